From an optimization exercise on the open Yosys and OpenROAD flow, aimed at small area, a short achievable clock period and few clock cycles per item; shortcuts taken in it are not production practice. Where RTL was checked, it was by simulation tests only, not by an equivalence proof against the original. Runs are listed by start time; runs that overlapped did not see each other's results, and the first one shown may already differ from the original design. The series may have gaps, and a smaller design here may also do less where the tests do not look. Function not checked in runs 5, 6, 12, 13, 23, 27 and 28: the RTL went through the layout flow alone. Power is estimated from default activity; no workload was simulated.

`design/flow/config.mk`:
```
export PLATFORM = sky130hd
export DESIGN_NAME = texel_stream_to_bgra_decoder_core
export DESIGN_NICKNAME = texel_stream_to_bgra_decoder_core
export VERILOG_FILES = /design/flow/design.v
export SDC_FILE = /design/flow/constraint.sdc
export NUM_CORES = 4
export LEC_CHECK = 0
export CAP_MARGIN = 20
export CORE_MARGIN = 2
export CORE_UTILIZATION = 40
export SLEW_MARGIN = 20
```
`design/flow/constraint.sdc`:
```
create_clock -name core_clock -period 6.5 [get_ports {aclk}]
set_input_delay 1.3000 -clock core_clock [delete_from_list [all_inputs] [get_ports {aclk}]]
set_output_delay 1.3000 -clock core_clock [all_outputs]
set_load 0.01 [all_outputs]
```
`design/flow/design.v`:
```
package tsbd_pkg;
    localparam int DEFAULT_MAX_DIMENSION = 4096;
    localparam int DEFAULT_TILE_SIDE     = 32;
    localparam int TEXEL_W    = 32;
    localparam int INDEX_W    = 24;
    localparam int CHANNEL_W  = 8;
    localparam int CFG_ADDR_W = 3;
    localparam int CFG_DATA_W = 14;
    localparam int FORMAT_W   = 2;
    localparam int DIM_REG_W  = 13;
    localparam int PITCH_REG_W = 14;
    typedef enum logic [FORMAT_W-1:0] {
        FMT_RGBA8888 = 2'd0,
        FMT_RGBA4444 = 2'd1,
        FMT_RGB565   = 2'd2,
        FMT_RGBA5551 = 2'd3
    } pixel_format_t;
    localparam logic [CFG_ADDR_W-1:0] REG_PIXEL_FORMAT = 3'd0;
    localparam logic [CFG_ADDR_W-1:0] REG_TILED_LAYOUT = 3'd1;
    localparam logic [CFG_ADDR_W-1:0] REG_IMAGE_WIDTH  = 3'd2;
    localparam logic [CFG_ADDR_W-1:0] REG_IMAGE_HEIGHT = 3'd3;
    localparam logic [CFG_ADDR_W-1:0] REG_ROW_PITCH    = 3'd4;
    localparam logic [CHANNEL_W-1:0] ALPHA_OPAQUE = 8'hFF;
    localparam logic [CHANNEL_W-1:0] ALPHA_CLEAR  = 8'h00;
    function automatic logic [CHANNEL_W-1:0] rep4(input logic [3:0] t);
        rep4 = {t, t};
    endfunction
    function automatic logic [CHANNEL_W-1:0] rep5(input logic [4:0] t);
        rep5 = {t, t[4:2]};
    endfunction
    function automatic logic [CHANNEL_W-1:0] rep6(input logic [5:0] t);
        rep6 = {t, t[5:4]};
    endfunction
endpackage
module texel_stream_to_bgra_decoder_core #(
    parameter int MAX_DIMENSION = tsbd_pkg::DEFAULT_MAX_DIMENSION,
    parameter int TILE_SIDE     = tsbd_pkg::DEFAULT_TILE_SIDE
) (
    input  logic                               aclk,
    input  logic                               aresetn,
    input  logic                               cfg_wr_en,
    input  logic [tsbd_pkg::CFG_ADDR_W-1:0]    cfg_addr,
    input  logic [tsbd_pkg::CFG_DATA_W-1:0]    cfg_wdata,
    input  logic                               s_valid,
    output logic                               s_ready,
    input  logic [tsbd_pkg::TEXEL_W-1:0]       s_texel_word,
    output logic                               m_valid,
    input  logic                               m_ready,
    output logic [tsbd_pkg::INDEX_W-1:0]       m_pixel_index,
    output logic [tsbd_pkg::CHANNEL_W-1:0]     m_blue,
    output logic [tsbd_pkg::CHANNEL_W-1:0]     m_green,
    output logic [tsbd_pkg::CHANNEL_W-1:0]     m_red,
    output logic [tsbd_pkg::CHANNEL_W-1:0]     m_alpha,
    output logic                               m_image_end
);
    localparam int DIM_W   = $clog2(MAX_DIMENSION + 1);
    localparam int POS_W   = $clog2(MAX_DIMENSION);
    localparam int TILE_W  = $clog2(TILE_SIDE);
    localparam int ROW_W   = (POS_W > TILE_W) ? POS_W : TILE_W;
    localparam int COL_W   = $clog2(2 * MAX_DIMENSION);
    localparam int PITCH_W = $clog2(2 * MAX_DIMENSION + 1);
    localparam int CMP_W   = (COL_W + 2 > tsbd_pkg::CFG_DATA_W + 1) ?
                             COL_W + 2 : tsbd_pkg::CFG_DATA_W + 1;
    localparam int IDX_W   = POS_W + DIM_W + 1;
    localparam int AREA_W  = 2 * DIM_W;
    tsbd_pkg::pixel_format_t                format_reg;
    logic                                   tiled_reg;
    logic [tsbd_pkg::DIM_REG_W-1:0]         width_reg;
    logic [tsbd_pkg::DIM_REG_W-1:0]         height_reg;
    logic [tsbd_pkg::PITCH_REG_W-1:0]       pitch_reg;
    logic [COL_W-1:0]  col_reg,  col_next;
    logic [ROW_W-1:0]  row_reg,  row_next;
    logic [POS_W-1:0]  tcb_reg,  tcb_next;
    logic [POS_W-1:0]  trb_reg,  trb_next;
    logic                           s1_valid_reg;
    logic [tsbd_pkg::TEXEL_W-1:0]   s1_word_reg;
    logic [POS_W-1:0]               s1_x_reg;
    logic [POS_W-1:0]               s1_y_reg;
    logic                           m_valid_reg;
    logic [tsbd_pkg::INDEX_W-1:0]   m_index_reg;
    logic [tsbd_pkg::CHANNEL_W-1:0] m_blue_reg, m_green_reg, m_red_reg, m_alpha_reg;
    logic                           m_end_reg;
    logic [DIM_W-1:0]   w_clamp, h_clamp;
    logic [PITCH_W-1:0] pitch_eff;
    logic               s_accept, s1_advance, out_free, cfg_hit;
    logic [CMP_W-1:0]   x_wide, y_wide;
    logic               keep;
    logic [tsbd_pkg::CHANNEL_W-1:0] dec_b, dec_g, dec_r, dec_a;
    logic [IDX_W-1:0]               index_full;
    always_comb begin
        if (width_reg == '0) begin
            w_clamp = DIM_W'(1);
        end else if (CMP_W'(width_reg) > CMP_W'(MAX_DIMENSION)) begin
            w_clamp = DIM_W'(MAX_DIMENSION);
        end else begin
            w_clamp = DIM_W'(width_reg);
        end
        if (height_reg == '0) begin
            h_clamp = DIM_W'(1);
        end else if (CMP_W'(height_reg) > CMP_W'(MAX_DIMENSION)) begin
            h_clamp = DIM_W'(MAX_DIMENSION);
        end else begin
            h_clamp = DIM_W'(height_reg);
        end
        if (CMP_W'(pitch_reg) < CMP_W'(w_clamp)) begin
            pitch_eff = PITCH_W'(w_clamp);
        end else if (CMP_W'(pitch_reg) > CMP_W'(2 * MAX_DIMENSION)) begin
            pitch_eff = PITCH_W'(2 * MAX_DIMENSION);
        end else begin
            pitch_eff = PITCH_W'(pitch_reg);
        end
    end
    assign out_free   = !m_valid_reg || m_ready;
    assign s1_advance = s1_valid_reg && out_free;
    assign s_ready    = !s1_valid_reg || out_free;
    assign s_accept   = s_valid && s_ready;
    assign cfg_hit    = cfg_wr_en && (cfg_addr <= tsbd_pkg::REG_ROW_PITCH);
    always_comb begin
        if (tiled_reg) begin
            x_wide = CMP_W'(tcb_reg) + CMP_W'(col_reg);
            y_wide = CMP_W'(trb_reg) + CMP_W'(row_reg);
            keep   = (CMP_W'(col_reg) < CMP_W'(TILE_SIDE)) &&
                     (CMP_W'(row_reg) < CMP_W'(TILE_SIDE)) &&
                     (x_wide < CMP_W'(w_clamp)) && (y_wide < CMP_W'(h_clamp));
        end else begin
            x_wide = CMP_W'(col_reg);
            y_wide = CMP_W'(row_reg);
            keep   = (x_wide < CMP_W'(w_clamp)) && (y_wide < CMP_W'(h_clamp));
        end
    end
    always_comb begin
        col_next = col_reg;
        row_next = row_reg;
        tcb_next = tcb_reg;
        trb_next = trb_reg;
        if (cfg_hit) begin
            col_next = '0;
            row_next = '0;
            tcb_next = '0;
            trb_next = '0;
        end else if (s_accept) begin
            if (tiled_reg) begin
                if (CMP_W'(col_reg) + CMP_W'(1) >= CMP_W'(TILE_SIDE)) begin
                    col_next = '0;
                    if (CMP_W'(row_reg) + CMP_W'(1) >= CMP_W'(TILE_SIDE)) begin
                        row_next = '0;
                        if (CMP_W'(tcb_reg) + CMP_W'(TILE_SIDE) >= CMP_W'(w_clamp)) begin
                            tcb_next = '0;
                            if (CMP_W'(trb_reg) + CMP_W'(TILE_SIDE) >= CMP_W'(h_clamp)) begin
                                trb_next = '0;
                            end else begin
                                trb_next = POS_W'(CMP_W'(trb_reg) + CMP_W'(TILE_SIDE));
                            end
                        end else begin
                            tcb_next = POS_W'(CMP_W'(tcb_reg) + CMP_W'(TILE_SIDE));
                        end
                    end else begin
                        row_next = row_reg + ROW_W'(1);
                    end
                end else begin
                    col_next = col_reg + COL_W'(1);
                end
            end else begin
                if (CMP_W'(col_reg) + CMP_W'(1) >= CMP_W'(pitch_eff)) begin
                    col_next = '0;
                    if (CMP_W'(row_reg) + CMP_W'(1) >= CMP_W'(h_clamp)) begin
                        row_next = '0;
                    end else begin
                        row_next = row_reg + ROW_W'(1);
                    end
                end else begin
                    col_next = col_reg + COL_W'(1);
                end
            end
        end
    end
    always_ff @(posedge aclk) begin
        if (!aresetn) begin
            format_reg <= tsbd_pkg::FMT_RGBA4444;
            tiled_reg  <= 1'b0;
            width_reg  <= tsbd_pkg::DIM_REG_W'(1);
            height_reg <= tsbd_pkg::DIM_REG_W'(1);
            pitch_reg  <= tsbd_pkg::PITCH_REG_W'(1);
            col_reg    <= '0;
            row_reg    <= '0;
            tcb_reg    <= '0;
            trb_reg    <= '0;
        end else begin
            if (cfg_wr_en) begin
                case (cfg_addr)
                    tsbd_pkg::REG_PIXEL_FORMAT: begin
                        format_reg <= tsbd_pkg::pixel_format_t'(cfg_wdata[tsbd_pkg::FORMAT_W-1:0]);
                    end
                    tsbd_pkg::REG_TILED_LAYOUT: tiled_reg <= cfg_wdata[0];
                    tsbd_pkg::REG_IMAGE_WIDTH:  width_reg <= cfg_wdata[tsbd_pkg::DIM_REG_W-1:0];
                    tsbd_pkg::REG_IMAGE_HEIGHT: height_reg <= cfg_wdata[tsbd_pkg::DIM_REG_W-1:0];
                    tsbd_pkg::REG_ROW_PITCH:    pitch_reg <= cfg_wdata[tsbd_pkg::PITCH_REG_W-1:0];
                    default: ;
                endcase
            end
            col_reg <= col_next;
            row_reg <= row_next;
            tcb_reg <= tcb_next;
            trb_reg <= trb_next;
        end
    end
    always_ff @(posedge aclk) begin
        if (!aresetn) begin
            s1_valid_reg <= 1'b0;
        end else if (s_accept) begin
            s1_valid_reg <= keep;
        end else if (s1_advance) begin
            s1_valid_reg <= 1'b0;
        end
    end
    always_ff @(posedge aclk) begin
        if (s_accept) begin
            s1_word_reg <= s_texel_word;
            s1_x_reg    <= x_wide[POS_W-1:0];
            s1_y_reg    <= y_wide[POS_W-1:0];
        end
    end
    always_comb begin
        case (format_reg)
            tsbd_pkg::FMT_RGBA8888: begin
                dec_r = s1_word_reg[7:0];
                dec_g = s1_word_reg[15:8];
                dec_b = s1_word_reg[23:16];
                dec_a = s1_word_reg[31:24];
            end
            tsbd_pkg::FMT_RGBA4444: begin
                dec_a = tsbd_pkg::rep4(s1_word_reg[3:0]);
                dec_b = tsbd_pkg::rep4(s1_word_reg[7:4]);
                dec_g = tsbd_pkg::rep4(s1_word_reg[11:8]);
                dec_r = tsbd_pkg::rep4(s1_word_reg[15:12]);
            end
            tsbd_pkg::FMT_RGB565: begin
                dec_b = tsbd_pkg::rep5(s1_word_reg[4:0]);
                dec_g = tsbd_pkg::rep6(s1_word_reg[10:5]);
                dec_r = tsbd_pkg::rep5(s1_word_reg[15:11]);
                dec_a = tsbd_pkg::ALPHA_OPAQUE;
            end
            default: begin
                dec_a = s1_word_reg[0] ? tsbd_pkg::ALPHA_OPAQUE : tsbd_pkg::ALPHA_CLEAR;
                dec_b = tsbd_pkg::rep5(s1_word_reg[5:1]);
                dec_g = tsbd_pkg::rep5(s1_word_reg[10:6]);
                dec_r = tsbd_pkg::rep5(s1_word_reg[15:11]);
            end
        endcase
    end
    assign index_full = IDX_W'(s1_y_reg) * IDX_W'(w_clamp) + IDX_W'(s1_x_reg);
    always_ff @(posedge aclk) begin
        if (!aresetn) begin
            m_valid_reg <= 1'b0;
        end else if (out_free) begin
            m_valid_reg <= s1_valid_reg;
        end
    end
    always_ff @(posedge aclk) begin
        if (s1_advance) begin
            m_index_reg <= tsbd_pkg::INDEX_W'(index_full);
            m_blue_reg  <= dec_b;
            m_green_reg <= dec_g;
            m_red_reg   <= dec_r;
            m_alpha_reg <= dec_a;
            m_end_reg   <= (DIM_W'(s1_x_reg) == w_clamp - DIM_W'(1)) &&
                           (DIM_W'(s1_y_reg) == h_clamp - DIM_W'(1));
        end
    end
    assign m_valid       = m_valid_reg;
    assign m_pixel_index = m_index_reg;
    assign m_blue        = m_blue_reg;
    assign m_green       = m_green_reg;
    assign m_red         = m_red_reg;
    assign m_alpha       = m_alpha_reg;
    assign m_image_end   = m_end_reg;
endmodule
```
`design/flow/run.sh`:
```
#!/bin/bash
# synth_recipe.tcl (not shown) runs the flow's synth.tcl, then flattens the netlist and writes it again
# the make line also repeats each setting of config.mk as NAME=value (left out here)
make -C /OpenROAD-flow-scripts/flow DESIGN_CONFIG=/design/flow/config.mk WORK_HOME=/design/flow/orfs CLKGATE_MAP_FILE= SYNTH_SCRIPT=/design/flow/synth_recipe.tcl finish
```
==> results of run 1 <==
per-stage QoR:
step / total power, mW / setup TNS [ps]
after floorplan: 1.84 / 0
after global placement: 2.07 / 0
after detailed placement: 2.08 / 0
after CTS: 3.25 / 0
after global routing: 3.37 / -30.4
final: 3.21 / 0
cells in the final DEF, fill, tap and decap left out, types with 7 or more instances in the layout:
cell	count
a31oi_1	15
o31ai_1	7
o211ai_1	15
and3_1	26
xnor2_1	51
a21o_1	22
o21a_1	32
and2_1	83
mux4_2	8
or3_1	7
nor2b_1	27
clkbuf_16	17
buf_4	51
inv_1	210
clkdlybuf4s50_1	112
nand2b_1	14
nand4_1	14
ha_1	193
mux2_2	26
o31a_1	7
xor2_1	26
fa_1	120
edfxtp_1	113
a21oi_1	72
dfxtp_1	83
nor2_1	111
mux2i_1	13
nor3_1	33
nand3_1	56
nor4_1	14
a211oi_1	12
and4_1	10
nand2_1	249
o21ai_0	68
a21boi_0	39
synthesized netlist by cell type (7+ instances only):
master,instances
a211oi_1,12
a21boi_0,39
a21o_1,22
a21oi_1,72
a31oi_1,16
and2_1,83
and3_1,26
and4_1,10
buf_2,13
clkbuf_1,91
dfxtp_1,84
edfxtp_1,113
fa_1,120
ha_1,193
inv_1,211
mux2_2,26
mux2i_1,13
mux4_2,8
nand2_1,249
nand2b_1,14
nand3_1,56
nand4_1,14
nor2_1,113
nor2b_1,29
nor3_1,33
nor4_1,15
o211ai_1,15
o21a_1,32
o21ai_0,69
o31a_1,7
o31ai_1,7
or3_1,7
xnor2_1,51
xor2_1,26
cells by family after synthesis:
kind of cell             count (synthesis)  synth area share [%]
flip-flops                             197                  28.0
XOR/XNOR                                77                  3.72
AND/OR/NAND/NOR                        684                  18.7
multiplexers                            48                  3.41
buffers and inverters                  326                  7.04
adder cells (fa/ha/maj)                313                  26.6
AO/OA/AOI/OAI                          343                  12.6
how the worst max path moves through the flow:
stage,start,end,slack [ps]
finish,width_reg[1],m_index_reg[21],320
global placement,width_reg[1],m_index_reg[21],240
CTS,width_reg[1],m_index_reg[21],60
floorplan,width_reg[12],m_index_reg[23],410
global route,width_reg[1],m_index_reg[20],-20
detailed placement,width_reg[1],m_index_reg[21],90
final cells by class:
class	count	area (sq um)	area share, %
well taps	600	751	3.65
inverters	212	796	3.87
clock inverters	15	201	0.979
repair buffers	163	1500	7.31
multi-input cells	1465	11800	57.5
flip-flops and latches	197	5080	24.7
clock buffers	17	425	2.07
what timing repair did:
item | 4_1_cts | 5_1_grt
hold buffers | 0 | 0
setup endpoints to repair | 0 | 6
gates resized for setup | 0 | 10
setup buffers | 0 | 1
hold endpoints to repair | 0 | 0
routing by layer:
layer	track usage [%]	part of all wire, %	routed length, um	vias up
met2	35.9	47	23200	342
met4	6.69	2.0	988	0
met5	0	0	0	-
li1	-	-	-	6931
met3	3.98	4.5	2230	65
met1	29.0	46	22700	6977
where the power goes:
part | total, mW | switching (mW) | internal (mW) | leakage (nW)
clock | 1.16 | 0.569 | 0.589 | 0.306
combinational | 0.608 | 0.344 | 0.264 | 6.86
sequential | 1.45 | 0.0521 | 1.39 | 1.78
critical path: stages (launching register included):
cell and delay [ps]:
dfxtp_1 350, nor4_2 390, a41oi_2 200, nor2_2 260
nand2_1 120, fa_1 520, fa_1 540, inv_1 50
fa_1 440, fa_1 510, inv_1 50, fa_1 520
inv_1 40, ha_1 340, nand2_1 170, a2bb2oi_1 270
a31oi_2 210, a311oi_2 410, buf_4 180, o21bai_1 60
a21oi_1 180, xnor2_1 80
==> flow_summary_export.csv, run 1 <==
group,metric,value,unit
run_status,status,"complete, no violations",
global_routing,gr-usage-all-layers,21.7,%
layout,diodes,0,
die,die_h,217,um
global_routing,grt_max_degree,58,
cts,cts-htree-levels,4,
synthesis,ys_ff_latch,197,
sta,period_needed,6180,ps
worst_setup_path,end_kind,"flip-flop",
sta,finalCritPeriodShare,95.0,%
layout,fin_nets,2423,
layout,largest_reg_flops,32,
global_routing,grt_pass1_wl,79600,um
power_and_ir_drop,p_leak,8.95,nW
layout,final_cells,2669,
sta,max_slew.worst_pin.slew,874,ps
worst_hold_path,min_from,"width_reg[7]",
synthesis,synthFlopType,"edfxtp_1",
drt,vias,14300,
placement,dp_slack,92.7,ps
sta,final_hold_viol_count,0,
worst_hold_path,hold_end,"width_reg[7]",
cts,cts.sinks,197,
worst_hold_path,min_path_type,"flip-flop to flip-flop",
placement,placed_area,19900,sq um
sta,fin_worst_hold_slack,497,ps
power_and_ir_drop,ir_drop,192,uV
synthesis,yosys_warnings,1,
cts,clk_pin_slew_worst_paths,90,ps
cts,cts_root_buffer,"clkbuf_16",
placement,hpwl,38000,um
die,die_area,47100,sq um
sta,fin_skew,16.9,ps
drt,firstDrtPassIters,5,
sta,setup_slack,323,ps
drt,drcViolationCount,0,
die,die_x,217,um
placement,dp.cells,2636,
sta,relSlewSlack,41.0,%
synthesis,async_reset_ff_share,0,%
synthesis,netlist_top_cells_area,"edfxtp_1, ha_1, fa_1, dfxtp_1, nand2_1",
synthesis,yosysSeqAreaShare,28.0,%
global_routing,grt_pass1_vias,14600,
global_routing,grt_overflow_total,0,
cts,cts_tree,"done",
synthesis,synth_edf_count,113,
synthesis,synth_cells,1988,
layout,post-route-util,45.7,%
cts,clk_latency,510,ps
synthesis,yosysTopAreaCellShare,18.7,%
die,initial_core_util,40.2,%
worst_setup_path,r2r_start,"width_reg[1]",
flow_run,cap_violations,0,
worst_setup_path,worst-setup-path-type,"flip-flop to flip-flop",
die,core-area,45100,sq um
drt,routed_wl,49200,um
drt,drt_iter0_markers,905,
placement,gp_congestion,0.924,
drt,drtAntennaViolNets,0,
worst_setup_path,arrival,6440,ps
worst_setup_path,start_kind,"flip-flop",
sta,final-max-slew-violation-count,0,
worst_setup_path,r2r.worst_path.cells,21,
die,io_pins,113,
synthesis,synth_area_leader_cell,"edfxtp_1",
cts,clk_path_buf_depth,2,
sta,setup_viol,0,
power_and_ir_drop,p_per_area,156,nW/um^2
worst_setup_path,critPathMaxFanout,5,
global_routing,antenna_found_initial,0,
layout,area_growth,13.5,%
drt,viasPerCell,5.36,
worst_setup_path,r2r_end,"m_index_reg[21]",
worst_setup_path,critPathRequiredTime,6760,ps
worst_setup_path,regToRegSetupSlack,320,ps
layout,fillCellCount,4305,
layout,stdcell_area,20600,sq um
drt,post_drt_wl_per_cell,18.4,um
worst_hold_path,min_path_cells,2,
die,rows,78,
placement,port-buffer-count,112,
synthesis,synth_area,18100,sq um
synthesis,synth.distinct_cells,85,
layout,drive_gt1_share,7.15,%
cts,cts_buffers,17,
sta,max_freq,162,MHz
synthesis,syn_area_per_cell,9.12,sq um
synthesis,syn-num-nets,2355,
Testbench counts, summed over its fixed seeds: cycles 210,391, pixels 165,777.
==> run 2: changes to the inputs <==
==> design/flow/design.v (replaced) <==
package tsbd_pkg;
    localparam logic [1:0] FMT_RGBA8888 = 2'd0;
    localparam logic [1:0] FMT_RGBA4444 = 2'd1;
    localparam logic [1:0] FMT_RGB565   = 2'd2;
    localparam logic [1:0] FMT_RGBA5551 = 2'd3;
endpackage
module texel_stream_to_bgra_decoder_core (
    input  logic        aclk,
    input  logic        aresetn,
    input  logic        cfg_wr_en,
    input  logic [2:0]  cfg_addr,
    input  logic [13:0] cfg_wdata,
    input  logic        s_valid,
    output logic        s_ready,
    input  logic [31:0] s_texel_word,
    output logic        m_valid,
    input  logic        m_ready,
    output logic [23:0] m_pixel_index,
    output logic [7:0]  m_blue,
    output logic [7:0]  m_green,
    output logic [7:0]  m_red,
    output logic [7:0]  m_alpha,
    output logic        m_image_end
);
    logic [1:0]  fmt_reg;
    logic        tiled_reg;
    logic [11:0] wm1_reg;    
    logic [11:0] hm1_reg;    
    logic [12:0] pm1_reg;    
    logic [12:0] x_reg;
    logic [11:0] y_reg;
    logic [23:0] l_reg;
    logic [23:0] t_reg;
    logic        skid_v;
    logic [31:0] skid_word;
    logic        m_v;
    logic [23:0] m_idx;
    logic [7:0]  m_b, m_g, m_r, m_a;
    logic        m_end;
    logic        cfg_hit, acc, out_free, keep, endp, adv, load_out;
    logic        lend, lwrap, cend, rend, tcend, trend;
    logic [23:0] l_plus_w;
    logic [31:0] src_word;
    logic [7:0]  dec_b, dec_g, dec_r, dec_a;
    assign cfg_hit  = cfg_wr_en && (cfg_addr <= 3'd4);
    assign s_ready  = !skid_v;
    assign acc      = s_valid && !skid_v;
    assign out_free = !m_v || m_ready;
    assign keep = ({1'b0, x_reg} <= {2'b0, wm1_reg}) && (y_reg <= hm1_reg);
    assign endp = (x_reg == {1'b0, wm1_reg}) && (y_reg == hm1_reg);
    assign load_out = out_free && (skid_v || (acc && keep));
    assign adv      = (skid_v && out_free) || (acc && (!keep || out_free));
    assign lend  = (x_reg >= {1'b0, wm1_reg}) && (x_reg >= pm1_reg);
    assign lwrap = (y_reg >= hm1_reg);
    assign cend  = &x_reg[4:0];
    assign rend  = &y_reg[4:0];
    assign tcend = (x_reg[11:5] >= wm1_reg[11:5]);
    assign trend = (y_reg[11:5] >= hm1_reg[11:5]);
    assign l_plus_w = l_reg + {12'd0, wm1_reg} + 24'd1;
    always_ff @(posedge aclk) begin
        if (!aresetn) begin
            fmt_reg   <= 2'd1;
            tiled_reg <= 1'b0;
            wm1_reg   <= '0;
            hm1_reg   <= '0;
            pm1_reg   <= '0;
        end else if (cfg_wr_en) begin
            case (cfg_addr)
                3'd0: fmt_reg   <= cfg_wdata[1:0];
                3'd1: tiled_reg <= cfg_wdata[0];
                3'd2: wm1_reg   <= (cfg_wdata[12:0] == 13'd0) ? 12'd0 :
                                   cfg_wdata[12] ? 12'hFFF : 12'(cfg_wdata[11:0] - 12'd1);
                3'd3: hm1_reg   <= (cfg_wdata[12:0] == 13'd0) ? 12'd0 :
                                   cfg_wdata[12] ? 12'hFFF : 12'(cfg_wdata[11:0] - 12'd1);
                3'd4: pm1_reg   <= (cfg_wdata == 14'd0) ? 13'd0 :
                                   cfg_wdata[13] ? 13'h1FFF : 13'(cfg_wdata[12:0] - 13'd1);
                default: ;
            endcase
        end
    end
    always_ff @(posedge aclk) begin
        if (!aresetn || cfg_hit) begin
            x_reg <= '0;
            y_reg <= '0;
            l_reg <= '0;
            t_reg <= '0;
        end else if (adv) begin
            if (!tiled_reg) begin
                if (lend) begin
                    x_reg <= '0;
                    if (lwrap) begin
                        y_reg <= '0;
                        l_reg <= '0;
                    end else begin
                        y_reg <= y_reg + 12'd1;
                        l_reg <= l_plus_w;
                    end
                end else begin
                    x_reg <= x_reg + 13'd1;
                end
            end else begin
                if (!cend) begin
                    x_reg <= x_reg + 13'd1;
                end else if (!rend) begin
                    x_reg <= {x_reg[12:5], 5'd0};
                    y_reg <= y_reg + 12'd1;
                    l_reg <= l_plus_w;
                end else if (!tcend) begin
                    x_reg <= x_reg + 13'd1;
                    y_reg <= {y_reg[11:5], 5'd0};
                    l_reg <= t_reg;
                end else if (!trend) begin
                    x_reg <= '0;
                    y_reg <= y_reg + 12'd1;
                    l_reg <= l_plus_w;
                    t_reg <= l_plus_w;
                end else begin
                    x_reg <= '0;
                    y_reg <= '0;
                    l_reg <= '0;
                    t_reg <= '0;
                end
            end
        end
    end
    assign src_word = skid_v ? skid_word : s_texel_word;
    always_comb begin
        case (fmt_reg)
            2'd0: begin
                dec_r = src_word[7:0];
                dec_g = src_word[15:8];
                dec_b = src_word[23:16];
                dec_a = src_word[31:24];
            end
            2'd1: begin
                dec_a = {src_word[3:0], src_word[3:0]};
                dec_b = {src_word[7:4], src_word[7:4]};
                dec_g = {src_word[11:8], src_word[11:8]};
                dec_r = {src_word[15:12], src_word[15:12]};
            end
            2'd2: begin
                dec_b = {src_word[4:0], src_word[4:2]};
                dec_g = {src_word[10:5], src_word[10:9]};
                dec_r = {src_word[15:11], src_word[15:13]};
                dec_a = 8'hFF;
            end
            default: begin
                dec_a = src_word[0] ? 8'hFF : 8'h00;
                dec_b = {src_word[5:1], src_word[5:3]};
                dec_g = {src_word[10:6], src_word[10:8]};
                dec_r = {src_word[15:11], src_word[15:13]};
            end
        endcase
    end
    always_ff @(posedge aclk) begin
        if (!aresetn) begin
            skid_v <= 1'b0;
            m_v    <= 1'b0;
        end else begin
            if (skid_v) skid_v <= !out_free;
            else        skid_v <= acc && keep && !out_free;
            if (out_free) m_v <= skid_v || (acc && keep);
        end
    end
    always_ff @(posedge aclk) begin
        if (!skid_v) skid_word <= s_texel_word;
    end
    always_ff @(posedge aclk) begin
        if (load_out) begin
            m_idx <= l_reg + {12'd0, x_reg[11:0]};
            m_end <= endp;
            m_b   <= dec_b;
            m_g   <= dec_g;
            m_r   <= dec_r;
            m_a   <= dec_a;
        end
    end
    assign m_valid       = m_v;
    assign m_pixel_index = m_idx;
    assign m_blue        = m_b;
    assign m_green       = m_g;
    assign m_red         = m_r;
    assign m_alpha       = m_a;
    assign m_image_end   = m_end;
endmodule
==> flow_summary_export.csv, run 2 <==
group,metric,value,unit
run_status,status,"complete, no violations",
layout,area_growth,20.1,%
placement,placed_area,12300,sq um
worst_setup_path,end_kind,"flip-flop",
synthesis,synthAdderAreaFrac,8.27,%
drt,firstDrtPassIters,5,
drt,post_drt_wl_per_cell,17.5,um
global_routing,grt_pass1_vias,8553,
placement,dp.cells,1589,
synthesis,ys_ff_latch,204,
power_and_ir_drop,ir_drop,176,uV
synthesis,synth-xor-area-share,4.33,%
sta,period_needed,3860,ps
die,die_h,169,um
layout,largest_reg_flops,32,
layout,final_cell_mix,"dfxtp_1, clkdlybuf4s50_1, nor2_1",
global_routing,grtUsageMet3,2.89,%
cts,cts-htree-levels,1,
placement,dp_slack,2290,ps
cts,clk_pin_slew_worst_paths,60,ps
flow_run,cap_violations,0,
synthesis,synthFlopType,"dfxtp_1",
layout,multi_input_area,5740,sq um
die,core-area,26900,sq um
global_routing,antenna_found_initial,0,
worst_setup_path,worst-setup-path-type,"flip-flop to flip-flop",
synthesis,synth_cells,1188,
die,die_x,169,um
synthesis,synth_simple_gate_area_share,14.9,%
layout,regArea,4650,sq um
synthesis,yosys_warnings,1,
synthesis,yosysTopAreaCellShare,27.0,%
sta,final_hold_viol_count,0,
synthesis,synth_comb_area_leader,"compound AO/OA/AOI/OAI gates",
synthesis,synthMostInstantiatedCell,"dfxtp_1",
drt,vias,8968,
global_routing,met2_usage,33.2,%
synthesis,synth-compound-area-share,20.8,%
cts,holdBufCountCts,0,
power_and_ir_drop,p_per_area,269,nW/um^2
layout,stdcell_area,13100,sq um
synthesis,async_reset_ff_share,0,%
worst_setup_path,arrival,4310,ps
sta,setup_viol,0,
synthesis,synth_edf_count,57,
worst_setup_path,critPathRequiredTime,6950,ps
drt,viasPerCell,5.49,
layout,diodes,0,
cts,cts_root_buffer,"clkbuf_16",
placement,hpwl,20100,um
global_routing,grt_pass1_wl,45400,um
die,die_area,28600,sq um
sta,finalCritPeriodShare,59.4,%
sta,grt_setup_unrepaired,"false",
sta,max_freq,259,MHz
cts,cts_repair_resize_count,0,
worst_hold_path,min_path_type,"flip-flop to flip-flop",
sta,fin_worst_hold_slack,450,ps
placement,port-buffer-count,112,
synthesis,synth.cells.most_frequent,"dfxtp_1, nor2_1, nand2_1, inv_1, ha_1",
global_routing,grt_overflow_total,0,
layout,fillCellCount,2579,
synthesis,synth_mux_area_share,4.16,%
global_routing,grt_max_degree,56,
sta,setup_slack,2640,ps
cts,cts_buffers,24,
synthesis,synth_area,10900,sq um
power_and_ir_drop,p_leak,5.22,nW
cts,post-cts-setup-buffers,0,
synthesis,yosysSeqAreaShare,42.6,%
global_routing,busiest_layer,"met2",
layout,drive_gt1_share,8.13,%
placement,gp_congestion,0.839,
cts,clk_path_buf_depth,3,
synthesis,syn-num-nets,1313,
worst_setup_path,start_kind,"flip-flop",
synthesis,netlist_top_cells_area,"dfxtp_1, edfxtp_1, ha_1, nor2_1, nand2_1",
global_routing,gr-usage-all-layers,19.6,%
die,rows,60,
drt,routed_wl,28600,um
layout,final_common_cell,"dfxtp_1",
layout,fin_nets,1399,
cts,cts_tree,"done",
sta,setup_tns,0,ps
die,initial_core_util,40.6,%
die,io_pins,113,
sta,relSlewSlack,22.4,%
worst_setup_path,critPathMaxFanout,24,
synthesis,syn_area_per_cell,9.19,sq um
drt,drtAntennaViolNets,0,
sta,max_slew.worst_pin.slew,1160,ps
cts,cts.sinks,204,
sta,fin_skew,11.6,ps
global_routing,met1_usage,26.3,%
synthesis,synth_area_leader_cell,"dfxtp_1",
cts,clk_latency,520,ps
drt,drt_iter0_markers,730,
layout,final_cells,1633,
synthesis,synth.distinct_cells,62,
sta,final-max-slew-violation-count,0,
drt,drcViolationCount,0,
run 2: changes by cell type in the layout (fill, tap and decap cells not counted), sizes merged, moves of 29 or more:
cell and delta:
edfxtp -56, dfxtp +63, fa -118, nand2 -149, and2 -72, nand3 -29
ha -124, buf -39, inv -144
run 2: through the flow:
| stage | power [mW] | util, % |
|---|---|---|
| 2_1_floorplan | 1.91 | - |
| 3_3_place_gp | 2.19 | 45.8 |
| 3_5_place_dp | 2.20 | 45.8 |
| 4_1_cts | 3.57 | 48.8 |
| 5_1_grt | 3.69 | 48.8 |
| 6_report | 3.53 | 48.8 |
run 2: final cells by class:
| class | instances | area share [%] |
|---|---|---|
| sequential | 204 | 35.5 |
| multi-input combinational | 848 | 43.8 |
| timing repair buffer | 124 | 9.23 |
| tap | 341 | 3.25 |
| clock buffer | 27 | 4.99 |
| clock inverter | 17 | 1.18 |
| inverter | 72 | 2.06 |
run 2: where the power goes:
part,internal (mW),total (mW),switching [mW]
sequential,1.44,1.50,0.0599
combinational,0.289,0.671,0.382
clock,0.808,1.36,0.552
run 2: path summary, 6_finish.rpt:
path / start / endpoint / slack, ps / cells past startpoint
setup / recovery: wm1_reg[10] / t_reg[13] / 2640 / 10
hold / removal: pm1_reg[7] / pm1_reg[7] / 450 / 2
setup reg to reg: wm1_reg[10] / t_reg[13] / 2640 / 10
hold reg to reg: pm1_reg[7] / pm1_reg[7] / 450 / 2
run 2: layer usage:
metal  up-vias  wire length [um]
met5         -                 0
met4         0               550
met3        40              1730
met2       247             13100
met1      4200             13200
li1       4481                 -
run 2: kinds of logic (layout without fill, tap and decap cells):
logic type,Yosys count,in the layout
AO/OA/AOI/OAI,332,332
XOR/XNOR,54,54
adder cells (fa/ha/maj),71,71
buffers and inverters,136,240
flip-flops,204,204
multiplexers,42,42
AND/OR/NAND/NOR,349,349
run 2: worst max-delay path: stages (launching register included):
cell and delay (ps):
dfxtp_1 470, inv_1 80, ha_1 320, and3_1 210
nand4_1 220, a21oi_1 180, o22ai_1 150, o22ai_1 780
o21a_1 960, o21ai_0 220, a21oi_1 200
Testbench counts for the RTL of run 2, summed over its fixed seeds: cycles 210,358, pixels 165,777.
==> run 3: changes to the inputs <==
--- a/design/flow/config.mk
+++ b/design/flow/config.mk
@@ -8,4 +8,5 @@
 export CAP_MARGIN = 20
 export CORE_MARGIN = 2
 export CORE_UTILIZATION = 40
+export SETUP_SLACK_MARGIN = 4.2
 export SLEW_MARGIN = 20
==> flow_summary_export.csv, run 3 <==
group,metric,value,unit
run_status,status,"complete, no violations",
global_routing,grt_pass1_vias,9642,
worst_setup_path,critPathMaxFanout,5,
global_routing,grt_overflow_total,0,
power_and_ir_drop,p_leak,6.18,nW
placement,hpwl,21200,um
worst_setup_path,crit_family,"simple AND/OR/NAND/NOR gates",
layout,diodes,0,
layout,fin_nets,1502,
worst_setup_path,end_kind,"flip-flop",
synthesis,netlist_top_cells_area,"dfxtp_1, edfxtp_1, ha_1, nor2_1, nand2_1",
placement,dp.cells,1588,
sta,fin_worst_hold_slack,453,ps
worst_setup_path,start_kind,"primary input",
global_routing,grt_pass1_wl,54000,um
cts,cts_buffers,24,
synthesis,synth_cells,1188,
die,die_x,169,um
layout,regArea,4750,sq um
layout,final_cell_mix,"dfxtp_1, nor2_1, nand2_1",
drt,viasPerCell,5.64,
drt,vias,9793,
synthesis,synth_edf_count,57,
synthesis,synth.distinct_cells,62,
sta,setup_viol,0,
worst_hold_path,min_path_cells,2,
sta,setup_tns,0,ps
layout,final_cells,1736,
power_and_ir_drop,switching_share,29.2,%
drt,drtAntennaViolNets,0,
flow_run,cap_violations,0,
global_routing,grt_max_degree,55,
sta,finalCritPeriodShare,45.8,%
drt,drcViolationCount,0,
sta,setup_slack,3520,ps
worst_setup_path,path_common_cell,"or4_4",
layout,drive_gt1_share,32.8,%
sta,final-max-slew-violation-count,0,
layout,final_common_cell,"dfxtp_1",
die,die_area,28600,sq um
die,rows,60,
die,io_pins,113,
placement,port-buffer-count,112,
sta,period_needed,2980,ps
die,core-area,26900,sq um
power_and_ir_drop,ir_drop,154,uV
synthesis,synth.cells.most_frequent,"dfxtp_1, nor2_1, nand2_1, inv_1, ha_1",
drt,post_drt_wl_per_cell,20.1,um
global_routing,antenna_found_initial,0,
placement,gp_congestion,0.874,
synthesis,yosys_warnings,1,
synthesis,syn-num-nets,1313,
synthesis,yosysTopAreaCellShare,27.0,%
layout,area_growth,40.2,%
drt,routed_wl,34900,um
layout,stdcell_area,15300,sq um
synthesis,yosysSeqAreaShare,42.6,%
sta,fin_skew,16.0,ps
worst_setup_path,r2r.worst_path.cells,16,
power_and_ir_drop,p_int,2.78,mW
layout,largest_reg_flops,32,
power_and_ir_drop,p_comb_share,26.7,%
worst_hold_path,min_path_type,"flip-flop to flip-flop",
worst_setup_path,worst-setup-path-type,"primary input to flip-flop",
placement,placed_area,12700,sq um
drt,drt_iter0_markers,731,
cts,cts_root_buffer,"clkbuf_16",
synthesis,syn_area_per_cell,9.19,sq um
synthesis,synth_area_leader_cell,"dfxtp_1",
global_routing,gr-usage-all-layers,24.0,%
synthesis,synth-xor-area-share,4.33,%
power_and_ir_drop,p_switching,1.15,mW
worst_setup_path,crit_chain,"buf_6, or4_4, or4_4, or3_4, buf_4, a21oi_2, nand2_1, o211a_1",
synthesis,async_reset_ff_share,0,%
drt,firstDrtPassIters,7,
worst_setup_path,arrival,3400,ps
sta,grt_setup_unrepaired,"true",
worst_setup_path,critPathRequiredTime,6920,ps
placement,dp_slack,2310,ps
power_and_ir_drop,power,3.93,mW
cts,clk_pin_slew_worst_paths,70,ps
sta,relSlewSlack,39.2,%
synthesis,synthMostInstantiatedCell,"dfxtp_1",
sta,max_freq,336,MHz
synthesis,synth_simple_gate_area_share,14.9,%
synthesis,ys_ff_latch,204,
synthesis,synthFlopType,"dfxtp_1",
cts,cts.sinks,204,
power_and_ir_drop,p_per_area,257,nW/um^2
die,initial_core_util,40.6,%
synthesis,synth_comb_area_leader,"compound AO/OA/AOI/OAI gates",
worst_setup_path,critical_path.max_stage_delay,530,ps
power_and_ir_drop,power_frac_clock,35.1,%
synthesis,synthAdderAreaFrac,8.27,%
synthesis,synth_area,10900,sq um
synthesis,synth_mux_area_share,4.16,%
die,die_h,169,um
sta,max_slew.worst_pin.slew,911,ps
cts,clk_path_buf_depth,3,
layout,post-route-util,57.0,%
power_and_ir_drop,pwr-share-seq,38.1,%
cts,cts_tree,"done",
cts,cts-htree-levels,1,
worst_setup_path,crit_buf_inv,2,
cts,clk_latency,530,ps
worst_setup_path,cp_num_cells,8,
synthesis,synth-compound-area-share,20.8,%
layout,multi_input_area,6930,sq um
worst_setup_path,critPathSlowestCell,"or4_4",
sta,final_hold_viol_count,0,
layout,fillCellCount,2310,
==> run 3: worst paths after layout <==
path | startpoint | end | slack, ps
worst max register to register | wm1_reg[2] | m_end | 3670
worst max-delay path | cfg_wdata[4] | wm1_reg[1] | 3520
worst min-delay path | pm1_reg[3] | pm1_reg[3] | 450
worst min register to register | pm1_reg[3] | pm1_reg[3] | 450
==> run 3: layout make-up <==
class | count | share of cell area [%]
multi-input combinational | 851 | 45.3
sequential | 204 | 31.0
timing repair buffer | 224 | 13.9
clock buffer | 35 | 4.40
tap | 341 | 2.79
inverter | 72 | 1.81
clock inverter | 9 | 0.842
==> run 3: power by group through the flow <==
stage | Sequential (mW) | Combinational [mW] | Clock [mW]
5_1_grt | 1.51 | 1.12 | 1.47
2_1_floorplan | 1.54 | 0.429 | 0
3_3_place_gp | 1.53 | 0.705 | 0
6_report | 1.50 | 1.05 | 1.38
3_5_place_dp | 1.53 | 0.710 | 0
4_1_cts | 1.50 | 0.968 | 1.41
==> run 3: cell families after synthesis <==
kind of cell / Yosys count
fa+ha+maj: 71
buf+inv: 136
xor+xnor: 54
compound gates: 332
flops: 204
simple gates: 349
mux: 42
==> run 3: worst reg2reg max path, stage by stage, from the launching register on <==
cell,delay [ps]
dfxtp_2,380
inv_1,60
ha_1,280
and3_4,180
nand4b_1,170
buf_4,200
buf_4,130
buf_4,130
buf_4,130
buf_4,120
buf_4,120
buf_4,120
buf_4,120
buf_4,120
buf_4,120
buf_4,120
nor3_1,180
==> run 3: timing repair <==
action / in CTS / in global routing
pin swaps: 50 / 33
endpoints found under the setup margin: 244 / 249
hold buffers: 0 / 0
gates resized for setup: 418 / 76
gates cloned: 12 / 0
setup buffers: 77 / 15
==> run 3: layer usage <==
metal / routed length, um / GRT usage, % / up-vias
met5: 0 / 0 / -
met1: 15200 / 31.1 / 4728
met3: 1990 / 3.87 / 65
li1: - / - / 4702
met4: 1140 / 8.51 / 0
met2: 16600 / 40.6 / 298
==> run 4: changes to the inputs <==
--- a/design/flow/config.mk
+++ b/design/flow/config.mk
@@ -8,5 +8,5 @@
 export CAP_MARGIN = 20
 export CORE_MARGIN = 2
 export CORE_UTILIZATION = 40
-export SETUP_SLACK_MARGIN = 4.2
+export SETUP_SLACK_MARGIN = 3.5
 export SLEW_MARGIN = 20
==> flow_summary_export.csv, run 4 <==
group,metric,value,unit
run_status,status,"complete, no violations",
drt,viasPerCell,5.54,
drt,drcViolationCount,0,
die,initial_core_util,40.6,%
synthesis,ys_ff_latch,204,
global_routing,grt_pass1_vias,8714,
worst_setup_path,path_common_cell,"or4_4",
synthesis,synth.cells.most_frequent,"dfxtp_1, nor2_1, nand2_1, inv_1, ha_1",
layout,final_cell_mix,"dfxtp_1, nor2_1, clkdlybuf4s50_1",
layout,stdcell_area,13700,sq um
synthesis,netlist_top_cells_area,"dfxtp_1, edfxtp_1, ha_1, nor2_1, nand2_1",
layout,diodes,0,
power_and_ir_drop,p_comb_share,21.5,%
drt,routed_wl,30500,um
drt,drtAntennaViolNets,0,
drt,vias,9189,
cts,clk_pin_slew_worst_paths,60,ps
power_and_ir_drop,pwr-share-seq,41.8,%
sta,final_hold_viol_count,0,
worst_setup_path,worst-setup-path-type,"primary input to flip-flop",
global_routing,gr-usage-all-layers,20.7,%
synthesis,synth_area,10900,sq um
sta,period_needed,3010,ps
placement,gp_congestion,0.839,
sta,finalCritPeriodShare,46.2,%
power_and_ir_drop,p_leak,5.45,nW
cts,cts.sinks,204,
worst_setup_path,regToRegSetupSlack,3570,ps
synthesis,yosys_warnings,1,
sta,setup_tns,0,ps
synthesis,synth_edf_count,57,
die,core-area,26900,sq um
global_routing,grt_pass1_wl,47600,um
synthesis,syn-num-nets,1313,
die,die_area,28600,sq um
cts,cts-htree-levels,1,
worst_setup_path,critPathSlowestCell,"or4_4",
die,die_h,169,um
drt,met3_length,1810,um
power_and_ir_drop,p_switching,1.02,mW
worst_setup_path,crit_buf_inv,2,
cts,cts_tree,"done",
die,rows,60,
synthesis,yosysSeqAreaShare,42.6,%
layout,area_growth,25.2,%
sta,fin_skew,14.9,ps
power_and_ir_drop,power_frac_clock,36.8,%
placement,port-buffer-count,112,
sta,relSlewSlack,37.1,%
placement,hpwl,20700,um
global_routing,grt_overflow_total,0,
sta,grt_setup_unrepaired,"true",
worst_setup_path,end_kind,"flip-flop",
placement,dp_slack,2060,ps
worst_setup_path,arrival,3460,ps
drt,wl_met1,13600,um
drt,dr_wl_met2,14500,um
layout,final_cells,1660,
cts,cts_buffers,23,
synthesis,syn_area_per_cell,9.19,sq um
power_and_ir_drop,switching_share,28.4,%
synthesis,synth_area_leader_cell,"dfxtp_1",
die,die_x,169,um
drt,firstDrtPassIters,5,
worst_setup_path,crit_family,"simple AND/OR/NAND/NOR gates",
worst_setup_path,start_kind,"primary input",
synthesis,yosysTopAreaCellShare,27.0,%
drt,post_drt_wl_per_cell,18.4,um
placement,dp.cells,1589,
worst_hold_path,min_path_type,"flip-flop to flip-flop",
layout,largest_reg_flops,32,
power_and_ir_drop,p_per_area,263,nW/um^2
cts,clk_path_buf_depth,3,
flow_run,cap_violations,0,
drt,top_layer,"met4",
power_and_ir_drop,power,3.59,mW
sta,final-max-slew-violation-count,0,
cts,clk_latency,520,ps
drt,drt_iter0_markers,800,
worst_setup_path,critical_path.max_stage_delay,530,ps
worst_setup_path,critPathRequiredTime,6960,ps
synthesis,synth_cells,1188,
die,io_pins,113,
sta,setup_viol,0,
synthesis,synthFlopType,"dfxtp_1",
layout,fin_nets,1427,
worst_setup_path,crit_chain,"buf_8, or4_4, or4_4, buf_4, nor3_1, xor2_1, a21oi_2, nand2_1, o211a_1",
power_and_ir_drop,p_int,2.57,mW
synthesis,synth.distinct_cells,62,
synthesis,synthMostInstantiatedCell,"dfxtp_1",
cts,cts_root_buffer,"clkbuf_16",
global_routing,antenna_found_initial,0,
global_routing,grt_max_degree,56,
sta,max_freq,333,MHz
sta,setup_slack,3490,ps
synthesis,async_reset_ff_share,0,%
placement,placed_area,12300,sq um
layout,final_common_cell,"dfxtp_1",
worst_setup_path,critPathMaxFanout,3,
sta,max_slew.worst_pin.slew,943,ps
power_and_ir_drop,ir_drop,171,uV
layout,drive_gt1_share,13.9,%
run 4: stage by stage:
stage | hold WS [ps] | utilization (%)
after floorplan | 431 | -
after global placement | 443 | 45.8
after detailed placement | 448 | 45.9
after CTS | 457 | 49.7
after global routing | 483 | 50.9
final | 455 | 50.9
run 4: routing by layer:
metal / GRT usage (%) / vias to the layer above
li1: - / 4522
met1: 28.2 / 4363
met2: 34.9 / 266
met3: 2.80 / 38
met4: 5.20 / 0
met5: 0 / -
run 4: path summary, 6_finish.rpt:
path,endpoint,startpoint,depth (start not counted)
setup / recovery,hm1_reg[10],cfg_wdata[3],9
hold / removal,pm1_reg[7],pm1_reg[7],2
setup reg to reg,y_reg[6],wm1_reg[9],12
hold reg to reg,pm1_reg[7],pm1_reg[7],2
run 4: timing repair:
| action | CTS | global route |
|---|---|---|
| endpoints found under the hold margin | 0 | 0 |
| setup buffers | 12 | 13 |
| setup endpoints to repair | 160 | 162 |
| cloned | 3 | 1 |
| pin swaps | 11 | 20 |
| hold buffers | 0 | 0 |
| resized for setup | 52 | 50 |
run 4: cell type report:
class,count,area [sq um]
multi-input cells,851,6020
clock buffers,34,657
fillers,2462,13200
flip-flops and latches,204,4680
clock inverters,8,104
well taps,341,427
repair buffers,150,1510
inverters,72,274
run 4: worst min-delay path: cells and delay by family, from the launching register on:
family           cells  cell delay [ps]
AO/OA/AOI/OAI        1               50
flip-flops           1              310
AND/OR/NAND/NOR      1               50
run 4: kinds of logic (layout without fill, tap and decap cells):
| logic type | after synthesis | count (layout) | synth area share [%] |
|---|---|---|---|
| xor+xnor | 54 | 54 | 4.33 |
| mux | 42 | 42 | 4.16 |
| flops | 204 | 204 | 42.6 |
| compound gates | 332 | 333 | 20.8 |
| simple gates | 349 | 351 | 14.9 |
| fa+ha+maj | 71 | 71 | 8.27 |
| buf+inv | 136 | 264 | 4.93 |
run 4: power by group through the flow:
stage               logic (mW)  registers [mW]  clock network, mW
floorplan                0.365            1.54                  0
detailed placement       0.681            1.53                  0
global route             0.839            1.51               1.40
finish                   0.770            1.50               1.32
global placement         0.662            1.53                  0
CTS                      0.718            1.50               1.35
==> run 5: changes to the inputs <==
--- a/design/flow/design.v
+++ b/design/flow/design.v
@@ -24,13 +24,16 @@
 );
     logic [1:0]  fmt_reg;
     logic        tiled_reg;
-    logic [11:0] wm1_reg;    
-    logic [11:0] hm1_reg;    
-    logic [12:0] pm1_reg;    
+    logic [12:0] w_reg;      
+    logic [12:0] h_reg;      
+    logic [13:0] p_reg;      
     logic [12:0] x_reg;
     logic [11:0] y_reg;
     logic [23:0] l_reg;
     logic [23:0] t_reg;
+    logic        xin_reg;    
+    logic        yin_reg;    
+    logic        pge_reg;    
     logic        skid_v;
     logic [31:0] skid_word;
     logic        m_v;
@@ -38,88 +41,98 @@
     logic [7:0]  m_b, m_g, m_r, m_a;
     logic        m_end;
     logic        cfg_hit, acc, out_free, keep, endp, adv, load_out;
-    logic        lend, lwrap, cend, rend, tcend, trend;
+    logic        xw, yh, xp, x_last, y_last, cend, rend;
+    logic [13:0] xp1;
+    logic [12:0] yp1;
     logic [23:0] l_plus_w;
     logic [31:0] src_word;
     logic [7:0]  dec_b, dec_g, dec_r, dec_a;
+    function automatic logic [12:0] clamp_dim(input logic [12:0] d);
+        clamp_dim = {d[12], d[12] ? 11'd0 : d[11:1],
+                     !d[12] && (d[0] || (d[11:1] == 11'd0))};
+    endfunction
+    function automatic logic [13:0] clamp_pitch(input logic [13:0] d);
+        clamp_pitch = {d[13], d[13] ? 12'd0 : d[12:1],
+                       !d[13] && (d[0] || (d[12:1] == 12'd0))};
+    endfunction
     assign cfg_hit  = cfg_wr_en && (cfg_addr <= 3'd4);
     assign s_ready  = !skid_v;
     assign acc      = s_valid && !skid_v;
     assign out_free = !m_v || m_ready;
-    assign keep = ({1'b0, x_reg} <= {2'b0, wm1_reg}) && (y_reg <= hm1_reg);
-    assign endp = (x_reg == {1'b0, wm1_reg}) && (y_reg == hm1_reg);
+    assign xp1 = {1'b0, x_reg} + 14'd1;
+    assign yp1 = {1'b0, y_reg} + 13'd1;
+    assign xw  = (xp1 == {1'b0, w_reg});
+    assign yh  = (yp1 == h_reg);
+    assign xp  = (xp1 == p_reg);
+    assign keep = xin_reg && yin_reg;
+    assign endp = xw && yh;
     assign load_out = out_free && (skid_v || (acc && keep));
     assign adv      = (skid_v && out_free) || (acc && (!keep || out_free));
-    assign lend  = (x_reg >= {1'b0, wm1_reg}) && (x_reg >= pm1_reg);
-    assign lwrap = (y_reg >= hm1_reg);
-    assign cend  = &x_reg[4:0];
-    assign rend  = &y_reg[4:0];
-    assign tcend = (x_reg[11:5] >= wm1_reg[11:5]);
-    assign trend = (y_reg[11:5] >= hm1_reg[11:5]);
-    assign l_plus_w = l_reg + {12'd0, wm1_reg} + 24'd1;
+    assign x_last = xw || !xin_reg;
+    assign y_last = yh || !yin_reg;
+    assign cend   = tiled_reg ? (&x_reg[4:0]) : (x_last && (xp || pge_reg));
+    assign rend   = tiled_reg ? (&y_reg[4:0]) : 1'b1;
+    assign l_plus_w = l_reg + {11'd0, w_reg};
     always_ff @(posedge aclk) begin
         if (!aresetn) begin
             fmt_reg   <= 2'd1;
             tiled_reg <= 1'b0;
-            wm1_reg   <= '0;
-            hm1_reg   <= '0;
-            pm1_reg   <= '0;
+            w_reg     <= 13'd1;
+            h_reg     <= 13'd1;
+            p_reg     <= 14'd1;
         end else if (cfg_wr_en) begin
             case (cfg_addr)
                 3'd0: fmt_reg   <= cfg_wdata[1:0];
                 3'd1: tiled_reg <= cfg_wdata[0];
-                3'd2: wm1_reg   <= (cfg_wdata[12:0] == 13'd0) ? 12'd0 :
-                                   cfg_wdata[12] ? 12'hFFF : 12'(cfg_wdata[11:0] - 12'd1);
-                3'd3: hm1_reg   <= (cfg_wdata[12:0] == 13'd0) ? 12'd0 :
-                                   cfg_wdata[12] ? 12'hFFF : 12'(cfg_wdata[11:0] - 12'd1);
-                3'd4: pm1_reg   <= (cfg_wdata == 14'd0) ? 13'd0 :
-                                   cfg_wdata[13] ? 13'h1FFF : 13'(cfg_wdata[12:0] - 13'd1);
+                3'd2: w_reg     <= clamp_dim(cfg_wdata[12:0]);
+                3'd3: h_reg     <= clamp_dim(cfg_wdata[12:0]);
+                3'd4: p_reg     <= clamp_pitch(cfg_wdata);
                 default: ;
             endcase
         end
     end
     always_ff @(posedge aclk) begin
         if (!aresetn || cfg_hit) begin
-            x_reg <= '0;
-            y_reg <= '0;
-            l_reg <= '0;
-            t_reg <= '0;
+            x_reg   <= '0;
+            y_reg   <= '0;
+            l_reg   <= '0;
+            t_reg   <= '0;
+            xin_reg <= 1'b1;
+            yin_reg <= 1'b1;
+            pge_reg <= 1'b0;
         end else if (adv) begin
-            if (!tiled_reg) begin
-                if (lend) begin
-                    x_reg <= '0;
-                    if (lwrap) begin
-                        y_reg <= '0;
-                        l_reg <= '0;
-                    end else begin
-                        y_reg <= y_reg + 12'd1;
-                        l_reg <= l_plus_w;
-                    end
-                end else begin
-                    x_reg <= x_reg + 13'd1;
-                end
+            if (!cend) begin
+                x_reg   <= xp1[12:0];
+                xin_reg <= xin_reg && !xw;
+                pge_reg <= pge_reg || xp;
+            end else if (tiled_reg && !rend) begin
+                x_reg   <= {x_reg[12:5], 5'd0};
+                xin_reg <= 1'b1;
+                y_reg   <= yp1[11:0];
+                yin_reg <= yin_reg && !yh;
+                l_reg   <= l_plus_w;
+            end else if (tiled_reg && !x_last) begin
+                x_reg   <= xp1[12:0];
+                xin_reg <= 1'b1;
+                y_reg   <= {y_reg[11:5], 5'd0};
+                yin_reg <= 1'b1;
+                l_reg   <= t_reg;
+            end else if (!y_last) begin
+                x_reg   <= '0;
+                xin_reg <= 1'b1;
+                pge_reg <= 1'b0;
+                y_reg   <= yp1[11:0];
+                yin_reg <= 1'b1;
+                l_reg   <= l_plus_w;
+                t_reg   <= l_plus_w;
             end else begin
-                if (!cend) begin
-                    x_reg <= x_reg + 13'd1;
-                end else if (!rend) begin
-                    x_reg <= {x_reg[12:5], 5'd0};
-                    y_reg <= y_reg + 12'd1;
-                    l_reg <= l_plus_w;
-                end else if (!tcend) begin
-                    x_reg <= x_reg + 13'd1;
-                    y_reg <= {y_reg[11:5], 5'd0};
-                    l_reg <= t_reg;
-                end else if (!trend) begin
-                    x_reg <= '0;
-                    y_reg <= y_reg + 12'd1;
-                    l_reg <= l_plus_w;
-                    t_reg <= l_plus_w;
-                end else begin
-                    x_reg <= '0;
-                    y_reg <= '0;
-                    l_reg <= '0;
-                    t_reg <= '0;
-                end
+                x_reg   <= '0;
+                xin_reg <= 1'b1;
+                pge_reg <= 1'b0;
+                y_reg   <= '0;
+                yin_reg <= 1'b1;
+                l_reg   <= '0;
+                t_reg   <= '0;
             end
         end
     end
--- a/design/flow/config.mk
+++ b/design/flow/config.mk
@@ -8,5 +8,5 @@
 export CAP_MARGIN = 20
 export CORE_MARGIN = 2
 export CORE_UTILIZATION = 40
-export SETUP_SLACK_MARGIN = 3.5
+export SETUP_SLACK_MARGIN = 4.0
 export SLEW_MARGIN = 20
==> flow_summary_export.csv, run 5 <==
group,metric,value,unit
worst_setup_path,arrival,3610,ps
worst_setup_path,crit_chain,"ha_4, nand3_4, inv_4, ha_4, xor2_2, nor3_2, buf_4, nand4_1, nor3_2, nand3b_1, o31ai_4, a31o_4, buf_12, nor2_4, a22oi_1, nor2_1",
power_and_ir_drop,ir_drop,198,uV
drt,routed_wl,35100,um
global_routing,grt_overflow_total,0,
synthesis,synth_edf_count,57,
power_and_ir_drop,p_per_area,239,nW/um^2
die,rows,61,
layout,final_common_cell,"nand2_1",
placement,hpwl,21900,um
drt,firstDrtPassIters,5,
layout,fillCellCount,2451,
global_routing,met2_usage,35.9,%
drt,drtAntennaViolNets,0,
layout,final_cell_mix,"nand2_1, dfxtp_1, buf_4",
die,die_x,172,um
sta,final-max-slew-violation-count,0,
flow_run,cap_violations,0,
placement,dp_slack,2250,ps
worst_setup_path,critPathSlowestCell,"o31ai_4",
cts,cts_root_buffer,"clkbuf_16",
global_routing,grt_pass1_wl,52400,um
cts,clk_path_buf_depth,3,
global_routing,grt_pass1_vias,9578,
cts,cts.sinks,210,
sta,fin_skew,11.7,ps
die,initial_core_util,40.7,%
cts,clk_latency,540,ps
power_and_ir_drop,p_leak,5.85,nW
worst_setup_path,critPathMaxFanout,8,
sta,setup_tns,0,ps
synthesis,async_reset_ff_share,0,%
sta,max_freq,312,MHz
synthesis,synth.distinct_cells,80,
synthesis,synth_area,11300,sq um
drt,drcViolationCount,0,
worst_setup_path,worst-setup-path-type,"flip-flop to flip-flop",
layout,final_cells,1839,
sta,max_slew.worst_pin.slew,776,ps
cts,cts_tree,"done",
global_routing,antenna_found_initial,0,
synthesis,synth.cells.most_frequent,"dfxtp_1, nand2_1, o21ai_0, nor2_1, a21oi_1",
worst_hold_path,min_path_type,"flip-flop to flip-flop",
synthesis,yosysTopAreaCellShare,27.0,%
synthesis,yosys_warnings,1,
sta,finalCritPeriodShare,49.4,%
synthesis,yosysSeqAreaShare,42.1,%
synthesis,netlist_top_cells_area,"dfxtp_1, edfxtp_1, nand2_1, o21ai_0, xnor2_1",
sta,setup_slack,3290,ps
worst_setup_path,end_kind,"flip-flop",
cts,cts_buffers,25,
synthesis,syn_area_per_cell,9.03,sq um
layout,area_growth,37.8,%
global_routing,met1_usage,30.7,%
synthesis,ys_ff_latch,210,
sta,relSlewSlack,48.3,%
die,die_area,29700,sq um
run_status,status,"complete, no violations",
global_routing,busiest_layer,"met2",
synthesis,synth_area_leader_cell,"dfxtp_1",
die,die_h,172,um
layout,largest_reg_flops,32,
synthesis,syn-num-nets,1340,
drt,vias,10300,
cts,cts-htree-levels,1,
sta,period_needed,3210,ps
synthesis,synthMostInstantiatedCell,"dfxtp_1",
sta,final_hold_viol_count,0,
sta,grt_setup_unrepaired,"true",
drt,post_drt_wl_per_cell,19.1,um
worst_setup_path,critical_path.max_stage_delay,400,ps
die,io_pins,113,
sta,setup_viol,0,
placement,port-buffer-count,112,
die,core-area,27900,sq um
global_routing,grtUsageMet3,3.23,%
global_routing,gr-usage-all-layers,22.4,%
layout,post-route-util,56.1,%
drt,drt_iter0_markers,708,
placement,dp.cells,1676,
layout,diodes,0,
drt,viasPerCell,5.58,
cts,clk_pin_slew_worst_paths,60,ps
placement,gp_congestion,0.991,
global_routing,grt_max_degree,58,
layout,fin_nets,1528,
worst_setup_path,start_kind,"flip-flop",
synthesis,synth_cells,1255,
layout,drive_gt1_share,25.9,%
cts,holdBufCountCts,0,
worst_setup_path,critPathRequiredTime,6900,ps
synthesis,synthFlopType,"dfxtp_1",
run 5: layout make-up:
class	instances	area, sq um	area share (%)
Multi-Input combinational cell	934	7060	45.2
Sequential cell	210	4820	30.9
Timing Repair Buffer	233	2280	14.6
Clock buffer	37	762	4.88
Tap cell	378	473	3.03
Inverter	39	149	0.953
Clock inverter	8	68.8	0.441
run 5: report_power, final:
group / leakage [nW] / internal (mW) / switching, mW
sequential: 1.82 / 1.43 / 0.0318
combinational: 3.62 / 0.425 / 0.431
clock: 0.409 / 0.847 / 0.568
run 5: cell families (layout without fill, tap and decap cells):
group / count (synthesis) / after routing / share of synthesized area, %
AO/OA/AOI/OAI: 342 / 345 / 20.0
XOR/XNOR: 83 / 83 / 6.41
adder cells (fa/ha/maj): 31 / 31 / 3.56
buffers and inverters: 116 / 317 / 4.27
flip-flops: 210 / 210 / 42.1
multiplexers: 50 / 50 / 4.71
AND/OR/NAND/NOR: 423 / 425 / 19.0
run 5: metal layers:
metal  vias to the layer above  wire, um
met1                      4861     15800
met5                         -         0
met4                         0      1160
met3                        85      2010
li1                       4959         -
met2                       362     16200
run 5: path summary, 6_finish.rpt:
| check | startpoint | to | slack [ps] | depth (start not counted) |
|---|---|---|---|---|
| min reg2reg | t_reg[8] | t_reg[8] | 460 | 2 |
| max reg2reg | x_reg[0] | x_reg[5] | 3290 | 16 |
| max | x_reg[0] | x_reg[5] | 3290 | 16 |
| min | t_reg[8] | t_reg[8] | 460 | 2 |
run 5: metrics by stage:
stage,hold WS [ps],power (mW),cell area (sq um)
finish,457,3.73,15600
CTS,450,3.63,14900
floorplan,425,1.81,11600
detailed placement,442,2.02,12900
global placement,436,2.01,12900
global route,475,3.86,15600
run 5: worst max-delay path, delay by kind of cell (launching register included):
kind / cells / cell delay, ps
adders and majority gates: 2 / 360
DFF: 1 / 370
and+or+nand+nor: 7 / 860
xor gates and xnor gates: 1 / 150
buffers and inverters: 3 / 380
AOI/OAI and AO/OA: 3 / 960
run 5: timing repair:
item | 4_1_cts | 5_1_grt
pin swaps | 71 | 63
resized for setup | 220 | 136
setup buffers | 82 | 26
endpoints found under the setup margin | 232 | 210
cloned | 6 | 4
==> run 6: changes to the inputs <==
--- a/design/flow/config.mk
+++ b/design/flow/config.mk
@@ -8,5 +8,7 @@
 export CAP_MARGIN = 20
 export CORE_MARGIN = 2
 export CORE_UTILIZATION = 40
+export CTS_CLUSTER_DIAMETER = 100
+export CTS_CLUSTER_SIZE = 30
 export SETUP_SLACK_MARGIN = 4.0
 export SLEW_MARGIN = 20
==> flow_summary_export.csv, run 6 <==
group,metric,value,unit
run_status,status,"complete, no violations",
power_and_ir_drop,p_per_area,209,nW/um^2
placement,gp_congestion,0.991,
synthesis,synth.cells.most_frequent,"dfxtp_1, nand2_1, o21ai_0, nor2_1, a21oi_1",
worst_setup_path,critical_path.max_stage_delay,500,ps
drt,drcViolationCount,0,
synthesis,synth_area,11300,sq um
synthesis,syn-num-nets,1340,
sta,setup_slack,3300,ps
worst_setup_path,crit_chain,"and4_1, nand4_1, buf_4, a32oi_1, nand4_1, nor4_4, o21ai_2, buf_6, nor2_4, nor2b_4, buf_6, nand2_2, a31oi_1",
die,io_pins,113,
placement,dp_slack,2250,ps
worst_setup_path,critPathMaxFanout,10,
worst_setup_path,end_kind,"flip-flop",
synthesis,yosysTopAreaCellShare,27.0,%
die,die_x,172,um
synthesis,synth_area_leader_cell,"dfxtp_1",
placement,hpwl,21900,um
power_and_ir_drop,p_leak,5.54,nW
synthesis,yosys_warnings,1,
global_routing,grt_overflow_total,0,
cts,cts_buffers,12,
sta,period_needed,3200,ps
worst_setup_path,critPathRequiredTime,6910,ps
synthesis,synth.distinct_cells,80,
sta,max_freq,313,MHz
die,die_h,172,um
drt,vias,9978,
drt,post_drt_wl_per_cell,18.9,um
sta,setup_tns,0,ps
die,die_area,29700,sq um
global_routing,grt_max_degree,58,
synthesis,synth_cells,1255,
worst_setup_path,arrival,3610,ps
layout,drive_gt1_share,23.2,%
drt,drt_iter0_markers,733,
sta,finalCritPeriodShare,49.2,%
die,core-area,27900,sq um
cts,clk_path_buf_depth,3,
synthesis,netlist_top_cells_area,"dfxtp_1, edfxtp_1, nand2_1, o21ai_0, xnor2_1",
layout,area_growth,32.6,%
worst_hold_path,min_path_type,"flip-flop to flip-flop",
sta,final_hold_viol_count,0,
global_routing,gr-usage-all-layers,21.9,%
cts,cts_tree,"done",
layout,diodes,0,
synthesis,syn_area_per_cell,9.03,sq um
global_routing,grt_pass1_wl,51300,um
cts,clk_latency,490,ps
layout,final_cell_mix,"nand2_1, dfxtp_1, o21ai_0",
synthesis,synthMostInstantiatedCell,"dfxtp_1",
flow_run,cap_violations,0,
cts,cts-htree-levels,1,
die,rows,61,
cts,cts_root_buffer,"clkbuf_16",
drt,drtAntennaViolNets,0,
worst_setup_path,worst-setup-path-type,"flip-flop to flip-flop",
synthesis,async_reset_ff_share,0,%
layout,largest_reg_flops,32,
cts,clk_pin_slew_worst_paths,120,ps
sta,final-max-slew-violation-count,0,
layout,fin_nets,1490,
sta,grt_setup_unrepaired,"true",
worst_setup_path,critPathSlowestCell,"dfxtp_2",
sta,relSlewSlack,50.3,%
synthesis,synthFlopType,"dfxtp_1",
drt,firstDrtPassIters,5,
synthesis,yosysSeqAreaShare,42.1,%
cts,cts.sinks,210,
power_and_ir_drop,ir_drop,127,uV
layout,fillCellCount,2530,
global_routing,grt_pass1_vias,9264,
sta,fin_skew,17.3,ps
drt,routed_wl,33900,um
global_routing,antenna_found_initial,0,
die,initial_core_util,40.7,%
synthesis,synth_edf_count,57,
synthesis,ys_ff_latch,210,
drt,viasPerCell,5.58,
worst_setup_path,start_kind,"flip-flop",
sta,max_slew.worst_pin.slew,745,ps
placement,port-buffer-count,112,
layout,final_common_cell,"nand2_1",
sta,setup_viol,0,
sta,fin_worst_hold_slack,473,ps
==> run 6: cell type report <==
class | instances | area, sq um | share of cell area, %
clock buffers | 14 | 329 | 2.19
repair buffers | 209 | 2110 | 14.0
inverters | 39 | 149 | 0.991
multi-input cells | 933 | 7060 | 47.0
flip-flops and latches | 210 | 4840 | 32.2
well taps | 378 | 473 | 3.15
clock inverters | 6 | 67.6 | 0.450
==> run 6: per-layer routing <==
layer | share of wire (%) | vias up | track usage (%)
met5 | 0 | - | 0
met4 | 1.9 | 0 | 5.92
met3 | 4.9 | 48 | 2.54
met2 | 47 | 296 | 35.3
met1 | 46 | 4773 | 31.1
li1 | - | 4861 | -
==> run 6: power by group <==
| part | leakage [nW] | internal [mW] | total, mW | switching (mW) |
|---|---|---|---|---|
| sequential | 1.82 | 1.42 | 1.45 | 0.0305 |
| combinational | 3.52 | 0.394 | 0.807 | 0.414 |
| clock | 0.194 | 0.390 | 0.873 | 0.483 |
| total | 5.54 | 2.21 | 3.14 | 0.927 |
==> run 6: through the flow <==
step	cell area (sq um)	power (mW)	utilization [%]	instances
finish	15000	3.14	53.9	1789
global placement	12900	2.01	46.3	1676
global route	15000	3.26	53.9	1789
floorplan	11600	1.81	-	1255
detailed placement	12900	2.02	46.3	1676
CTS	14400	3.04	51.6	1765
==> run 6: kinds of logic after synthesis <==
group,share of synthesized area [%]
fa+ha+maj,3.56
flops,42.1
simple gates,19.0
compound gates,20.0
mux,4.71
buf+inv,4.27
xor+xnor,6.41
==> run 6: worst max-delay path: cells and delay by family, from the launching register on <==
| family | cells | cell delay [ps] |
|---|---|---|
| simple gates | 7 | 1590 |
| buf+inv | 3 | 510 |
| flops | 1 | 500 |
| compound gates | 3 | 500 |
==> run 6: path summary, 6_finish.rpt <==
path / start / endpoint / slack (ps) / cells past startpoint
worst max-delay path: x_reg[9] / l_reg[11] / 3300 / 13
worst min-delay path: t_reg[20] / t_reg[20] / 470 / 2
worst max register to register: x_reg[9] / l_reg[11] / 3300 / 13
worst min register to register: t_reg[20] / t_reg[20] / 470 / 2
==> run 6: what timing repair did <==
| action | in CTS | in global routing |
|---|---|---|
| pin swaps | 54 | 45 |
| cloned | 7 | 3 |
| setup endpoints to repair | 231 | 144 |
| gates resized for setup | 194 | 118 |
| hold buffers | 0 | 0 |
| setup buffers | 62 | 21 |
==> run 7: changes to the inputs <==
--- a/design/flow/design.v
+++ b/design/flow/design.v
@@ -24,9 +24,9 @@
 );
     logic [1:0]  fmt_reg;
     logic        tiled_reg;
-    logic [12:0] w_reg;      
-    logic [12:0] h_reg;      
-    logic [13:0] p_reg;      
+    logic [11:0] wm1_reg;    
+    logic [11:0] hm1_reg;    
+    logic [12:0] pm1_reg;    
     logic [12:0] x_reg;
     logic [11:0] y_reg;
     logic [23:0] l_reg;
@@ -35,6 +35,7 @@
     logic        yin_reg;    
     logic        pge_reg;    
     logic        skid_v;
+    logic        rdy_reg;    
     logic [31:0] skid_word;
     logic        m_v;
     logic [23:0] m_idx;
@@ -42,28 +43,30 @@
     logic        m_end;
     logic        cfg_hit, acc, out_free, keep, endp, adv, load_out;
     logic        xw, yh, xp, x_last, y_last, cend, rend;
-    logic [13:0] xp1;
-    logic [12:0] yp1;
+    logic [12:0] xp1;
+    logic [11:0] yp1;
     logic [23:0] l_plus_w;
     logic [31:0] src_word;
     logic [7:0]  dec_b, dec_g, dec_r, dec_a;
-    function automatic logic [12:0] clamp_dim(input logic [12:0] d);
-        clamp_dim = {d[12], d[12] ? 11'd0 : d[11:1],
-                     !d[12] && (d[0] || (d[11:1] == 11'd0))};
+    function automatic logic [11:0] dim_m1(input logic [12:0] d);
+        if (d[12])              dim_m1 = 12'hFFF;
+        else if (d[11:0] == '0) dim_m1 = 12'd0;
+        else                    dim_m1 = d[11:0] - 12'd1;
     endfunction
-    function automatic logic [13:0] clamp_pitch(input logic [13:0] d);
-        clamp_pitch = {d[13], d[13] ? 12'd0 : d[12:1],
-                       !d[13] && (d[0] || (d[12:1] == 12'd0))};
+    function automatic logic [12:0] pitch_m1(input logic [13:0] d);
+        if (d[13])              pitch_m1 = 13'h1FFF;
+        else if (d[12:0] == '0) pitch_m1 = 13'd0;
+        else                    pitch_m1 = d[12:0] - 13'd1;
     endfunction
     assign cfg_hit  = cfg_wr_en && (cfg_addr <= 3'd4);
-    assign s_ready  = !skid_v;
+    assign s_ready  = rdy_reg;
     assign acc      = s_valid && !skid_v;
     assign out_free = !m_v || m_ready;
-    assign xp1 = {1'b0, x_reg} + 14'd1;
-    assign yp1 = {1'b0, y_reg} + 13'd1;
-    assign xw  = (xp1 == {1'b0, w_reg});
-    assign yh  = (yp1 == h_reg);
-    assign xp  = (xp1 == p_reg);
+    assign xp1 = x_reg + 13'd1;
+    assign yp1 = y_reg + 12'd1;
+    assign xw  = (x_reg == {1'b0, wm1_reg});
+    assign yh  = (y_reg == hm1_reg);
+    assign xp  = (x_reg == pm1_reg);
     assign keep = xin_reg && yin_reg;
     assign endp = xw && yh;
     assign load_out = out_free && (skid_v || (acc && keep));
@@ -72,21 +75,21 @@
     assign y_last = yh || !yin_reg;
     assign cend   = tiled_reg ? (&x_reg[4:0]) : (x_last && (xp || pge_reg));
     assign rend   = tiled_reg ? (&y_reg[4:0]) : 1'b1;
-    assign l_plus_w = l_reg + {11'd0, w_reg};
+    assign l_plus_w = l_reg + {12'd0, wm1_reg} + 24'd1;
     always_ff @(posedge aclk) begin
         if (!aresetn) begin
             fmt_reg   <= 2'd1;
             tiled_reg <= 1'b0;
-            w_reg     <= 13'd1;
-            h_reg     <= 13'd1;
-            p_reg     <= 14'd1;
+            wm1_reg   <= 12'd0;
+            hm1_reg   <= 12'd0;
+            pm1_reg   <= 13'd0;
         end else if (cfg_wr_en) begin
             case (cfg_addr)
                 3'd0: fmt_reg   <= cfg_wdata[1:0];
                 3'd1: tiled_reg <= cfg_wdata[0];
-                3'd2: w_reg     <= clamp_dim(cfg_wdata[12:0]);
-                3'd3: h_reg     <= clamp_dim(cfg_wdata[12:0]);
-                3'd4: p_reg     <= clamp_pitch(cfg_wdata);
+                3'd2: wm1_reg   <= dim_m1(cfg_wdata[12:0]);
+                3'd3: hm1_reg   <= dim_m1(cfg_wdata[12:0]);
+                3'd4: pm1_reg   <= pitch_m1(cfg_wdata);
                 default: ;
             endcase
         end
@@ -102,17 +105,17 @@
             pge_reg <= 1'b0;
         end else if (adv) begin
             if (!cend) begin
-                x_reg   <= xp1[12:0];
+                x_reg   <= xp1;
                 xin_reg <= xin_reg && !xw;
                 pge_reg <= pge_reg || xp;
             end else if (tiled_reg && !rend) begin
                 x_reg   <= {x_reg[12:5], 5'd0};
                 xin_reg <= 1'b1;
-                y_reg   <= yp1[11:0];
+                y_reg   <= yp1;
                 yin_reg <= yin_reg && !yh;
                 l_reg   <= l_plus_w;
             end else if (tiled_reg && !x_last) begin
-                x_reg   <= xp1[12:0];
+                x_reg   <= xp1;
                 xin_reg <= 1'b1;
                 y_reg   <= {y_reg[11:5], 5'd0};
                 yin_reg <= 1'b1;
@@ -121,7 +124,7 @@
                 x_reg   <= '0;
                 xin_reg <= 1'b1;
                 pge_reg <= 1'b0;
-                y_reg   <= yp1[11:0];
+                y_reg   <= yp1;
                 yin_reg <= 1'b1;
                 l_reg   <= l_plus_w;
                 t_reg   <= l_plus_w;
@@ -167,11 +170,17 @@
     end
     always_ff @(posedge aclk) begin
         if (!aresetn) begin
-            skid_v <= 1'b0;
-            m_v    <= 1'b0;
+            skid_v  <= 1'b0;
+            rdy_reg <= 1'b1;
+            m_v     <= 1'b0;
         end else begin
-            if (skid_v) skid_v <= !out_free;
-            else        skid_v <= acc && keep && !out_free;
+            if (skid_v) begin
+                skid_v  <= !out_free;
+                rdy_reg <= out_free;
+            end else begin
+                skid_v  <= acc && keep && !out_free;
+                rdy_reg <= !(acc && keep && !out_free);
+            end
             if (out_free) m_v <= skid_v || (acc && keep);
         end
     end
--- a/design/flow/config.mk
+++ b/design/flow/config.mk
@@ -8,7 +8,5 @@
 export CAP_MARGIN = 20
 export CORE_MARGIN = 2
 export CORE_UTILIZATION = 40
-export CTS_CLUSTER_DIAMETER = 100
-export CTS_CLUSTER_SIZE = 30
 export SETUP_SLACK_MARGIN = 4.0
 export SLEW_MARGIN = 20
==> flow_summary_export.csv, run 7 <==
group,metric,value,unit
synthesis,syn-num-nets,1237,
global_routing,grt_pass1_wl,47900,um
synthesis,netlist_top_cells_area,"dfxtp_1, edfxtp_1, nor2_1, xor2_1, ha_1",
sta,finalCritPeriodShare,39.9,%
sta,setup_tns,0,ps
drt,post_drt_wl_per_cell,19.2,um
synthesis,synthFlopType,"dfxtp_1",
worst_setup_path,arrival,3000,ps
cts,clk_pin_slew_worst_paths,60,ps
synthesis,synth.distinct_cells,77,
flow_run,cap_violations,0,
layout,final_cell_mix,"dfxtp_1, nor2_1, nand2_1",
power_and_ir_drop,p_per_area,225,nW/um^2
worst_setup_path,end_kind,"flip-flop",
sta,fin_skew,17.0,ps
layout,final_cells,1650,
layout,area_growth,33.2,%
worst_setup_path,crit_family,"simple AND/OR/NAND/NOR gates",
die,io_pins,113,
placement,gp_congestion,0.896,
worst_setup_path,r2r.worst_path.cells,11,
sta,relSlewSlack,49.1,%
synthesis,ys_ff_latch,208,
power_and_ir_drop,p_leak,5.57,nW
worst_setup_path,critPathMaxFanout,6,
die,die_x,168,um
sta,final_hold_viol_count,0,
global_routing,grt_max_degree,56,
synthesis,yosysSeqAreaShare,43.9,%
global_routing,antenna_found_initial,0,
synthesis,synth_area_leader_cell,"dfxtp_1",
die,die_h,168,um
placement,port-buffer-count,112,
power_and_ir_drop,p_switching,0.853,mW
layout,fillCellCount,2375,
cts,cts_buffers,24,
synthesis,synth_cells,1151,
drt,viasPerCell,5.69,
synthesis,async_reset_ff_share,0,%
synthesis,synth_edf_count,57,
drt,drt_iter0_markers,798,
cts,cts_root_buffer,"clkbuf_16",
synthesis,syn_area_per_cell,9.37,sq um
power_and_ir_drop,power_frac_clock,39.9,%
drt,vias,9389,
global_routing,grt_pass1_vias,8638,
global_routing,grt_overflow_total,0,
cts,clk_latency,530,ps
power_and_ir_drop,p_int,2.37,mW
sta,grt_setup_unrepaired,"true",
cts,clk_path_buf_depth,3,
die,die_area,28300,sq um
worst_setup_path,start_kind,"primary input",
worst_setup_path,critical_path.max_stage_delay,540,ps
power_and_ir_drop,switching_share,26.4,%
layout,diodes,0,
drt,drtAntennaViolNets,0,
worst_setup_path,critPathRequiredTime,6910,ps
sta,max_slew.worst_pin.slew,762,ps
worst_setup_path,worst-setup-path-type,"primary input to flip-flop",
power_and_ir_drop,p_comb_share,15.1,%
die,core-area,26700,sq um
power_and_ir_drop,ir_drop,175,uV
worst_setup_path,critPathSlowestCell,"or4_4",
layout,fin_nets,1377,
worst_hold_path,min_path_type,"flip-flop to flip-flop",
synthesis,synth.cells.most_frequent,"dfxtp_1, nor2_1, nand2_1, o21ai_0, edfxtp_1",
cts,cts-htree-levels,1,
layout,largest_reg_flops,32,
synthesis,yosysTopAreaCellShare,28.0,%
sta,period_needed,2590,ps
power_and_ir_drop,pwr-share-seq,45.0,%
drt,routed_wl,31700,um
worst_setup_path,crit_buf_inv,2,
placement,dp.cells,1547,
synthesis,yosys_warnings,1,
sta,final-max-slew-violation-count,0,
drt,drcViolationCount,0,
run_status,status,"complete, no violations",
sta,setup_viol,0,
cts,cts_tree,"done",
layout,final_common_cell,"dfxtp_1",
worst_setup_path,cp_num_cells,8,
drt,firstDrtPassIters,7,
die,rows,60,
layout,drive_gt1_share,26.1,%
worst_hold_path,min_path_cells,1,
placement,hpwl,21300,um
synthesis,synthMostInstantiatedCell,"dfxtp_1",
sta,max_freq,386,MHz
global_routing,gr-usage-all-layers,21.1,%
layout,post-route-util,53.7,%
die,initial_core_util,40.4,%
cts,cts.sinks,208,
worst_setup_path,crit_chain,"buf_8, or4_4, nor3_4, and4b_4, nor2_4, buf_6, o22ai_2, nor2_1",
synthesis,synth_area,10800,sq um
cts,holdBufCountCts,0,
-- run 7: worst register-to-register path, stage by stage (launching register included) --
cell and delay [ps]:
dfxtp_2 350, inv_2 50, ha_4 150, fa_2 350, nand2b_4 160, a2111o_1 440, nand2_4 150, buf_4 130
mux2i_2 230, nand3_2 160, a21oi_2 180, o31a_1 140
-- run 7: power groups by stage --
stage               clock network (mW)  registers, mW  logic (mW)
floorplan                            0           1.49       0.231
global placement                     0           1.48       0.417
detailed placement                   0           1.48       0.419
CTS                               1.31           1.45       0.442
global route                      1.36           1.46       0.525
finish                            1.29           1.45       0.488
-- run 7: what timing repair did --
item / CTS / global route
pin swaps: 43 / 56
setup buffers: 31 / 22
cloned: 4 / 2
gates resized for setup: 224 / 180
setup endpoints to repair: 238 / 135
-- run 7: through the flow --
step / hold slack (ps) / power, mW / instance area [sq um] / worst slack [ps]
5_1_grt: 471 / 3.35 / 14400 / 3850
6_report: 454 / 3.23 / 14400 / 3910
2_1_floorplan: 425 / 1.72 / 10900 / 3660
3_5_place_dp: 441 / 1.90 / 12200 / 2710
4_1_cts: 453 / 3.20 / 13600 / 3970
3_3_place_gp: 436 / 1.89 / 12200 / 2680
-- run 7: routing by layer --
layer | track usage, % | part of all wire, % | up-vias
li1 | - | - | 4529
met5 | 0 | 0 | -
met4 | 5.92 | 2.2 | 0
met1 | 29.6 | 46 | 4535
met2 | 34.2 | 47 | 275
met3 | 2.77 | 4.8 | 50
-- run 7: cell type report --
cell class / instances / area [sq um] / share of cell area, %
Clock buffer: 36 / 669 / 4.66
Clock inverter: 8 / 75.1 / 0.523
Inverter: 32 / 123 / 0.854
Multi-Input combinational cell: 848 / 6690 / 46.5
Sequential cell: 208 / 4770 / 33.2
Tap cell: 341 / 427 / 2.97
Timing Repair Buffer: 177 / 1610 / 11.2
-- run 7: worst paths after layout --
path / startpoint / to / slack, ps
worst max-delay path: cfg_wdata[5] / pm1_reg[10] / 3910
worst min register to register: t_reg[15] / t_reg[15] / 450
worst min-delay path: t_reg[15] / t_reg[15] / 450
worst max register to register: wm1_reg[0] / l_reg[12] / 3930
-- run 7: kinds of logic after synthesis --
family	synth area share, %
XOR/XNOR	7.31
flip-flops	43.9
AND/OR/NAND/NOR	15.5
buffers and inverters	4.07
multiplexers	4.78
AO/OA/AOI/OAI	20.6
adder cells (fa/ha/maj)	3.85
Testbench counts for the RTL of run 7, summed over its fixed seeds: cycles 210,358, pixels 165,777.
==> run 8: changes to the inputs <==
--- a/design/flow/config.mk
+++ b/design/flow/config.mk
@@ -8,5 +8,7 @@
 export CAP_MARGIN = 20
 export CORE_MARGIN = 2
 export CORE_UTILIZATION = 40
+export CTS_CLUSTER_DIAMETER = 80
+export CTS_CLUSTER_SIZE = 24
 export SETUP_SLACK_MARGIN = 4.0
 export SLEW_MARGIN = 20
==> flow_summary_export.csv, run 8 <==
group,metric,value,unit
global_routing,gr-usage-all-layers,21.1,%
power_and_ir_drop,ir_drop,128,uV
worst_hold_path,min_path_cells,1,
synthesis,synth.distinct_cells,77,
synthesis,synth_area_leader_cell,"dfxtp_1",
worst_setup_path,r2r.worst_path.cells,10,
synthesis,async_reset_ff_share,0,%
layout,drive_gt1_share,22.5,%
global_routing,antenna_found_initial,0,
die,io_pins,113,
layout,diodes,0,
drt,viasPerCell,5.71,
sta,setup_tns,0,ps
placement,dp.cells,1547,
synthesis,ys_ff_latch,208,
die,core-area,26700,sq um
layout,area_growth,27.5,%
sta,fin_worst_hold_slack,461,ps
synthesis,syn-num-nets,1237,
layout,fillCellCount,2462,
global_routing,grt_max_degree,56,
power_and_ir_drop,p_leak,5.35,nW
worst_setup_path,worst-setup-path-type,"primary input to flip-flop",
worst_hold_path,hold_end,"t_reg[15]",
worst_setup_path,crit_buf_inv,2,
drt,firstDrtPassIters,5,
worst_setup_path,critical_path.max_stage_delay,560,ps
layout,stdcell_area,13800,sq um
synthesis,synth_edf_count,57,
sta,finalCritPeriodShare,40.2,%
synthesis,synthFlopType,"dfxtp_1",
die,die_x,168,um
flow_run,cap_violations,0,
sta,setup_viol,0,
synthesis,synthMostInstantiatedCell,"dfxtp_1",
sta,max_slew.worst_pin.slew,926,ps
placement,hpwl,21300,um
run_status,status,"complete, no violations",
cts,cts.sinks,208,
sta,max_freq,383,MHz
sta,final-max-slew-violation-count,0,
drt,drtAntennaViolNets,0,
die,rows,60,
global_routing,grt_pass1_vias,8533,
worst_setup_path,crit_chain,"buf_8, or4_4, nor3_4, and4b_4, nor2_4, buf_6, o22ai_2, nor2_1",
placement,placed_area,12200,sq um
worst_setup_path,end_kind,"flip-flop",
cts,clk_latency,490,ps
synthesis,yosysSeqAreaShare,43.9,%
drt,vias,9229,
layout,largest_reg_flops,32,
drt,drcViolationCount,0,
sta,final_hold_viol_count,0,
worst_setup_path,regToRegSetupSlack,3970,ps
die,die_h,168,um
drt,routed_wl,30700,um
synthesis,synth_area,10800,sq um
worst_setup_path,critPathSlowestCell,"or4_4",
sta,grt_setup_unrepaired,"true",
cts,cts_root_buffer,"clkbuf_16",
worst_setup_path,crit_family,"simple AND/OR/NAND/NOR gates",
synthesis,netlist_top_cells_area,"dfxtp_1, edfxtp_1, nor2_1, xor2_1, ha_1",
placement,gp_congestion,0.896,
worst_setup_path,r2r_start,"l_reg[0]",
worst_hold_path,min_from,"t_reg[15]",
synthesis,synth_cells,1151,
cts,cts_tree,"done",
cts,holdBufCountCts,0,
layout,final_cells,1615,
drt,drt_iter0_markers,747,
worst_setup_path,critPathRequiredTime,6870,ps
synthesis,synth.cells.most_frequent,"dfxtp_1, nor2_1, nand2_1, o21ai_0, edfxtp_1",
sta,period_needed,2610,ps
power_and_ir_drop,p_per_area,206,nW/um^2
sta,fin_skew,13.0,ps
placement,port-buffer-count,112,
global_routing,grt_overflow_total,0,
synthesis,yosys_warnings,1,
cts,cts_buffers,14,
layout,final_cell_mix,"dfxtp_1, nor2_1, nand2_1",
worst_setup_path,r2r_end,"t_reg[16]",
sta,relSlewSlack,38.2,%
global_routing,grt_pass1_wl,47900,um
die,initial_core_util,40.4,%
die,die_area,28300,sq um
cts,clk_path_buf_depth,3,
cts,clk_pin_slew_worst_paths,80,ps
worst_setup_path,start_kind,"primary input",
layout,fin_nets,1353,
synthesis,yosysTopAreaCellShare,28.0,%
worst_setup_path,critPathMaxFanout,6,
layout,final_common_cell,"dfxtp_1",
cts,cts-htree-levels,1,
worst_hold_path,min_path_type,"flip-flop to flip-flop",
drt,post_drt_wl_per_cell,19.0,um
synthesis,syn_area_per_cell,9.37,sq um
worst_setup_path,arrival,2990,ps
-- run 8: cell types whose count changed in the layout (fill, tap and decap cells not counted), sizes merged, moves of 4 or more --
cell           before  now
dlygate4sd2        24   51
buf                71   58
inv                32   36
clkdlybuf4s15      37   18
clkinv              6    0
clkbuf             44   20
-- run 8: worst max-delay path by stage --
stage | from | endpoint | cells after the start
6_report | cfg_wdata[4] | pm1_reg[10] | 8
5_1_grt | cfg_wdata[1] | hm1_reg[8] | 9
4_1_cts | l_reg[0] | l_reg[18] | 11
3_5_place_dp | aresetn | t_reg[22] | 8
3_3_place_gp | aresetn | t_reg[22] | 8
2_1_floorplan | cfg_wdata[5] | hm1_reg[5] | 7
-- run 8: final cells by class --
| type | count | area [sq um] | share of cell area, % |
|---|---|---|---|
| Multi-Input combinational cell | 846 | 6450 | 46.9 |
| Sequential cell | 208 | 4770 | 34.7 |
| Timing Repair Buffer | 165 | 1540 | 11.2 |
| Tap cell | 341 | 427 | 3.10 |
| Clock buffer | 19 | 400 | 2.91 |
| Inverter | 32 | 123 | 0.892 |
| Clock inverter | 4 | 40.0 | 0.291 |
-- run 8: kinds of logic after synthesis --
family | after synthesis | synth area share (%)
compound gates | 315 | 20.6
xor+xnor | 90 | 7.31
fa+ha+maj | 32 | 3.85
buf+inv | 99 | 4.07
flops | 208 | 43.9
mux | 48 | 4.78
simple gates | 359 | 15.5
-- run 8: metal layers --
metal / vias up / track usage, % / wire length [um]
li1: 4461 / - / -
met1: 4458 / 30.2 / 14400
met2: 273 / 34.8 / 14400
met3: 37 / 1.88 / 1430
met4: 0 / 4.54 / 541
met5: - / 0 / 0
-- run 8: per-stage QoR --
step | setup WS (ps) | power [mW] | utilization (%)
after floorplan | 3660 | 1.72 | -
final | 3890 | 2.84 | 51.5
after detailed placement | 2710 | 1.90 | 45.6
after global routing | 3810 | 2.96 | 51.5
after CTS | 3970 | 2.85 | 49.8
after global placement | 2680 | 1.89 | 45.6
-- run 8: worst register-to-register path, delay by kind of cell, from the launching register on --
family | cells | cell delay (ps)
AOI/OAI and AO/OA | 3 | 820
adders and majority gates | 2 | 500
DFF | 1 | 380
and+or+nand+nor | 2 | 320
xor gates and xnor gates | 1 | 210
buffers and inverters | 2 | 200
-- run 8: repair_timing --
action / CTS / global route
setup buffers: 35 / 6
cloned: 4 / 0
gates resized for setup: 224 / 105
pin swaps: 49 / 39
endpoints found under the setup margin: 238 / 121
-- run 8: power by group --
group          switching (mW)  internal [mW]
clock                   0.476          0.448
sequential             0.0409           1.41
combinational           0.265          0.201
total                   0.781           2.06
==> run 9: changes to the inputs <==
==> design/flow/flow/run.sh (new file) <==
#!/bin/bash
# Standard layout, with the port buffers inserted as buf_2 cells.
cp standard.sh standard_sh.log
cp config.mk config_mk.log
export BUFFER_PORTS_ARGS="-buffer_cell sky130_fd_sc_hd__buf_2"
bash standard.sh > standard.log 2>&1
==> design/flow/standard.sh (new file) <==
#!/bin/bash
# synth_recipe.tcl (not shown) runs the flow's synth.tcl, then flattens the netlist and writes it again
# the make line also repeats each setting of config.mk as NAME=value (left out here)
make -C /OpenROAD-flow-scripts/flow DESIGN_CONFIG=/design/flow/config.mk WORK_HOME=/design/flow/orfs CLKGATE_MAP_FILE= SYNTH_SCRIPT=/design/flow/synth_recipe.tcl "${@:-finish}"
removed: design/flow/run.sh
==> flow_summary_export.csv, run 9 <==
group,metric,value,unit
synthesis,ys_ff_latch,208,
drt,drtAntennaViolNets,0,
global_routing,antenna_found_initial,0,
flow_run,cap_violations,0,
worst_setup_path,crit_chain,"buf_6, or4_4, nor3_4, and4b_4, buf_6, a21oi_4, nor2_4, a211oi_2",
layout,final_common_cell,"dfxtp_1",
die,die_h,168,um
die,core-area,26700,sq um
power_and_ir_drop,p_per_area,208,nW/um^2
die,initial_core_util,40.4,%
die,die_x,168,um
layout,area_growth,22.3,%
worst_setup_path,arrival,2970,ps
sta,fin_skew,16.6,ps
worst_hold_path,min_path_cells,1,
sta,finalCritPeriodShare,40.0,%
drt,drcViolationCount,0,
worst_setup_path,path_common_cell,"buf_6",
synthesis,synth_cells,1151,
worst_hold_path,min_path_type,"flip-flop to flip-flop",
sta,period_needed,2600,ps
drt,drt_iter0_markers,716,
synthesis,yosysSeqAreaShare,43.9,%
cts,cts-htree-levels,1,
worst_setup_path,critPathRequiredTime,6860,ps
synthesis,async_reset_ff_share,0,%
placement,port-buffer-count,112,
sta,grt_setup_unrepaired,"true",
worst_setup_path,start_kind,"primary input",
sta,setup_tns,0,ps
power_and_ir_drop,ir_drop,129,uV
synthesis,syn_area_per_cell,9.37,sq um
worst_setup_path,crit_buf_inv,2,
synthesis,syn-num-nets,1237,
worst_setup_path,r2r.worst_path.cells,12,
synthesis,synth.cells.most_frequent,"dfxtp_1, nor2_1, nand2_1, o21ai_0, edfxtp_1",
cts,cts_tree,"done",
worst_setup_path,end_kind,"flip-flop",
sta,relSlewSlack,47.6,%
synthesis,synth_area,10800,sq um
sta,final-max-slew-violation-count,0,
layout,drive_gt1_share,30.6,%
die,rows,60,
global_routing,grt_overflow_total,0,
cts,clk_pin_slew_worst_paths,90,ps
sta,setup_viol,0,
global_routing,grt_pass1_wl,47600,um
power_and_ir_drop,p_leak,5.20,nW
drt,vias,9032,
cts,cts.sinks,208,
layout,final_cell_mix,"dfxtp_1, nor2_1, buf_2",
sta,final_hold_viol_count,0,
synthesis,synth_edf_count,57,
cts,cts_buffers,13,
die,die_area,28300,sq um
sta,max_freq,384,MHz
global_routing,grt_max_degree,56,
drt,routed_wl,30500,um
drt,post_drt_wl_per_cell,18.9,um
worst_setup_path,worst-setup-path-type,"primary input to flip-flop",
global_routing,gr-usage-all-layers,20.7,%
placement,gp_congestion,0.918,
cts,cts_root_buffer,"clkbuf_16",
global_routing,grt_pass1_vias,8542,
drt,firstDrtPassIters,5,
synthesis,synth_area_leader_cell,"dfxtp_1",
synthesis,synth.distinct_cells,77,
worst_setup_path,critPathMaxFanout,6,
synthesis,yosys_warnings,1,
cts,clk_path_buf_depth,3,
die,io_pins,113,
sta,setup_slack,3900,ps
run_status,status,"complete, no violations",
placement,hpwl,21100,um
synthesis,synthFlopType,"dfxtp_1",
synthesis,yosysTopAreaCellShare,28.0,%
cts,clk_latency,490,ps
cts,holdBufCountCts,0,
layout,diodes,0,
synthesis,netlist_top_cells_area,"dfxtp_1, edfxtp_1, nor2_1, xor2_1, ha_1",
synthesis,synthMostInstantiatedCell,"dfxtp_1",
sta,max_slew.worst_pin.slew,779,ps
worst_setup_path,crit_family,"simple AND/OR/NAND/NOR gates",
worst_setup_path,cp_num_cells,8,
layout,largest_reg_flops,32,
placement,dp_slack,3150,ps
worst_setup_path,critical_path.max_stage_delay,550,ps
drt,viasPerCell,5.61,
layout,fin_nets,1347,
worst_setup_path,critPathSlowestCell,"or4_4",
run 9: cell types whose count changed in the layout (fill, tap and decap cells not counted), sizes merged:
cell / delta
clkinv: +1
dlygate4sd2: -51
bufinv: +1
clkdlybuf4s50: -37
clkdlybuf4s15: -18
buf: +102
clkbuf: -4
run 9: cells by family after synthesis:
family	count (synthesis)	share of synthesized area, %
simple gates	359	15.5
compound gates	315	20.6
flops	208	43.9
buf+inv	99	4.07
xor+xnor	90	7.31
mux	48	4.78
fa+ha+maj	32	3.85
run 9: per-layer routing:
metal	GRT usage (%)	part of all wire (%)
met4	3.86	1.3
met5	0	0
met1	29.7	47
met3	1.88	4.6
met2	34.3	47
run 9: final timing paths:
path	start	endpoint	slack (ps)
worst max-delay path	cfg_wdata[5]	wm1_reg[8]	3900
worst min-delay path	t_reg[15]	t_reg[15]	460
worst max register to register	l_reg[0]	l_reg[16]	3960
worst min register to register	t_reg[15]	t_reg[15]	460
run 9: timing repair:
item / CTS / global route
setup buffers: 21 / 17
setup endpoints to repair: 119 / 86
pin swaps: 45 / 35
resized for setup: 96 / 119
cloned: 2 / 1
run 9: power by group:
group          internal [mW]  total (mW)  switching, mW
Sequential              1.41        1.45         0.0391
Clock                  0.405       0.863          0.458
Combinational          0.170       0.440          0.270
run 9: area by class of cell:
cell class | count | area (sq um)
sequential | 208 | 4790
clock inverter | 6 | 66.3
multi-input combinational | 846 | 6460
timing repair buffer | 160 | 997
fill | 2531 | 13500
clock buffer | 16 | 337
inverter | 32 | 123
tap | 341 | 427
run 9: through the flow:
step / area (sq um) / hold WS [ps] / instances / utilization [%] / power [mW]
floorplan: 10900 / 425 / 1151 / - / 1.72
global placement: 11600 / 437 / 1546 / 43.5 / 1.84
detailed placement: 11600 / 439 / 1546 / 43.5 / 1.85
CTS: 12600 / 461 / 1591 / 47.0 / 2.74
global route: 13200 / 481 / 1609 / 49.4 / 2.86
finish: 13200 / 459 / 1609 / 49.4 / 2.75
==> run 10: changes to the inputs <==
--- a/design/flow/config.mk
+++ b/design/flow/config.mk
@@ -10,5 +10,5 @@
 export CORE_UTILIZATION = 40
 export CTS_CLUSTER_DIAMETER = 80
 export CTS_CLUSTER_SIZE = 24
-export SETUP_SLACK_MARGIN = 4.0
+export SETUP_SLACK_MARGIN = 4.4
 export SLEW_MARGIN = 20
==> flow_summary_export.csv, run 10 <==
group,metric,value,unit
run_status,status,"complete, no violations",
synthesis,netlist_top_cells_area,"dfxtp_1, edfxtp_1, nor2_1, xor2_1, ha_1",
global_routing,grt_max_degree,54,
die,die_h,168,um
layout,largest_reg_flops,32,
global_routing,grt_pass1_vias,9383,
synthesis,synth_area,10800,sq um
placement,dp_slack,3170,ps
die,io_pins,113,
die,initial_core_util,40.4,%
placement,gp_congestion,0.920,
cts,cts_buffers,15,
layout,multi_input_area,7470,sq um
synthesis,synth_cells,1151,
synthesis,synth_edf_count,57,
worst_setup_path,r2r_start,"wm1_reg[0]",
worst_setup_path,crit_chain,"buf_8, or4_4, nor3_4, and4b_4, a21oi_4, nor2_4, a211oi_2",
power_and_ir_drop,p_comb_share,23.0,%
drt,drcViolationCount,0,
power_and_ir_drop,pwr-share-seq,46.7,%
drt,routed_wl,36300,um
worst_setup_path,regToRegSetupSlack,3950,ps
cts,clk_latency,490,ps
worst_setup_path,r2r_end,"t_reg[10]",
global_routing,antenna_found_initial,0,
global_routing,grt_pass1_wl,52500,um
drt,viasPerCell,5.83,
cts,cts.sinks,208,
cts,cts_root_buffer,"clkbuf_16",
cts,clk_path_buf_depth,3,
layout,stdcell_area,15500,sq um
power_and_ir_drop,switching_share,29.3,%
cts,cts_tree,"done",
drt,drt_iter0_markers,849,
synthesis,yosysSeqAreaShare,43.9,%
worst_setup_path,r2r.worst_path.cells,12,
die,die_area,28300,sq um
sta,max_slew.worst_pin.slew,758,ps
power_and_ir_drop,p_int,2.19,mW
die,core-area,26700,sq um
layout,fin_nets,1461,
placement,hpwl,21400,um
flow_run,cap_violations,0,
drt,firstDrtPassIters,5,
power_and_ir_drop,p_per_area,199,nW/um^2
sta,setup_slack,3880,ps
synthesis,ys_ff_latch,208,
worst_setup_path,start_kind,"primary input",
sta,relSlewSlack,49.4,%
power_and_ir_drop,p_leak,6.14,nW
sta,max_freq,382,MHz
sta,period_needed,2620,ps
layout,drive_gt1_share,46.5,%
synthesis,synthFlopType,"dfxtp_1",
synthesis,syn-num-nets,1237,
layout,area_growth,44.1,%
cts,holdBufCountCts,0,
sta,grt_setup_unrepaired,"true",
synthesis,yosys_warnings,1,
worst_setup_path,critPathMaxFanout,6,
synthesis,synth.cells.most_frequent,"dfxtp_1, nor2_1, nand2_1, o21ai_0, edfxtp_1",
placement,dp.cells,1547,
power_and_ir_drop,p_switching,0.908,mW
cts,cts-htree-levels,1,
layout,final_cell_mix,"dfxtp_1, buf_2, nor2_1",
sta,setup_tns,0,ps
drt,drtAntennaViolNets,0,
drt,vias,10000,
power_and_ir_drop,ir_drop,132,uV
die,rows,60,
sta,final_hold_viol_count,0,
layout,diodes,0,
synthesis,synthMostInstantiatedCell,"dfxtp_1",
sta,final-max-slew-violation-count,0,
layout,regArea,4820,sq um
worst_setup_path,critical_path.max_stage_delay,550,ps
sta,setup_viol,0,
placement,port-buffer-count,112,
cts,clk_pin_slew_worst_paths,90,ps
placement,placed_area,11800,sq um
synthesis,synth_area_leader_cell,"dfxtp_1",
synthesis,yosysTopAreaCellShare,28.0,%
worst_setup_path,end_kind,"flip-flop",
global_routing,grt_overflow_total,0,
worst_setup_path,critPathRequiredTime,6850,ps
layout,final_cells,1724,
layout,fillCellCount,2167,
power_and_ir_drop,power_frac_clock,30.3,%
synthesis,async_reset_ff_share,0,%
worst_setup_path,critPathSlowestCell,"or4_4",
worst_hold_path,min_path_type,"flip-flop to flip-flop",
synthesis,syn_area_per_cell,9.37,sq um
die,die_x,168,um
sta,finalCritPeriodShare,40.2,%
global_routing,gr-usage-all-layers,23.1,%
sta,fin_skew,16.5,ps
worst_setup_path,worst-setup-path-type,"primary input to flip-flop",
worst_setup_path,cp-endpoint,"hm1_reg[8]",
drt,post_drt_wl_per_cell,21.0,um
layout,final_common_cell,"dfxtp_1",
synthesis,synth.distinct_cells,77,
worst_setup_path,arrival,2970,ps
worst_setup_path,critPathLaunch,"cfg_wdata[4]",
==> run 10: cell counts after synthesis <==
Identical to the previous run, type by type.
==> run 10: critical path, delay by kind of cell <==
kind / cells / cell delay, ps
compound gates: 2 / 150
buf+inv: 1 / 100
simple gates: 4 / 1410
==> run 10: power groups by stage <==
| stage | logic [mW] | registers (mW) | clock network [mW] |
|---|---|---|---|
| finish | 0.711 | 1.45 | 0.937 |
| global route | 0.746 | 1.45 | 1.00 |
| CTS | 0.586 | 1.44 | 0.951 |
| detailed placement | 0.390 | 1.48 | 0 |
| global placement | 0.385 | 1.47 | 0 |
| floorplan | 0.256 | 1.49 | 0 |
==> run 10: repair_timing <==
item	4_1_cts	5_1_grt
gates cloned	6	2
endpoints found under the setup margin	232	188
setup buffers	104	40
endpoints found under the hold margin	0	0
pin swaps	105	101
resized for setup	263	179
==> run 10: area by class of cell <==
| cell class | instances | share of cell area (%) |
|---|---|---|
| inverters | 32 | 0.773 |
| clock buffers | 17 | 2.46 |
| flip-flops and latches | 208 | 31.0 |
| repair buffers | 269 | 14.6 |
| multi-input cells | 849 | 48.1 |
| well taps | 341 | 2.74 |
| clock inverters | 8 | 0.426 |
==> run 10: cell families (layout without fill, tap and decap cells) <==
kind of cell | count (synthesis) | after routing | synth area share (%)
compound gates | 315 | 318 | 20.6
buf+inv | 99 | 326 | 4.07
mux | 48 | 48 | 4.78
simple gates | 359 | 361 | 15.5
xor+xnor | 90 | 90 | 7.31
fa+ha+maj | 32 | 32 | 3.85
flops | 208 | 208 | 43.9
==> run 10: worst min-delay path by stage <==
stage                         start   endpoint  slack, ps  cells after the start
final                     t_reg[15]  t_reg[15]        470                      1
after global routing      t_reg[17]  t_reg[17]        490                      1
after CTS                 t_reg[15]  t_reg[15]        470                      1
after detailed placement  t_reg[18]  t_reg[18]        440                      2
after global placement    t_reg[15]  t_reg[15]        440                      1
after floorplan           t_reg[15]  t_reg[15]        430                      1
==> run 10: per-layer routing <==
| metal | global-route usage (%) | vias up | part of all wire (%) |
|---|---|---|---|
| li1 | - | 4673 | - |
| met1 | 31.6 | 4919 | 43 |
| met2 | 38.4 | 370 | 48 |
| met3 | 2.75 | 82 | 6.1 |
| met4 | 7.23 | 0 | 2.9 |
| met5 | 0 | - | 0 |
==> run 10: per-stage QoR <==
step | hold WS, ps | utilization, % | power (mW)
global route | 486 | 58.2 | 3.20
finish | 471 | 58.2 | 3.09
floorplan | 426 | - | 1.74
detailed placement | 445 | 44.3 | 1.87
global placement | 436 | 44.3 | 1.86
CTS | 470 | 53.7 | 2.98
==> run 11: changes to the inputs <==
--- a/design/flow/config.mk
+++ b/design/flow/config.mk
@@ -7,8 +7,9 @@
 export LEC_CHECK = 0
 export CAP_MARGIN = 20
 export CORE_MARGIN = 2
-export CORE_UTILIZATION = 40
+export CORE_UTILIZATION = 65
 export CTS_CLUSTER_DIAMETER = 80
 export CTS_CLUSTER_SIZE = 24
-export SETUP_SLACK_MARGIN = 4.4
+export PLACE_DENSITY = 0.75
+export SETUP_SLACK_MARGIN = 4.0
 export SLEW_MARGIN = 20
==> flow_summary_export.csv, run 11 <==
group,metric,value,unit
run_status,status,"complete, no violations",
cts,clk_pin_slew_worst_paths,100,ps
worst_hold_path,min_from,"t_reg[15]",
placement,dp_slack,3180,ps
global_routing,grt_pass1_vias,8641,
worst_setup_path,critPathLaunch,"cfg_wdata[7]",
sta,max_freq,385,MHz
global_routing,gr-usage-all-layers,32.4,%
synthesis,synth.cells.most_frequent,"dfxtp_1, nor2_1, nand2_1, o21ai_0, edfxtp_1",
global_routing,grt_pass1_wl,45600,um
sta,grt_setup_unrepaired,"true",
synthesis,yosysTopAreaCellShare,28.0,%
worst_setup_path,critPathMaxFanout,4,
synthesis,synth.distinct_cells,77,
worst_setup_path,r2r_start,"wm1_reg[0]",
worst_setup_path,worst-setup-path-type,"primary input to flip-flop",
power_and_ir_drop,p_per_area,207,nW/um^2
die,die_area,17600,sq um
die,die_x,133,um
drt,post_drt_wl_per_cell,20.1,um
synthesis,synth_cells,1151,
cts,cts_buffers,12,
sta,setup_slack,3900,ps
layout,final_cell_mix,"dfxtp_1, nor2_1, buf_2",
worst_setup_path,end_kind,"flip-flop",
cts,cts_root_buffer,"clkbuf_16",
die,initial_core_util,65.7,%
sta,max_slew.worst_pin.slew,788,ps
synthesis,async_reset_ff_share,0,%
placement,gp_congestion,0.978,
synthesis,ys_ff_latch,208,
layout,final_common_cell,"dfxtp_1",
global_routing,antenna_found_initial,0,
sta,final-max-slew-violation-count,0,
worst_setup_path,crit_buf_inv,2,
layout,fin_nets,1355,
cts,clk_path_buf_depth,3,
power_and_ir_drop,ir_drop,215,uV
synthesis,syn_area_per_cell,9.37,sq um
synthesis,synth_area_leader_cell,"dfxtp_1",
sta,setup_viol,0,
cts,cts-htree-levels,1,
cts,cts_tree,"done",
sta,setup_tns,0,ps
die,core-area,16400,sq um
sta,fin_worst_hold_slack,471,ps
sta,fin_skew,18.4,ps
drt,vias,9363,
cts,clk_latency,480,ps
worst_setup_path,crit_chain,"buf_6, or4_4, nor3_4, buf_6, nand2_4, xor2_2, nor2_2, nor2_2, a211oi_2",
worst_setup_path,critPathRequiredTime,6900,ps
layout,drive_gt1_share,29.6,%
synthesis,synth_area,10800,sq um
placement,port-buffer-count,112,
drt,firstDrtPassIters,5,
worst_setup_path,crit_family,"simple AND/OR/NAND/NOR gates",
sta,finalCritPeriodShare,40.0,%
synthesis,synthMostInstantiatedCell,"dfxtp_1",
worst_setup_path,critPathSlowestCell,"or4_4",
synthesis,synth_edf_count,57,
cts,cts.sinks,208,
die,rows,47,
synthesis,synthFlopType,"dfxtp_1",
synthesis,yosys_warnings,1,
synthesis,netlist_top_cells_area,"dfxtp_1, edfxtp_1, nor2_1, xor2_1, ha_1",
drt,drcViolationCount,0,
synthesis,syn-num-nets,1237,
sta,relSlewSlack,47.5,%
cts,holdBufCountCts,0,
sta,final_hold_viol_count,0,
synthesis,yosysSeqAreaShare,43.9,%
placement,hpwl,20000,um
global_routing,grt_max_degree,58,
global_routing,grt_overflow_total,0,
flow_run,cap_violations,0,
worst_hold_path,min_path_type,"flip-flop to flip-flop",
layout,diodes,0,
layout,area_growth,20.8,%
drt,viasPerCell,6.26,
drt,routed_wl,30100,um
sta,period_needed,2600,ps
drt,drtAntennaViolNets,0,
worst_setup_path,arrival,3000,ps
die,die_h,133,um
die,io_pins,113,
worst_setup_path,start_kind,"primary input",
drt,drt_iter0_markers,834,
layout,largest_reg_flops,32,
power_and_ir_drop,p_leak,5.23,nW
worst_setup_path,critical_path.max_stage_delay,560,ps
[run 11: cell counts after synthesis]
Identical to the previous run, type by type.
[run 11: final timing paths]
kind,cells after the start,end,slack (ps)
max,9,hm1_reg[11],3900
min,1,t_reg[15],470
max reg2reg,10,l_reg[16],3930
min reg2reg,1,t_reg[15],470
[run 11: what timing repair did]
item | CTS | global route
setup buffers | 27 | 21
setup endpoints to repair | 119 | 107
resized for setup | 88 | 114
pin swaps | 43 | 29
cloned | 2 | 0
[run 11: worst register-to-register path: cells and delay by family (launching register included)]
family	cells	cell delay, ps
flip-flops	1	370
XOR/XNOR	1	210
adder cells (fa/ha/maj)	2	500
AND/OR/NAND/NOR	2	300
AO/OA/AOI/OAI	4	1010
buffers and inverters	1	60
[run 11: area by class of cell]
type	count	area (sq um)
clock buffers	19	348
clock inverters	1	8.76
fillers	1102	3370
inverters	32	120
multi-input cells	846	6420
flip-flops and latches	208	4770
well taps	220	275
repair buffers	169	1090
[run 11: power breakdown]
group | internal, mW | switching [mW]
clock network | 0.376 | 0.423
logic | 0.178 | 0.271
registers | 1.41 | 0.0389
[run 11: logic make-up after synthesis]
kind of cell,Yosys count,synth area share (%)
XOR/XNOR,90,7.31
AND/OR/NAND/NOR,359,15.5
adder cells (fa/ha/maj),32,3.85
flip-flops,208,43.9
AO/OA/AOI/OAI,315,20.6
buffers and inverters,99,4.07
multiplexers,48,4.78
[run 11: routing by layer]
metal  global-route usage, %  vias to the layer above  share of wire [%]
li1                        -                     4445                  -
met3                    5.63                       82                7.1
met2                    53.1                      387                 47
met5                       0                        -                  0
met4                    12.8                        0                4.3
met1                    43.0                     4449                 41
[run 11: stage by stage]
| stage | instance area (sq um) | instances | util [%] | power, mW |
|---|---|---|---|---|
| after floorplan | 10900 | 1151 | - | 1.72 |
| after global placement | 11500 | 1425 | 69.9 | 1.83 |
| after detailed placement | 11500 | 1425 | 69.9 | 1.84 |
| after CTS | 12400 | 1474 | 75.4 | 2.66 |
| after global routing | 13000 | 1495 | 79.4 | 2.79 |
| final | 13000 | 1495 | 79.4 | 2.70 |
==> run 12: changes to the inputs <==
--- a/design/flow/design.v
+++ b/design/flow/design.v
@@ -46,17 +46,25 @@
     logic [12:0] xp1;
     logic [11:0] yp1;
     logic [23:0] l_plus_w;
+    logic [13:0] lw_lo;
+    logic [12:0] ix_lo;
+    logic [10:0] l_hi13_inc;
+    logic [11:0] l_hi12_inc;
     logic [31:0] src_word;
     logic [7:0]  dec_b, dec_g, dec_r, dec_a;
     function automatic logic [11:0] dim_m1(input logic [12:0] d);
+        logic [11:0] dec;
+        for (int i = 0; i < 12; i++) dec[i] = d[i] ^ !(|(d[11:0] & ((12'd1 << i) - 12'd1)));
         if (d[12])              dim_m1 = 12'hFFF;
         else if (d[11:0] == '0) dim_m1 = 12'd0;
-        else                    dim_m1 = d[11:0] - 12'd1;
+        else                    dim_m1 = dec;
     endfunction
     function automatic logic [12:0] pitch_m1(input logic [13:0] d);
+        logic [12:0] dec;
+        for (int i = 0; i < 13; i++) dec[i] = d[i] ^ !(|(d[12:0] & ((13'd1 << i) - 13'd1)));
         if (d[13])              pitch_m1 = 13'h1FFF;
         else if (d[12:0] == '0) pitch_m1 = 13'd0;
-        else                    pitch_m1 = d[12:0] - 13'd1;
+        else                    pitch_m1 = dec;
     endfunction
     assign cfg_hit  = cfg_wr_en && (cfg_addr <= 3'd4);
     assign s_ready  = rdy_reg;
@@ -75,7 +83,11 @@
     assign y_last = yh || !yin_reg;
     assign cend   = tiled_reg ? (&x_reg[4:0]) : (x_last && (xp || pge_reg));
     assign rend   = tiled_reg ? (&y_reg[4:0]) : 1'b1;
-    assign l_plus_w = l_reg + {12'd0, wm1_reg} + 24'd1;
+    assign lw_lo      = {1'b0, l_reg[12:0]} + {2'b0, wm1_reg} + 14'd1;
+    assign l_hi13_inc = l_reg[23:13] + 11'd1;
+    assign l_plus_w   = {lw_lo[13] ? l_hi13_inc : l_reg[23:13], lw_lo[12:0]};
+    assign ix_lo      = {1'b0, l_reg[11:0]} + {1'b0, x_reg[11:0]};
+    assign l_hi12_inc = l_reg[23:12] + 12'd1;
     always_ff @(posedge aclk) begin
         if (!aresetn) begin
             fmt_reg   <= 2'd1;
@@ -189,7 +201,7 @@
     end
     always_ff @(posedge aclk) begin
         if (load_out) begin
-            m_idx <= l_reg + {12'd0, x_reg[11:0]};
+            m_idx <= {ix_lo[12] ? l_hi12_inc : l_reg[23:12], ix_lo[11:0]};
             m_end <= endp;
             m_b   <= dec_b;
             m_g   <= dec_g;
--- a/design/flow/config.mk
+++ b/design/flow/config.mk
@@ -7,9 +7,8 @@
 export LEC_CHECK = 0
 export CAP_MARGIN = 20
 export CORE_MARGIN = 2
-export CORE_UTILIZATION = 65
+export CORE_UTILIZATION = 40
 export CTS_CLUSTER_DIAMETER = 80
 export CTS_CLUSTER_SIZE = 24
-export PLACE_DENSITY = 0.75
 export SETUP_SLACK_MARGIN = 4.0
 export SLEW_MARGIN = 20
==> flow_summary_export.csv, run 12 <==
group,metric,value,unit
drt,drt_iter0_markers,830,
worst_setup_path,cp_num_cells,10,
cts,clk_pin_slew_worst_paths,100,ps
worst_setup_path,start_kind,"primary input",
die,io_pins,113,
sta,final-max-slew-violation-count,0,
synthesis,async_reset_ff_share,0,%
drt,post_drt_wl_per_cell,19.0,um
synthesis,yosys_warnings,1,
sta,relSlewSlack,43.6,%
cts,cts_root_buffer,"clkbuf_16",
drt,drcViolationCount,0,
worst_setup_path,crit_chain,"buf_12, inv_12, ha_4, nand2_4, or4b_4, or4_4, or2_4, a21oi_2, nand2_1, o211a_1",
synthesis,yosysSeqAreaShare,44.7,%
sta,max_freq,332,MHz
global_routing,grt_pass1_vias,8343,
synthesis,syn_area_per_cell,9.52,sq um
layout,fin_nets,1349,
power_and_ir_drop,p_switching,0.810,mW
die,initial_core_util,40.7,%
layout,drive_gt1_share,31.7,%
power_and_ir_drop,switching_share,28.5,%
synthesis,synth_area,10600,sq um
die,die_h,167,um
die,core-area,26000,sq um
drt,wl_met1,13200,um
global_routing,gr-usage-all-layers,20.2,%
sta,setup_viol,0,
drt,firstDrtPassIters,6,
drt,routed_wl,30400,um
layout,largest_reg_flops,32,
sta,finalCritPeriodShare,46.4,%
sta,max_slew.worst_pin.slew,846,ps
die,rows,59,
cts,holdBufCountCts,0,
power_and_ir_drop,power_frac_clock,29.9,%
layout,final_common_cell,"dfxtp_1",
placement,hpwl,19900,um
cts,clk_path_buf_depth,3,
drt,top_layer,"met4",
sta,setup_tns,0,ps
layout,area_growth,28.0,%
placement,port-buffer-count,112,
power_and_ir_drop,ir_drop,167,uV
cts,clk_latency,480,ps
layout,diodes,0,
global_routing,grt_pass1_wl,45800,um
global_routing,grt_max_degree,45,
placement,gp_congestion,0.834,
drt,vias,8909,
worst_hold_path,min_path_type,"flip-flop to flip-flop",
sta,fin_skew,16.9,ps
sta,period_needed,3020,ps
sta,final_hold_viol_count,0,
cts,cts.sinks,208,
worst_setup_path,end_kind,"flip-flop",
power_and_ir_drop,p_per_area,210,nW/um^2
layout,final_cell_mix,"dfxtp_1, buf_2, nand2_1",
worst_setup_path,critPathRequiredTime,6880,ps
worst_hold_path,min_path_cells,1,
synthesis,netlist_top_cells_area,"dfxtp_1, edfxtp_1, xor2_1, ha_1, nand2_1",
synthesis,syn-num-nets,1202,
die,die_area,27800,sq um
flow_run,cap_violations,0,
die,die_x,167,um
power_and_ir_drop,p_leak,5.65,nW
power_and_ir_drop,p_comb_share,19.5,%
synthesis,synth_area_leader_cell,"dfxtp_1",
drt,met3_length,1940,um
cts,cts_buffers,13,
worst_setup_path,critPathSlowestCell,"or4b_4",
run_status,status,"complete, no violations",
synthesis,synth.distinct_cells,71,
cts,cts_tree,"done",
worst_setup_path,r2r.worst_path.cells,10,
synthesis,synthFlopType,"dfxtp_1",
power_and_ir_drop,pwr-share-seq,50.6,%
cts,cts-htree-levels,1,
worst_setup_path,crit_buf_inv,2,
worst_setup_path,critPathMaxFanout,7,
drt,dr_wl_met2,14500,um
worst_setup_path,crit_family,"simple AND/OR/NAND/NOR gates",
synthesis,ys_ff_latch,208,
worst_setup_path,worst-setup-path-type,"primary input to flip-flop",
global_routing,antenna_found_initial,0,
power_and_ir_drop,p_int,2.04,mW
synthesis,yosysTopAreaCellShare,28.6,%
power_and_ir_drop,power,2.85,mW
drt,viasPerCell,5.57,
drt,drtAntennaViolNets,0,
synthesis,synth_cells,1112,
synthesis,synth_edf_count,57,
sta,grt_setup_unrepaired,"true",
synthesis,synth.cells.most_frequent,"dfxtp_1, nand2_1, nor2_1, a21oi_1",
synthesis,synthMostInstantiatedCell,"dfxtp_1",
worst_setup_path,critical_path.max_stage_delay,530,ps
worst_setup_path,arrival,3390,ps
global_routing,grt_overflow_total,0,
==> run 12: worst paths after layout <==
check	from	to	slack [ps]
max	cfg_wdata[0]	hm1_reg[5]	3480
min	t_reg[15]	t_reg[15]	460
max reg2reg	x_reg[9]	l_reg[15]	3860
min reg2reg	t_reg[15]	t_reg[15]	460
==> run 12: area by class of cell <==
class,instances,area [sq um]
clock buffer,18,354
fill,2287,12400
timing repair buffer,193,1380
inverter,35,156
multi-input combinational,808,6400
sequential,208,4790
tap,335,419
clock inverter,3,41.3
==> run 12: power by group through the flow <==
stage	clock network (mW)	logic [mW]	registers, mW
floorplan	0	0.223	1.48
finish	0.852	0.556	1.44
detailed placement	0	0.366	1.47
global route	0.928	0.595	1.45
CTS	0.878	0.445	1.44
global placement	0	0.363	1.47
==> run 12: worst register-to-register path, stage by stage, from the launching register on <==
cell and delay, ps:
dfxtp_4 370, xor2_1 170, nor4_2 380, a41oi_2 180, buf_4 170, buf_6 120, a211o_4 360, or3_1 330
mux2_4 280, a21oi_4 140, a21o_1 100
==> run 12: what timing repair did <==
item	in CTS	in global routing
setup buffers	29	38
cloned	3	7
setup endpoints to repair	164	159
resized for setup	104	117
pin swaps	29	63
==> run 12: through the flow <==
stage	worst slack [ps]	hold WS, ps	utilization [%]	cells	area [sq um]
2_1_floorplan	3120	426	-	1112	10800
3_3_place_gp	2830	434	44.3	1502	11500
3_5_place_dp	2800	440	44.3	1502	11500
4_1_cts	3530	463	48.3	1555	12500
5_1_grt	3440	487	52.1	1600	13500
6_report	3480	458	52.1	1600	13500
==> run 12: cell families after synthesis <==
family,share of synthesized area (%)
mux,4.90
fa+ha+maj,4.40
flops,44.7
simple gates,15.0
compound gates,19.1
buf+inv,3.96
xor+xnor,7.86
==> run 12: routing by layer <==
layer / track usage (%) / vias to the layer above
li1: - / 4335
met1: 27.4 / 4238
met2: 34.5 / 281
met3: 2.78 / 55
met4: 4.27 / 0
met5: 0 / -
==> run 13: changes to the inputs <==
--- a/design/flow/design.v
+++ b/design/flow/design.v
@@ -35,6 +35,9 @@
     logic        yin_reg;    
     logic        pge_reg;    
     logic        skid_v;
+    logic        cfg_we_r;
+    logic [2:0]  cfg_addr_r;
+    logic [13:0] cfg_wdata_r;
     logic        rdy_reg;    
     logic [31:0] skid_word;
     logic        m_v;
@@ -46,29 +49,21 @@
     logic [12:0] xp1;
     logic [11:0] yp1;
     logic [23:0] l_plus_w;
-    logic [13:0] lw_lo;
-    logic [12:0] ix_lo;
-    logic [10:0] l_hi13_inc;
-    logic [11:0] l_hi12_inc;
     logic [31:0] src_word;
     logic [7:0]  dec_b, dec_g, dec_r, dec_a;
     function automatic logic [11:0] dim_m1(input logic [12:0] d);
-        logic [11:0] dec;
-        for (int i = 0; i < 12; i++) dec[i] = d[i] ^ !(|(d[11:0] & ((12'd1 << i) - 12'd1)));
         if (d[12])              dim_m1 = 12'hFFF;
         else if (d[11:0] == '0) dim_m1 = 12'd0;
-        else                    dim_m1 = dec;
+        else                    dim_m1 = d[11:0] - 12'd1;
     endfunction
     function automatic logic [12:0] pitch_m1(input logic [13:0] d);
-        logic [12:0] dec;
-        for (int i = 0; i < 13; i++) dec[i] = d[i] ^ !(|(d[12:0] & ((13'd1 << i) - 13'd1)));
         if (d[13])              pitch_m1 = 13'h1FFF;
         else if (d[12:0] == '0) pitch_m1 = 13'd0;
-        else                    pitch_m1 = dec;
+        else                    pitch_m1 = d[12:0] - 13'd1;
     endfunction
-    assign cfg_hit  = cfg_wr_en && (cfg_addr <= 3'd4);
+    assign cfg_hit  = cfg_we_r && (cfg_addr_r <= 3'd4);
     assign s_ready  = rdy_reg;
-    assign acc      = s_valid && !skid_v;
+    assign acc      = s_valid && rdy_reg;
     assign out_free = !m_v || m_ready;
     assign xp1 = x_reg + 13'd1;
     assign yp1 = y_reg + 12'd1;
@@ -83,11 +78,14 @@
     assign y_last = yh || !yin_reg;
     assign cend   = tiled_reg ? (&x_reg[4:0]) : (x_last && (xp || pge_reg));
     assign rend   = tiled_reg ? (&y_reg[4:0]) : 1'b1;
-    assign lw_lo      = {1'b0, l_reg[12:0]} + {2'b0, wm1_reg} + 14'd1;
-    assign l_hi13_inc = l_reg[23:13] + 11'd1;
-    assign l_plus_w   = {lw_lo[13] ? l_hi13_inc : l_reg[23:13], lw_lo[12:0]};
-    assign ix_lo      = {1'b0, l_reg[11:0]} + {1'b0, x_reg[11:0]};
-    assign l_hi12_inc = l_reg[23:12] + 12'd1;
+    logic [24:0] l_plus_w_c;
+    assign l_plus_w_c = {l_reg, 1'b1} + {12'd0, wm1_reg, 1'b1};
+    assign l_plus_w   = l_plus_w_c[24:1];
+    always_ff @(posedge aclk) begin
+        cfg_we_r    <= aresetn && cfg_wr_en;
+        cfg_addr_r  <= cfg_addr;
+        cfg_wdata_r <= cfg_wdata;
+    end
     always_ff @(posedge aclk) begin
         if (!aresetn) begin
             fmt_reg   <= 2'd1;
@@ -95,13 +93,13 @@
             wm1_reg   <= 12'd0;
             hm1_reg   <= 12'd0;
             pm1_reg   <= 13'd0;
-        end else if (cfg_wr_en) begin
-            case (cfg_addr)
-                3'd0: fmt_reg   <= cfg_wdata[1:0];
-                3'd1: tiled_reg <= cfg_wdata[0];
-                3'd2: wm1_reg   <= dim_m1(cfg_wdata[12:0]);
-                3'd3: hm1_reg   <= dim_m1(cfg_wdata[12:0]);
-                3'd4: pm1_reg   <= pitch_m1(cfg_wdata);
+        end else if (cfg_we_r) begin
+            case (cfg_addr_r)
+                3'd0: fmt_reg   <= cfg_wdata_r[1:0];
+                3'd1: tiled_reg <= cfg_wdata_r[0];
+                3'd2: wm1_reg   <= dim_m1(cfg_wdata_r[12:0]);
+                3'd3: hm1_reg   <= dim_m1(cfg_wdata_r[12:0]);
+                3'd4: pm1_reg   <= pitch_m1(cfg_wdata_r);
                 default: ;
             endcase
         end
@@ -191,7 +189,8 @@
                 rdy_reg <= out_free;
             end else begin
                 skid_v  <= acc && keep && !out_free;
-                rdy_reg <= !(acc && keep && !out_free);
+                rdy_reg <= !(acc && keep && !out_free) &&
+                           !(cfg_wr_en && (cfg_addr <= 3'd4));
             end
             if (out_free) m_v <= skid_v || (acc && keep);
         end
@@ -201,7 +200,7 @@
     end
     always_ff @(posedge aclk) begin
         if (load_out) begin
-            m_idx <= {ix_lo[12] ? l_hi12_inc : l_reg[23:12], ix_lo[11:0]};
+            m_idx <= l_reg + {12'd0, x_reg[11:0]};
             m_end <= endp;
             m_b   <= dec_b;
             m_g   <= dec_g;
--- a/design/flow/config.mk
+++ b/design/flow/config.mk
@@ -7,8 +7,9 @@
 export LEC_CHECK = 0
 export CAP_MARGIN = 20
 export CORE_MARGIN = 2
-export CORE_UTILIZATION = 40
+export CORE_UTILIZATION = 65
 export CTS_CLUSTER_DIAMETER = 80
 export CTS_CLUSTER_SIZE = 24
+export PLACE_DENSITY = 0.75
 export SETUP_SLACK_MARGIN = 4.0
 export SLEW_MARGIN = 20
==> flow_summary_export.csv, run 13 <==
group,metric,value,unit
sta,setup_viol,0,
sta,final-max-slew-violation-count,0,
synthesis,synth.cells.most_frequent,"dfxtp_1, nor2_1, nand2_1, edfxtp_1, o21ai_0",
global_routing,antenna_found_initial,0,
drt,met3_length,2210,um
sta,period_needed,2770,ps
run_status,status,"complete, no violations",
global_routing,grt_pass1_vias,8150,
drt,firstDrtPassIters,7,
synthesis,yosys_warnings,1,
worst_setup_path,start_kind,"primary input",
global_routing,grt_max_degree,58,
drt,drcViolationCount,0,
drt,dr_wl_met2,13300,um
layout,final_cell_mix,"dfxtp_1, buf_2, nor2_1",
global_routing,grt_overflow_total,0,
drt,viasPerCell,6.21,
cts,clk_latency,480,ps
layout,largest_reg_flops,32,
layout,drive_gt1_share,29.1,%
placement,hpwl,17600,um
cts,clk_path_buf_depth,3,
synthesis,async_reset_ff_share,0,%
placement,dp.cells,1367,
sta,grt_setup_unrepaired,"true",
layout,multi_input_area,5940,sq um
worst_setup_path,worst-setup-path-type,"primary input to flip-flop",
worst_setup_path,end_kind,"flip-flop",
layout,final_cells,1437,
synthesis,yosysSeqAreaShare,47.5,%
die,die_h,132,um
drt,drtAntennaViolNets,0,
die,die_x,132,um
power_and_ir_drop,p_per_area,223,nW/um^2
sta,final_hold_viol_count,0,
flow_run,cap_violations,0,
layout,regArea,5130,sq um
synthesis,syn_area_per_cell,9.88,sq um
cts,cts_root_buffer,"clkbuf_16",
global_routing,gr-usage-all-layers,29.5,%
worst_setup_path,arrival,3140,ps
layout,fillCellCount,1021,
synthesis,yosysTopAreaCellShare,31.5,%
drt,wl_met1,11100,um
synthesis,ys_ff_latch,226,
sta,max_slew.worst_pin.slew,985,ps
sta,max_freq,361,MHz
cts,cts.sinks,226,
worst_setup_path,regToRegSetupSlack,3800,ps
power_and_ir_drop,power,2.88,mW
synthesis,synthMostInstantiatedCell,"dfxtp_1",
layout,final_common_cell,"dfxtp_1",
cts,holdBufCountCts,0,
synthesis,synth.distinct_cells,77,
placement,port-buffer-count,112,
power_and_ir_drop,p_leak,5.42,nW
worst_setup_path,critPathMaxFanout,8,
worst_setup_path,critPathRequiredTime,6870,ps
synthesis,synth_cells,1085,
cts,cts_tree,"done",
synthesis,synthFlopType,"dfxtp_1",
global_routing,grt_pass1_wl,42000,um
drt,drt_iter0_markers,946,
sta,fin_skew,23.0,ps
synthesis,synth_area,10700,sq um
cts,cts_buffers,13,
synthesis,synth_area_leader_cell,"dfxtp_1",
die,initial_core_util,67.0,%
layout,area_growth,20.7,%
sta,relSlewSlack,34.3,%
die,die_area,17500,sq um
die,rows,46,
synthesis,synth_edf_count,57,
drt,routed_wl,27700,um
drt,top_layer,"met4",
sta,finalCritPeriodShare,42.6,%
cts,clk_pin_slew_worst_paths,110,ps
power_and_ir_drop,ir_drop,261,uV
drt,vias,8921,
worst_hold_path,min_path_type,"flip-flop to flip-flop",
die,core-area,16000,sq um
sta,setup_tns,0,ps
layout,fin_nets,1303,
placement,gp_congestion,0.999,
die,io_pins,113,
drt,post_drt_wl_per_cell,19.2,um
synthesis,netlist_top_cells_area,"dfxtp_1, edfxtp_1, xor2_1, nor2_1, xnor2_1",
synthesis,syn-num-nets,1171,
cts,cts-htree-levels,1,
layout,diodes,0,
run 13: layout make-up:
type | count | share of cell area [%]
repair buffers | 167 | 8.62
flip-flops and latches | 226 | 39.6
well taps | 216 | 2.09
multi-input cells | 777 | 45.9
inverters | 32 | 0.928
clock buffers | 18 | 2.66
clock inverters | 1 | 0.126
run 13: where the power goes:
group | internal, mW | switching [mW]
Combinational | 0.194 | 0.288
Sequential | 1.53 | 0.0418
Clock | 0.379 | 0.451
run 13: worst paths after layout:
kind / cells after the start / from / endpoint
setup / recovery: 11 / m_ready / t_reg[18]
setup reg to reg: 11 / y_reg[0] / t_reg[18]
hold reg to reg: 2 / t_reg[21] / t_reg[21]
hold / removal: 2 / t_reg[21] / t_reg[21]
run 13: metrics by stage:
stage | hold WS, ps | setup WS (ps) | instance area, sq um | utilization (%)
floorplan | 425 | 3460 | 10800 | -
global placement | 436 | 2510 | 11500 | 71.6
detailed placement | 445 | 2440 | 11500 | 71.6
CTS | 469 | 3820 | 12500 | 77.9
global route | 496 | 3730 | 12900 | 80.9
finish | 467 | 3730 | 12900 | 80.9
run 13: cell families (layout without fill, tap and decap cells):
logic type,count (synthesis),after routing,synth area share (%)
adders and majority gates,32,32,3.87
DFF,226,226,47.5
xor gates and xnor gates,98,98,8.00
buffers and inverters,87,218,3.34
AOI/OAI and AO/OA,255,256,17.9
muxes,42,42,4.24
and+or+nand+nor,345,349,15.2
run 13: critical path, stage by stage:
cell	delay, ps
buf_6	70
nand2b_4	120
or3_4	140
a32o_2	240
nand2_4	80
buf_4	140
buf_6	110
a21oi_4	430
nand2_4	240
a32oi_1	220
nor2_1	50
run 13: timing repair:
action | 4_1_cts | 5_1_grt
resized for setup | 87 | 72
endpoints found under the setup margin | 106 | 107
setup buffers | 28 | 16
pin swaps | 22 | 42
gates cloned | 5 | 2
run 13: routing by layer:
metal | global-route usage (%) | vias to the layer above
met2 | 50.0 | 455
li1 | - | 4183
met1 | 39.4 | 4181
met3 | 3.91 | 102
met5 | 0 | -
met4 | 9.44 | 0
==> run 14: changes to the inputs <==
==> design/flow/design.v: back to that of run 7 <==
--- a/design/flow/config.mk
+++ b/design/flow/config.mk
@@ -11,5 +11,5 @@
 export CTS_CLUSTER_DIAMETER = 80
 export CTS_CLUSTER_SIZE = 24
 export PLACE_DENSITY = 0.75
-export SETUP_SLACK_MARGIN = 4.0
+export SETUP_SLACK_MARGIN = 3.4
 export SLEW_MARGIN = 20
==> flow_summary_export.csv, run 14 <==
group,metric,value,unit
cts,clk_latency,480,ps
worst_setup_path,start_kind,"flip-flop",
synthesis,synth.cells.most_frequent,"dfxtp_1, nor2_1, nand2_1, o21ai_0, edfxtp_1",
worst_setup_path,worst-setup-path-type,"flip-flop to flip-flop",
placement,port-buffer-count,112,
die,rows,47,
synthesis,syn_area_per_cell,9.37,sq um
worst_setup_path,end_kind,"flip-flop",
cts,cts_repair_resize_count,1,
synthesis,synth.distinct_cells,77,
worst_setup_path,r2r.worst_path.cells,10,
synthesis,async_reset_ff_share,0,%
layout,final_cells,1446,
cts,clk_path_buf_depth,3,
power_and_ir_drop,p_int,1.96,mW
cts,cts.sinks,208,
drt,routed_wl,27000,um
power_and_ir_drop,p_switching,0.716,mW
synthesis,synthMostInstantiatedCell,"dfxtp_1",
placement,dp.cells,1426,
worst_setup_path,crit_buf_inv,1,
cts,post-cts-setup-buffers,0,
die,core-area,16400,sq um
synthesis,syn-num-nets,1237,
synthesis,yosysTopAreaCellShare,28.0,%
worst_hold_path,min_path_cells,1,
layout,final_cell_mix,"dfxtp_1, nor2_1, buf_2",
sta,fin_skew,23.7,ps
synthesis,netlist_top_cells_area,"dfxtp_1, edfxtp_1, nor2_1, xor2_1, ha_1",
synthesis,yosysSeqAreaShare,43.9,%
power_and_ir_drop,p_per_area,226,nW/um^2
sta,period_needed,3030,ps
cts,cts-htree-levels,1,
power_and_ir_drop,p_comb_share,13.6,%
synthesis,synth_area,10800,sq um
die,initial_core_util,65.7,%
layout,final_common_cell,"dfxtp_1",
cts,cts_root_buffer,"clkbuf_16",
worst_hold_path,min_from,"t_reg[15]",
worst_setup_path,r2r_end,"l_reg[16]",
global_routing,grt_pass1_wl,42800,um
die,die_h,133,um
drt,drtAntennaViolNets,0,
power_and_ir_drop,switching_share,26.8,%
worst_setup_path,r2r_start,"wm1_reg[0]",
drt,viasPerCell,6.21,
drt,firstDrtPassIters,5,
layout,diodes,0,
worst_setup_path,critPathSlowestCell,"a2111o_1",
synthesis,synth-compound-area-share,20.6,%
layout,fillCellCount,1300,
worst_setup_path,regToRegSetupSlack,3470,ps
synthesis,synth-xor-area-share,7.31,%
worst_setup_path,critPathRequiredTime,6850,ps
flow_run,cap_violations,0,
worst_setup_path,crit_chain,"inv_1, ha_1, fa_1, nand2b_1, a2111o_1, nand2_1, o211ai_1, xnor2_1, a22oi_1, o22ai_1",
placement,gp_congestion,0.910,
power_and_ir_drop,p_leak,4.85,nW
sta,finalCritPeriodShare,46.6,%
power_and_ir_drop,power_frac_clock,32.4,%
sta,setup_viol,0,
layout,drive_gt1_share,16.7,%
synthesis,yosys_warnings,1,
worst_setup_path,critical_path.max_stage_delay,440,ps
sta,max_slew.worst_pin.slew,911,ps
die,die_x,133,um
layout,stdcell_area,11800,sq um
synthesis,synth_comb_area_leader,"compound AO/OA/AOI/OAI gates",
die,io_pins,113,
synthesis,synth_mux_area_share,4.78,%
global_routing,grt_max_degree,57,
synthesis,synth_simple_gate_area_share,15.5,%
cts,holdBufCountCts,0,
global_routing,grt_pass1_vias,8049,
synthesis,synth_area_leader_cell,"dfxtp_1",
worst_setup_path,critPathMaxFanout,7,
synthesis,synthFlopType,"dfxtp_1",
synthesis,ys_ff_latch,208,
power_and_ir_drop,ir_drop,204,uV
global_routing,grt_overflow_total,0,
layout,fin_nets,1307,
cts,clk_pin_slew_worst_paths,90,ps
sta,relSlewSlack,37.7,%
global_routing,antenna_found_initial,0,
synthesis,synth_edf_count,57,
synthesis,synthAdderAreaFrac,3.85,%
drt,drcViolationCount,0,
run_status,status,"complete, no violations",
worst_setup_path,crit_family,"compound AO/OA/AOI/OAI gates",
worst_hold_path,min_path_type,"flip-flop to flip-flop",
drt,vias,8979,
drt,drt_iter0_markers,889,
die,die_area,17600,sq um
global_routing,gr-usage-all-layers,30.2,%
cts,cts_tree,"done",
worst_hold_path,hold_end,"t_reg[15]",
layout,largest_reg_flops,32,
cts,cts_buffers,13,
sta,grt_setup_unrepaired,"true",
sta,setup_tns,0,ps
placement,hpwl,19500,um
layout,area_growth,9.81,%
placement,dp_slack,2980,ps
placement,placed_area,11400,sq um
power_and_ir_drop,pwr-share-seq,54.0,%
sta,max_freq,330,MHz
sta,final-max-slew-violation-count,0,
power_and_ir_drop,power,2.67,mW
worst_setup_path,arrival,3380,ps
sta,setup_slack,3470,ps
sta,final_hold_viol_count,0,
synthesis,synth_cells,1151,
drt,post_drt_wl_per_cell,18.7,um
run 14: cell types whose count changed after synthesis, moves of 8 or more:
cell / delta
o221a_2: -11
o21ai_0: +18
nand2_1: -23
a22oi_1: +15
o22ai_1: +14
a2bb2oi_1: -9
nor3_1: +19
a21o_1: +8
nor2_1: +33
o211a_1: -20
dfxtp_1: -18
xnor2_1: -12
a211oi_1: +23
run 14: final cells by class:
type | instances | area [sq um] | share of cell area [%]
repair buffers | 122 | 636 | 5.37
clock inverters | 2 | 31.3 | 0.264
clock buffers | 18 | 375 | 3.17
flip-flops and latches | 208 | 4730 | 40.0
inverters | 32 | 120 | 1.01
multi-input cells | 844 | 5670 | 47.9
well taps | 220 | 275 | 2.32
run 14: stage by stage:
step	util [%]	hold WS, ps
floorplan	-	425
global placement	69.4	437
detailed placement	69.4	444
CTS	71.9	465
global route	72.2	484
finish	72.2	463
run 14: power groups by stage:
stage | Sequential (mW) | Combinational [mW] | Clock, mW
after global placement | 1.47 | 0.350 | 0
after global routing | 1.45 | 0.395 | 0.927
final | 1.44 | 0.363 | 0.867
after floorplan | 1.48 | 0.221 | 0
after CTS | 1.44 | 0.357 | 0.884
after detailed placement | 1.47 | 0.355 | 0
run 14: cell families (layout without fill, tap and decap cells):
| kind of cell | after synthesis | count (layout) |
|---|---|---|
| xor+xnor | 90 | 90 |
| buf+inv | 99 | 174 |
| fa+ha+maj | 32 | 32 |
| mux | 48 | 48 |
| flops | 208 | 208 |
| compound gates | 315 | 315 |
| simple gates | 359 | 359 |
run 14: worst max-delay path by stage:
stage / from / endpoint / slack, ps / depth (start not counted)
global placement: m_ready / l_reg[23] / 3010 / 7
finish: wm1_reg[0] / l_reg[16] / 3470 / 10
global route: wm1_reg[0] / l_reg[16] / 3380 / 10
CTS: wm1_reg[0] / l_reg[22] / 3430 / 10
detailed placement: m_ready / y_reg[4] / 2980 / 7
floorplan: cfg_wdata[6] / pm1_reg[6] / 3480 / 6
run 14: metal layers:
layer	global-route usage, %	wire length [um]
met1	42.4	11700
met2	48.8	12500
met3	4.18	1970
met4	9.14	777
met5	0	0
run 14: worst reg2reg max path: stages, from the launching register on:
cell	delay, ps
dfxtp_1	410
inv_1	70
ha_1	220
fa_1	390
nand2b_1	220
a2111o_1	440
nand2_1	240
o211ai_1	240
xnor2_1	240
a22oi_1	290
o22ai_1	130
Testbench counts for the RTL of run 14, summed over its fixed seeds: cycles 210,358, pixels 165,777.
==> run 15: changes to the inputs <==
--- a/design/flow/config.mk
+++ b/design/flow/config.mk
@@ -11,5 +11,5 @@
 export CTS_CLUSTER_DIAMETER = 80
 export CTS_CLUSTER_SIZE = 24
 export PLACE_DENSITY = 0.75
-export SETUP_SLACK_MARGIN = 3.4
+export SETUP_SLACK_MARGIN = 3.7
 export SLEW_MARGIN = 20
==> flow_summary_export.csv, run 15 <==
group,metric,value,unit
layout,fin_nets,1312,
worst_setup_path,end_kind,"flip-flop",
die,initial_core_util,65.7,%
placement,placed_area,11400,sq um
sta,grt_setup_unrepaired,"false",
worst_setup_path,crit_family,"simple AND/OR/NAND/NOR gates",
layout,diodes,0,
worst_setup_path,arrival,3140,ps
drt,routed_wl,27400,um
synthesis,yosysTopAreaCellShare,28.0,%
synthesis,yosysSeqAreaShare,43.9,%
layout,final_cells,1451,
worst_hold_path,min_path_cells,1,
synthesis,syn-num-nets,1237,
global_routing,grt_max_degree,55,
drt,post_drt_wl_per_cell,18.9,um
sta,period_needed,2760,ps
synthesis,synth_area_leader_cell,"dfxtp_1",
drt,drcViolationCount,0,
global_routing,antenna_found_initial,0,
sta,final_hold_viol_count,0,
drt,drtAntennaViolNets,0,
layout,regArea,4740,sq um
worst_setup_path,crit_buf_inv,3,
synthesis,synth_edf_count,57,
worst_hold_path,min_from,"t_reg[15]",
synthesis,synthMostInstantiatedCell,"dfxtp_1",
die,rows,47,
cts,cts-htree-levels,1,
die,die_area,17600,sq um
synthesis,synth_cells,1151,
layout,fillCellCount,1232,
synthesis,async_reset_ff_share,0,%
synthesis,synth_area,10800,sq um
die,io_pins,113,
worst_setup_path,crit_chain,"buf_2, inv_1, ha_2, inv_1, or3_1, or3_1, a21oi_1, nor2_1, a211oi_1",
synthesis,synth.distinct_cells,77,
placement,hpwl,19700,um
worst_setup_path,r2r.worst_path.cells,11,
layout,largest_reg_flops,32,
cts,cts_root_buffer,"clkbuf_16",
cts,clk_pin_slew_worst_paths,90,ps
power_and_ir_drop,p_leak,4.92,nW
worst_hold_path,min_path_type,"flip-flop to flip-flop",
worst_setup_path,critPathSlowestCell,"or3_1",
power_and_ir_drop,p_per_area,222,nW/um^2
layout,stdcell_area,12000,sq um
drt,firstDrtPassIters,5,
cts,clk_path_buf_depth,3,
sta,final-max-slew-violation-count,0,
worst_setup_path,regToRegSetupSlack,3790,ps
worst_setup_path,r2r_start,"l_reg[0]",
cts,cts_tree,"done",
global_routing,grt_overflow_total,0,
worst_setup_path,critPathRequiredTime,6880,ps
layout,area_growth,11.4,%
die,die_x,133,um
sta,max_slew.worst_pin.slew,787,ps
sta,relSlewSlack,47.4,%
layout,post-route-util,73.2,%
worst_hold_path,hold_end,"t_reg[15]",
sta,fin_skew,29.6,ps
run_status,status,"complete, no violations",
sta,setup_tns,0,ps
worst_setup_path,worst-setup-path-type,"primary input to flip-flop",
sta,setup_viol,0,
synthesis,synthFlopType,"dfxtp_1",
cts,cts.sinks,208,
synthesis,syn_area_per_cell,9.37,sq um
global_routing,grt_pass1_wl,43600,um
drt,drt_iter0_markers,709,
layout,final_common_cell,"dfxtp_1",
synthesis,ys_ff_latch,208,
synthesis,yosys_warnings,1,
synthesis,netlist_top_cells_area,"dfxtp_1, edfxtp_1, nor2_1, xor2_1, ha_1",
power_and_ir_drop,ir_drop,218,uV
placement,dp.cells,1427,
cts,cts_buffers,13,
cts,clk_latency,480,ps
drt,viasPerCell,6.21,
sta,finalCritPeriodShare,42.4,%
die,core-area,16400,sq um
global_routing,gr-usage-all-layers,30.7,%
layout,drive_gt1_share,19.0,%
sta,max_freq,363,MHz
layout,multi_input_area,5800,sq um
drt,vias,9012,
layout,final_cell_mix,"dfxtp_1, nor2_1, buf_2",
global_routing,grt_pass1_vias,8178,
worst_setup_path,start_kind,"primary input",
placement,port-buffer-count,112,
worst_setup_path,critical_path.max_stage_delay,360,ps
placement,gp_congestion,0.932,
power_and_ir_drop,power,2.67,mW
cts,holdBufCountCts,0,
die,die_h,133,um
synthesis,synth.cells.most_frequent,"dfxtp_1, nor2_1, nand2_1, o21ai_0, edfxtp_1",
flow_run,cap_violations,0,
worst_setup_path,critPathMaxFanout,6,
worst_setup_path,r2r_end,"l_reg[16]",
## run 15: cell families (layout without fill, tap and decap cells)
kind of cell,Yosys count,count (layout),synth area share [%]
XOR/XNOR,90,90,7.31
flip-flops,208,208,43.9
multiplexers,48,48,4.78
AO/OA/AOI/OAI,315,315,20.6
adder cells (fa/ha/maj),32,32,3.85
AND/OR/NAND/NOR,359,359,15.5
buffers and inverters,99,179,4.07
## run 15: layout make-up
type	count	share of cell area, %
clock buffers	18	3.04
clock inverters	2	0.271
inverters	32	1.00
multi-input cells	844	48.3
flip-flops and latches	208	39.5
well taps	220	2.29
repair buffers	127	5.60
## run 15: worst max-delay path by stage
stage | startpoint | end | slack [ps] | cells past startpoint
floorplan | cfg_wdata[5] | hm1_reg[5] | 3660 | 7
global placement | m_ready | l_reg[23] | 3030 | 7
detailed placement | m_ready | l_reg[23] | 2940 | 7
CTS | x_reg[0] | l_reg[23] | 3710 | 8
global route | cfg_wdata[5] | hm1_reg[11] | 3670 | 7
finish | cfg_wdata[0] | hm1_reg[8] | 3740 | 9
## run 15: power by group
group	leakage, nW	internal, mW	switching [mW]
clock	0.191	0.407	0.446
combinational	2.93	0.137	0.240
sequential	1.80	1.41	0.0339
total	4.92	1.95	0.720
## run 15: repair_timing
item / 4_1_cts / 5_1_grt
endpoints found under the setup margin: 75 / 80
pin swaps: 0 / 5
resized for setup: 24 / 24
setup buffers: 0 / 4
cloned: 0 / 0
endpoints found under the hold margin: 0 / 0
## run 15: layer usage
metal | global-route usage (%) | up-vias | wire length (um)
li1 | - | 4357 | -
met1 | 42.9 | 4269 | 12000
met2 | 52.1 | 340 | 13200
met3 | 3.10 | 46 | 1610
met4 | 6.21 | 0 | 616
met5 | 0 | - | 0
## run 15: through the flow
step	hold slack (ps)	setup WS [ps]
finish	466	3740
global route	468	3670
CTS	463	3710
detailed placement	443	2940
global placement	434	3030
floorplan	425	3660
==> run 16: changes to the inputs <==
--- a/design/flow/design.v
+++ b/design/flow/design.v
@@ -30,11 +30,14 @@
     logic [12:0] x_reg;
     logic [11:0] y_reg;
     logic [23:0] l_reg;
-    logic [23:0] t_reg;
+    logic [23:5] t_reg;
     logic        xin_reg;    
     logic        yin_reg;    
     logic        pge_reg;    
     logic        skid_v;
+    logic        cfg_we_r;
+    logic [2:0]  cfg_addr_r;
+    logic [13:0] cfg_wdata_r;
     logic        rdy_reg;    
     logic [31:0] skid_word;
     logic        m_v;
@@ -58,9 +61,9 @@
         else if (d[12:0] == '0) pitch_m1 = 13'd0;
         else                    pitch_m1 = d[12:0] - 13'd1;
     endfunction
-    assign cfg_hit  = cfg_wr_en && (cfg_addr <= 3'd4);
+    assign cfg_hit  = cfg_we_r && (cfg_addr_r <= 3'd4);
     assign s_ready  = rdy_reg;
-    assign acc      = s_valid && !skid_v;
+    assign acc      = s_valid && rdy_reg;
     assign out_free = !m_v || m_ready;
     assign xp1 = x_reg + 13'd1;
     assign yp1 = y_reg + 12'd1;
@@ -75,7 +78,14 @@
     assign y_last = yh || !yin_reg;
     assign cend   = tiled_reg ? (&x_reg[4:0]) : (x_last && (xp || pge_reg));
     assign rend   = tiled_reg ? (&y_reg[4:0]) : 1'b1;
-    assign l_plus_w = l_reg + {12'd0, wm1_reg} + 24'd1;
+    logic [24:0] l_plus_w_c;
+    assign l_plus_w_c = {l_reg, 1'b1} + {12'd0, wm1_reg, 1'b1};
+    assign l_plus_w   = l_plus_w_c[24:1];
+    always_ff @(posedge aclk) begin
+        cfg_we_r    <= aresetn && cfg_wr_en;
+        cfg_addr_r  <= cfg_addr;
+        cfg_wdata_r <= cfg_wdata;
+    end
     always_ff @(posedge aclk) begin
         if (!aresetn) begin
             fmt_reg   <= 2'd1;
@@ -83,13 +93,13 @@
             wm1_reg   <= 12'd0;
             hm1_reg   <= 12'd0;
             pm1_reg   <= 13'd0;
-        end else if (cfg_wr_en) begin
-            case (cfg_addr)
-                3'd0: fmt_reg   <= cfg_wdata[1:0];
-                3'd1: tiled_reg <= cfg_wdata[0];
-                3'd2: wm1_reg   <= dim_m1(cfg_wdata[12:0]);
-                3'd3: hm1_reg   <= dim_m1(cfg_wdata[12:0]);
-                3'd4: pm1_reg   <= pitch_m1(cfg_wdata);
+        end else if (cfg_we_r) begin
+            case (cfg_addr_r)
+                3'd0: fmt_reg   <= cfg_wdata_r[1:0];
+                3'd1: tiled_reg <= cfg_wdata_r[0];
+                3'd2: wm1_reg   <= dim_m1(cfg_wdata_r[12:0]);
+                3'd3: hm1_reg   <= dim_m1(cfg_wdata_r[12:0]);
+                3'd4: pm1_reg   <= pitch_m1(cfg_wdata_r);
                 default: ;
             endcase
         end
@@ -119,7 +129,7 @@
                 xin_reg <= 1'b1;
                 y_reg   <= {y_reg[11:5], 5'd0};
                 yin_reg <= 1'b1;
-                l_reg   <= t_reg;
+                l_reg   <= {t_reg, 5'd0};
             end else if (!y_last) begin
                 x_reg   <= '0;
                 xin_reg <= 1'b1;
@@ -127,7 +137,7 @@
                 y_reg   <= yp1;
                 yin_reg <= 1'b1;
                 l_reg   <= l_plus_w;
-                t_reg   <= l_plus_w;
+                t_reg   <= l_plus_w[23:5];
             end else begin
                 x_reg   <= '0;
                 xin_reg <= 1'b1;
@@ -179,7 +189,8 @@
                 rdy_reg <= out_free;
             end else begin
                 skid_v  <= acc && keep && !out_free;
-                rdy_reg <= !(acc && keep && !out_free);
+                rdy_reg <= !(acc && keep && !out_free) &&
+                           !(cfg_wr_en && (cfg_addr <= 3'd4));
             end
             if (out_free) m_v <= skid_v || (acc && keep);
         end
==> flow_summary_export.csv, run 16 <==
group,metric,value,unit
cts,clk_path_buf_depth,3,
worst_setup_path,cp-endpoint,"y_reg[7]",
global_routing,grt_overflow_total,0,
sta,final_hold_viol_count,0,
worst_setup_path,critical_path.max_stage_delay,650,ps
drt,firstDrtPassIters,5,
worst_setup_path,end_kind,"flip-flop",
cts,cts_root_buffer,"clkbuf_16",
synthesis,syn-num-nets,1178,
power_and_ir_drop,power,2.93,mW
cts,cts_buffers,13,
sta,fin_skew,19.7,ps
placement,hpwl,17100,um
synthesis,synth_cells,1092,
synthesis,syn_area_per_cell,9.75,sq um
flow_run,cap_violations,0,
worst_setup_path,r2r_end,"y_reg[7]",
layout,drive_gt1_share,19.5,%
global_routing,gr-usage-all-layers,27.8,%
placement,gp_congestion,0.919,
global_routing,antenna_found_initial,0,
worst_setup_path,regToRegSetupSlack,3810,ps
sta,setup_slack,3810,ps
cts,cts-htree-levels,1,
die,die_h,132,um
power_and_ir_drop,power_frac_clock,28.6,%
sta,relSlewSlack,40.7,%
die,initial_core_util,66.8,%
layout,largest_reg_flops,32,
synthesis,synth.distinct_cells,73,
power_and_ir_drop,p_leak,4.85,nW
die,rows,46,
worst_setup_path,critPathMaxFanout,12,
die,die_area,17400,sq um
synthesis,synth_area_leader_cell,"dfxtp_1",
layout,post-route-util,74.8,%
layout,final_cell_mix,"dfxtp_1, buf_2, nand2_1",
drt,drtAntennaViolNets,0,
placement,port-buffer-count,112,
layout,diodes,0,
power_and_ir_drop,p_int,2.11,mW
placement,dp.cells,1368,
power_and_ir_drop,switching_share,27.9,%
die,die_x,132,um
sta,finalCritPeriodShare,41.4,%
sta,setup_viol,0,
synthesis,synth.cells.most_frequent,"dfxtp_1, nand2_1, nor2_1, xnor2_1, o21ai_0",
synthesis,yosysSeqAreaShare,46.9,%
cts,clk_latency,480,ps
synthesis,synth_area,10700,sq um
worst_hold_path,min_path_type,"flip-flop to flip-flop",
synthesis,netlist_top_cells_area,"dfxtp_1, edfxtp_1, xnor2_1, nand2_1, nor2_1",
cts,cts.sinks,221,
synthesis,yosysTopAreaCellShare,30.8,%
worst_setup_path,arrival,3040,ps
sta,grt_setup_unrepaired,"true",
drt,drcViolationCount,0,
cts,clk_pin_slew_worst_paths,100,ps
cts,holdBufCountCts,0,
synthesis,synthMostInstantiatedCell,"dfxtp_1",
layout,final_common_cell,"dfxtp_1",
power_and_ir_drop,p_comb_share,17.8,%
synthesis,async_reset_ff_share,0,%
synthesis,synth_edf_count,57,
drt,viasPerCell,6.03,
drt,vias,8437,
drt,routed_wl,24900,um
layout,multi_input_area,5450,sq um
power_and_ir_drop,p_per_area,245,nW/um^2
global_routing,grt_pass1_vias,7886,
synthesis,yosys_warnings,1,
worst_setup_path,start_kind,"flip-flop",
drt,drt_iter0_markers,636,
synthesis,synthFlopType,"dfxtp_1",
die,io_pins,113,
sta,max_slew.worst_pin.slew,889,ps
synthesis,ys_ff_latch,221,
power_and_ir_drop,pwr-share-seq,53.6,%
global_routing,grt_pass1_wl,40000,um
layout,fin_nets,1264,
worst_setup_path,r2r_start,"x_reg[5]",
layout,final_cells,1400,
sta,final-max-slew-violation-count,0,
placement,dp_slack,2670,ps
run_status,status,"complete, no violations",
die,core-area,15900,sq um
worst_setup_path,critPathLaunch,"x_reg[5]",
worst_setup_path,crit_chain,"xnor2_1, nand3_1, or4_4, a221o_4, o31ai_4, nor2_1",
sta,max_freq,371,MHz
drt,post_drt_wl_per_cell,17.8,um
cts,cts_tree,"done",
layout,regArea,5010,sq um
sta,period_needed,2690,ps
global_routing,grt_max_degree,55,
worst_setup_path,r2r.worst_path.cells,6,
worst_setup_path,critPathSlowestCell,"or4_4",
layout,area_growth,12.0,%
worst_setup_path,worst-setup-path-type,"flip-flop to flip-flop",
power_and_ir_drop,p_switching,0.818,mW
power_and_ir_drop,ir_drop,213,uV
layout,fillCellCount,1200,
sta,setup_tns,0,ps
worst_setup_path,critPathRequiredTime,6850,ps
run 16: cell types whose count changed in the layout (fill, tap and decap cells not counted), sizes merged, moves of 11 or more:
cell / previous run / this run
nand2: 80 / 112
dfxtp: 151 / 164
nor3: 32 / 20
xnor2: 35 / 71
a211oi: 25 / 7
a22oi: 24 / 2
o211a: 3 / 22
a21o: 13 / 2
nor2: 143 / 110
xor2: 55 / 30
and3: 22 / 7
run 16: worst max-delay path: cells and delay by family, from the launching register on:
| family | cells | cell delay (ps) |
|---|---|---|
| compound gates | 2 | 950 |
| simple gates | 3 | 880 |
| flops | 1 | 570 |
| xor+xnor | 1 | 170 |
run 16: final cells by class:
cell class	instances	share of cell area, %
Clock buffer	18	2.97
Clock inverter	3	0.189
Inverter	25	0.786
Multi-Input combinational cell	787	45.6
Sequential cell	221	42.0
Tap cell	216	2.26
Timing Repair Buffer	130	6.20
run 16: worst min-delay path by stage:
stage	start	to	slack, ps	cells past startpoint
global route	t_reg[23]	t_reg[23]	480	2
CTS	t_reg[23]	t_reg[23]	460	2
global placement	t_reg[23]	t_reg[23]	440	2
finish	t_reg[23]	t_reg[23]	460	2
floorplan	t_reg[21]	t_reg[21]	420	2
detailed placement	t_reg[23]	t_reg[23]	440	2
run 16: cells by family after synthesis:
group	share of synthesized area, %
and+or+nand+nor	15.5
AOI/OAI and AO/OA	17.7
DFF	46.9
xor gates and xnor gates	8.31
buffers and inverters	3.37
muxes	4.36
adders and majority gates	3.90
run 16: power by group through the flow:
stage               Sequential [mW]  Combinational (mW)  Clock (mW)
global route                   1.58               0.563       0.899
finish                         1.57               0.520       0.836
detailed placement             1.60               0.455           0
global placement               1.60               0.448           0
CTS                            1.57               0.484       0.855
floorplan                      1.61               0.298           0
run 16: what timing repair did:
action / CTS / global route
setup buffers: 6 / 3
pin swaps: 4 / 4
cloned: 1 / 1
setup endpoints to repair: 63 / 57
gates resized for setup: 14 / 20
run 16: per-layer routing:
metal,GRT usage [%],vias to the layer above,routed length (um)
met3,3.27,43,1390
met1,36.9,3995,10900
li1,-,4092,-
met4,8.45,0,622
met2,47.9,307,12000
met5,0,-,0
run 16: stage by stage:
| step | hold WS, ps | instance area [sq um] |
|---|---|---|
| global placement | 439 | 11300 |
| CTS | 458 | 11800 |
| floorplan | 423 | 10700 |
| global route | 480 | 11900 |
| detailed placement | 443 | 11300 |
| finish | 458 | 11900 |
Testbench counts for the RTL of run 16, summed over its fixed seeds: cycles 210,454, pixels 165,777.
==> run 17: changes to the inputs <==
==> design/flow/design.v: back to that of run 7 <==
--- a/design/flow/config.mk
+++ b/design/flow/config.mk
@@ -5,11 +5,12 @@
 export SDC_FILE = /design/flow/constraint.sdc
 export NUM_CORES = 4
 export LEC_CHECK = 0
-export CAP_MARGIN = 20
+export CAP_MARGIN = 0
 export CORE_MARGIN = 2
 export CORE_UTILIZATION = 65
 export CTS_CLUSTER_DIAMETER = 80
 export CTS_CLUSTER_SIZE = 24
 export PLACE_DENSITY = 0.75
 export SETUP_SLACK_MARGIN = 3.7
-export SLEW_MARGIN = 20
+export SLEW_MARGIN = 0
+export TNS_END_PERCENT = 10
==> flow_summary_export.csv, run 17 <==
group,metric,value,unit
run_status,status,"complete, no violations",
synthesis,yosys_warnings,1,
sta,max_freq,356,MHz
cts,post-cts-setup-buffers,0,
synthesis,synth_area,10800,sq um
die,die_x,133,um
synthesis,ys_ff_latch,208,
worst_setup_path,critPathRequiredTime,6860,ps
global_routing,gr-usage-all-layers,30.2,%
synthesis,synth.cells.most_frequent,"dfxtp_1, nor2_1, nand2_1, o21ai_0, edfxtp_1",
worst_hold_path,min_path_type,"flip-flop to flip-flop",
worst_hold_path,min_path_cells,2,
synthesis,yosysSeqAreaShare,43.9,%
power_and_ir_drop,p_per_area,225,nW/um^2
layout,fin_nets,1307,
worst_setup_path,start_kind,"flip-flop",
die,rows,47,
drt,drcViolationCount,0,
layout,area_growth,10.5,%
drt,post_drt_wl_per_cell,18.7,um
sta,setup_tns,0,ps
worst_setup_path,crit_chain,"ha_1, nand2_1, o21a_1, a2111oi_0, or2_2, o21ai_0, a221o_1",
power_and_ir_drop,ir_drop,203,uV
layout,diodes,0,
drt,drt_iter0_markers,865,
worst_setup_path,critPathLaunch,"wm1_reg[6]",
sta,final-max-slew-violation-count,0,
power_and_ir_drop,power,2.68,mW
synthesis,yosysTopAreaCellShare,28.0,%
cts,cts.sinks,208,
drt,firstDrtPassIters,5,
synthesis,synth_area_leader_cell,"dfxtp_1",
layout,drive_gt1_share,17.8,%
placement,dp_slack,2980,ps
worst_setup_path,arrival,3170,ps
worst_setup_path,crit_buf_inv,0,
layout,largest_reg_flops,32,
die,die_h,133,um
cts,clk_pin_slew_worst_paths,100,ps
sta,max_slew.worst_pin.slew,937,ps
global_routing,antenna_found_initial,0,
placement,port-buffer-count,112,
drt,routed_wl,27100,um
cts,clk_latency,480,ps
cts,cts_root_buffer,"clkbuf_16",
worst_setup_path,r2r_end,"l_reg[15]",
worst_setup_path,regToRegSetupSlack,3690,ps
flow_run,cap_violations,0,
worst_setup_path,r2r_start,"wm1_reg[6]",
cts,cts_buffers,13,
synthesis,syn_area_per_cell,9.37,sq um
global_routing,grt_pass1_vias,8049,
worst_setup_path,crit_family,"compound AO/OA/AOI/OAI gates",
synthesis,synthMostInstantiatedCell,"dfxtp_1",
sta,setup_slack,3690,ps
worst_hold_path,hold_end,"t_reg[18]",
worst_setup_path,critPathSlowestCell,"a2111oi_0",
drt,vias,9025,
sta,setup_viol,0,
layout,final_cell_mix,"dfxtp_1, nor2_1, buf_2",
layout,final_common_cell,"dfxtp_1",
layout,post-route-util,72.6,%
die,initial_core_util,65.7,%
placement,hpwl,19500,um
cts,cts_tree,"done",
die,io_pins,113,
synthesis,syn-num-nets,1237,
sta,period_needed,2810,ps
global_routing,grt_max_degree,57,
sta,final_hold_viol_count,0,
synthesis,synthFlopType,"dfxtp_1",
cts,clk_path_buf_depth,3,
worst_setup_path,critPathMaxFanout,5,
sta,finalCritPeriodShare,43.2,%
synthesis,netlist_top_cells_area,"dfxtp_1, edfxtp_1, nor2_1, xor2_1, ha_1",
drt,viasPerCell,6.24,
layout,fillCellCount,1291,
worst_setup_path,worst-setup-path-type,"flip-flop to flip-flop",
global_routing,grt_pass1_wl,42800,um
synthesis,synth.distinct_cells,77,
sta,grt_setup_unrepaired,"true",
worst_setup_path,end_kind,"flip-flop",
sta,relSlewSlack,35.9,%
synthesis,synth_edf_count,57,
synthesis,synth_cells,1151,
cts,cts-htree-levels,1,
worst_hold_path,min_from,"t_reg[18]",
die,core-area,16400,sq um
placement,gp_congestion,0.910,
global_routing,grt_overflow_total,0,
power_and_ir_drop,p_leak,4.88,nW
drt,drtAntennaViolNets,0,
sta,fin_skew,24.8,ps
worst_setup_path,critical_path.max_stage_delay,830,ps
synthesis,async_reset_ff_share,0,%
die,die_area,17600,sq um
worst_setup_path,r2r.worst_path.cells,7,
-- run 17: changes by cell type after synthesis, moves of 11 or more --
| cell | previous run | this run |
|---|---|---|
| and3_1 | 7 | 20 |
| o211a_1 | 22 | 3 |
| xor2_1 | 30 | 55 |
| nand2_1 | 112 | 79 |
| xnor2_1 | 71 | 35 |
| a211oi_1 | 6 | 25 |
| a22oi_1 | 2 | 24 |
| dfxtp_1 | 164 | 151 |
| nor2_1 | 107 | 143 |
| nor3_1 | 20 | 32 |
| a21o_1 | 2 | 13 |
-- run 17: what timing repair did --
action | 4_1_cts | 5_1_grt
hold buffers | 0 | 0
setup endpoints to repair | 88 | 115
gates resized for setup | 4 | 30
pin swaps | 0 | 3
-- run 17: per-layer routing --
metal,up-vias,wire (um),GRT usage [%]
met1,4269,11600,42.4
met2,364,12800,48.8
met3,39,1930,4.18
li1,4353,-,-
met4,0,710,9.14
met5,-,0,0
-- run 17: worst max path at each step --
stage / end / slack (ps) / depth (start not counted)
6_report: l_reg[15] / 3690 / 7
2_1_floorplan: pm1_reg[6] / 3480 / 6
4_1_cts: l_reg[23] / 3480 / 7
5_1_grt: l_reg[16] / 3580 / 10
3_5_place_dp: y_reg[4] / 2980 / 7
3_3_place_gp: l_reg[23] / 3010 / 7
-- run 17: area by class of cell --
| class | count | area [sq um] | share of cell area [%] |
|---|---|---|---|
| Timing Repair Buffer | 122 | 636 | 5.33 |
| Multi-Input combinational cell | 844 | 5740 | 48.2 |
| Tap cell | 220 | 275 | 2.31 |
| Inverter | 32 | 120 | 1.01 |
| Sequential cell | 208 | 4740 | 39.8 |
| Clock buffer | 18 | 375 | 3.15 |
| Clock inverter | 2 | 31.3 | 0.262 |
-- run 17: worst register-to-register path, cell delays in order, from the launching register on --
cell,delay (ps)
dfxtp_1,400
ha_1,400
nand2_1,140
o21a_1,230
a2111oi_0,830
or2_2,250
o21ai_0,90
a221o_1,340
-- run 17: report_power, final --
group / total, mW / leakage (nW) / internal (mW) / switching [mW]
Combinational: 0.370 / 2.89 / 0.132 / 0.238
Sequential: 1.44 / 1.80 / 1.41 / 0.0343
Clock: 0.869 / 0.199 / 0.419 / 0.450
-- run 17: metrics by stage --
stage               hold slack (ps)  area, sq um  instances
floorplan                       425        10800       1151
global placement                437        11400       1426
detailed placement              444        11400       1426
CTS                             465        11800       1446
global route                    484        11900       1446
finish                          462        11900       1446
-- run 17: logic make-up after synthesis --
family / count (synthesis) / synth area share, %
xor+xnor: 90 / 7.31
simple gates: 359 / 15.5
fa+ha+maj: 32 / 3.85
compound gates: 315 / 20.6
buf+inv: 99 / 4.07
mux: 48 / 4.78
flops: 208 / 43.9
Testbench counts for the RTL of run 17, summed over its fixed seeds: cycles 210,358, pixels 165,777.
==> run 18: changes to the inputs <==
==> design/flow/design.v: back to that of run 16 <==
==> design/flow/flow/run.sh (replaced) <==
#!/bin/bash
# Standard layout, with the port buffers inserted as buf_1 cells.
cp standard.sh standard_sh.log
cp config.mk config_mk.log
export BUFFER_PORTS_ARGS="-buffer_cell sky130_fd_sc_hd__buf_1"
bash standard.sh > standard.log 2>&1
--- a/design/flow/config.mk
+++ b/design/flow/config.mk
@@ -5,12 +5,11 @@
 export SDC_FILE = /design/flow/constraint.sdc
 export NUM_CORES = 4
 export LEC_CHECK = 0
-export CAP_MARGIN = 0
+export CAP_MARGIN = 20
 export CORE_MARGIN = 2
 export CORE_UTILIZATION = 65
 export CTS_CLUSTER_DIAMETER = 80
 export CTS_CLUSTER_SIZE = 24
 export PLACE_DENSITY = 0.75
 export SETUP_SLACK_MARGIN = 3.7
-export SLEW_MARGIN = 0
-export TNS_END_PERCENT = 10
+export SLEW_MARGIN = 20
==> flow_summary_export.csv, run 18 <==
group,metric,value,unit
synthesis,yosysTopAreaCellShare,30.8,%
synthesis,syn-num-nets,1178,
cts,cts_tree,"done",
power_and_ir_drop,p_per_area,247,nW/um^2
layout,largest_reg_flops,32,
synthesis,yosys_warnings,1,
synthesis,netlist_top_cells_area,"dfxtp_1, edfxtp_1, xnor2_1, nand2_1, nor2_1",
layout,drive_gt1_share,9.65,%
sta,setup_viol,0,
cts,clk_pin_slew_worst_paths,90,ps
synthesis,synth.cells.most_frequent,"dfxtp_1, nand2_1, nor2_1, xnor2_1, o21ai_0",
cts,clk_latency,480,ps
synthesis,synth_area,10700,sq um
synthesis,async_reset_ff_share,0,%
cts,clk_path_buf_depth,3,
synthesis,synth_area_leader_cell,"dfxtp_1",
placement,hpwl,17400,um
die,die_h,132,um
layout,diodes,0,
sta,fin_worst_hold_slack,448,ps
power_and_ir_drop,switching_share,27.8,%
sta,setup_tns,0,ps
layout,multi_input_area,5410,sq um
synthesis,synthMostInstantiatedCell,"dfxtp_1",
synthesis,synth-xor-area-share,8.31,%
synthesis,synth_comb_area_leader,"compound AO/OA/AOI/OAI gates",
power_and_ir_drop,power_frac_clock,29.1,%
sta,period_needed,2710,ps
placement,gp_congestion,0.905,
drt,post_drt_wl_per_cell,17.7,um
power_and_ir_drop,p_comb_share,16.5,%
synthesis,synth_simple_gate_area_share,15.5,%
cts,cts-htree-levels,1,
global_routing,grt_overflow_total,0,
sta,max_freq,369,MHz
synthesis,synthFlopType,"dfxtp_1",
worst_setup_path,critPathRequiredTime,6870,ps
sta,final-max-slew-violation-count,0,
placement,dp_slack,3080,ps
sta,max_slew.worst_pin.slew,859,ps
sta,grt_setup_unrepaired,"true",
layout,final_common_cell,"dfxtp_1",
drt,vias,8355,
worst_hold_path,min_path_type,"flip-flop to flip-flop",
synthesis,synth_cells,1092,
synthesis,synth.distinct_cells,73,
sta,final_hold_viol_count,0,
layout,regArea,5000,sq um
cts,holdBufCountCts,0,
drt,routed_wl,24800,um
worst_setup_path,worst-setup-path-type,"primary input to flip-flop",
worst_setup_path,arrival,3080,ps
power_and_ir_drop,pwr-share-seq,54.4,%
sta,finalCritPeriodShare,41.7,%
die,die_x,132,um
die,initial_core_util,66.8,%
global_routing,grt_pass1_wl,39600,um
layout,fin_nets,1261,
worst_setup_path,end_kind,"flip-flop",
sta,relSlewSlack,42.7,%
flow_run,cap_violations,0,
global_routing,grt_max_degree,55,
power_and_ir_drop,p_int,2.09,mW
sta,fin_skew,17.9,ps
die,io_pins,113,
layout,area_growth,10.0,%
synthesis,synth-compound-area-share,17.7,%
global_routing,antenna_found_initial,0,
placement,dp.cells,1371,
cts,cts_root_buffer,"clkbuf_16",
die,rows,46,
placement,port-buffer-count,112,
power_and_ir_drop,ir_drop,258,uV
layout,post-route-util,73.5,%
global_routing,gr-usage-all-layers,27.7,%
power_and_ir_drop,p_switching,0.804,mW
die,die_area,17400,sq um
synthesis,synth_edf_count,57,
worst_setup_path,start_kind,"primary input",
layout,final_cells,1397,
run_status,status,"complete, no violations",
synthesis,ys_ff_latch,221,
die,core-area,15900,sq um
cts,cts_buffers,13,
drt,drcViolationCount,0,
drt,drtAntennaViolNets,0,
sta,setup_slack,3790,ps
synthesis,synthAdderAreaFrac,3.90,%
power_and_ir_drop,p_leak,4.50,nW
cts,cts.sinks,221,
layout,fillCellCount,1253,
worst_setup_path,critPathMaxFanout,18,
layout,final_cell_mix,"dfxtp_1, buf_1, nand2_1",
drt,firstDrtPassIters,5,
global_routing,grt_pass1_vias,7726,
drt,drt_iter0_markers,632,
synthesis,syn_area_per_cell,9.75,sq um
synthesis,synth_mux_area_share,4.36,%
drt,viasPerCell,5.98,
synthesis,yosysSeqAreaShare,46.9,%
[run 18: cell count changes after synthesis, sizes merged, moves of 10 or more]
cell and delta:
a211oi -18, a21o -11, a22o -10, a22oi -22, and3 -15, dfxtp +13
nand2 +32, nand3 +10, nor2 -33, nor3 -12, o211a +19, xnor2 +36
xor2 -25
[run 18: logic make-up after synthesis]
logic type / Yosys count
multiplexers: 43
flip-flops: 221
AND/OR/NAND/NOR: 351
AO/OA/AOI/OAI: 258
buffers and inverters: 86
XOR/XNOR: 101
adder cells (fa/ha/maj): 32
[run 18: per-layer routing]
layer  GRT usage (%)  vias to the layer above  share of wire [%]
li1                -                     4085                  -
met1            37.5                     3925                 44
met2            46.0                      289                 47
met3            3.46                       56                5.1
met4            9.66                        0                3.4
met5               0                        -                  0
[run 18: power by group through the flow]
stage	logic, mW	clock network (mW)	registers (mW)
final	0.477	0.840	1.57
after floorplan	0.298	0	1.61
after global placement	0.435	0	1.60
after detailed placement	0.440	0	1.60
after global routing	0.520	0.911	1.58
after CTS	0.447	0.862	1.57
[run 18: metrics by stage]
step	power, mW	cell area, sq um
final	2.89	11700
after global routing	3.01	11700
after CTS	2.88	11600
after detailed placement	2.04	11200
after global placement	2.04	11200
after floorplan	1.91	10700
[run 18: final cells by class]
cell class / count / share of cell area [%]
clock inverter: 2 / 0.171
inverter: 25 / 0.801
clock buffer: 19 / 3.14
multi-input combinational: 786 / 46.2
tap: 216 / 2.31
timing repair buffer: 128 / 4.72
sequential: 221 / 42.7
[run 18: worst paths after layout]
kind / slack, ps / depth (start not counted) / startpoint / to
worst max register to register: 3830 / 8 / x_reg[10] / l_reg[19]
worst min register to register: 450 / 2 / t_reg[21] / t_reg[21]
worst max-delay path: 3790 / 9 / m_ready / l_reg[19]
worst min-delay path: 450 / 2 / t_reg[21] / t_reg[21]
[run 18: what timing repair did]
action                                  CTS  global route
pin swaps                                 1             4
endpoints found under the setup margin   59            69
setup buffers                             0             4
resized for setup                         9            18
gates cloned                              0             1
[run 18: worst max-delay path, cell delays in order]
cell	delay, ps
buf_1	110
nand4b_1	240
a32oi_2	260
buf_4	300
a2111oi_4	70
buf_4	200
or2_2	270
a32oi_1	220
o22ai_2	90
Testbench counts for the RTL of run 18, summed over its fixed seeds: cycles 210,454, pixels 165,777.
==> run 19: changes to the inputs <==
--- a/design/flow/config.mk
+++ b/design/flow/config.mk
@@ -11,5 +11,5 @@
 export CTS_CLUSTER_DIAMETER = 80
 export CTS_CLUSTER_SIZE = 24
 export PLACE_DENSITY = 0.75
-export SETUP_SLACK_MARGIN = 3.7
+export SETUP_SLACK_MARGIN = 4.1
 export SLEW_MARGIN = 20
==> flow_summary_export.csv, run 19 <==
group,metric,value,unit
run_status,status,"complete, no violations",
worst_setup_path,end_kind,"flip-flop",
drt,vias,9072,
power_and_ir_drop,p_per_area,240,nW/um^2
layout,fin_nets,1313,
cts,clk_pin_slew_worst_paths,100,ps
synthesis,synth_edf_count,57,
die,die_h,132,um
global_routing,grt_max_degree,58,
synthesis,synthFlopType,"dfxtp_1",
layout,final_cell_mix,"dfxtp_1, buf_1, nand2_1",
worst_setup_path,start_kind,"flip-flop",
worst_setup_path,critPathRequiredTime,6900,ps
layout,final_common_cell,"dfxtp_1",
layout,fillCellCount,967,
worst_setup_path,path_common_cell,"buf_6",
layout,final_cells,1449,
layout,drive_gt1_share,23.6,%
die,core-area,15900,sq um
drt,drcViolationCount,0,
sta,max_slew.worst_pin.slew,855,ps
drt,firstDrtPassIters,6,
layout,diodes,0,
worst_setup_path,crit_chain,"xor2_4, nor4_4, a41oi_4, buf_6, a221oi_4, buf_6, buf_16, nand2_1, a21oi_1",
global_routing,grt_pass1_wl,40800,um
sta,setup_viol,0,
drt,drtAntennaViolNets,0,
drt,post_drt_wl_per_cell,19.8,um
cts,cts_buffers,13,
sta,relSlewSlack,43.0,%
placement,dp.cells,1370,
global_routing,grt_pass1_vias,8212,
synthesis,synth.cells.most_frequent,"dfxtp_1, nand2_1, nor2_1, xnor2_1, o21ai_0",
synthesis,synthMostInstantiatedCell,"dfxtp_1",
global_routing,grt_overflow_total,0,
placement,port-buffer-count,112,
synthesis,yosys_warnings,1,
synthesis,syn-num-nets,1178,
cts,cts_tree,"done",
sta,period_needed,2510,ps
worst_setup_path,critical_path.max_stage_delay,420,ps
layout,stdcell_area,13000,sq um
synthesis,yosysTopAreaCellShare,30.8,%
die,initial_core_util,66.8,%
cts,cts_root_buffer,"clkbuf_16",
placement,placed_area,11200,sq um
cts,cts.sinks,221,
die,rows,46,
die,die_area,17400,sq um
sta,setup_slack,3990,ps
worst_setup_path,arrival,2920,ps
placement,gp_congestion,0.916,
worst_setup_path,regToRegSetupSlack,3990,ps
power_and_ir_drop,p_leak,4.98,nW
sta,final-max-slew-violation-count,0,
power_and_ir_drop,ir_drop,186,uV
synthesis,ys_ff_latch,221,
sta,setup_tns,0,ps
sta,grt_setup_unrepaired,"true",
cts,clk_latency,490,ps
die,io_pins,113,
layout,multi_input_area,6070,sq um
worst_setup_path,critPathMaxFanout,7,
global_routing,gr-usage-all-layers,28.7,%
synthesis,synth_cells,1092,
die,die_x,132,um
placement,dp_slack,2940,ps
cts,cts-htree-levels,1,
synthesis,syn_area_per_cell,9.75,sq um
layout,largest_reg_flops,32,
worst_setup_path,crit_family,"compound AO/OA/AOI/OAI gates",
worst_hold_path,min_path_type,"flip-flop to flip-flop",
flow_run,cap_violations,0,
synthesis,netlist_top_cells_area,"dfxtp_1, edfxtp_1, xnor2_1, nand2_1, nor2_1",
global_routing,antenna_found_initial,0,
synthesis,synth.distinct_cells,73,
sta,fin_skew,33.3,ps
sta,finalCritPeriodShare,38.7,%
synthesis,yosysSeqAreaShare,46.9,%
sta,final_hold_viol_count,0,
layout,regArea,5070,sq um
worst_setup_path,worst-setup-path-type,"flip-flop to flip-flop",
synthesis,synth_area_leader_cell,"dfxtp_1",
drt,routed_wl,28800,um
drt,drt_iter0_markers,1040,
synthesis,synth_area,10700,sq um
placement,hpwl,17100,um
layout,area_growth,22.0,%
drt,viasPerCell,6.26,
worst_setup_path,critPathSlowestCell,"dfxtp_4",
worst_setup_path,crit_buf_inv,3,
synthesis,async_reset_ff_share,0,%
sta,max_freq,398,MHz
cts,clk_path_buf_depth,3,
run 19: cell counts after synthesis:
No cell type changed its count.
run 19: cell type report:
type                       instances  area share [%]
timing repair buffer             178            8.45
inverter                          25           0.722
tap                              216            2.08
sequential                       221            39.1
clock inverter                     2           0.135
multi-input combinational        788            46.7
clock buffer                      19            2.84
run 19: per-stage QoR:
step                      utilization, %  power (mW)  hold slack [ps]
after global placement              70.5        2.05              439
after floorplan                        -        1.93              423
after detailed placement            70.5        2.06              446
after global routing                81.5        3.22              493
after CTS                           76.8        2.99              459
final                               81.5        3.12              469
run 19: worst min-delay path, cell delays in order, from the launching register on:
cell and delay [ps]:
dfxtp_1 340, nand2_1 60, nand2_1 40
run 19: cell families (layout without fill, tap and decap cells):
group | after synthesis | count (layout) | share of synthesized area, %
AOI/OAI and AO/OA | 258 | 260 | 17.7
adders and majority gates | 32 | 32 | 3.90
buffers and inverters | 86 | 224 | 3.37
DFF | 221 | 221 | 46.9
xor gates and xnor gates | 101 | 101 | 8.31
and+or+nand+nor | 351 | 352 | 15.5
muxes | 43 | 43 | 4.36
run 19: metal layers:
| metal | wire [um] | global-route usage, % |
|---|---|---|
| met3 | 1950 | 3.23 |
| met4 | 1620 | 11.5 |
| met5 | 0 | 0 |
| met2 | 13700 | 49.4 |
| met1 | 11500 | 37.0 |
run 19: worst paths after layout:
path | from | endpoint | cells past startpoint
setup / recovery | x_reg[3] | y_reg[1] | 9
setup reg to reg | x_reg[3] | y_reg[1] | 9
hold / removal | t_reg[21] | t_reg[21] | 2
hold reg to reg | t_reg[21] | t_reg[21] | 2
run 19: repair_timing:
action | CTS | global route
setup endpoints to repair | 110 | 155
hold buffers | 0 | 0
gates cloned | 4 | 2
setup buffers | 26 | 26
pin swaps | 23 | 45
resized for setup | 95 | 121
run 19: report_power, final:
part | internal [mW] | switching (mW) | leakage [nW]
sequential | 1.51 | 0.0656 | 1.92
clock | 0.404 | 0.454 | 0.189
combinational | 0.288 | 0.394 | 2.87
==> run 20: changes to the inputs <==
--- a/design/flow/config.mk
+++ b/design/flow/config.mk
@@ -11,5 +11,5 @@
 export CTS_CLUSTER_DIAMETER = 80
 export CTS_CLUSTER_SIZE = 24
 export PLACE_DENSITY = 0.75
-export SETUP_SLACK_MARGIN = 4.1
+export SETUP_SLACK_MARGIN = 3.9
 export SLEW_MARGIN = 20
==> flow_summary_export.csv, run 20 <==
group,metric,value,unit
sta,max_slew.worst_pin.slew,970,ps
synthesis,synthFlopType,"dfxtp_1",
worst_setup_path,regToRegSetupSlack,3980,ps
layout,final_cell_mix,"dfxtp_1, buf_1, nand2_1",
drt,drtAntennaViolNets,0,
sta,finalCritPeriodShare,39.9,%
sta,setup_slack,3910,ps
worst_setup_path,worst-setup-path-type,"primary input to flip-flop",
synthesis,synth_cells,1092,
sta,max_freq,386,MHz
run_status,status,"complete, no violations",
synthesis,ys_ff_latch,221,
layout,regArea,5020,sq um
global_routing,grt_pass1_wl,40000,um
power_and_ir_drop,power,2.92,mW
worst_setup_path,r2r_start,"x_reg[0]",
layout,largest_reg_flops,32,
layout,diodes,0,
worst_hold_path,min_path_cells,2,
layout,post-route-util,75.6,%
worst_setup_path,r2r.worst_path.cells,9,
worst_setup_path,arrival,3000,ps
layout,fin_nets,1283,
cts,cts-htree-levels,1,
cts,clk_latency,480,ps
cts,holdBufCountCts,0,
worst_hold_path,hold_end,"t_reg[21]",
synthesis,synth_edf_count,57,
synthesis,synth.cells.most_frequent,"dfxtp_1, nand2_1, nor2_1, xnor2_1, o21ai_0",
die,rows,46,
global_routing,grt_pass1_vias,7950,
drt,wl_met1,10700,um
worst_setup_path,r2r_end,"l_reg[23]",
worst_setup_path,critical_path.max_stage_delay,530,ps
synthesis,syn_area_per_cell,9.75,sq um
cts,cts_tree,"done",
drt,dr_wl_met2,12800,um
synthesis,yosys_warnings,1,
cts,cts.sinks,221,
die,die_x,132,um
worst_setup_path,end_kind,"flip-flop",
synthesis,synth.distinct_cells,73,
worst_hold_path,min_path_type,"flip-flop to flip-flop",
layout,final_common_cell,"dfxtp_1",
worst_setup_path,critPathMaxFanout,12,
sta,grt_setup_unrepaired,"true",
sta,fin_skew,29.1,ps
global_routing,antenna_found_initial,0,
cts,cts_root_buffer,"clkbuf_16",
layout,multi_input_area,5550,sq um
placement,port-buffer-count,112,
power_and_ir_drop,p_leak,4.63,nW
drt,drcViolationCount,0,
cts,clk_path_buf_depth,3,
die,io_pins,113,
drt,post_drt_wl_per_cell,18.0,um
synthesis,synthMostInstantiatedCell,"dfxtp_1",
placement,gp_congestion,0.893,
sta,relSlewSlack,35.3,%
drt,met3_length,1170,um
placement,dp_slack,2990,ps
drt,top_layer,"met4",
sta,final_hold_viol_count,0,
flow_run,cap_violations,0,
worst_setup_path,critPathRequiredTime,6910,ps
sta,final-max-slew-violation-count,0,
layout,drive_gt1_share,13.7,%
power_and_ir_drop,p_per_area,242,nW/um^2
drt,viasPerCell,6.04,
drt,routed_wl,25500,um
sta,setup_tns,0,ps
cts,clk_pin_slew_worst_paths,100,ps
worst_setup_path,crit_chain,"buf_1, nand4b_1, a32o_1, nand2_2, or3_1, a21oi_1",
synthesis,synth_area,10700,sq um
synthesis,yosysTopAreaCellShare,30.8,%
drt,vias,8560,
global_routing,grt_max_degree,51,
synthesis,synth_area_leader_cell,"dfxtp_1",
layout,area_growth,13.2,%
die,die_h,132,um
worst_hold_path,min_from,"t_reg[21]",
synthesis,syn-num-nets,1178,
worst_setup_path,critPathSlowestCell,"a32o_1",
power_and_ir_drop,ir_drop,251,uV
sta,setup_viol,0,
global_routing,grt_overflow_total,0,
synthesis,yosysSeqAreaShare,46.9,%
drt,firstDrtPassIters,6,
drt,drt_iter0_markers,634,
synthesis,netlist_top_cells_area,"dfxtp_1, edfxtp_1, xnor2_1, nand2_1, nor2_1",
cts,cts_buffers,13,
die,core-area,15900,sq um
worst_setup_path,start_kind,"primary input",
placement,hpwl,17500,um
sta,period_needed,2590,ps
die,die_area,17400,sq um
global_routing,gr-usage-all-layers,27.9,%
synthesis,async_reset_ff_share,0,%
layout,fillCellCount,1177,
die,initial_core_util,66.8,%
## run 20: cell types whose count changed in the layout (fill, tap and decap cells not counted), moves of 6 or more
| cell | change |
|---|---|
| dfxtp_1 | +18 |
| o21ai_0 | +17 |
| buf_4 | -14 |
| dfxtp_4 | -11 |
| o21ai_2 | -10 |
| a21oi_1 | +9 |
| buf_6 | -8 |
| nand2_1 | +8 |
| a21oi_2 | -7 |
| dfxtp_2 | -7 |
| ha_1 | +7 |
| nor2_1 | +7 |
| o21ai_1 | -6 |
## run 20: report_power, final
group	internal, mW	total, mW	switching, mW
Clock	0.393	0.839	0.445
Sequential	1.52	1.57	0.0579
Combinational	0.188	0.504	0.316
## run 20: cells by family (layout without fill, tap and decap cells)
family	after synthesis	after routing	synth area share [%]
AND/OR/NAND/NOR	351	351	15.5
AO/OA/AOI/OAI	258	259	17.7
flip-flops	221	221	46.9
XOR/XNOR	101	101	8.31
buffers and inverters	86	195	3.37
multiplexers	43	43	4.36
adder cells (fa/ha/maj)	32	32	3.90
## run 20: worst max-delay path by stage
stage / start / slack, ps / end / cells after the start
finish: m_ready / 3910 / t_reg[7] / 6
global route: m_ready / 3860 / t_reg[7] / 6
CTS: x_reg[6] / 3900 / y_reg[7] / 6
detailed placement: m_ready / 2990 / l_reg[1] / 6
global placement: m_ready / 3030 / l_reg[0] / 6
floorplan: s_valid / 3820 / m_a[0] / 2
## run 20: layer usage
| layer | global-route usage [%] | vias to the layer above |
|---|---|---|
| li1 | - | 4134 |
| met5 | 0 | - |
| met4 | 8.57 | 0 |
| met2 | 50.1 | 284 |
| met1 | 35.4 | 4086 |
| met3 | 3.04 | 56 |
## run 20: area by class of cell
type	count	share of cell area [%]
flip-flops and latches	221	41.7
clock inverters	1	0.166
inverters	25	0.779
multi-input cells	786	46.1
repair buffers	150	6.09
well taps	216	2.24
clock buffers	19	2.97
## run 20: through the flow
| stage | hold WS [ps] | area, sq um | cells |
|---|---|---|---|
| final | 452 | 12100 | 1418 |
| after floorplan | 423 | 10700 | 1092 |
| after global routing | 483 | 12100 | 1418 |
| after CTS | 455 | 11700 | 1398 |
| after global placement | 438 | 11200 | 1370 |
| after detailed placement | 440 | 11200 | 1370 |
## run 20: worst max-delay path: cells and delay by family
family,cells,cell delay [ps]
compound gates,2,700
buf+inv,1,100
simple gates,3,890
## run 20: repair_timing
action / CTS / global route
pin swaps: 5 / 8
cloned: 1 / 1
setup endpoints to repair: 86 / 123
setup buffers: 7 / 19
gates resized for setup: 31 / 39
==> run 21: changes to the inputs <==
==> design/flow/flow/run.sh (replaced) <==
#!/bin/bash
# Standard layout, with the port buffers inserted as buf_2 cells.
cp standard.sh standard_sh.log
cp config.mk config_mk.log
export BUFFER_PORTS_ARGS="-buffer_cell sky130_fd_sc_hd__buf_2"
bash standard.sh > standard.log 2>&1
==> flow_summary_export.csv, run 21 <==
group,metric,value,unit
layout,final_cell_mix,"dfxtp_1, buf_2, nand2_1",
run_status,status,"complete, no violations",
worst_setup_path,critPathRequiredTime,6860,ps
layout,stdcell_area,12200,sq um
cts,cts_tree,"done",
synthesis,synthMostInstantiatedCell,"dfxtp_1",
placement,placed_area,11300,sq um
global_routing,gr-usage-all-layers,27.7,%
drt,post_drt_wl_per_cell,17.7,um
drt,viasPerCell,6.03,
drt,drt_iter0_markers,724,
synthesis,synth-xor-area-share,8.31,%
synthesis,synth_comb_area_leader,"compound AO/OA/AOI/OAI gates",
power_and_ir_drop,ir_drop,194,uV
die,die_area,17400,sq um
layout,final_common_cell,"dfxtp_1",
synthesis,synth_mux_area_share,4.36,%
cts,cts-htree-levels,1,
sta,grt_setup_unrepaired,"true",
global_routing,grt_pass1_wl,39500,um
drt,drtAntennaViolNets,0,
sta,setup_tns,0,ps
synthesis,synthFlopType,"dfxtp_1",
drt,firstDrtPassIters,5,
power_and_ir_drop,power,2.93,mW
synthesis,synth.distinct_cells,73,
sta,setup_viol,0,
synthesis,netlist_top_cells_area,"dfxtp_1, edfxtp_1, xnor2_1, nand2_1, nor2_1",
synthesis,synth_edf_count,57,
cts,clk_pin_slew_worst_paths,100,ps
die,rows,46,
sta,period_needed,2560,ps
worst_setup_path,start_kind,"primary input",
synthesis,synth_area,10700,sq um
placement,gp_congestion,0.876,
layout,largest_reg_flops,32,
sta,finalCritPeriodShare,39.5,%
synthesis,yosysSeqAreaShare,46.9,%
global_routing,grt_overflow_total,0,
synthesis,synth_area_leader_cell,"dfxtp_1",
layout,fin_nets,1280,
worst_setup_path,critPathSlowestCell,"a32oi_4",
drt,vias,8538,
worst_setup_path,end_kind,"flip-flop",
placement,hpwl,17200,um
drt,drcViolationCount,0,
die,io_pins,113,
layout,area_growth,14.3,%
worst_setup_path,critical_path.max_stage_delay,480,ps
worst_setup_path,arrival,2930,ps
cts,clk_latency,470,ps
synthesis,synthAdderAreaFrac,3.90,%
power_and_ir_drop,p_leak,4.92,nW
synthesis,synth_simple_gate_area_share,15.5,%
flow_run,cap_violations,0,
synthesis,syn-num-nets,1178,
die,core-area,15900,sq um
worst_setup_path,worst-setup-path-type,"primary input to flip-flop",
worst_hold_path,min_path_type,"flip-flop to flip-flop",
synthesis,syn_area_per_cell,9.75,sq um
placement,dp_slack,2930,ps
sta,setup_slack,3940,ps
die,initial_core_util,66.8,%
global_routing,antenna_found_initial,0,
drt,routed_wl,25000,um
sta,max_slew.worst_pin.slew,985,ps
cts,clk_path_buf_depth,3,
worst_setup_path,crit_chain,"buf_2, nand4b_1, a32oi_4, buf_4, a221oi_4, buf_6, nand2_1, o22ai_1",
synthesis,yosysTopAreaCellShare,30.8,%
layout,drive_gt1_share,22.9,%
placement,port-buffer-count,112,
cts,cts_root_buffer,"clkbuf_16",
synthesis,synth_cells,1092,
synthesis,synth.cells.most_frequent,"dfxtp_1, nand2_1, nor2_1, xnor2_1, o21ai_0",
layout,fillCellCount,1146,
global_routing,grt_max_degree,55,
worst_setup_path,crit_buf_inv,3,
cts,cts_buffers,13,
worst_setup_path,crit_family,"compound AO/OA/AOI/OAI gates",
sta,max_freq,390,MHz
cts,cts.sinks,221,
synthesis,async_reset_ff_share,0,%
layout,diodes,0,
synthesis,ys_ff_latch,221,
global_routing,grt_pass1_vias,7720,
synthesis,synth-compound-area-share,17.7,%
synthesis,yosys_warnings,1,
sta,final-max-slew-violation-count,0,
sta,fin_skew,16.3,ps
die,die_x,132,um
sta,final_hold_viol_count,0,
die,die_h,132,um
power_and_ir_drop,p_per_area,241,nW/um^2
worst_setup_path,critPathMaxFanout,27,
sta,relSlewSlack,34.3,%
## run 21: area by class of cell
cell class | instances | area [sq um] | share of cell area (%)
inverter | 25 | 93.8 | 0.771
timing repair buffer | 146 | 822 | 6.76
clock inverter | 2 | 25.0 | 0.206
sequential | 221 | 5020 | 41.3
tap | 216 | 270 | 2.22
multi-input combinational | 787 | 5580 | 45.8
clock buffer | 19 | 358 | 2.94
## run 21: cells by family (layout without fill, tap and decap cells)
kind of cell             count (synthesis)  in the layout
flip-flops                             221            221
AO/OA/AOI/OAI                          258            260
adder cells (fa/ha/maj)                 32             32
multiplexers                            43             43
XOR/XNOR                               101            101
buffers and inverters                   86            192
AND/OR/NAND/NOR                        351            351
## run 21: worst paths after layout
check,startpoint,to,slack [ps],depth (start not counted)
max,m_ready,l_reg[12],3940,8
min,t_reg[21],t_reg[21],460,2
max reg2reg,wm1_reg[0],l_reg[16],3980,11
min reg2reg,t_reg[21],t_reg[21],460,2
## run 21: layer usage
| layer | track usage, % | up-vias | share of wire, % |
|---|---|---|---|
| met4 | 7.79 | 0 | 2.7 |
| li1 | - | 4126 | - |
| met3 | 2.85 | 50 | 5.4 |
| met1 | 37.2 | 4068 | 43 |
| met2 | 47.8 | 294 | 49 |
| met5 | 0 | - | 0 |
## run 21: through the flow
step	instances	hold slack, ps	utilization (%)
6_report	1416	457	76.3
5_1_grt	1416	475	76.3
4_1_cts	1403	456	74.9
3_5_place_dp	1369	441	71.1
3_3_place_gp	1369	439	71.1
2_1_floorplan	1092	423	-
## run 21: worst min-delay path: stages (launching register included)
cell and delay [ps]:
dfxtp_1 320, nand2_1 50, nand2_1 50
## run 21: what timing repair did
action / 4_1_cts / 5_1_grt
setup endpoints to repair: 72 / 75
setup buffers: 11 / 13
pin swaps: 6 / 9
cloned: 2 / 0
endpoints found under the hold margin: 0 / 0
gates resized for setup: 35 / 31
hold buffers: 0 / 0
## run 21: where the power goes
| part | internal [mW] | leakage (nW) | switching [mW] |
|---|---|---|---|
| Sequential | 1.52 | 1.90 | 0.0587 |
| Clock | 0.392 | 0.184 | 0.444 |
| Combinational | 0.205 | 2.84 | 0.319 |
==> run 22: changes to the inputs <==
--- a/design/flow/config.mk
+++ b/design/flow/config.mk
@@ -7,9 +7,9 @@
 export LEC_CHECK = 0
 export CAP_MARGIN = 20
 export CORE_MARGIN = 2
-export CORE_UTILIZATION = 65
+export CORE_UTILIZATION = 75
 export CTS_CLUSTER_DIAMETER = 80
 export CTS_CLUSTER_SIZE = 24
-export PLACE_DENSITY = 0.75
+export PLACE_DENSITY = 0.85
 export SETUP_SLACK_MARGIN = 3.9
 export SLEW_MARGIN = 20
==> flow_summary_export.csv, run 22 <==
group,metric,value,unit
die,core-area,13900,sq um
worst_setup_path,critPathMaxFanout,12,
run_status,status,"complete, no violations",
worst_setup_path,critPathRequiredTime,6890,ps
power_and_ir_drop,p_comb_share,18.4,%
synthesis,yosys_warnings,1,
power_and_ir_drop,p_leak,4.93,nW
synthesis,syn-num-nets,1178,
worst_setup_path,critPathSlowestCell,"a32o_1",
synthesis,syn_area_per_cell,9.75,sq um
global_routing,grt_max_degree,52,
layout,final_common_cell,"dfxtp_1",
global_routing,grt_pass1_wl,42500,um
cts,clk_latency,470,ps
placement,gp_congestion,0.933,
cts,cts_root_buffer,"clkbuf_16",
layout,largest_reg_flops,32,
worst_setup_path,worst-setup-path-type,"primary input to flip-flop",
layout,fin_nets,1278,
worst_setup_path,start_kind,"primary input",
power_and_ir_drop,p_int,2.11,mW
drt,routed_wl,28200,um
flow_run,cap_violations,0,
layout,area_growth,14.3,%
drt,drtAntennaViolNets,0,
drt,post_drt_wl_per_cell,20.4,um
sta,final_hold_viol_count,0,
cts,clk_pin_slew_worst_paths,100,ps
die,rows,43,
synthesis,synthFlopType,"dfxtp_1",
synthesis,ys_ff_latch,221,
placement,port-buffer-count,112,
synthesis,async_reset_ff_share,0,%
sta,finalCritPeriodShare,41.1,%
worst_setup_path,regToRegSetupSlack,3870,ps
die,die_h,123,um
cts,cts_tree,"done",
power_and_ir_drop,p_per_area,242,nW/um^2
global_routing,grt_overflow_total,0,
global_routing,antenna_found_initial,0,
power_and_ir_drop,power_frac_clock,28.1,%
synthesis,synth_area,10700,sq um
power_and_ir_drop,ir_drop,287,uV
worst_setup_path,arrival,3070,ps
placement,dp_slack,2970,ps
synthesis,yosysSeqAreaShare,46.9,%
sta,setup_viol,0,
synthesis,synth.distinct_cells,73,
sta,setup_tns,0,ps
die,die_area,15200,sq um
worst_setup_path,crit_chain,"buf_2, nand4b_1, a32o_1, nand2_2, or3_1, a21oi_1",
sta,final-max-slew-violation-count,0,
global_routing,grt_pass1_vias,8603,
sta,relSlewSlack,34.9,%
die,io_pins,113,
sta,max_slew.worst_pin.slew,976,ps
sta,setup_slack,3830,ps
cts,cts_buffers,13,
drt,firstDrtPassIters,8,
die,initial_core_util,76.7,%
drt,vias,9181,
layout,drive_gt1_share,23.5,%
global_routing,gr-usage-all-layers,35.2,%
sta,grt_setup_unrepaired,"true",
layout,stdcell_area,12200,sq um
sta,max_freq,374,MHz
synthesis,netlist_top_cells_area,"dfxtp_1, edfxtp_1, xnor2_1, nand2_1, nor2_1",
cts,cts.sinks,221,
placement,hpwl,17900,um
synthesis,yosysTopAreaCellShare,30.8,%
cts,cts-htree-levels,1,
synthesis,synth.cells.most_frequent,"dfxtp_1, nand2_1, nor2_1, xnor2_1, o21ai_0",
drt,drt_iter0_markers,1436,
power_and_ir_drop,switching_share,28.6,%
layout,final_cell_mix,"dfxtp_1, buf_2, nand2_1",
layout,post-route-util,87.7,%
die,die_x,123,um
cts,clk_path_buf_depth,3,
sta,period_needed,2670,ps
synthesis,synth_cells,1092,
power_and_ir_drop,pwr-share-seq,53.5,%
worst_setup_path,end_kind,"flip-flop",
worst_setup_path,critical_path.max_stage_delay,580,ps
placement,placed_area,11300,sq um
drt,drcViolationCount,0,
synthesis,synthMostInstantiatedCell,"dfxtp_1",
power_and_ir_drop,p_switching,0.842,mW
worst_hold_path,min_path_type,"flip-flop to flip-flop",
synthesis,synth_edf_count,57,
drt,viasPerCell,6.66,
layout,diodes,0,
synthesis,synth_area_leader_cell,"dfxtp_1",
sta,fin_skew,24.0,ps
-- run 22: area by class of cell --
class	count	area, sq um
Fill cell	728	1710
Timing Repair Buffer	143	833
Tap cell	180	225
Multi-Input combinational cell	788	5610
Clock buffer	20	352
Inverter	25	93.8
Sequential cell	221	5030
Clock inverter	1	20.0
-- run 22: per-stage QoR --
step                      power, mW  hold slack, ps  std cells
after global placement         2.04             439       1332
final                          2.95             462       1378
after detailed placement       2.06             446       1332
after floorplan                1.91             423       1092
after CTS                      2.90             460       1368
after global routing           3.04             480       1378
-- run 22: per-layer routing --
metal,vias up,part of all wire [%],routed length (um),GRT usage [%]
met5,-,0,0,0
met1,4303,38,10700,43.0
met4,0,5.1,1440,15.3
met3,151,8.5,2400,4.98
met2,592,49,13700,62.1
li1,4135,-,-,-
-- run 22: cells by family (layout without fill, tap and decap cells) --
kind of cell / count (synthesis) / after routing / share of synthesized area [%]
simple gates: 351 / 351 / 15.5
compound gates: 258 / 261 / 17.7
flops: 221 / 221 / 46.9
xor+xnor: 101 / 101 / 8.31
buf+inv: 86 / 189 / 3.37
mux: 43 / 43 / 4.36
fa+ha+maj: 32 / 32 / 3.90
-- run 22: worst paths after layout --
| check | cells after the start | start | to |
|---|---|---|---|
| min | 2 | t_reg[17] | t_reg[17] |
| max reg2reg | 10 | x_reg[0] | x_reg[12] |
| min reg2reg | 2 | t_reg[17] | t_reg[17] |
| max | 6 | m_ready | t_reg[7] |
-- run 22: timing repair --
| item | 4_1_cts | 5_1_grt |
|---|---|---|
| gates resized for setup | 33 | 48 |
| hold buffers | 0 | 0 |
| pin swaps | 8 | 8 |
| endpoints found under the setup margin | 71 | 91 |
| setup buffers | 13 | 9 |
| cloned | 2 | 1 |
-- run 22: worst max-delay path: cells and delay by family --
kind	cells	cell delay, ps
AO/OA/AOI/OAI	2	760
buffers and inverters	1	100
AND/OR/NAND/NOR	3	900
-- run 22: power groups by stage --
stage,clock network [mW],logic [mW],registers [mW]
5_1_grt,0.882,0.578,1.59
6_report,0.830,0.542,1.58
3_5_place_dp,0,0.454,1.60
2_1_floorplan,0,0.304,1.61
4_1_cts,0.833,0.498,1.57
3_3_place_gp,0,0.442,1.60
==> run 23: changes to the inputs <==
--- a/design/flow/design.v
+++ b/design/flow/design.v
@@ -51,16 +51,15 @@
     logic [23:0] l_plus_w;
     logic [31:0] src_word;
     logic [7:0]  dec_b, dec_g, dec_r, dec_a;
-    function automatic logic [11:0] dim_m1(input logic [12:0] d);
-        if (d[12])              dim_m1 = 12'hFFF;
-        else if (d[11:0] == '0) dim_m1 = 12'd0;
-        else                    dim_m1 = d[11:0] - 12'd1;
-    endfunction
-    function automatic logic [12:0] pitch_m1(input logic [13:0] d);
-        if (d[13])              pitch_m1 = 13'h1FFF;
-        else if (d[12:0] == '0) pitch_m1 = 13'd0;
-        else                    pitch_m1 = d[12:0] - 13'd1;
-    endfunction
+    logic [11:0] wd_dec, dim_m1;
+    logic [12:0] pitch_m1;
+    logic        wd_zero;
+    assign wd_dec  = cfg_wdata_r[11:0] - 12'd1;
+    assign wd_zero = (cfg_wdata_r[11:0] == 12'd0);
+    assign dim_m1  = cfg_wdata_r[12] ? 12'hFFF : (wd_zero ? 12'd0 : wd_dec);
+    assign pitch_m1 = cfg_wdata_r[13] ? 13'h1FFF :
+                      wd_zero ? (cfg_wdata_r[12] ? 13'h0FFF : 13'd0) :
+                      {cfg_wdata_r[12], wd_dec};
     assign cfg_hit  = cfg_we_r && (cfg_addr_r <= 3'd4);
     assign s_ready  = rdy_reg;
     assign acc      = s_valid && rdy_reg;
@@ -97,9 +96,9 @@
             case (cfg_addr_r)
                 3'd0: fmt_reg   <= cfg_wdata_r[1:0];
                 3'd1: tiled_reg <= cfg_wdata_r[0];
-                3'd2: wm1_reg   <= dim_m1(cfg_wdata_r[12:0]);
-                3'd3: hm1_reg   <= dim_m1(cfg_wdata_r[12:0]);
-                3'd4: pm1_reg   <= pitch_m1(cfg_wdata_r);
+                3'd2: wm1_reg   <= dim_m1;
+                3'd3: hm1_reg   <= dim_m1;
+                3'd4: pm1_reg   <= pitch_m1;
                 default: ;
             endcase
         end
--- a/design/flow/config.mk
+++ b/design/flow/config.mk
@@ -7,9 +7,9 @@
 export LEC_CHECK = 0
 export CAP_MARGIN = 20
 export CORE_MARGIN = 2
-export CORE_UTILIZATION = 75
+export CORE_UTILIZATION = 65
 export CTS_CLUSTER_DIAMETER = 80
 export CTS_CLUSTER_SIZE = 24
-export PLACE_DENSITY = 0.85
+export PLACE_DENSITY = 0.75
 export SETUP_SLACK_MARGIN = 3.9
 export SLEW_MARGIN = 20
==> flow_summary_export.csv, run 23 <==
group,metric,value,unit
sta,final-max-slew-violation-count,0,
layout,final_common_cell,"dfxtp_1",
worst_setup_path,critical_path.max_stage_delay,560,ps
drt,routed_wl,26900,um
worst_setup_path,r2r.worst_path.cells,9,
cts,cts_root_buffer,"clkbuf_16",
worst_setup_path,arrival,3120,ps
layout,final_cell_mix,"dfxtp_1, nor2_1, buf_2",
placement,gp_congestion,0.926,
worst_setup_path,r2r_start,"wm1_reg[10]",
worst_setup_path,cp-endpoint,"l_reg[19]",
placement,port-buffer-count,112,
synthesis,yosysTopAreaCellShare,31.4,%
drt,drtAntennaViolNets,0,
run_status,status,"complete, no violations",
global_routing,grt_overflow_total,0,
sta,max_slew.worst_pin.slew,1020,ps
power_and_ir_drop,p_per_area,239,nW/um^2
sta,period_needed,2730,ps
sta,setup_tns,0,ps
layout,final_cells,1456,
drt,vias,8927,
global_routing,antenna_found_initial,0,
synthesis,synthFlopType,"dfxtp_1",
synthesis,syn_area_per_cell,9.56,sq um
worst_setup_path,critPathRequiredTime,6890,ps
drt,drt_iter0_markers,907,
synthesis,yosysSeqAreaShare,47.8,%
worst_setup_path,critPathLaunch,"wm1_reg[10]",
layout,diodes,0,
cts,cts-htree-levels,1,
synthesis,synth_edf_count,57,
die,die_x,131,um
cts,cts.sinks,221,
sta,grt_setup_unrepaired,"true",
synthesis,synth.cells.most_frequent,"dfxtp_1, nor2_1, nand2_1, a21oi_1, o21ai_0",
die,core-area,15800,sq um
power_and_ir_drop,ir_drop,276,uV
power_and_ir_drop,power_frac_clock,27.1,%
cts,clk_path_buf_depth,3,
drt,post_drt_wl_per_cell,18.5,um
global_routing,gr-usage-all-layers,29.8,%
drt,viasPerCell,6.13,
worst_setup_path,r2r_end,"l_reg[19]",
worst_hold_path,min_path_type,"flip-flop to flip-flop",
global_routing,grt_pass1_vias,7716,
layout,post-route-util,80.3,%
layout,largest_reg_flops,32,
drt,drcViolationCount,0,
cts,holdBufCountCts,0,
power_and_ir_drop,p_leak,5.03,nW
cts,cts_tree,"done",
sta,max_freq,366,MHz
drt,firstDrtPassIters,5,
sta,finalCritPeriodShare,42.0,%
power_and_ir_drop,p_switching,0.870,mW
die,rows,46,
layout,drive_gt1_share,27.9,%
worst_setup_path,worst-setup-path-type,"flip-flop to flip-flop",
power_and_ir_drop,p_int,2.17,mW
flow_run,cap_violations,0,
power_and_ir_drop,switching_share,28.6,%
synthesis,ys_ff_latch,221,
layout,fin_nets,1319,
sta,relSlewSlack,31.0,%
sta,fin_skew,25.7,ps
die,die_area,17100,sq um
power_and_ir_drop,p_comb_share,21.3,%
die,initial_core_util,66.1,%
global_routing,grt_pass1_wl,40100,um
placement,dp.cells,1372,
cts,cts_buffers,13,
synthesis,syn-num-nets,1179,
synthesis,async_reset_ff_share,0,%
placement,hpwl,17500,um
global_routing,grt_max_degree,53,
synthesis,synth_cells,1094,
sta,final_hold_viol_count,0,
worst_setup_path,crit_chain,"xor2_2, nor4_2, nand4_2, and3_4, or4_4, buf_12, o32ai_4, o21ai_1, a311oi_1",
worst_setup_path,start_kind,"flip-flop",
die,die_h,131,um
cts,clk_latency,480,ps
synthesis,synth.distinct_cells,63,
die,io_pins,113,
sta,setup_viol,0,
worst_hold_path,min_from,"t_reg[11]",
synthesis,synth_area,10500,sq um
synthesis,synth_area_leader_cell,"dfxtp_1",
synthesis,yosys_warnings,1,
cts,clk_pin_slew_worst_paths,100,ps
layout,fillCellCount,1017,
layout,area_growth,21.5,%
worst_setup_path,end_kind,"flip-flop",
synthesis,netlist_top_cells_area,"dfxtp_1, edfxtp_1, xnor2_1, nor2_1, xor2_1",
synthesis,synthMostInstantiatedCell,"dfxtp_1",
worst_setup_path,critPathSlowestCell,"or4_4",
worst_setup_path,critPathMaxFanout,5,
power_and_ir_drop,pwr-share-seq,51.6,%
worst_setup_path,regToRegSetupSlack,3770,ps
-- run 23: changes by cell type after synthesis, sizes merged, moves of 9 or more --
cell	change
nand2	-26
nand3	+9
o221a	-12
a21oi	+15
a211oi	+23
xnor2	-18
xor2	+18
o211a	-22
nor2	+14
-- run 23: stage by stage --
stage	instance area (sq um)	hold WS [ps]	total power [mW]	setup slack, ps
final	12700	465	3.04	3770
after global routing	12700	480	3.15	3700
after CTS	12200	464	2.98	3820
after detailed placement	11200	447	2.05	2960
after global placement	11200	441	2.05	2980
after floorplan	10600	426	1.90	3580
-- run 23: area by class of cell --
type	instances	area [sq um]	share of cell area, %
clock buffer	19	348	2.74
clock inverter	2	21.3	0.167
inverter	31	116	0.916
multi-input combinational	784	5680	44.7
sequential	221	5040	39.7
tap	216	270	2.13
timing repair buffer	183	1220	9.63
-- run 23: routing by layer --
layer | vias to the layer above | share of wire (%) | track usage [%]
li1 | 4198 | - | -
met1 | 4192 | 41 | 40.3
met2 | 429 | 47 | 48.5
met3 | 108 | 7.1 | 4.23
met4 | 0 | 4.7 | 12.1
met5 | - | 0 | 0
-- run 23: timing repair --
| item | in CTS | in global routing |
|---|---|---|
| hold endpoints to repair | 0 | 0 |
| setup endpoints to repair | 92 | 138 |
| gates resized for setup | 70 | 81 |
| setup buffers | 38 | 20 |
| pin swaps | 26 | 27 |
| gates cloned | 3 | 2 |
-- run 23: power by group through the flow --
stage	clock network (mW)	logic, mW	registers (mW)
after floorplan	0	0.298	1.60
after global placement	0	0.446	1.60
after detailed placement	0	0.454	1.60
after CTS	0.841	0.573	1.57
after global routing	0.884	0.694	1.58
final	0.824	0.648	1.57
-- run 23: how the worst min path moves through the flow --
stage          depth (start not counted)  slack [ps]   endpoint
3_5_place_dp                           2         450  t_reg[22]
6_report                               2         460  t_reg[11]
3_3_place_gp                           2         440  t_reg[11]
5_1_grt                                1         480  t_reg[21]
2_1_floorplan                          1         430  t_reg[20]
4_1_cts                                2         460   t_reg[8]
-- run 23: logic make-up (layout without fill, tap and decap cells) --
family / count (synthesis) / after routing / synth area share, %
muxes: 45 / 45 / 4.63
buffers and inverters: 90 / 235 / 3.54
and+or+nand+nor: 347 / 348 / 15.8
DFF: 221 / 221 / 47.8
adders and majority gates: 31 / 31 / 3.85
xor gates and xnor gates: 101 / 101 / 8.46
AOI/OAI and AO/OA: 259 / 259 / 15.9
-- run 23: worst max-delay path, delay by kind of cell, from the launching register on --
family                    cells  cell delay [ps]
xor gates and xnor gates      1              180
buffers and inverters         1              160
and+or+nand+nor               4             1310
DFF                           1              370
AOI/OAI and AO/OA             3              630
==> run 24: changes to the inputs <==
--- a/design/flow/design.v
+++ b/design/flow/design.v
@@ -51,15 +51,16 @@
     logic [23:0] l_plus_w;
     logic [31:0] src_word;
     logic [7:0]  dec_b, dec_g, dec_r, dec_a;
-    logic [11:0] wd_dec, dim_m1;
-    logic [12:0] pitch_m1;
-    logic        wd_zero;
-    assign wd_dec  = cfg_wdata_r[11:0] - 12'd1;
-    assign wd_zero = (cfg_wdata_r[11:0] == 12'd0);
-    assign dim_m1  = cfg_wdata_r[12] ? 12'hFFF : (wd_zero ? 12'd0 : wd_dec);
-    assign pitch_m1 = cfg_wdata_r[13] ? 13'h1FFF :
-                      wd_zero ? (cfg_wdata_r[12] ? 13'h0FFF : 13'd0) :
-                      {cfg_wdata_r[12], wd_dec};
+    function automatic logic [11:0] dim_m1(input logic [12:0] d);
+        if (d[12])              dim_m1 = 12'hFFF;
+        else if (d[11:0] == '0) dim_m1 = 12'd0;
+        else                    dim_m1 = d[11:0] - 12'd1;
+    endfunction
+    function automatic logic [12:0] pitch_m1(input logic [13:0] d);
+        if (d[13])              pitch_m1 = 13'h1FFF;
+        else if (d[12:0] == '0) pitch_m1 = 13'd0;
+        else                    pitch_m1 = d[12:0] - 13'd1;
+    endfunction
     assign cfg_hit  = cfg_we_r && (cfg_addr_r <= 3'd4);
     assign s_ready  = rdy_reg;
     assign acc      = s_valid && rdy_reg;
@@ -96,9 +97,9 @@
             case (cfg_addr_r)
                 3'd0: fmt_reg   <= cfg_wdata_r[1:0];
                 3'd1: tiled_reg <= cfg_wdata_r[0];
-                3'd2: wm1_reg   <= dim_m1;
-                3'd3: hm1_reg   <= dim_m1;
-                3'd4: pm1_reg   <= pitch_m1;
+                3'd2: wm1_reg   <= dim_m1(cfg_wdata_r[12:0]);
+                3'd3: hm1_reg   <= dim_m1(cfg_wdata_r[12:0]);
+                3'd4: pm1_reg   <= pitch_m1(cfg_wdata_r);
                 default: ;
             endcase
         end
--- a/design/flow/config.mk
+++ b/design/flow/config.mk
@@ -8,8 +8,8 @@
 export CAP_MARGIN = 20
 export CORE_MARGIN = 2
 export CORE_UTILIZATION = 65
-export CTS_CLUSTER_DIAMETER = 80
-export CTS_CLUSTER_SIZE = 24
+export CTS_CLUSTER_DIAMETER = 100
+export CTS_CLUSTER_SIZE = 30
 export PLACE_DENSITY = 0.75
 export SETUP_SLACK_MARGIN = 3.9
 export SLEW_MARGIN = 20
==> flow_summary_export.csv, run 24 <==
group,metric,value,unit
synthesis,synth_edf_count,57,
cts,clk_path_buf_depth,3,
synthesis,synth_area_leader_cell,"dfxtp_1",
die,die_area,17400,sq um
die,die_h,132,um
sta,setup_viol,0,
global_routing,grt_max_degree,55,
placement,port-buffer-count,112,
drt,post_drt_wl_per_cell,18.3,um
sta,final_hold_viol_count,0,
cts,cts-htree-levels,1,
power_and_ir_drop,p_leak,4.92,nW
layout,largest_reg_flops,32,
layout,drive_gt1_share,23.5,%
layout,diodes,0,
worst_setup_path,arrival,2970,ps
sta,setup_slack,3940,ps
synthesis,synth.distinct_cells,73,
global_routing,grt_pass1_vias,7839,
synthesis,synth.cells.most_frequent,"dfxtp_1, nand2_1, nor2_1, xnor2_1, o21ai_0",
die,core-area,15900,sq um
synthesis,async_reset_ff_share,0,%
sta,max_slew.worst_pin.slew,997,ps
layout,area_growth,14.3,%
die,io_pins,113,
sta,final-max-slew-violation-count,0,
drt,firstDrtPassIters,6,
sta,period_needed,2560,ps
cts,cts_buffers,11,
placement,gp_congestion,0.876,
worst_setup_path,worst-setup-path-type,"primary input to flip-flop",
cts,cts_root_buffer,"clkbuf_16",
worst_setup_path,regToRegSetupSlack,3950,ps
layout,final_cell_mix,"dfxtp_1, buf_2, nand2_1",
worst_setup_path,critPathMaxFanout,12,
cts,clk_pin_slew_worst_paths,120,ps
drt,drt_iter0_markers,717,
global_routing,gr-usage-all-layers,27.9,%
worst_setup_path,start_kind,"primary input",
die,rows,46,
worst_hold_path,min_path_type,"flip-flop to flip-flop",
worst_setup_path,critPathSlowestCell,"a32o_1",
sta,relSlewSlack,33.5,%
sta,setup_tns,0,ps
drt,routed_wl,25900,um
run_status,status,"complete, no violations",
synthesis,syn_area_per_cell,9.75,sq um
synthesis,yosysTopAreaCellShare,30.8,%
global_routing,grt_overflow_total,0,
synthesis,synthMostInstantiatedCell,"dfxtp_1",
global_routing,antenna_found_initial,0,
drt,drtAntennaViolNets,0,
worst_setup_path,critical_path.max_stage_delay,560,ps
power_and_ir_drop,p_per_area,236,nW/um^2
synthesis,synth_cells,1092,
synthesis,ys_ff_latch,221,
drt,drcViolationCount,0,
cts,clk_latency,470,ps
power_and_ir_drop,ir_drop,194,uV
die,die_x,132,um
sta,fin_skew,32.0,ps
worst_setup_path,crit_chain,"buf_2, nand4b_1, a32o_1, nand2_2, or3_1, a21oi_1",
layout,fin_nets,1282,
worst_setup_path,critPathRequiredTime,6910,ps
synthesis,netlist_top_cells_area,"dfxtp_1, edfxtp_1, xnor2_1, nand2_1, nor2_1",
flow_run,cap_violations,0,
power_and_ir_drop,power,2.87,mW
synthesis,synthFlopType,"dfxtp_1",
drt,vias,8642,
sta,max_freq,391,MHz
placement,hpwl,17200,um
synthesis,synth_area,10700,sq um
synthesis,yosysSeqAreaShare,46.9,%
die,initial_core_util,66.8,%
global_routing,grt_pass1_wl,39900,um
sta,grt_setup_unrepaired,"true",
synthesis,yosys_warnings,1,
cts,cts_tree,"done",
cts,cts.sinks,221,
drt,viasPerCell,6.10,
placement,dp_slack,2930,ps
worst_setup_path,end_kind,"flip-flop",
synthesis,syn-num-nets,1178,
layout,final_common_cell,"dfxtp_1",
sta,finalCritPeriodShare,39.3,%
cts,holdBufCountCts,0,
run 24: cell types whose count changed in the layout (fill, tap and decap cells not counted), moves of 7 or more:
cell and delta:
dfxtp_4 -7, xor2_1 -17, o221a_2 +12, a21oi_1 -13
a211oi_1 -19, o21ai_0 +8, buf_4 -18, o21ai_1 -7
o211a_1 +22, xnor2_1 +19, buf_6 -10, nor2_1 -10
nand2_1 +28
run 24: kinds of logic after synthesis:
family / after synthesis / share of synthesized area (%)
xor gates and xnor gates: 101 / 8.31
AOI/OAI and AO/OA: 258 / 17.7
adders and majority gates: 32 / 3.90
DFF: 221 / 46.9
and+or+nand+nor: 351 / 15.5
buffers and inverters: 86 / 3.37
muxes: 43 / 4.36
run 24: layer usage:
metal | vias up | track usage [%] | routed length [um]
met5 | - | 0 | 0
met4 | 0 | 7.97 | 843
met3 | 75 | 2.88 | 1410
met2 | 324 | 49.2 | 12700
met1 | 4115 | 36.5 | 10900
li1 | 4128 | - | -
run 24: layout make-up:
class                      instances  area (sq um)
inverter                          25          93.8
sequential                       221          5020
clock buffer                      16           294
clock inverter                     1          20.0
tap                              216           270
fill                            1147          3770
multi-input combinational        787          5610
timing repair buffer             150           861
run 24: where the power goes:
group / leakage (nW) / internal, mW / switching [mW]
clock network: 0.151 / 0.328 / 0.433
logic: 2.86 / 0.211 / 0.325
registers: 1.90 / 1.52 / 0.0589
total: 4.92 / 2.05 / 0.818
run 24: what timing repair did:
action                                  4_1_cts  5_1_grt
pin swaps                                     5        7
setup buffers                                13       15
endpoints found under the setup margin       77       81
gates resized for setup                      34       43
gates cloned                                  2        0
run 24: final timing paths:
kind	start	end	cells past startpoint
setup / recovery	m_ready	t_reg[7]	6
hold / removal	t_reg[21]	t_reg[21]	2
setup reg to reg	x_reg[1]	l_reg[23]	8
hold reg to reg	t_reg[21]	t_reg[21]	2
run 24: critical path, delay by kind of cell:
kind / cells / cell delay (ps)
AND/OR/NAND/NOR: 3 / 870
buffers and inverters: 1 / 90
AO/OA/AOI/OAI: 2 / 700
run 24: through the flow:
step                      utilization, %  cell area, sq um  hold WS, ps  instances
after global routing                76.3             12200          479       1416
after CTS                           74.5             11900          458       1401
after global placement              71.1             11300          439       1369
final                               76.3             12200          462       1416
after detailed placement            71.1             11300          441       1369
after floorplan                        -             10700          423       1092
Testbench counts for the RTL of run 24, summed over its fixed seeds: cycles 210,454, pixels 165,777.
==> run 25: changes to the inputs <==
--- a/design/flow/config.mk
+++ b/design/flow/config.mk
@@ -8,8 +8,8 @@
 export CAP_MARGIN = 20
 export CORE_MARGIN = 2
 export CORE_UTILIZATION = 65
-export CTS_CLUSTER_DIAMETER = 100
-export CTS_CLUSTER_SIZE = 30
+export CTS_CLUSTER_DIAMETER = 80
+export CTS_CLUSTER_SIZE = 24
 export PLACE_DENSITY = 0.75
-export SETUP_SLACK_MARGIN = 3.9
+export SETUP_SLACK_MARGIN = 3.8
 export SLEW_MARGIN = 20
==> flow_summary_export.csv, run 25 <==
group,metric,value,unit
placement,gp_congestion,0.897,
sta,setup_viol,0,
layout,final_cell_mix,"dfxtp_1, buf_2, nand2_1",
cts,cts_root_buffer,"clkbuf_16",
synthesis,ys_ff_latch,221,
sta,period_needed,2590,ps
synthesis,synth_simple_gate_area_share,15.5,%
synthesis,yosysSeqAreaShare,46.9,%
power_and_ir_drop,p_leak,4.82,nW
power_and_ir_drop,p_per_area,243,nW/um^2
die,initial_core_util,66.8,%
global_routing,grt_overflow_total,0,
synthesis,synthAdderAreaFrac,3.90,%
layout,fillCellCount,1198,
cts,cts.sinks,221,
sta,final-max-slew-violation-count,0,
sta,setup_slack,3910,ps
synthesis,synth-xor-area-share,8.31,%
global_routing,grt_max_degree,58,
global_routing,antenna_found_initial,0,
synthesis,netlist_top_cells_area,"dfxtp_1, edfxtp_1, xnor2_1, nand2_1, nor2_1",
synthesis,synthFlopType,"dfxtp_1",
synthesis,yosys_warnings,1,
sta,finalCritPeriodShare,39.9,%
synthesis,synth.cells.most_frequent,"dfxtp_1, nand2_1, nor2_1, xnor2_1, o21ai_0",
cts,cts_buffers,13,
die,rows,46,
cts,cts_tree,"done",
placement,port-buffer-count,112,
drt,routed_wl,24400,um
drt,drcViolationCount,0,
drt,firstDrtPassIters,8,
layout,fin_nets,1264,
die,io_pins,113,
synthesis,synth_edf_count,57,
global_routing,grt_pass1_vias,7683,
cts,clk_path_buf_depth,3,
die,core-area,15900,sq um
synthesis,synth.distinct_cells,73,
worst_setup_path,start_kind,"flip-flop",
synthesis,synth_area_leader_cell,"dfxtp_1",
placement,dp_slack,2920,ps
die,die_x,132,um
drt,viasPerCell,5.93,
layout,area_growth,11.9,%
cts,clk_pin_slew_worst_paths,100,ps
synthesis,synth_area,10700,sq um
drt,drtAntennaViolNets,0,
synthesis,yosysTopAreaCellShare,30.8,%
power_and_ir_drop,ir_drop,212,uV
drt,post_drt_wl_per_cell,17.4,um
layout,final_common_cell,"dfxtp_1",
drt,vias,8306,
layout,regArea,5020,sq um
sta,setup_tns,0,ps
layout,diodes,0,
global_routing,grt_pass1_wl,39000,um
cts,clk_latency,480,ps
synthesis,synthMostInstantiatedCell,"dfxtp_1",
worst_setup_path,end_kind,"flip-flop",
global_routing,gr-usage-all-layers,27.2,%
sta,max_slew.worst_pin.slew,833,ps
synthesis,syn-num-nets,1178,
cts,cts-htree-levels,1,
sta,final_hold_viol_count,0,
synthesis,synth-compound-area-share,17.7,%
worst_setup_path,critPathMaxFanout,4,
synthesis,syn_area_per_cell,9.75,sq um
synthesis,async_reset_ff_share,0,%
synthesis,synth_comb_area_leader,"compound AO/OA/AOI/OAI gates",
synthesis,synth_cells,1092,
worst_setup_path,arrival,2980,ps
die,die_h,132,um
placement,hpwl,17100,um
run_status,status,"complete, no violations",
drt,drt_iter0_markers,569,
sta,fin_skew,18.1,ps
worst_setup_path,worst-setup-path-type,"flip-flop to flip-flop",
synthesis,synth_mux_area_share,4.36,%
layout,drive_gt1_share,20.6,%
sta,grt_setup_unrepaired,"true",
layout,largest_reg_flops,32,
sta,max_freq,385,MHz
layout,multi_input_area,5440,sq um
worst_hold_path,min_path_type,"flip-flop to flip-flop",
flow_run,cap_violations,0,
worst_setup_path,critPathRequiredTime,6890,ps
sta,relSlewSlack,44.4,%
power_and_ir_drop,power,2.89,mW
die,die_area,17400,sq um
==> run 25: cell counts after synthesis <==
No cell type changed its count.
==> run 25: power breakdown <==
| part | switching (mW) | total [mW] | internal, mW |
|---|---|---|---|
| logic | 0.298 | 0.480 | 0.181 |
| registers | 0.0590 | 1.57 | 1.52 |
| clock network | 0.446 | 0.838 | 0.392 |
==> run 25: critical path, stage by stage, from the launching register on <==
cell and delay, ps:
dfxtp_2 390, inv_1 60, ha_1 220, fa_1 390, nand2b_1 220, a21oi_2 260
o21bai_2 140, a21o_2 260, nor3_4 170, o21ai_0 110, a32o_1 290
==> run 25: worst paths after layout <==
path | startpoint | to | slack (ps) | depth (start not counted)
worst max-delay path | wm1_reg[0] | l_reg[16] | 3910 | 10
worst max register to register | wm1_reg[0] | l_reg[16] | 3910 | 10
worst min-delay path | t_reg[7] | t_reg[7] | 450 | 2
worst min register to register | t_reg[7] | t_reg[7] | 450 | 2
==> run 25: kinds of logic (layout without fill, tap and decap cells) <==
group,after synthesis,after routing
adder cells (fa/ha/maj),32,32
AND/OR/NAND/NOR,351,351
XOR/XNOR,101,101
buffers and inverters,86,178
flip-flops,221,221
multiplexers,43,43
AO/OA/AOI/OAI,258,258
==> run 25: stage by stage <==
stage	cells	util [%]	hold WS (ps)	cell area (sq um)
global placement	1369	71.1	439	11300
global route	1400	74.7	470	11900
finish	1400	74.7	454	11900
CTS	1398	74.2	455	11800
detailed placement	1369	71.1	444	11300
floorplan	1092	-	423	10700
==> run 25: timing repair <==
action	4_1_cts	5_1_grt
setup buffers	8	2
resized for setup	17	26
hold endpoints to repair	0	0
setup endpoints to repair	69	74
hold buffers	0	0
pin swaps	5	2
==> run 25: metal layers <==
| layer | up-vias | share of wire, % | global-route usage [%] |
|---|---|---|---|
| met5 | - | 0 | 0 |
| met4 | 0 | 3.2 | 9.90 |
| met3 | 58 | 5.9 | 3.31 |
| met2 | 279 | 47 | 45.1 |
| met1 | 3881 | 44 | 37.0 |
| li1 | 4088 | - | - |
==> run 25: final cells by class <==
type	instances	share of cell area, %
repair buffers	132	5.98
clock inverters	2	0.189
clock buffers	19	3.00
multi-input cells	785	45.7
flip-flops and latches	221	42.1
inverters	25	0.787
well taps	216	2.27
==> run 26: changes to the inputs <==
==> design/flow/flow/run.sh (replaced) <==
#!/bin/bash
# Standard layout, with the port buffers inserted as buf_1 cells.
cp standard.sh standard_sh.log
cp config.mk config_mk.log
export BUFFER_PORTS_ARGS="-buffer_cell sky130_fd_sc_hd__buf_1"
bash standard.sh > standard.log 2>&1
==> flow_summary_export.csv, run 26 <==
group,metric,value,unit
worst_setup_path,arrival,3010,ps
die,initial_core_util,66.8,%
sta,setup_tns,0,ps
power_and_ir_drop,p_int,2.14,mW
worst_setup_path,cp_num_cells,6,
sta,relSlewSlack,33.8,%
sta,grt_setup_unrepaired,"false",
layout,final_cell_mix,"dfxtp_1, buf_1, nand2_1",
drt,drtAntennaViolNets,0,
flow_run,cap_violations,0,
layout,diodes,0,
worst_setup_path,critPathMaxFanout,12,
drt,post_drt_wl_per_cell,17.8,um
sta,final-max-slew-violation-count,0,
synthesis,synth.distinct_cells,73,
synthesis,async_reset_ff_share,0,%
power_and_ir_drop,p_leak,4.54,nW
sta,fin_skew,33.1,ps
sta,max_slew.worst_pin.slew,993,ps
layout,fin_nets,1269,
worst_hold_path,min_path_type,"flip-flop to flip-flop",
layout,largest_reg_flops,32,
synthesis,synth_mux_area_share,4.36,%
power_and_ir_drop,p_per_area,249,nW/um^2
placement,gp_congestion,0.878,
power_and_ir_drop,pwr-share-seq,53.2,%
synthesis,synth_simple_gate_area_share,15.5,%
drt,drt_iter0_markers,801,
synthesis,syn-num-nets,1178,
worst_setup_path,worst-setup-path-type,"flip-flop to flip-flop",
power_and_ir_drop,ir_drop,266,uV
synthesis,synth_area,10700,sq um
synthesis,synth_area_leader_cell,"dfxtp_1",
cts,cts-htree-levels,1,
synthesis,synthFlopType,"dfxtp_1",
cts,clk_path_buf_depth,3,
layout,multi_input_area,5500,sq um
layout,area_growth,12.0,%
global_routing,grt_pass1_wl,39800,um
sta,setup_slack,3840,ps
synthesis,yosys_warnings,1,
die,io_pins,113,
drt,vias,8448,
die,die_h,132,um
global_routing,grt_pass1_vias,7792,
synthesis,netlist_top_cells_area,"dfxtp_1, edfxtp_1, xnor2_1, nand2_1, nor2_1",
drt,viasPerCell,6.01,
drt,firstDrtPassIters,9,
worst_setup_path,critPathRequiredTime,6860,ps
placement,port-buffer-count,112,
layout,regArea,5010,sq um
synthesis,yosysSeqAreaShare,46.9,%
cts,cts_buffers,13,
sta,period_needed,2660,ps
cts,clk_latency,490,ps
sta,final_hold_viol_count,0,
die,die_x,132,um
die,die_area,17400,sq um
global_routing,grt_overflow_total,0,
layout,drive_gt1_share,12.1,%
sta,max_freq,376,MHz
power_and_ir_drop,p_switching,0.828,mW
synthesis,synth-compound-area-share,17.7,%
worst_setup_path,crit_family,"compound AO/OA/AOI/OAI gates",
drt,drcViolationCount,0,
sta,finalCritPeriodShare,40.9,%
placement,dp_slack,2960,ps
die,core-area,15900,sq um
synthesis,synth.cells.most_frequent,"dfxtp_1, nand2_1, nor2_1, xnor2_1, o21ai_0",
worst_hold_path,min_path_cells,2,
synthesis,syn_area_per_cell,9.75,sq um
worst_setup_path,critPathSlowestCell,"or4_4",
synthesis,ys_ff_latch,221,
synthesis,synth_comb_area_leader,"compound AO/OA/AOI/OAI gates",
power_and_ir_drop,power_frac_clock,30.2,%
synthesis,synth-xor-area-share,8.31,%
worst_setup_path,crit_chain,"xnor2_1, nand4_1, or4_4, a221o_4, o31ai_4, nor2_1",
layout,final_common_cell,"dfxtp_1",
worst_setup_path,start_kind,"flip-flop",
worst_setup_path,r2r.worst_path.cells,6,
sta,fin_worst_hold_slack,454,ps
cts,clk_pin_slew_worst_paths,100,ps
run_status,status,"complete, no violations",
global_routing,gr-usage-all-layers,27.8,%
sta,setup_viol,0,
global_routing,antenna_found_initial,0,
worst_setup_path,critical_path.max_stage_delay,600,ps
worst_setup_path,end_kind,"flip-flop",
drt,routed_wl,25000,um
cts,cts_root_buffer,"clkbuf_16",
die,rows,46,
layout,fillCellCount,1196,
synthesis,synth_edf_count,57,
synthesis,synthMostInstantiatedCell,"dfxtp_1",
cts,cts_tree,"done",
global_routing,grt_max_degree,55,
power_and_ir_drop,p_comb_share,16.7,%
synthesis,yosysTopAreaCellShare,30.8,%
power_and_ir_drop,switching_share,27.9,%
synthesis,synthAdderAreaFrac,3.90,%
synthesis,synth_cells,1092,
worst_setup_path,crit_buf_inv,0,
placement,hpwl,17100,um
cts,cts.sinks,221,
## run 26: cell counts after synthesis
No cell type changed its count.
## run 26: per-layer routing
layer  wire length [um]  GRT usage (%)  up-vias  part of all wire [%]
met5                  0              0        -                     0
met4                920           9.66        0                   3.7
met3               1400           3.04       63                   5.6
met2              12000           47.8      331                    48
met1              10700           36.7     3943                    43
li1                   -              -     4111                     -
## run 26: what timing repair did
item,4_1_cts,5_1_grt
hold buffers,0,0
endpoints found under the setup margin,57,55
pin swaps,4,8
cloned,1,0
resized for setup,18,32
setup buffers,4,9
## run 26: worst reg2reg max path: cells and delay by family (launching register included)
kind                      cells  cell delay, ps
xor gates and xnor gates      1             170
and+or+nand+nor               3             900
AOI/OAI and AO/OA             2             910
DFF                           1             540
## run 26: final timing paths
| kind | from | to | slack (ps) |
|---|---|---|---|
| worst max-delay path | x_reg[4] | y_reg[10] | 3840 |
| worst min-delay path | t_reg[21] | t_reg[21] | 450 |
| worst max register to register | x_reg[4] | y_reg[10] | 3840 |
| worst min register to register | t_reg[21] | t_reg[21] | 450 |
## run 26: logic make-up after synthesis
group | after synthesis
flip-flops | 221
buffers and inverters | 86
AND/OR/NAND/NOR | 351
XOR/XNOR | 101
multiplexers | 43
AO/OA/AOI/OAI | 258
adder cells (fa/ha/maj) | 32
## run 26: final cells by class
type | count | share of cell area (%)
timing repair buffer | 136 | 5.28
clock buffer | 17 | 3.03
inverter | 25 | 0.787
sequential | 221 | 42.0
tap | 216 | 2.27
multi-input combinational | 786 | 46.1
clock inverter | 4 | 0.462
## run 26: stage by stage
step | instances | util [%] | area (sq um) | power (mW)
after floorplan | 1092 | - | 10700 | 1.91
after global placement | 1370 | 70.3 | 11200 | 2.04
after detailed placement | 1370 | 70.3 | 11200 | 2.05
after CTS | 1396 | 73.6 | 11700 | 2.94
after global routing | 1405 | 74.8 | 11900 | 3.08
final | 1405 | 74.8 | 11900 | 2.97
## run 26: power groups by stage
stage / sequential [mW] / clock, mW / combinational, mW
2_1_floorplan: 1.61 / 0 / 0.301
3_3_place_gp: 1.61 / 0 / 0.434
3_5_place_dp: 1.61 / 0 / 0.442
4_1_cts: 1.58 / 0.904 / 0.462
5_1_grt: 1.59 / 0.951 / 0.538
6_report: 1.58 / 0.895 / 0.495
==> run 27: changes to the inputs <==
--- a/design/flow/design.v
+++ b/design/flow/design.v
@@ -51,16 +51,15 @@
     logic [23:0] l_plus_w;
     logic [31:0] src_word;
     logic [7:0]  dec_b, dec_g, dec_r, dec_a;
-    function automatic logic [11:0] dim_m1(input logic [12:0] d);
-        if (d[12])              dim_m1 = 12'hFFF;
-        else if (d[11:0] == '0) dim_m1 = 12'd0;
-        else                    dim_m1 = d[11:0] - 12'd1;
-    endfunction
-    function automatic logic [12:0] pitch_m1(input logic [13:0] d);
-        if (d[13])              pitch_m1 = 13'h1FFF;
-        else if (d[12:0] == '0) pitch_m1 = 13'd0;
-        else                    pitch_m1 = d[12:0] - 13'd1;
-    endfunction
+    logic [11:0] wd_dec, dim_m1;
+    logic [12:0] pitch_m1;
+    logic        wd_zero;
+    assign wd_dec  = cfg_wdata_r[11:0] - 12'd1;
+    assign wd_zero = (cfg_wdata_r[11:0] == 12'd0);
+    assign dim_m1  = cfg_wdata_r[12] ? 12'hFFF : (wd_zero ? 12'd0 : wd_dec);
+    assign pitch_m1 = cfg_wdata_r[13] ? 13'h1FFF :
+                      wd_zero ? (cfg_wdata_r[12] ? 13'h0FFF : 13'd0) :
+                      {cfg_wdata_r[12], wd_dec};
     assign cfg_hit  = cfg_we_r && (cfg_addr_r <= 3'd4);
     assign s_ready  = rdy_reg;
     assign acc      = s_valid && rdy_reg;
@@ -97,9 +96,9 @@
             case (cfg_addr_r)
                 3'd0: fmt_reg   <= cfg_wdata_r[1:0];
                 3'd1: tiled_reg <= cfg_wdata_r[0];
-                3'd2: wm1_reg   <= dim_m1(cfg_wdata_r[12:0]);
-                3'd3: hm1_reg   <= dim_m1(cfg_wdata_r[12:0]);
-                3'd4: pm1_reg   <= pitch_m1(cfg_wdata_r);
+                3'd2: wm1_reg   <= dim_m1;
+                3'd3: hm1_reg   <= dim_m1;
+                3'd4: pm1_reg   <= pitch_m1;
                 default: ;
             endcase
         end
==> design/flow/flow/run.sh (replaced) <==
#!/bin/bash
# Standard layout, with the port buffers inserted as buf_2 cells.
cp standard.sh standard_sh.log
cp config.mk config_mk.log
export BUFFER_PORTS_ARGS="-buffer_cell sky130_fd_sc_hd__buf_2"
bash standard.sh > standard.log 2>&1
==> flow_summary_export.csv, run 27 <==
group,metric,value,unit
synthesis,syn_area_per_cell,9.56,sq um
sta,max_slew.worst_pin.slew,1010,ps
worst_hold_path,min_path_type,"flip-flop to flip-flop",
layout,area_growth,16.8,%
sta,max_freq,365,MHz
sta,fin_skew,12.5,ps
synthesis,synth.distinct_cells,63,
layout,diodes,0,
die,initial_core_util,66.1,%
global_routing,grt_overflow_total,0,
power_and_ir_drop,p_switching,0.840,mW
cts,cts_root_buffer,"clkbuf_16",
synthesis,synthFlopType,"dfxtp_1",
sta,final-max-slew-violation-count,0,
worst_setup_path,end_kind,"flip-flop",
power_and_ir_drop,ir_drop,292,uV
power_and_ir_drop,p_comb_share,18.8,%
drt,dr_wl_met2,12400,um
placement,placed_area,11200,sq um
worst_setup_path,crit_family,"simple AND/OR/NAND/NOR gates",
cts,cts-htree-levels,1,
die,die_h,131,um
synthesis,synth_area,10500,sq um
global_routing,antenna_found_initial,0,
drt,met3_length,1520,um
drt,routed_wl,26000,um
cts,cts.sinks,221,
die,rows,46,
drt,drtAntennaViolNets,0,
power_and_ir_drop,switching_share,28.4,%
drt,viasPerCell,5.93,
sta,setup_tns,0,ps
sta,setup_viol,0,
synthesis,syn-num-nets,1179,
synthesis,synth_area_leader_cell,"dfxtp_1",
sta,setup_slack,3760,ps
synthesis,synth_cells,1094,
synthesis,yosys_warnings,1,
sta,final_hold_viol_count,0,
cts,clk_path_buf_depth,3,
synthesis,yosysTopAreaCellShare,31.4,%
synthesis,synthMostInstantiatedCell,"dfxtp_1",
die,io_pins,113,
layout,largest_reg_flops,32,
power_and_ir_drop,p_int,2.11,mW
layout,final_cell_mix,"dfxtp_1, nor2_1, buf_2",
global_routing,grt_max_degree,55,
synthesis,async_reset_ff_share,0,%
global_routing,gr-usage-all-layers,30.0,%
placement,port-buffer-count,112,
worst_setup_path,crit_chain,"xor2_1, nor4_2, nand4_2, and3_4, or4_4, o32ai_4, o21ai_1, a311oi_1",
worst_setup_path,r2r.worst_path.cells,8,
sta,finalCritPeriodShare,42.2,%
worst_setup_path,regToRegSetupSlack,3760,ps
power_and_ir_drop,power_frac_clock,28.1,%
cts,holdBufCountCts,0,
synthesis,yosysSeqAreaShare,47.8,%
worst_setup_path,critPathSlowestCell,"or4_4",
layout,fin_nets,1295,
worst_setup_path,start_kind,"flip-flop",
drt,post_drt_wl_per_cell,18.2,um
drt,drt_iter0_markers,782,
cts,clk_latency,480,ps
layout,post-route-util,77.1,%
drt,firstDrtPassIters,6,
sta,grt_setup_unrepaired,"true",
worst_setup_path,cp_num_cells,8,
placement,dp_slack,2690,ps
power_and_ir_drop,p_per_area,242,nW/um^2
drt,drcViolationCount,0,
drt,wl_met1,11200,um
worst_setup_path,critPathMaxFanout,5,
worst_setup_path,crit_buf_inv,0,
worst_setup_path,cp-endpoint,"l_reg[19]",
layout,stdcell_area,12200,sq um
placement,hpwl,17400,um
run_status,status,"complete, no violations",
power_and_ir_drop,pwr-share-seq,53.0,%
drt,top_layer,"met4",
synthesis,ys_ff_latch,221,
sta,relSlewSlack,31.9,%
flow_run,cap_violations,0,
die,core-area,15800,sq um
worst_setup_path,critPathLaunch,"wm1_reg[10]",
worst_setup_path,critical_path.max_stage_delay,630,ps
worst_setup_path,worst-setup-path-type,"flip-flop to flip-flop",
synthesis,synth_edf_count,57,
layout,final_cells,1431,
worst_setup_path,r2r_start,"wm1_reg[10]",
drt,vias,8490,
global_routing,grt_pass1_vias,7708,
cts,cts_tree,"done",
power_and_ir_drop,p_leak,4.77,nW
cts,cts_buffers,13,
die,die_x,131,um
placement,gp_congestion,0.915,
synthesis,netlist_top_cells_area,"dfxtp_1, edfxtp_1, xnor2_1, nor2_1, xor2_1",
sta,period_needed,2740,ps
global_routing,grt_pass1_wl,40300,um
die,die_area,17100,sq um
layout,final_common_cell,"dfxtp_1",
worst_setup_path,critPathRequiredTime,6880,ps
placement,dp.cells,1370,
synthesis,synth.cells.most_frequent,"dfxtp_1, nor2_1, nand2_1, a21oi_1, o21ai_0",
layout,drive_gt1_share,23.9,%
cts,clk_pin_slew_worst_paths,90,ps
worst_setup_path,arrival,3120,ps
worst_setup_path,r2r_end,"l_reg[19]",
run 27: tightest hold or removal path, cell delays in order (launching register included):
cell,delay [ps]
dfxtp_1,320
nand2_1,50
a21oi_1,50
run 27: kinds of logic after synthesis:
logic type	share of synthesized area, %
AOI/OAI and AO/OA	15.9
buffers and inverters	3.54
adders and majority gates	3.85
and+or+nand+nor	15.8
xor gates and xnor gates	8.46
DFF	47.8
muxes	4.63
run 27: per-stage QoR:
stage / hold slack [ps] / power [mW]
after floorplan: 426 / 1.90
after global placement: 436 / 2.04
after CTS: 458 / 2.91
after global routing: 478 / 3.07
final: 459 / 2.95
after detailed placement: 441 / 2.05
run 27: layout make-up:
cell class / count / area [sq um]
Fill cell: 1098 / 3620
Clock buffer: 17 / 340
Inverter: 31 / 120
Tap cell: 216 / 270
Multi-Input combinational cell: 785 / 5480
Timing Repair Buffer: 157 / 935
Timing Repair inverter: 1 / 5.00
Clock inverter: 3 / 25.0
Sequential cell: 221 / 5030
run 27: worst min-delay path by stage:
stage               cells after the start       from         to
detailed placement                      1  t_reg[20]  t_reg[20]
floorplan                               1  t_reg[20]  t_reg[20]
finish                                  2  t_reg[11]  t_reg[11]
global placement                        1  t_reg[20]  t_reg[20]
global route                            2  t_reg[22]  t_reg[22]
CTS                                     2  t_reg[12]  t_reg[12]
run 27: metal layers:
metal	vias to the layer above	track usage (%)
met5	-	0.882
met2	315	50.6
met4	0	10.9
li1	4129	-
met3	66	3.79
met1	3980	39.8
run 27: what timing repair did:
action | CTS | global route
pin swaps | 10 | 30
resized for setup | 42 | 51
cloned | 2 | 1
setup buffers | 15 | 23
setup endpoints to repair | 81 | 66
run 27: power by group through the flow:
| stage | logic [mW] | registers [mW] | clock network (mW) |
|---|---|---|---|
| CTS | 0.492 | 1.57 | 0.845 |
| global placement | 0.442 | 1.60 | 0 |
| finish | 0.556 | 1.57 | 0.831 |
| global route | 0.605 | 1.58 | 0.885 |
| detailed placement | 0.448 | 1.60 | 0 |
| floorplan | 0.297 | 1.60 | 0 |
==> run 28: changes to the inputs <==
--- a/design/flow/design.v
+++ b/design/flow/design.v
@@ -51,15 +51,16 @@
     logic [23:0] l_plus_w;
     logic [31:0] src_word;
     logic [7:0]  dec_b, dec_g, dec_r, dec_a;
-    logic [11:0] wd_dec, dim_m1;
-    logic [12:0] pitch_m1;
-    logic        wd_zero;
-    assign wd_dec  = cfg_wdata_r[11:0] - 12'd1;
-    assign wd_zero = (cfg_wdata_r[11:0] == 12'd0);
-    assign dim_m1  = cfg_wdata_r[12] ? 12'hFFF : (wd_zero ? 12'd0 : wd_dec);
-    assign pitch_m1 = cfg_wdata_r[13] ? 13'h1FFF :
-                      wd_zero ? (cfg_wdata_r[12] ? 13'h0FFF : 13'd0) :
-                      {cfg_wdata_r[12], wd_dec};
+    function automatic logic [11:0] dim_m1(input logic [12:0] d);
+        if (d[12])              dim_m1 = 12'hFFF;
+        else if (d[11:0] == '0) dim_m1 = 12'd0;
+        else                    dim_m1 = d[11:0] - 12'd1;
+    endfunction
+    function automatic logic [12:0] pitch_m1(input logic [13:0] d);
+        if (d[13])              pitch_m1 = 13'h1FFF;
+        else if (d[12:0] == '0) pitch_m1 = 13'd0;
+        else                    pitch_m1 = d[12:0] - 13'd1;
+    endfunction
     assign cfg_hit  = cfg_we_r && (cfg_addr_r <= 3'd4);
     assign s_ready  = rdy_reg;
     assign acc      = s_valid && rdy_reg;
@@ -77,9 +78,11 @@
     assign y_last = yh || !yin_reg;
     assign cend   = tiled_reg ? (&x_reg[4:0]) : (x_last && (xp || pge_reg));
     assign rend   = tiled_reg ? (&y_reg[4:0]) : 1'b1;
-    logic [24:0] l_plus_w_c;
-    assign l_plus_w_c = {l_reg, 1'b1} + {12'd0, wm1_reg, 1'b1};
-    assign l_plus_w   = l_plus_w_c[24:1];
+    logic [14:0] lw_lo;
+    logic [10:0] l_hi_inc;
+    assign lw_lo    = {1'b0, l_reg[12:0], 1'b1} + {2'b0, wm1_reg, 1'b1};
+    assign l_hi_inc = l_reg[23:13] + 11'd1;
+    assign l_plus_w = {lw_lo[14] ? l_hi_inc : l_reg[23:13], lw_lo[13:1]};
     always_ff @(posedge aclk) begin
         cfg_we_r    <= aresetn && cfg_wr_en;
         cfg_addr_r  <= cfg_addr;
@@ -96,9 +99,9 @@
             case (cfg_addr_r)
                 3'd0: fmt_reg   <= cfg_wdata_r[1:0];
                 3'd1: tiled_reg <= cfg_wdata_r[0];
-                3'd2: wm1_reg   <= dim_m1;
-                3'd3: hm1_reg   <= dim_m1;
-                3'd4: pm1_reg   <= pitch_m1;
+                3'd2: wm1_reg   <= dim_m1(cfg_wdata_r[12:0]);
+                3'd3: hm1_reg   <= dim_m1(cfg_wdata_r[12:0]);
+                3'd4: pm1_reg   <= pitch_m1(cfg_wdata_r);
                 default: ;
             endcase
         end
==> flow_summary_export.csv, run 28 <==
group,metric,value,unit
layout,final_cells,1398,
cts,cts_buffers,13,
layout,final_cell_mix,"dfxtp_1, buf_2, nor2_1",
worst_setup_path,critPathRequiredTime,6720,ps
sta,setup_slack,3880,ps
sta,max_freq,381,MHz
synthesis,synthMostInstantiatedCell,"dfxtp_1",
layout,stdcell_area,12100,sq um
cts,holdBufCountCts,0,
sta,relSlewSlack,38.7,%
die,io_pins,113,
global_routing,gr-usage-all-layers,27.2,%
drt,post_drt_wl_per_cell,17.8,um
sta,fin_skew,29.3,ps
die,die_x,132,um
power_and_ir_drop,p_comb_share,19.2,%
worst_setup_path,regToRegSetupSlack,3880,ps
cts,clk_path_buf_depth,3,
drt,vias,8435,
layout,largest_reg_flops,32,
global_routing,grt_overflow_total,0,
synthesis,synthFlopType,"dfxtp_1",
power_and_ir_drop,switching_share,28.5,%
synthesis,ys_ff_latch,221,
flow_run,cap_violations,0,
power_and_ir_drop,ir_drop,211,uV
worst_setup_path,end_kind,"flip-flop",
power_and_ir_drop,p_int,2.19,mW
worst_setup_path,arrival,2850,ps
drt,viasPerCell,6.03,
placement,dp.cells,1353,
run_status,status,"complete, no violations",
power_and_ir_drop,power_frac_clock,28.3,%
die,die_area,17500,sq um
synthesis,yosysSeqAreaShare,46.8,%
synthesis,syn-num-nets,1161,
sta,setup_viol,0,
placement,dp_slack,2990,ps
layout,diodes,0,
sta,setup_tns,0,ps
die,rows,46,
placement,placed_area,11400,sq um
synthesis,async_reset_ff_share,0,%
worst_setup_path,critPathMaxFanout,6,
synthesis,netlist_top_cells_area,"dfxtp_1, edfxtp_1, xor2_1, nor2_1, ha_1",
synthesis,synth_area_leader_cell,"dfxtp_1",
worst_setup_path,start_kind,"flip-flop",
synthesis,yosys_warnings,1,
worst_hold_path,min_path_type,"flip-flop to flip-flop",
cts,cts_tree,"done",
worst_setup_path,critPathSlowestCell,"dfxtp_2",
global_routing,grt_pass1_vias,7724,
synthesis,synth.cells.most_frequent,"dfxtp_1, nor2_1, nand2_1, o21ai_0, xor2_1",
drt,firstDrtPassIters,5,
global_routing,grt_pass1_wl,39200,um
placement,hpwl,17000,um
synthesis,synth_area,10700,sq um
sta,finalCritPeriodShare,40.3,%
synthesis,synth.distinct_cells,78,
layout,fin_nets,1262,
sta,grt_setup_unrepaired,"true",
synthesis,synth_cells,1074,
drt,drtAntennaViolNets,0,
global_routing,antenna_found_initial,0,
drt,drcViolationCount,0,
layout,area_growth,12.9,%
sta,final-max-slew-violation-count,0,
cts,clk_pin_slew_worst_paths,100,ps
sta,period_needed,2620,ps
synthesis,synth_edf_count,57,
die,core-area,16000,sq um
power_and_ir_drop,p_switching,0.873,mW
drt,drt_iter0_markers,711,
worst_setup_path,critical_path.max_stage_delay,390,ps
power_and_ir_drop,p_leak,5.19,nW
synthesis,yosysTopAreaCellShare,30.7,%
power_and_ir_drop,p_per_area,254,nW/um^2
power_and_ir_drop,pwr-share-seq,52.5,%
worst_setup_path,crit_chain,"ha_1, fa_2, a21o_1, a21oi_2, o21ai_0, a31oi_2, buf_4, o21bai_1, a21oi_1, xnor2_1",
cts,cts.sinks,221,
layout,drive_gt1_share,22.7,%
cts,clk_latency,480,ps
die,die_h,132,um
placement,gp_congestion,0.907,
placement,port-buffer-count,112,
synthesis,syn_area_per_cell,9.95,sq um
drt,routed_wl,24900,um
worst_setup_path,worst-setup-path-type,"flip-flop to flip-flop",
sta,max_slew.worst_pin.slew,919,ps
die,initial_core_util,66.8,%
global_routing,grt_max_degree,52,
sta,final_hold_viol_count,0,
cts,cts-htree-levels,1,
cts,cts_root_buffer,"clkbuf_16",
layout,final_common_cell,"dfxtp_1",
[run 28: layout make-up]
cell class,count,area (sq um)
repair buffers,139,776
fillers,1218,3930
clock buffers,17,340
multi-input cells,763,5470
clock inverters,5,58.8
well taps,216,270
flip-flops and latches,221,5010
inverters,37,139
[run 28: cell families (layout without fill, tap and decap cells)]
logic type / count (synthesis) / count (layout) / synth area share, %
multiplexers: 48 / 48 / 4.85
buffers and inverters: 92 / 198 / 3.58
adder cells (fa/ha/maj): 33 / 33 / 4.01
flip-flops: 221 / 221 / 46.8
XOR/XNOR: 96 / 96 / 7.87
AND/OR/NAND/NOR: 317 / 317 / 14.8
AO/OA/AOI/OAI: 267 / 269 / 18.1
[run 28: power by group through the flow]
stage	sequential, mW	combinational (mW)	clock [mW]
6_report	1.61	0.587	0.867
5_1_grt	1.62	0.639	0.934
4_1_cts	1.61	0.541	0.884
3_5_place_dp	1.64	0.530	0
3_3_place_gp	1.64	0.521	0
2_1_floorplan	1.64	0.365	0
[run 28: worst paths after layout]
| path | startpoint | end | cells after the start |
|---|---|---|---|
| worst min register to register | t_reg[12] | t_reg[12] | 2 |
| worst min-delay path | t_reg[12] | t_reg[12] | 2 |
| worst max-delay path | x_reg[0] | m_idx[10] | 10 |
| worst max register to register | x_reg[0] | m_idx[10] | 10 |
[run 28: critical path: cells and delay by family, from the launching register on]
family | cells | cell delay [ps]
AO/OA/AOI/OAI | 6 | 1100
XOR/XNOR | 1 | 90
adder cells (fa/ha/maj) | 2 | 610
buffers and inverters | 1 | 150
flip-flops | 1 | 390
[run 28: per-stage QoR]
stage               power (mW)  hold WS [ps]  utilization, %
CTS                       3.03           454            74.0
global route              3.19           479            75.4
global placement          2.16           439            70.9
finish                    3.06           455            75.4
floorplan                 2.01           423               -
detailed placement        2.17           440            70.9
[run 28: repair_timing]
action / CTS / global route
endpoints found under the setup margin: 70 / 56
pin swaps: 3 / 9
cloned: 0 / 2
setup buffers: 6 / 15
gates resized for setup: 16 / 20
[run 28: per-layer routing]
layer	vias up	part of all wire, %	GRT usage [%]
met5	-	0	0
met4	0	2.7	6.81
met3	61	5.8	2.92
met2	317	48	46.2
met1	3982	43	37.6
li1	4075	-	-
==> run 29: changes to the inputs <==
--- a/design/flow/design.v
+++ b/design/flow/design.v
@@ -78,11 +78,9 @@
     assign y_last = yh || !yin_reg;
     assign cend   = tiled_reg ? (&x_reg[4:0]) : (x_last && (xp || pge_reg));
     assign rend   = tiled_reg ? (&y_reg[4:0]) : 1'b1;
-    logic [14:0] lw_lo;
-    logic [10:0] l_hi_inc;
-    assign lw_lo    = {1'b0, l_reg[12:0], 1'b1} + {2'b0, wm1_reg, 1'b1};
-    assign l_hi_inc = l_reg[23:13] + 11'd1;
-    assign l_plus_w = {lw_lo[14] ? l_hi_inc : l_reg[23:13], lw_lo[13:1]};
+    logic [24:0] l_plus_w_c;
+    assign l_plus_w_c = {l_reg, 1'b1} + {12'd0, wm1_reg, 1'b1};
+    assign l_plus_w   = l_plus_w_c[24:1];
     always_ff @(posedge aclk) begin
         cfg_we_r    <= aresetn && cfg_wr_en;
         cfg_addr_r  <= cfg_addr;
--- a/design/flow/config.mk
+++ b/design/flow/config.mk
@@ -8,8 +8,8 @@
 export CAP_MARGIN = 20
 export CORE_MARGIN = 2
 export CORE_UTILIZATION = 65
-export CTS_CLUSTER_DIAMETER = 80
-export CTS_CLUSTER_SIZE = 24
+export CTS_CLUSTER_DIAMETER = 60
+export CTS_CLUSTER_SIZE = 20
 export PLACE_DENSITY = 0.75
 export SETUP_SLACK_MARGIN = 3.8
 export SLEW_MARGIN = 20
==> flow_summary_export.csv, run 29 <==
group,metric,value,unit
die,core-area,15900,sq um
sta,final-max-slew-violation-count,0,
worst_setup_path,worst-setup-path-type,"primary input to flip-flop",
sta,max_freq,379,MHz
drt,drt_iter0_markers,633,
synthesis,synth.cells.most_frequent,"dfxtp_1, nand2_1, nor2_1, xnor2_1, o21ai_0",
layout,final_cell_mix,"dfxtp_1, buf_2, nand2_1",
layout,fillCellCount,1175,
cts,clk_path_buf_depth,3,
layout,drive_gt1_share,21.3,%
global_routing,grt_pass1_vias,7740,
die,rows,46,
placement,dp_slack,2920,ps
die,io_pins,113,
sta,final_hold_viol_count,0,
power_and_ir_drop,ir_drop,236,uV
die,die_x,132,um
worst_hold_path,min_path_cells,2,
worst_hold_path,min_from,"t_reg[7]",
worst_hold_path,min_path_type,"flip-flop to flip-flop",
layout,stdcell_area,12100,sq um
layout,area_growth,13.2,%
worst_setup_path,r2r_end,"l_reg[15]",
drt,viasPerCell,5.99,
cts,cts_buffers,15,
cts,cts-htree-levels,1,
power_and_ir_drop,p_comb_share,16.8,%
sta,relSlewSlack,44.1,%
layout,final_common_cell,"dfxtp_1",
global_routing,antenna_found_initial,0,
die,die_area,17400,sq um
worst_setup_path,r2r_start,"wm1_reg[3]",
power_and_ir_drop,power_frac_clock,31.0,%
worst_setup_path,critPathMaxFanout,6,
run_status,status,"complete, no violations",
placement,hpwl,17100,um
power_and_ir_drop,switching_share,27.5,%
cts,cts_root_buffer,"clkbuf_16",
synthesis,synth_cells,1092,
placement,port-buffer-count,112,
sta,max_slew.worst_pin.slew,838,ps
sta,fin_worst_hold_slack,458,ps
drt,drcViolationCount,0,
synthesis,netlist_top_cells_area,"dfxtp_1, edfxtp_1, xnor2_1, nand2_1, nor2_1",
global_routing,grt_overflow_total,0,
layout,fin_nets,1269,
sta,setup_tns,0,ps
synthesis,ys_ff_latch,221,
worst_setup_path,regToRegSetupSlack,3860,ps
synthesis,yosysTopAreaCellShare,30.8,%
drt,routed_wl,25000,um
synthesis,syn-num-nets,1178,
layout,diodes,0,
synthesis,syn_area_per_cell,9.75,sq um
sta,finalCritPeriodShare,40.6,%
die,die_h,132,um
cts,cts_tree,"done",
layout,largest_reg_flops,32,
power_and_ir_drop,pwr-share-seq,52.2,%
cts,clk_pin_slew_worst_paths,80,ps
synthesis,synth_area,10700,sq um
worst_setup_path,critPathRequiredTime,6870,ps
synthesis,synthMostInstantiatedCell,"dfxtp_1",
synthesis,async_reset_ff_share,0,%
worst_hold_path,hold_end,"t_reg[7]",
synthesis,synthFlopType,"dfxtp_1",
global_routing,grt_pass1_wl,39300,um
sta,setup_viol,0,
synthesis,yosysSeqAreaShare,46.9,%
flow_run,cap_violations,0,
worst_setup_path,arrival,3010,ps
power_and_ir_drop,p_per_area,250,nW/um^2
global_routing,gr-usage-all-layers,27.6,%
cts,clk_latency,490,ps
worst_setup_path,r2r.worst_path.cells,9,
worst_setup_path,start_kind,"primary input",
drt,vias,8432,
power_and_ir_drop,p_switching,0.830,mW
synthesis,yosys_warnings,1,
sta,grt_setup_unrepaired,"true",
synthesis,synth_area_leader_cell,"dfxtp_1",
sta,setup_slack,3860,ps
power_and_ir_drop,p_int,2.19,mW
placement,gp_congestion,0.897,
synthesis,synth.distinct_cells,73,
drt,drtAntennaViolNets,0,
sta,period_needed,2640,ps
power_and_ir_drop,p_leak,4.86,nW
synthesis,synth_edf_count,57,
drt,post_drt_wl_per_cell,17.8,um
sta,fin_skew,23.1,ps
worst_setup_path,end_kind,"flip-flop",
die,initial_core_util,66.8,%
cts,cts.sinks,221,
global_routing,grt_max_degree,58,
drt,firstDrtPassIters,7,
placement,placed_area,11300,sq um
[run 29: worst max-delay path, stage by stage]
cell       delay (ps)
buf_2             110
nand4b_1          230
a32oi_4           440
a2111oi_4          50
buf_4             190
buf_4             140
or2_4             220
a32oi_1           220
o22ai_2           100
[run 29: metrics by stage]
stage / util, % / power [mW] / instances
6_report: 75.6 / 3.02 / 1408
3_3_place_gp: 71.1 / 2.05 / 1369
2_1_floorplan: - / 1.91 / 1092
4_1_cts: 74.7 / 3.00 / 1402
5_1_grt: 75.6 / 3.13 / 1408
3_5_place_dp: 71.1 / 2.06 / 1369
[run 29: repair_timing]
action / CTS / global route
gates resized for setup: 18 / 28
setup buffers: 7 / 5
pin swaps: 5 / 4
gates cloned: 0 / 1
hold buffers: 0 / 0
hold endpoints to repair: 0 / 0
endpoints found under the setup margin: 68 / 75
[run 29: cell families (layout without fill, tap and decap cells)]
logic type	after synthesis	after routing	synth area share, %
and+or+nand+nor	351	351	15.5
adders and majority gates	32	32	3.90
AOI/OAI and AO/OA	258	259	17.7
DFF	221	221	46.9
muxes	43	43	4.36
xor gates and xnor gates	101	101	8.31
buffers and inverters	86	185	3.37
[run 29: how the worst max path moves through the flow]
stage	start	end	slack, ps
CTS	wm1_reg[1]	l_reg[16]	3800
finish	m_ready	l_reg[19]	3860
global placement	aresetn	t_reg[21]	2940
floorplan	s_valid	m_a[0]	3790
global route	l_reg[1]	l_reg[15]	3720
detailed placement	m_ready	l_reg[0]	2920
[run 29: final cells by class]
type | count | area (sq um) | share of cell area (%)
tap | 216 | 270 | 2.24
multi-input combinational | 786 | 5470 | 45.4
clock buffer | 20 | 394 | 3.27
sequential | 221 | 5020 | 41.6
inverter | 25 | 93.8 | 0.779
clock inverter | 6 | 62.6 | 0.519
timing repair buffer | 134 | 744 | 6.18
[run 29: metal layers]
metal	track usage, %	vias up	part of all wire, %
li1	-	4114	-
met1	36.9	3979	44
met2	47.2	276	48
met3	3.00	63	5.4
met4	8.88	0	3.0
met5	0	-	0
[run 29: power groups by stage]
stage               logic, mW  registers, mW  clock network (mW)
global placement        0.449           1.60                   0
floorplan               0.301           1.61                   0
CTS                     0.474           1.57               0.953
finish                  0.507           1.58               0.935
detailed placement      0.458           1.61                   0
global route            0.546           1.58                1.00
Testbench counts for the RTL of run 29, summed over its fixed seeds: cycles 210,454, pixels 165,777.
==> run 30: changes to the inputs <==
--- a/design/flow/config.mk
+++ b/design/flow/config.mk
@@ -7,9 +7,9 @@
 export LEC_CHECK = 0
 export CAP_MARGIN = 20
 export CORE_MARGIN = 2
-export CORE_UTILIZATION = 65
-export CTS_CLUSTER_DIAMETER = 60
-export CTS_CLUSTER_SIZE = 20
-export PLACE_DENSITY = 0.75
+export CORE_UTILIZATION = 55
+export CTS_CLUSTER_DIAMETER = 80
+export CTS_CLUSTER_SIZE = 24
+export PLACE_DENSITY = 0.7
 export SETUP_SLACK_MARGIN = 3.8
 export SLEW_MARGIN = 20
==> flow_summary_export.csv, run 30 <==
group,metric,value,unit
run_status,status,"complete, no violations",
synthesis,synth.cells.most_frequent,"dfxtp_1, nand2_1, nor2_1, xnor2_1, o21ai_0",
drt,routed_wl,24900,um
synthesis,async_reset_ff_share,0,%
layout,area_growth,13.5,%
sta,finalCritPeriodShare,39.9,%
global_routing,grt_max_degree,58,
layout,fin_nets,1267,
global_routing,met1_usage,32.3,%
layout,post-route-util,64.2,%
synthesis,yosys_warnings,1,
worst_hold_path,min_path_type,"flip-flop to flip-flop",
global_routing,antenna_found_initial,1,
power_and_ir_drop,ir_drop,248,uV
die,initial_core_util,56.6,%
layout,final_common_cell,"dfxtp_1",
worst_setup_path,critPathRequiredTime,6850,ps
synthesis,syn_area_per_cell,9.75,sq um
drt,firstDrtPassIters,5,
synthesis,yosysSeqAreaShare,46.9,%
sta,final-max-slew-violation-count,0,
drt,post_drt_wl_per_cell,17.2,um
worst_setup_path,start_kind,"flip-flop",
cts,clk_latency,500,ps
die,rows,50,
cts,cts_buffers,13,
global_routing,grt_pass1_vias,7793,
layout,multi_input_area,5510,sq um
placement,placed_area,11400,sq um
die,io_pins,113,
sta,setup_tns,0,ps
drt,drtAntennaViolNets,0,
flow_run,cap_violations,0,
drt,vias,8316,
global_routing,grt_pass1_wl,40100,um
placement,hpwl,17500,um
sta,fin_skew,43.1,ps
worst_setup_path,r2r.worst_path.cells,6,
worst_setup_path,arrival,2940,ps
cts,cts_tree,"done",
worst_hold_path,min_path_cells,2,
synthesis,yosysTopAreaCellShare,30.8,%
sta,max_slew.worst_pin.slew,836,ps
placement,gp_congestion,0.898,
sta,period_needed,2590,ps
power_and_ir_drop,p_leak,4.86,nW
cts,clk_pin_slew_worst_paths,100,ps
sta,max_freq,386,MHz
layout,fillCellCount,1576,
sta,relSlewSlack,44.3,%
synthesis,synth_edf_count,57,
global_routing,met2_usage,42.1,%
drt,drt_iter0_markers,618,
synthesis,syn-num-nets,1178,
die,die_area,20500,sq um
global_routing,busiest_layer,"met2",
cts,clk_path_buf_depth,3,
drt,viasPerCell,5.74,
cts,cts-htree-levels,1,
sta,grt_setup_unrepaired,"false",
layout,drive_gt1_share,21.4,%
layout,largest_reg_flops,32,
synthesis,synthMostInstantiatedCell,"dfxtp_1",
placement,port-buffer-count,112,
cts,cts_root_buffer,"clkbuf_16",
power_and_ir_drop,p_per_area,243,nW/um^2
layout,stdcell_area,12100,sq um
synthesis,netlist_top_cells_area,"dfxtp_1, edfxtp_1, xnor2_1, nand2_1, nor2_1",
cts,holdBufCountCts,0,
sta,fin_worst_hold_slack,457,ps
synthesis,ys_ff_latch,221,
worst_setup_path,critPathMaxFanout,10,
die,core-area,18800,sq um
die,die_x,143,um
sta,final_hold_viol_count,0,
die,die_h,143,um
synthesis,synthFlopType,"dfxtp_1",
synthesis,synth_area,10700,sq um
synthesis,synth_cells,1092,
worst_setup_path,worst-setup-path-type,"flip-flop to flip-flop",
layout,regArea,5020,sq um
drt,drcViolationCount,0,
global_routing,grt_overflow_total,0,
worst_setup_path,end_kind,"flip-flop",
sta,setup_viol,0,
synthesis,synth_area_leader_cell,"dfxtp_1",
global_routing,gr-usage-all-layers,24.2,%
global_routing,grtUsageMet3,2.41,%
layout,final_cell_mix,"dfxtp_1, buf_2, nand2_1",
cts,cts.sinks,221,
synthesis,synth.distinct_cells,73,
[run 30: power by group]
group / switching, mW / internal, mW / total, mW / leakage [nW]
Combinational: 0.307 / 0.190 / 0.497 / 2.76
Clock: 0.454 / 0.417 / 0.871 / 0.198
Sequential: 0.0572 / 1.52 / 1.57 / 1.90
[run 30: logic make-up (layout without fill, tap and decap cells)]
| kind of cell | after synthesis | in the layout | synth area share [%] |
|---|---|---|---|
| AOI/OAI and AO/OA | 258 | 259 | 17.7 |
| xor gates and xnor gates | 101 | 101 | 8.31 |
| adders and majority gates | 32 | 32 | 3.90 |
| buffers and inverters | 86 | 181 | 3.37 |
| DFF | 221 | 221 | 46.9 |
| muxes | 43 | 43 | 4.36 |
| other | 0 | 1 | 0 |
| and+or+nand+nor | 351 | 351 | 15.5 |
[run 30: through the flow]
stage	instances	setup slack, ps	power (mW)
3_3_place_gp	1414	3040	2.06
5_1_grt	1449	3810	3.06
4_1_cts	1442	3800	2.94
2_1_floorplan	1092	3790	1.91
6_report	1449	3910	2.94
3_5_place_dp	1414	2980	2.06
[run 30: worst max-delay path: stages, from the launching register on]
cell     delay, ps
dfxtp_1        490
xnor2_1        160
nand4_1        220
or4_4          640
a221o_4        520
o31ai_4        350
nor2_1          90
[run 30: layout make-up]
class / instances / share of cell area (%)
tap: 260 / 2.69
sequential: 221 / 41.5
clock buffer: 19 / 3.14
multi-input combinational: 786 / 45.6
antenna: 1 / 0.0207
inverter: 25 / 0.777
timing repair buffer: 134 / 6.06
clock inverter: 3 / 0.217
[run 30: worst paths after layout]
| path | from | to | slack, ps |
|---|---|---|---|
| worst max-delay path | wm1_reg[10] | y_reg[10] | 3910 |
| worst min-delay path | t_reg[7] | t_reg[7] | 460 |
| worst max register to register | wm1_reg[10] | y_reg[10] | 3910 |
| worst min register to register | t_reg[7] | t_reg[7] | 460 |
[run 30: routing by layer]
metal	wire length (um)	share of wire, %	up-vias
met3	1190	4.8	56
met1	11200	45	3876
li1	-	-	4108
met4	580	2.3	0
met2	11900	48	276
met5	0	0	-
[run 30: what timing repair did]
action	CTS	global route
gates resized for setup	16	37
pin swaps	4	5
cloned	1	0
setup endpoints to repair	58	68
setup buffers	5	6

==> port drivers added, routing unchanged <==
The flow's constraints put no driver on any port. The routed layouts listed below were extracted and timed again, unchanged, in two steps. Step 1 assumes that a clkbuf_16 drives the clock port and a buf_2 every other input. Step 2 also shifts input and output timing later by t, the mid clock arrival at the registers, as if the neighbouring blocks saw the same clock. Three values: no drivers, after step 1, after step 2; two values: the first two.
run	t (ns)	setup WS [ns]	hold WS [ns]	slew at the worst register clock pin (ns)
run 1	0.554	0.323 / 0.323 / 0.323	0.497 / 0.497 / 0.497	0.09 / 0.09
run 2	0.563	2.638 / 2.638 / 2.265	0.450 / 0.450 / 0.450	0.06 / 0.06
run 3	0.568	3.523 / 3.534 / 2.966	0.453 / 0.453 / 0.453	0.07 / 0.07
run 4	0.568	3.494 / 3.507 / 2.939	0.455 / 0.455 / 0.455	0.06 / 0.06
run 5	0.582	3.291 / 3.291 / 2.850	0.457 / 0.457 / 0.457	0.06 / 0.06
run 6	0.528	3.304 / 3.304 / 2.854	0.473 / 0.473 / 0.473	0.12 / 0.12
run 7	0.572	3.909 / 3.920 / 3.348	0.454 / 0.454 / 0.454	0.06 / 0.06
run 8	0.524	3.886 / 3.892 / 3.368	0.461 / 0.461 / 0.461	0.10 / 0.10
run 9	0.524	3.897 / 3.912 / 3.387	0.459 / 0.459 / 0.459	0.10 / 0.10
run 10	0.532	3.885 / 3.896 / 3.364	0.471 / 0.471 / 0.471	0.10 / 0.10
run 11	0.518	3.902 / 3.913 / 3.395	0.471 / 0.471 / 0.471	0.10 / 0.10
run 12	0.522	3.484 / 3.475 / 2.953	0.458 / 0.458 / 0.458	0.10 / 0.10
run 13	0.514	3.728 / 3.728 / 3.213	0.467 / 0.467 / 0.467	0.11 / 0.11
run 14	0.517	3.469 / 3.469 / 3.133	0.463 / 0.463 / 0.463	0.10 / 0.10
run 15	0.510	3.744 / 3.769 / 3.259	0.466 / 0.466 / 0.466	0.10 / 0.10
run 16	0.514	3.808 / 3.808 / 3.338	0.458 / 0.458 / 0.458	0.10 / 0.10
run 17	0.520	3.689 / 3.689 / 3.258	0.462 / 0.462 / 0.462	0.10 / 0.10
run 18	0.510	3.792 / 3.813 / 3.303	0.448 / 0.448 / 0.448	0.09 / 0.09
run 19	0.518	3.985 / 3.985 / 3.511	0.469 / 0.469 / 0.469	0.10 / 0.10
run 20	0.510	3.907 / 3.912 / 3.402	0.452 / 0.452 / 0.452	0.10 / 0.10
run 21	0.510	3.935 / 3.952 / 3.441	0.457 / 0.457 / 0.457	0.10 / 0.10
run 22	0.500	3.827 / 3.835 / 3.335	0.462 / 0.462 / 0.462	0.10 / 0.10
run 23	0.508	3.771 / 3.771 / 3.268	0.465 / 0.465 / 0.465	0.10 / 0.10
run 24	0.506	3.943 / 3.955 / 3.452	0.462 / 0.462 / 0.462	0.12 / 0.12
run 25	0.518	3.906 / 3.906 / 3.466	0.454 / 0.454 / 0.454	0.10 / 0.10
run 26	0.518	3.844 / 3.844 / 3.376	0.454 / 0.454 / 0.454	0.10 / 0.10
run 27	0.518	3.758 / 3.758 / 3.330	0.459 / 0.459 / 0.459	0.09 / 0.09
run 28	0.516	3.878 / 3.878 / 3.430	0.455 / 0.455 / 0.455	0.10 / 0.10
run 29	0.524	3.860 / 3.862 / 3.353	0.458 / 0.458 / 0.458	0.08 / 0.08
run 30	0.522	3.909 / 3.909 / 3.426	0.457 / 0.457 / 0.457	0.10 / 0.10
After both steps every run listed still meets setup and hold. The setup slack of run 7, which loses most, moves by +0.011 ns with the drivers and by -0.561 ns with both steps.
